From an optimization exercise on the open Yosys and OpenROAD flow, aimed at small area, a short achievable clock period and few clock cycles per item; shortcuts taken in it are not production practice. Where RTL was checked, it was by simulation tests only, not by an equivalence proof against the original. Runs are listed by start time; runs that overlapped did not see each other's results, and the first one shown may already differ from the original design. Not every run is shown, and edits may drop behaviour that the tests do not exercise. Function not checked in runs 2 to 7, 10, 16 to 19 and 21: the RTL went through the layout flow alone. Power and IR drop assume default switching activity.

## flow/constraint.sdc

```tcl
create_clock -name core_clock -period 8.5 [get_ports {clk}]
set_input_delay 1.7000 -clock core_clock [delete_from_list [all_inputs] [get_ports {clk}]]
set_output_delay 1.7000 -clock core_clock [all_outputs]
set_load 0.01 [all_outputs]
```

## flow/design.v

```verilog
`default_nettype none
package sha1_pkg;
	localparam int word_bits    = 32;
	localparam int block_words  = 16;
	localparam int digest_words = 5;
	typedef logic [word_bits-1:0]              word_t;
	typedef logic [block_words*word_bits-1:0]  block_t;
	typedef logic [digest_words*word_bits-1:0] digest_t;
	typedef logic [1:0] group_t;
	localparam digest_t init_hash = {
		32'h67452301,
		32'hEFCDAB89,
		32'h98BADCFE,
		32'h10325476,
		32'hC3D2E1F0
	};
	localparam logic [4*word_bits-1:0] k_const = {
		32'hCA62C1D6,
		32'h8F1BBCDC,
		32'h6ED9EBA1,
		32'h5A827999
	};
	localparam int round_count = 80;
	localparam int group_len   = 20;
endpackage
`default_nettype wire
`default_nettype none
package sha1_ctrl_pkg;
	typedef logic [6:0] round_t;
	typedef enum logic [1:0]
	{
		st_idle,
		st_load,
		st_run
	} sched_state_t;
endpackage
`default_nettype wire
`default_nettype none
`timescale 1ns/10ps
module sha1_schedule (
	input  logic                  clk,
	input  logic                  reset,
	input  logic                  start,
	input  sha1_pkg::block_t      block,
	output logic                  busy,
	output logic                  load,
	output logic                  round_en,
	output sha1_ctrl_pkg::round_t round,
	output sha1_pkg::word_t       w,
	output logic                  finish
);
	sha1_ctrl_pkg::sched_state_t state;
	sha1_ctrl_pkg::sched_state_t state_next;
	logic         accept;
	logic         last_round;
	logic         expand;
	sha1_pkg::word_t        sched_q [sha1_pkg::block_words];
	sha1_pkg::word_t        mix;
	sha1_pkg::word_t        w_exp;
	assign accept     = start && !busy;
	assign last_round = (round == sha1_ctrl_pkg::round_t'(sha1_pkg::round_count - 1));
	always_comb
	begin
		state_next = state;
		case (state)
			sha1_ctrl_pkg::st_idle:
				if (accept)
					state_next = sha1_ctrl_pkg::st_load;
			sha1_ctrl_pkg::st_load:
				state_next = sha1_ctrl_pkg::st_run;
			sha1_ctrl_pkg::st_run:
				if (last_round)
					state_next = sha1_ctrl_pkg::st_idle;
			default:
				state_next = sha1_ctrl_pkg::st_idle;
		endcase
	end
	always_ff @(posedge clk)
	begin
		if (reset)
			state <= sha1_ctrl_pkg::st_idle;
		else
			state <= state_next;
	end
	assign load     = (state == sha1_ctrl_pkg::st_load);
	assign round_en = (state == sha1_ctrl_pkg::st_run);
	always_ff @(posedge clk)
	begin
		if (reset)
			round <= '0;
		else if (load)
			round <= '0;
		else if (round_en && !last_round)
			round <= round + sha1_ctrl_pkg::round_t'(1);
	end
	always_ff @(posedge clk)
	begin
		if (reset)
		begin
			finish <= 1'b0;
			busy   <= 1'b0;
		end
		else
		begin
			finish <= round_en && last_round;
			if (accept)
				busy <= 1'b1;
			else if (finish)
				busy <= 1'b0;
		end
	end
	assign expand = (round >= sha1_ctrl_pkg::round_t'(sha1_pkg::block_words));
	assign mix    = sched_q[sha1_pkg::block_words - 3] ^ sched_q[sha1_pkg::block_words - 8]
		^ sched_q[sha1_pkg::block_words - 14] ^ sched_q[0];
	assign w_exp  = {mix[sha1_pkg::word_bits-2:0], mix[sha1_pkg::word_bits-1]};
	assign w      = expand ? w_exp : sched_q[0];
	always_ff @(posedge clk)
	begin
		if (accept)
		begin
			for (int i = 0; i < sha1_pkg::block_words; i++)
				sched_q[i] <= block[(sha1_pkg::block_words - 1 - i) * sha1_pkg::word_bits +: sha1_pkg::word_bits];
		end
		else if (round_en)
		begin
			for (int i = 0; i < sha1_pkg::block_words - 1; i++)
				sched_q[i] <= sched_q[i + 1];
			sched_q[sha1_pkg::block_words - 1] <= w;
		end
	end
endmodule
`default_nettype wire
`default_nettype none
`timescale 1ns/10ps
module sha1_round (
	input  logic                  clk,
	input  logic                  reset,
	input  logic                  load,
	input  logic                  round_en,
	input  sha1_ctrl_pkg::round_t round,
	input  sha1_pkg::word_t       w,
	output sha1_pkg::digest_t     work
);
	sha1_pkg::group_t rnd_group;
	sha1_pkg::word_t  a;
	sha1_pkg::word_t  b;
	sha1_pkg::word_t  c;
	sha1_pkg::word_t  d;
	sha1_pkg::word_t  e;
	sha1_pkg::word_t  f;
	sha1_pkg::word_t  k;
	sha1_pkg::word_t  a_rot5;
	sha1_pkg::word_t  b_rot30;
	sha1_pkg::word_t  a_next;
	assign {a, b, c, d, e} = work;
	assign rnd_group = sha1_pkg::group_t'(round / sha1_pkg::group_len);
	assign k         = sha1_pkg::k_const[rnd_group*sha1_pkg::word_bits +: sha1_pkg::word_bits];
	always_comb
	begin
		case (rnd_group)
			2'd0:
				f = (b & c) | (~b & d);
			2'd2:
				f = (b & c) | (b & d) | (c & d);
			default:
				f = b ^ c ^ d;
		endcase
	end
	assign a_rot5  = {a[sha1_pkg::word_bits-6:0], a[sha1_pkg::word_bits-1:sha1_pkg::word_bits-5]};
	assign b_rot30 = {b[1:0], b[sha1_pkg::word_bits-1:2]};
	assign a_next  = a_rot5 + f + e + k + w;
	always_ff @(posedge clk)
	begin
		if (reset)
			work <= '0;
		else if (load)
			work <= sha1_pkg::init_hash;
		else if (round_en)
			work <= {a_next, a, b_rot30, c, d};
	end
endmodule
`default_nettype wire
`default_nettype none
`timescale 1ns/10ps
module sha1_digest (
	input  logic              clk,
	input  logic              reset,
	input  logic              finish,
	input  sha1_pkg::digest_t work,
	output sha1_pkg::digest_t hash,
	output logic              done
);
	sha1_pkg::digest_t sum;
	always_comb
	begin
		for (int i = 0; i < sha1_pkg::digest_words; i++)
			sum[i*sha1_pkg::word_bits +: sha1_pkg::word_bits] = sha1_pkg::init_hash[i*sha1_pkg::word_bits +: sha1_pkg::word_bits]
				+ work[i*sha1_pkg::word_bits +: sha1_pkg::word_bits];
	end
	always_ff @(posedge clk)
	begin
		if (reset)
		begin
			hash <= '0;
			done <= 1'b0;
		end
		else
		begin
			done <= finish;
			if (finish)
				hash <= sum;
		end
	end
endmodule
`default_nettype wire
`default_nettype none
`timescale 1ns/10ps
module sha1_core (
	input  logic              clk,
	input  logic              reset,
	input  logic              start,
	input  sha1_pkg::block_t  block,
	output logic              busy,
	output logic              done,
	output sha1_pkg::digest_t hash
);
	logic    load;
	logic    round_en;
	logic    finish;
	sha1_ctrl_pkg::round_t  round;
	sha1_pkg::word_t   w;
	sha1_pkg::digest_t work;
	sha1_schedule schedule_i (
		.clk      (clk),
		.reset    (reset),
		.start    (start),
		.block    (block),
		.busy     (busy),
		.load     (load),
		.round_en (round_en),
		.round    (round),
		.w        (w),
		.finish   (finish)
	);
	sha1_round round_i (
		.clk      (clk),
		.reset    (reset),
		.load     (load),
		.round_en (round_en),
		.round    (round),
		.w        (w),
		.work     (work)
	);
	sha1_digest digest_i (
		.clk      (clk),
		.reset    (reset),
		.finish   (finish),
		.work     (work),
		.hash     (hash),
		.done     (done)
	);
endmodule
`default_nettype wire
```

## flow/run.sh

```bash
#!/bin/bash
# synth_recipe.tcl (not shown) runs the flow's synth.tcl, then flattens the netlist and writes it again
# the make line also repeats each setting of config.mk as NAME=value (left out here)
make -C /OpenROAD-flow-scripts/flow DESIGN_CONFIG=/design/flow/config.mk WORK_HOME=/design/flow/orfs CLKGATE_MAP_FILE= SYNTH_SCRIPT=/design/flow/synth_recipe.tcl finish
```

## flow/config.mk

```make
export PLATFORM = sky130hd
export DESIGN_NAME = sha1_core
export DESIGN_NICKNAME = sha1_core
export VERILOG_FILES = /design/flow/design.v
export SDC_FILE = /design/flow/constraint.sdc
export NUM_CORES = 4
export LEC_CHECK = 0
export CAP_MARGIN = 20
export CORE_MARGIN = 2
export CORE_UTILIZATION = 40
export SLEW_MARGIN = 20
```

==> reports/results.txt, run 1 <==
Post-layout nets - 5870
Largest net degree at the start of global routing - 205
CP endpoint kind - register
IO buf count - 676
Pre-CTS setup slack - 1.24 ns
Resize count post-CTS - 0
Period utilization - 86.0%
GRT Residual Overflow - 0
Worst vdd ir - 0.000167 V
Max incr delay on CP - 0.53 ns
Standard-cell rows - 120
Drt first pass iters - 5
Synth warnings - 4
Compound-Gate Fraction of Synth Area - 7.93%
Synth Flop Type - edfxtp_1
Pwr/cell area - 231 nW/um^2
Detailed-route via count - 34800
Commonest non-fill, non-tap cell in the layout - nand2_1
WHS Path Cells - 2
Max cap viols - 0
Clock latency (worst-skew pair) - 0.71 ns
Crit path DAT - 7.89 ns
Synth cell types - 82
Post-Route WL - 163000 um
Worst hold path startpoint - digest_i.hash[43]
Comb pwr share - 24.5%
Die X - 332 um
Switching portion of total power - 32.3%
Yosys top cell area share - 35.8%
Share of layout cells above drive strength 1 - 4.32%
Most frequent cells in the layout - 1558 x nand2_1, 675 x clkdlybuf4s50_1, 512 x edfxtp_1
EDFF count, synth - 512
Fmax - 137 MHz
Crit path cell chain - inv_1, ha_1, o21ai_0, o221ai_1, maj3_1, a21o_1, inv_1, ha_1, inv_1, o21ai_0, fa_1, inv_1, fa_1, fa_1, inv_1, ha_1, fa_1, a211oi_1, o21a_1, nor4_2, o211ai_1, a211oi_1, nor3_1, a311o_1
Final Hold Vio Count - 0
Internal Power - 8.44 mW
Clk root buf - clkbuf_16
Mux cell area share after synthesis - 3.77%
Reg2Reg Launch Point - schedule_i.round[4]
Synth area leader - edfxtp_1
NetSw - 4.02 mW
Ranking of synthesized cells by area - edfxtp_1 36%, dfxtp_1 15%, nand2_1 14%
Gate count of the mapped netlist - 4637
Hold Path Sink - digest_i.hash[43]
Cts hold-fix bufs - 0
Final Setup Violations - 0
Gpl congestion - 0.932
Hold/Removal Path Class - reg2reg
Vias in the first global route - 33400
Slew Limit Fails - 0
Layout area overhead - 25.9%
Clock skew - 0.0346 ns
Die span in y - 332 um
WS Path Type - reg2reg
Setup TNS - 0 ns
Antenna Nets Post-Route - 0
Status - timing/DRC/antenna clean
CTS tree - built
GR Util All Layers - 28.9%
Largest family of logic cells by synthesized area - simple AND/OR/NAND/NOR gates
Worst endpoint required time - 9.08 ns
Leak - 21.6 nW
H-tree depth - 3
Synth Register Bits - 844
Final worst slack - 1.19 ns
R2r endpoint - round_i.work[155]
Worst path slowest cell - nor4_2
Total power - 12.5 mW
Die area - 110000 sq um
Sink Count - 844
Drt via density - 5.21
Routed wire per std cell - 24.4 um
Xor and xnor fraction of the mapped netlist area - 4.82%
Antenna violations before repair - 56
FFs w/ async S/R, synth - 0%
Post-synthesis net count - 5329
Syn Area/Cell - 9.25 sq um
Post-DP HPWL - 124000 um
Starting density of the core - 40.2%
Simple-Gate Fraction of Synth Area - 20.5%
Clock share of power - 33.4%
Top cell by count, worst path - inv_1
Boundary Pins - 677
Sequential element share of the synthesized area - 51.3%
Min Tclk post-route - 7.31 ns
Core box area - 107000 sq um
Unrepaired setup endpoints after global routing - false
CTS max path bufs - 3
TritonCTS Buffers - 97
Reg-to-reg slack, setup - 1.19 ns
First-pass GRT wire length - 232000 um
Final Core Density - 50.6%
Adder-Cell Fraction of Synth Area - 7.28%
CP max FO - 33
Reg clk slew, reported paths - 0.06 ns
Mapped cell area - 42900 sq um
Setup crit start kind - register
DR DRC count - 0
# Post-CTS Setup Buffers - 0
Initial detailed-routing violation count - 3168
Worst relative slew slack - 26.0%
Worst r2r path cells - 24
# fillers - 10000
Sequential share of power - 42.1%
Worst Tran Pin Value - 1.11 ns
sequential cells by signal (all words and copies together), names as in the netlist:
| name | count |
|---|---|
| digest_i.hash | 160 |
| digest_i.done | 1 |
| schedule_i.busy | 1 |
| schedule_i.sched_q | 512 |
| schedule_i.finish | 1 |
| schedule_i.round | 7 |
| round_i.work | 160 |
| schedule_i.state | 2 |
critical path, delay by kind of cell (launching register included):
kind,cells,cell delay (ns)
and+or+nand+nor,2,0.62
buffers and inverters,5,0.98
adders and majority gates,8,2.84
AOI/OAI and AO/OA,9,2.23
DFF,1,0.49
per-layer routing:
| metal | vias up | track usage [%] | share of wire, % |
|---|---|---|---|
| met4 | 58 | 12.1 | 4.1 |
| met2 | 1363 | 48.8 | 49 |
| met3 | 286 | 7.33 | 7.5 |
| met5 | - | 0 | 0.25 |
| li1 | 16500 | - | - |
| met1 | 16600 | 35.0 | 40 |
cell families (layout without fill, tap and decap cells):
kind of cell,Yosys count,after routing
xor gates and xnor gates,236,236
AOI/OAI and AO/OA,514,514
DFF,844,844
muxes,161,161
and+or+nand+nor,2213,2213
adders and majority gates,178,178
other,0,22
buffers and inverters,491,1104
power groups by stage:
stage	sequential [mW]	clock [mW]	combinational, mW
2_1_floorplan	5.14	0	2.09
3_3_place_gp	5.31	0	3.00
3_5_place_dp	5.32	0	3.01
4_1_cts	5.24	4.21	3.04
5_1_grt	5.28	4.36	3.38
6_report	5.25	4.16	3.05
metrics by stage:
step	instance area [sq um]	std cells	hold slack, ns
6_report	54000	6675	0.470
5_1_grt	54000	6669	0.490
4_1_cts	54000	6653	0.473
2_1_floorplan	42900	4637	0.465
3_5_place_dp	50900	6482	0.466
3_3_place_gp	50800	6481	0.452
layout make-up:
class / instances / area [sq um] / share of cell area, %
Sequential cell: 844 / 22000 / 40.8
Multi-Input combinational cell: 3302 / 19100 / 35.4
Timing Repair Buffer: 720 / 7170 / 13.3
Clock buffer: 125 / 2620 / 4.86
Tap cell: 1403 / 1760 / 3.25
Inverter: 213 / 800 / 1.48
Clock inverter: 46 / 475 / 0.880
Antenna cell: 22 / 55.1 / 0.102
worst max path at each step:
stage | cells after the start | endpoint | slack [ns] | from
floorplan | 29 | round_i.work[158] | 1.60 | schedule_i.round[4]
global route | 24 | round_i.work[155] | 0.78 | schedule_i.round[4]
global placement | 24 | round_i.work[155] | 1.37 | schedule_i.round[4]
CTS | 26 | round_i.work[158] | 1.21 | schedule_i.round[4]
detailed placement | 26 | round_i.work[158] | 1.24 | schedule_i.round[4]
finish | 24 | round_i.work[155] | 1.19 | schedule_i.round[4]
synthesized netlist by cell type (17+ instances only):
library cell	instances
a211oi_1	70
a21o_1	18
a21oi_1	167
a221oi_1	26
a311oi_1	17
buf_1	28
clkbuf_1	241
dfxtp_1	332
edfxtp_1	512
fa_1	120
ha_1	57
inv_1	213
mux2i_1	157
nand2_1	1561
nand3_1	31
nor2_1	417
nor3_1	97
o21ai_0	96
or3_1	19
xnor2_1	184
xor2_1	52
Testbench counts, summed over its fixed seeds: cycles 10,624, items 128.
==> inputs of run 2 (changes only) <==
==> flow/design.v (replaced) <==
`default_nettype none
package sha1_pkg;
	localparam int word_bits    = 32;
	localparam int block_words  = 16;
	localparam int digest_words = 5;
	typedef logic [word_bits-1:0]              word_t;
	typedef logic [block_words*word_bits-1:0]  block_t;
	typedef logic [digest_words*word_bits-1:0] digest_t;
	typedef logic [1:0] group_t;
	localparam digest_t init_hash = {
		32'h67452301,
		32'hEFCDAB89,
		32'h98BADCFE,
		32'h10325476,
		32'hC3D2E1F0
	};
	localparam logic [4*word_bits-1:0] k_const = {
		32'hCA62C1D6,
		32'h8F1BBCDC,
		32'h6ED9EBA1,
		32'h5A827999
	};
	localparam int round_count = 80;
	localparam int group_len   = 20;
endpackage
`default_nettype wire
`default_nettype none
`timescale 1ns/10ps
module sha1_core (
	input  logic              clk,
	input  logic              reset,
	input  logic              start,
	input  sha1_pkg::block_t  block,
	output logic              busy,
	output logic              done,
	output sha1_pkg::digest_t hash
);
	localparam int R  = 2;
	localparam int N  = sha1_pkg::round_count / R;
	localparam int CW = $clog2(N);
	localparam logic [31:0] iv_a = sha1_pkg::init_hash[159:128];
	localparam logic [31:0] iv_b = sha1_pkg::init_hash[127:96];
	localparam logic [31:0] iv_c = sha1_pkg::init_hash[95:64];
	localparam logic [31:0] iv_d = sha1_pkg::init_hash[63:32];
	localparam logic [31:0] iv_e = sha1_pkg::init_hash[31:0];
	localparam logic [31:0] k0   = sha1_pkg::k_const[31:0];
	function automatic logic [31:0] rotl(input logic [31:0] x, input int n);
		rotl = (x << n) | (x >> (32 - n));
	endfunction
	function automatic logic [31:0] kof(input logic [1:0] g);
		kof = sha1_pkg::k_const[g*32 +: 32];
	endfunction
	function automatic logic [63:0] csa(input logic [31:0] x, input logic [31:0] y, input logic [31:0] z);
		logic [31:0] s;
		logic [31:0] cy;
		s  = x ^ y ^ z;
		cy = (x & y) | (x & z) | (y & z);
		csa = {s, cy[30:0], 1'b0};
	endfunction
	logic           accept;
	logic           last;
	logic [CW-1:0]  cnt;
	logic [1:0]     grp;
	logic [1:0]     grp_next;
	logic           f_ch;
	logic           f_maj;
	logic [31:0]    a, b, c, d, e, p;
	logic [31:0]    win [16];
	logic [31:0]    x [16+R];
	logic [31:0]    ta, tb, tc, td, te;
	logic [31:0]    f, an, k;
	logic [63:0]    v;
	logic [31:0]    p_next;
	assign accept = start && !busy;
	assign last   = (cnt == CW'(N - 1));
	always_comb
	begin
		grp_next = grp;
		if (cnt == CW'(20 / R - 1) || cnt == CW'(40 / R - 1) || cnt == CW'(60 / R - 1))
			grp_next = grp + 2'd1;
	end
	assign k = kof(grp);
	always_comb
	begin
		for (int i = 0; i < 16; i++)
			x[i] = win[i];
		for (int j = 0; j < R; j++)
			x[16 + j] = rotl(x[13 + j] ^ x[8 + j] ^ x[2 + j] ^ x[j], 1);
	end
	always_comb
	begin
		ta = a;
		tb = b;
		tc = c;
		td = d;
		te = e;
		for (int j = 0; j < R; j++)
		begin
			if (f_ch)
				f = (tb & tc) | (~tb & td);
			else if (f_maj)
				f = (tb & tc) | (tb & td) | (tc & td);
			else
				f = tb ^ tc ^ td;
			if (j == 0)
				v = csa(rotl(ta, 5), f, p);
			else
			begin
				v = csa(te, k, x[j]);
				v = csa(v[63:32], v[31:0], f);
				v = csa(v[63:32], v[31:0], rotl(ta, 5));
			end
			an = v[63:32] + v[31:0];
			te = td;
			td = tc;
			tc = rotl(tb, 30);
			tb = ta;
			ta = an;
		end
	end
	assign p_next = te + kof(grp_next) + x[R];
	always_ff @(posedge clk)
	begin
		if (accept)
		begin
			for (int i = 0; i < 16; i++)
				win[i] <= block[(15 - i) * 32 +: 32];
			a     <= iv_a;
			b     <= iv_b;
			c     <= iv_c;
			d     <= iv_d;
			e     <= iv_e;
			p     <= block[511:480] + (iv_e + k0);
			cnt   <= '0;
			grp   <= 2'd0;
			f_ch  <= 1'b1;
			f_maj <= 1'b0;
		end
		else
		begin
			for (int i = 0; i < 16; i++)
				win[i] <= x[i + R];
			a     <= ta;
			b     <= tb;
			c     <= tc;
			d     <= td;
			e     <= te;
			p     <= p_next;
			cnt   <= cnt + CW'(1);
			grp   <= grp_next;
			f_ch  <= (grp_next == 2'd0);
			f_maj <= (grp_next == 2'd2);
		end
	end
	always_ff @(posedge clk)
	begin
		if (reset)
		begin
			busy <= 1'b0;
			done <= 1'b0;
		end
		else
		begin
			done <= busy && last;
			busy <= accept || (busy && !last);
		end
	end
	assign hash = {a + iv_a, b + iv_b, c + iv_c, d + iv_d, e + iv_e};
endmodule
`default_nettype wire
==> run 2 against run 1 <==
Against the previous run: first-iteration DRC count down 18%; critical path type unchanged; hold slack lost 0.056 ns; cell area shrank 8.1%; clock-buffer cell count is 15 lower; clock skew increased by 0.0067 ns; highest routed layer unchanged; register-to-register slack worse by 0.22 ns.
==> reports/results.txt, run 2 <==
CTS max path bufs - 3 (unchanged)
# Post-CTS Setup Buffers - 0 (unchanged)
Largest reg by FF count - win (was schedule_i.sched_q)
Sequential element share of the synthesized area - 37.1% (was 51.3%)
Min Tclk post-route - 7.53 ns (was 7.31 ns)
First-pass GRT wire length - 211000 um (was 232000 um)
Mux cell area share after synthesis - 2.23% (was 3.77%)
Commonest non-fill, non-tap cell in the layout - nand2_1 (unchanged)
Routed wire per std cell - 21.9 um (was 24.4 um)
H-tree depth - 3 (unchanged)
Worst Tran Pin Value - 1.25 ns (was 1.11 ns)
Synth cell types - 79 (was 82)
WHS Path Cells - 2 (unchanged)
TritonCTS Buffers - 82 (was 97)
Reg clk slew, reported paths - 0.07 ns (was 0.06 ns)
Mapped cell area - 38600 sq um (was 42900 sq um)
Core box area - 95300 sq um (was 107000 sq um)
Gpl congestion - 0.965 (was 0.932)
Final Setup Violations - 0 (unchanged)
Simple-Gate Fraction of Synth Area - 21.5% (was 20.5%)
Post-DP HPWL - 118000 um (was 124000 um)
Share of layout cells above drive strength 1 - 4.04% (was 4.32%)
WS Path Type - reg2reg (unchanged)
Worst path slowest cell - dfxtp_1 (was nor4_2)
R2r endpoint - a[31] (was round_i.work[155])
Reg-to-reg slack, setup - 0.97 ns (was 1.19 ns)
EDFF count, synth - 0 (was 512)
Adder-Cell Fraction of Synth Area - 14.7% (was 7.28%)
Yosys top cell area share - 37.1% (was 35.8%)
Reg2Reg Launch Point - c[1] (was schedule_i.round[4])
Hold/Removal Path Class - reg2reg (unchanged)
Clk root buf - clkbuf_16 (unchanged)
Starting density of the core - 40.5% (was 40.2%)
Antenna Nets Post-Route - 0 (unchanged)
Final Core Density - 52.1% (was 50.6%)
Synth Flop Type - dfxtp_1 (was edfxtp_1)
Top-count cell post-synth - nand2_1 (unchanged)
Setup TNS - 0 ns (unchanged)
Period utilization - 88.6% (was 86.0%)
Drt via density - 4.93 (was 5.21)
Initial detailed-routing violation count - 2603 (was 3168)
CP max FO - 7 (was 33)
Sink Count - 716 (was 844)
Antenna violations before repair - 46 (was 56)
Post-layout nets - 6169 (was 5870)
Most frequent cells in the layout - 1550 x nand2_1, 714 x dfxtp_1, 676 x clkdlybuf4s50_1 (was 1558 x nand2_1, 675 x clkdlybuf4s50_1, 512 x edfxtp_1)
Largest net degree at the start of global routing - 244 (was 205)
Cts hold-fix bufs - 0 (unchanged)
Synth warnings - 3 (was 4)
CP endpoint kind - register (unchanged)
# fillers - 9194 (was 10000)
Worst relative slew slack - 16.7% (was 26.0%)
Compound-Gate Fraction of Synth Area - 9.33% (was 7.93%)
Worst r2r path cells - 31 (was 24)
Clock skew - 0.0413 ns (was 0.0346 ns)
Vias in the first global route - 32300 (was 33400)
Worst endpoint required time - 9.00 ns (was 9.08 ns)
Largest family of logic cells by synthesized area - simple AND/OR/NAND/NOR gates (unchanged)
Crit path launch - c[1] (was schedule_i.round[4])
Synth Register Bits - 716 (was 844)
Boundary Pins - 677 (unchanged)
Layout area overhead - 28.5% (was 25.9%)
Final Hold Vio Count - 0 (unchanged)
Crit path DAT - 8.03 ns (was 7.89 ns)
Gate count of the mapped netlist - 4725 (was 4637)
Unrepaired setup endpoints after global routing - false (unchanged)
GRT Residual Overflow - 0 (unchanged)
Hold Path Sink - win[3][10] (was digest_i.hash[43])
Syn Area/Cell - 8.18 sq um (was 9.25 sq um)
Standard-cell rows - 113 (was 120)
Drt first pass iters - 5 (unchanged)
Max incr delay on CP - 0.55 ns (was 0.53 ns)
Max reg flops - 512 (unchanged)
Worst hold path startpoint - win[5][10] (was digest_i.hash[43])
Die X - 315 um (was 332 um)
Detailed-route via count - 33000 (was 34800)
Slew Limit Fails - 0 (unchanged)
Die span in y - 315 um (was 332 um)
Top cells by count, synth - 1550 x nand2_1, 716 x dfxtp_1, 361 x xnor2_1 (was 1561 x nand2_1, 512 x edfxtp_1, 417 x nor2_1)
Status - timing/DRC/antenna clean (unchanged)
CTS tree - built (unchanged)
Post-Route WL - 146000 um (was 163000 um)
Fmax - 133 MHz (was 137 MHz)
Clock latency (worst-skew pair) - 0.68 ns (was 0.71 ns)
Max cap viols - 0 (unchanged)
Post-synthesis net count - 5568 (was 5329)
FFs w/ async S/R, synth - 0% (unchanged)
DR DRC count - 0 (unchanged)
Resize count post-CTS - 0 (unchanged)
Setup crit start kind - register (unchanged)
Die area - 99100 sq um (was 110000 sq um)
Ranking of synthesized cells by area - dfxtp_1 37%, nand2_1 15%, fa_1 11% (was edfxtp_1 36%, dfxtp_1 15%, nand2_1 14%)
Xor and xnor fraction of the mapped netlist area - 9.89% (was 4.82%)
IO buf count - 676 (unchanged)
Synth area leader - dfxtp_1 (was edfxtp_1)
GR Util All Layers - 29.0% (was 28.9%)
## run 2: metal layers
layer / global-route usage (%) / routed length (um) / vias to the layer above
li1: - / - / 16100
met1: 39.2 / 64000 / 15500
met2: 47.2 / 68000 / 1123
met3: 5.56 / 10600 / 194
met4: 8.31 / 3570 / 24
met5: 0 / 141 / -
## run 2: cells by family after synthesis
family                     Yosys count
AOI/OAI and AO/OA                  590
adders and majority gates          328
and+or+nand+nor                   2038
DFF                                716
buffers and inverters              533
muxes                               84
xor gates and xnor gates           436
## run 2: stage by stage
step	instance area, sq um	instances	setup slack (ns)	hold slack [ns]
2_1_floorplan	38600	4725	1.81	0.399
3_3_place_gp	46600	6507	1.12	0.402
3_5_place_dp	46600	6507	1.06	0.404
4_1_cts	49600	6660	1.01	0.409
5_1_grt	49600	6673	0.405	0.424
6_report	49600	6681	0.973	0.414
## run 2: layout make-up
type,count,area [sq um],area share [%]
timing repair buffer,707,7070,14.3
inverter,343,1290,2.59
antenna,21,52.6,0.106
tap,1265,1580,3.19
clock buffer,110,2360,4.75
multi-input combinational,3476,22300,44.9
clock inverter,43,632,1.27
sequential,716,14300,28.9
## run 2: worst max-delay path by stage
| stage | slack (ns) | to |
|---|---|---|
| 6_report | 0.97 | a[31] |
| 5_1_grt | 0.40 | a[31] |
| 4_1_cts | 1.01 | a[31] |
| 3_5_place_dp | 1.06 | a[31] |
| 3_3_place_gp | 1.12 | a[31] |
| 2_1_floorplan | 1.81 | a[30] |
## run 2: worst max-delay path: cells and delay by family, from the launching register on
family,cells,cell delay [ns]
AO/OA/AOI/OAI,15,3.15
XOR/XNOR,1,0.22
adder cells (fa/ha/maj),6,2.48
buffers and inverters,5,0.51
flip-flops,1,0.55
multiplexers,1,0.13
AND/OR/NAND/NOR,3,0.35
Power of run 2 is not shown: default switching activity piles up to over one toggle a cycle in this logic, so the estimate is an artifact.
==> inputs of run 3 (changes only) <==
--- a/flow/config.mk
+++ b/flow/config.mk
@@ -9,3 +9,4 @@
 export CORE_MARGIN = 2
 export CORE_UTILIZATION = 40
+export SETUP_SLACK_MARGIN = 2.5
 export SLEW_MARGIN = 20
==> run 3 against run 2 <==
Against the previous run: clock skew is 0.019 ns lower; cell area grew 1.4%; synthesized cell count is the same; critical path type unchanged.
==> reports/results.txt, run 3 <==
Gpl congestion - 0.953 (was 0.965)
Multi-input gate area - 22800 sq um (was 22300 sq um)
Die area - 99100 sq um (unchanged)
TritonCTS Buffers - 83 (was 82)
CTS max path bufs - 3 (unchanged)
FFs w/ async S/R, synth - 0% (unchanged)
Die X - 315 um (unchanged)
Post-layout nets - 6202 (was 6169)
Highest routed layer - met5 (unchanged)
Mapped cell area - 38600 sq um (unchanged)
Reg area - 14400 sq um (was 14300 sq um)
Core box area - 95300 sq um (unchanged)
Synth Flop Type - dfxtp_1 (unchanged)
Syn Area/Cell - 8.18 sq um (unchanged)
Top cells by count, synth - 1550 x nand2_1, 716 x dfxtp_1, 361 x xnor2_1 (unchanged)
Unrepaired setup endpoints after global routing - true (was false)
Fmax - 151 MHz (was 133 MHz)
Starting density of the core - 40.5% (unchanged)
IO buf count - 676 (unchanged)
Crit path DAT - 7.13 ns (was 8.03 ns)
Drt first pass iters - 5 (unchanged)
Post-DP HPWL - 119000 um (was 118000 um)
CP max FO - 7 (unchanged)
Largest net degree at the start of global routing - 216 (was 244)
Layout area overhead - 30.3% (was 28.5%)
Reg clk slew, reported paths - 0.06 ns (was 0.07 ns)
Worst Tran Pin Value - 1.04 ns (was 1.25 ns)
Setup TNS - 0 ns (unchanged)
Post-synthesis net count - 5568 (unchanged)
Setup crit start kind - register (unchanged)
Gate count of the mapped netlist - 4725 (unchanged)
Sink Count - 716 (unchanged)
Routed wire per std cell - 22.3 um (was 21.9 um)
Routed wl met3 - 11200 um (was 10600 um)
Routed metal-1 wirelength - 64200 um (was 64000 um)
Post-Route WL - 149000 um (was 146000 um)
Antenna Nets Post-Route - 0 (unchanged)
Clock skew - 0.0221 ns (was 0.0413 ns)
CTS tree - built (unchanged)
Standard-cell rows - 113 (unchanged)
Min Tclk post-route - 6.63 ns (was 7.53 ns)
Synth warnings - 3 (unchanged)
Commonest non-fill, non-tap cell in the layout - nand2_1 (unchanged)
Clock latency (worst-skew pair) - 0.66 ns (was 0.68 ns)
Worst endpoint required time - 9.01 ns (was 9.00 ns)
EDFF count, synth - 0 (unchanged)
Largest reg by FF count - win (unchanged)
Yosys top cell area share - 37.1% (unchanged)
H-tree depth - 3 (unchanged)
Top-count cell post-synth - nand2_1 (unchanged)
# fillers - 9085 (was 9194)
GR Util All Layers - 29.5% (was 29.0%)
DR DRC count - 0 (unchanged)
Die span in y - 315 um (unchanged)
GRT Residual Overflow - 0 (unchanged)
Slew Limit Fails - 0 (unchanged)
Metal2 WL - 69300 um (was 68000 um)
Max reg flops - 512 (unchanged)
Drt via density - 5.01 (was 4.93)
Clk root buf - clkbuf_16 (unchanged)
Synth area leader - dfxtp_1 (unchanged)
Share of layout cells above drive strength 1 - 6.45% (was 4.04%)
Vias in the first global route - 32600 (was 32300)
Cts hold-fix bufs - 0 (unchanged)
CP endpoint kind - register (unchanged)
Synth Register Bits - 716 (unchanged)
Hold/Removal Path Class - reg2reg (unchanged)
Sequential element share of the synthesized area - 37.1% (unchanged)
Worst relative slew slack - 30.4% (was 16.7%)
First-pass GRT wire length - 214000 um (was 211000 um)
Final Setup Violations - 0 (unchanged)
Period utilization - 78.0% (was 88.6%)
Max cap viols - 0 (unchanged)
Final Hold Vio Count - 0 (unchanged)
WS Path Type - reg2reg (unchanged)
Status - timing/DRC/antenna clean (unchanged)
Most frequent cells in the layout - 1549 x nand2_1, 679 x dfxtp_1, 676 x clkdlybuf4s50_1 (was 1550 x nand2_1, 714 x dfxtp_1, 676 x clkdlybuf4s50_1)
Antenna violations before repair - 49 (was 46)
Initial detailed-routing violation count - 2863 (was 2603)
Synth cell types - 79 (unchanged)
Detailed-route via count - 33600 (was 33000)
Boundary Pins - 677 (unchanged)
Ranking of synthesized cells by area - dfxtp_1 37%, nand2_1 15%, fa_1 11% (unchanged)
run 3: path summary, 6_finish.rpt:
| path | from | end | slack [ns] | cells after the start |
|---|---|---|---|---|
| hold reg to reg | win[4][0] | win[2][0] | 0.41 | 2 |
| hold / removal | win[4][0] | win[2][0] | 0.41 | 2 |
| setup reg to reg | d[3] | a[31] | 1.87 | 26 |
| setup / recovery | d[3] | a[31] | 1.87 | 26 |
run 3: cells by family after synthesis:
logic type               count (synthesis)  share of synthesized area, %
AO/OA/AOI/OAI                          590                          9.33
adder cells (fa/ha/maj)                328                          14.7
AND/OR/NAND/NOR                       2038                          21.5
multiplexers                            84                          2.23
XOR/XNOR                               436                          9.89
buffers and inverters                  533                          5.24
flip-flops                             716                          37.1
run 3: layer usage:
layer,track usage [%],vias to the layer above
li1,-,16200
met2,47.8,1208
met5,0,-
met1,39.3,15900
met4,9.99,40
met3,5.91,233
run 3: stage by stage:
stage | worst slack (ns) | hold WS (ns) | instance area, sq um | std cells | util (%)
after floorplan | 2.36 | 0.399 | 38800 | 4725 | -
after global placement | 1.15 | 0.402 | 46600 | 6498 | 48.9
after detailed placement | 1.09 | 0.404 | 46600 | 6498 | 48.9
after CTS | 1.79 | 0.415 | 50000 | 6680 | 52.5
after global routing | 1.63 | 0.427 | 50300 | 6702 | 52.8
final | 1.87 | 0.414 | 50300 | 6710 | 52.8
run 3: area by class of cell:
type	count	share of cell area, %
clock inverter	31	0.786
timing repair buffer	739	14.7
multi-input combinational	3476	45.3
antenna	22	0.109
sequential	716	28.6
clock buffer	118	4.73
inverter	343	2.56
tap	1265	3.14
run 3: worst max-delay path, cell delays in order (launching register included):
cell	delay, ns
dfxtp_2	0.41
fa_1	0.42
nor2b_1	0.13
a211oi_1	0.17
a21oi_1	0.09
fa_1	0.56
ha_4	0.22
nor2b_2	0.16
o31a_1	0.29
o31ai_4	0.31
a21oi_2	0.13
o311ai_4	0.40
a21oi_2	0.15
a211oi_2	0.18
xor2_1	0.09
buf_4	0.15
fa_2	0.55
fa_2	0.21
nor2b_2	0.06
o31a_1	0.28
o211a_1	0.26
a221o_1	0.39
a21oi_4	0.23
o21ai_4	0.11
o41ai_2	0.31
or2_1	0.15
a21oi_1	0.05
run 3: repair_timing:
| item | 4_1_cts | 5_1_grt |
|---|---|---|
| setup buffers | 33 | 8 |
| pin swaps | 46 | 28 |
| resized for setup | 85 | 42 |
| endpoints found under the setup margin | 65 | 46 |
Power of run 3 is left out for the same reason.
==> inputs of run 4 (changes only) <==
--- a/flow/config.mk
+++ b/flow/config.mk
@@ -6,4 +6,5 @@
 export NUM_CORES = 4
 export LEC_CHECK = 0
+export ABC_AREA = 1
 export CAP_MARGIN = 20
 export CORE_MARGIN = 2
==> run 4 against run 3 <==
Against the previous run: first-iteration DRC count rose by 58%; hold slack about the same; via count grew 22%; die area increased by 6.9%; non-clock buffer count down 10; wire length grew 36%; global-route usage rose by 8.0 points; critical path depth decreased by 9; synthesized cell count up 22%; cell count grew 17%.
==> reports/results.txt, run 4 <==
Clock latency (worst-skew pair) - 0.68 ns (was 0.66 ns)
Crit path cell chain - inv_1, ha_1, o21ai_4, inv_1, ha_1, nor2_1, fa_1, inv_1, ha_1, a21oi_1, o21ai_1, a21oi_1, inv_1, nand2_1, nand2_1, o21ai_0, o21ai_0
Top cell by count, worst path - inv_1
Max reg flops - 512 (unchanged)
CTS max path bufs - 3 (unchanged)
WS Path Type - reg2reg (unchanged)
Hold/Removal Path Class - reg2reg (unchanged)
Antenna violations before repair - 29 (was 49)
Final Hold Vio Count - 0 (unchanged)
GRT Residual Overflow - 0 (unchanged)
Setup crit start kind - register (unchanged)
Synth area leader - dfxtp_1 (unchanged)
Synth warnings - 3 (unchanged)
Pre-CTS setup slack - 1.89 ns (was 1.09 ns)
Worst path top cell family by delay - compound AO/OA/AOI/OAI gates (unchanged)
Die X - 325 um (was 315 um)
Placed cells - 7675 (was 6498)
Share of layout cells above drive strength 1 - 6.45% (about the same)
Synth cell types - 53 (was 79)
Fmax - 168 MHz (was 151 MHz)
Commonest non-fill, non-tap cell in the layout - nand2_1 (unchanged)
Max incr delay on CP - 0.69 ns (was 0.56 ns)
Antenna Nets Post-Route - 0 (unchanged)
Synth Register Bits - 716 (unchanged)
Drt via density - 5.24 (was 5.01)
Vias in the first global route - 39600 (was 32600)
Starting density of the core - 40.4% (was 40.5%)
Post-synthesis net count - 6623 (was 5568)
CP endpoint kind - register (unchanged)
CP Buf/Inv Count - 4 (was 1)
Final Setup Violations - 0 (unchanged)
Mapped cell area - 41300 sq um (was 38600 sq um)
Boundary Pins - 677 (unchanged)
Worst relative slew slack - 27.6% (was 30.4%)
Detailed-route via count - 41200 (was 33600)
Top-count cell post-synth - nand2_1 (unchanged)
Period utilization - 69.9% (was 78.0%)
Yosys top cell area share - 34.7% (was 37.1%)
Drt first pass iters - 6 (was 5)
Largest net degree at the start of global routing - 203 (was 216)
EDFF count, synth - 0 (unchanged)
Worst Tran Pin Value - 1.09 ns (was 1.04 ns)
First-pass GRT wire length - 285000 um (was 214000 um)
Final worst slack - 2.56 ns (was 1.87 ns)
Gate count of the mapped netlist - 5780 (was 4725)
Core box area - 102000 sq um (was 95300 sq um)
Clk root buf - clkbuf_16 (unchanged)
Layout area overhead - 28.4% (was 30.3%)
GR Util All Layers - 37.5% (was 29.5%)
Die span in y - 325 um (was 315 um)
Initial detailed-routing violation count - 4528 (was 2863)
Most frequent cells in the layout - 2077 x nand2_1, 676 x clkdlybuf4s50_1, 650 x dfxtp_1 (was 1549 x nand2_1, 679 x dfxtp_1, 676 x clkdlybuf4s50_1)
Worst endpoint required time - 8.96 ns (was 9.01 ns)
Max cap viols - 0 (unchanged)
Final Core Density - 51.9% (was 52.8%)
Top cells by count, synth - 2085 x nand2_1, 716 x dfxtp_1, 605 x inv_1 (was 1550 x nand2_1, 716 x dfxtp_1, 361 x xnor2_1)
IO buf count - 676 (unchanged)
Cts hold-fix bufs - 0 (unchanged)
Crit path DAT - 6.41 ns (was 7.13 ns)
Unrepaired setup endpoints after global routing - true (unchanged)
Clock skew - 0.0273 ns (was 0.0221 ns)
Min Tclk post-route - 5.94 ns (was 6.63 ns)
Routed wire per std cell - 25.9 um (was 22.3 um)
CP max FO - 8 (was 7)
CTS tree - built (unchanged)
Die area - 106000 sq um (was 99100 sq um)
Syn Area/Cell - 7.15 sq um (was 8.18 sq um)
# fillers - 10300 (was 9085)
Post-layout nets - 7258 (was 6202)
Ranking of synthesized cells by area - dfxtp_1 35%, nand2_1 19%, fa_1 10% (was dfxtp_1 37%, nand2_1 15%, fa_1 11%)
DR DRC count - 0 (unchanged)
Sink Count - 716 (unchanged)
Standard-cell rows - 117 (was 113)
H-tree depth - 3 (unchanged)
Status - timing/DRC/antenna clean (unchanged)
Synth Flop Type - dfxtp_1 (unchanged)
Slew Limit Fails - 0 (unchanged)
Finished Layout Cells - 7863 (was 6710)
Worst path slowest cell - dfxtp_1 (was fa_1)
Gpl congestion - 1.09 (was 0.953)
Post-Route WL - 204000 um (was 149000 um)
Largest reg by FF count - win (unchanged)
Setup TNS - 0 ns (unchanged)
FFs w/ async S/R, synth - 0% (unchanged)
Post-DP HPWL - 167000 um (was 119000 um)
Reg clk slew, reported paths - 0.06 ns (about the same)
Sequential element share of the synthesized area - 34.7% (was 37.1%)
TritonCTS Buffers - 83 (unchanged)
==> run 4: changes by cell type after synthesis, moves of 32 or more <==
cell      before   now
xnor2_1      361   165
nand2_1     1550  2085
inv_1        343   605
mux2i_1       66     0
o21ai_0      194   336
nand2b_1      54     0
and2_1        49     2
a21oi_1      175   287
nor2_1       205   441
nand3_1       45   179
xor2_1        75   165
a21o_1        43    11
==> run 4: layout make-up <==
class / instances / area, sq um / share of cell area, %
diodes: 17 / 42.5 / 0.0802
clock buffers: 127 / 2470 / 4.67
clock inverters: 21 / 355 / 0.670
inverters: 627 / 2390 / 4.50
multi-input cells: 4258 / 24300 / 45.8
flip-flops and latches: 716 / 14500 / 27.3
well taps: 1368 / 1710 / 3.23
repair buffers: 729 / 7300 / 13.8
==> run 4: path summary, 6_finish.rpt <==
check                            startpoint  slack [ns]     endpoint  depth (start not counted)
worst max-delay path                 grp[0]        2.56        p[12]                         17
worst min-delay path            win[15][11]        0.41  win[13][11]                          2
worst max register to register       grp[0]        2.56        p[12]                         17
worst min register to register  win[15][11]        0.41  win[13][11]                          2
==> run 4: stage by stage <==
| step | hold WS, ns | cell area, sq um |
|---|---|---|
| global route | 0.434 | 53000 |
| floorplan | 0.403 | 41300 |
| detailed placement | 0.407 | 49400 |
| finish | 0.414 | 53000 |
| CTS | 0.411 | 52400 |
| global placement | 0.405 | 49400 |
==> run 4: per-layer routing <==
layer	routed length (um)	track usage [%]
met3	17800	7.45
met4	11100	17.4
met2	90900	59.8
met5	147	0
met1	83800	48.8
==> run 4: logic make-up (layout without fill, tap and decap cells) <==
logic type	Yosys count	after routing	share of synthesized area [%]
AO/OA/AOI/OAI	733	733	9.42
buffers and inverters	806	1504	7.45
AND/OR/NAND/NOR	2867	2867	27.7
XOR/XNOR	330	330	7.00
flip-flops	716	716	34.7
adder cells (fa/ha/maj)	328	328	13.7
other	0	17	0
==> run 4: repair_timing <==
| item | in CTS | in global routing |
|---|---|---|
| gates resized for setup | 47 | 173 |
| endpoints found under the setup margin | 28 | 28 |
| setup buffers | 3 | 20 |
| pin swaps | 0 | 14 |
| endpoints found under the hold margin | 0 | 0 |
==> run 4: worst min-delay path: stages (launching register included) <==
cell and delay (ns):
dfxtp_1 0.30, nand2_1 0.04, nand2_1 0.05
Power of run 4 is left out for the same reason.
==> inputs of run 5 (changes only) <==
==> flow/design.v (replaced) <==
`default_nettype none
package sha1_pkg;
	localparam int word_bits    = 32;
	localparam int block_words  = 16;
	localparam int digest_words = 5;
	typedef logic [word_bits-1:0]              word_t;
	typedef logic [block_words*word_bits-1:0]  block_t;
	typedef logic [digest_words*word_bits-1:0] digest_t;
	typedef logic [1:0] group_t;
	localparam digest_t init_hash = {
		32'h67452301,
		32'hEFCDAB89,
		32'h98BADCFE,
		32'h10325476,
		32'hC3D2E1F0
	};
	localparam logic [4*word_bits-1:0] k_const = {
		32'hCA62C1D6,
		32'h8F1BBCDC,
		32'h6ED9EBA1,
		32'h5A827999
	};
	localparam int round_count = 80;
	localparam int group_len   = 20;
endpackage
`default_nettype wire
`default_nettype none
`timescale 1ns/10ps
module sha1_core (
	input  logic              clk,
	input  logic              reset,
	input  logic              start,
	input  sha1_pkg::block_t  block,
	output logic              busy,
	output logic              done,
	output sha1_pkg::digest_t hash
);
	localparam logic [31:0] iv_a = sha1_pkg::init_hash[159:128];
	localparam logic [31:0] iv_b = sha1_pkg::init_hash[127:96];
	localparam logic [31:0] iv_c = sha1_pkg::init_hash[95:64];
	localparam logic [31:0] iv_d = sha1_pkg::init_hash[63:32];
	localparam logic [31:0] iv_e = sha1_pkg::init_hash[31:0];
	localparam logic [31:0] k0   = sha1_pkg::k_const[31:0];
	localparam logic [31:0] z0   = ((iv_b & iv_c) | (~iv_b & iv_d)) + iv_e + k0;
	function automatic logic [31:0] rotl5(input logic [31:0] x);
		rotl5 = {x[26:0], x[31:27]};
	endfunction
	function automatic logic [31:0] rotl30(input logic [31:0] x);
		rotl30 = {x[1:0], x[31:2]};
	endfunction
	function automatic logic [31:0] rotl1(input logic [31:0] x);
		rotl1 = {x[30:0], x[31]};
	endfunction
	function automatic logic [31:0] kof(input logic [1:0] g);
		kof = sha1_pkg::k_const[g*32 +: 32];
	endfunction
	function automatic logic [1:0] gof(input logic [5:0] t);
		if (t < 6'd10)
			gof = 2'd0;
		else if (t < 6'd20)
			gof = 2'd1;
		else if (t < 6'd30)
			gof = 2'd2;
		else
			gof = 2'd3;
	endfunction
	function automatic logic [31:0] fof(input logic ch, input logic maj,
		input logic [31:0] x, input logic [31:0] y, input logic [31:0] z);
		if (ch)
			fof = (x & y) | (~x & z);
		else if (maj)
			fof = (x & y) | (x & z) | (y & z);
		else
			fof = x ^ y ^ z;
	endfunction
	logic           accept;
	logic           last;
	logic [5:0]     cnt;
	logic [1:0]     g_cur;       
	logic [1:0]     g_nxt;       
	logic           cur_ch, cur_maj, nxt_ch, nxt_maj;
	logic [31:0]    a, b, c, d, e, p;
	logic [31:0]    win [16];
	logic [31:0]    x [18];
	logic [31:0]    a1, a2;
	logic [31:0]    z1s, z1c, t1, t2;
	logic [31:0]    s2, c2;
	logic [31:0]    kn, ps, pc, f2, s3, c3, p_next;
	assign accept = start && !busy;
	assign last   = (cnt == 6'd39);
	always_comb
	begin
		for (int i = 0; i < 16; i++)
			x[i] = win[i];
		for (int j = 0; j < 2; j++)
			x[16 + j] = rotl1(x[13 + j] ^ x[8 + j] ^ x[2 + j] ^ x[j]);
	end
	assign a1 = rotl5(a) + p;
	always_comb
	begin
		t1  = fof(cur_ch, cur_maj, a, rotl30(b), c);
		t2  = kof(g_cur);
		s2  = t1 ^ t2 ^ d;
		c2  = {((t1 & t2) | (t1 & d) | (t2 & d)), 1'b0} ;
		z1s = s2 ^ c2 ^ x[1];
		z1c = {((s2 & c2) | (s2 & x[1]) | (c2 & x[1])), 1'b0};
	end
	always_comb
	begin
		s3 = rotl5(a1) ^ z1s ^ z1c;
		c3 = {((rotl5(a1) & z1s) | (rotl5(a1) & z1c) | (z1s & z1c)), 1'b0};
	end
	assign a2 = s3 + c3;
	always_comb
	begin
		kn = kof(g_nxt);
		ps = c ^ kn ^ x[2];
		pc = {((c & kn) | (c & x[2]) | (kn & x[2])), 1'b0};
		f2 = fof(nxt_ch, nxt_maj, a1, rotl30(a), rotl30(b));
	end
	assign p_next = (f2 ^ ps ^ pc) + {((f2 & ps) | (f2 & pc) | (ps & pc)), 1'b0};
	always_ff @(posedge clk)
	begin
		if (accept)
		begin
			for (int i = 0; i < 16; i++)
				win[i] <= block[(15 - i) * 32 +: 32];
			a       <= iv_a;
			b       <= iv_b;
			c       <= iv_c;
			d       <= iv_d;
			e       <= iv_e;
			p       <= block[511:480] + z0;
			cnt     <= 6'd0;
			g_cur   <= 2'd0;
			g_nxt   <= 2'd0;
			cur_ch  <= 1'b1;
			cur_maj <= 1'b0;
			nxt_ch  <= 1'b1;
			nxt_maj <= 1'b0;
		end
		else
		begin
			for (int i = 0; i < 16; i++)
				win[i] <= x[i + 2];
			a       <= a2;
			b       <= a1;
			c       <= rotl30(a);
			d       <= rotl30(b);
			e       <= c;
			p       <= p_next;
			cnt     <= cnt + 6'd1;
			g_cur   <= g_nxt;
			g_nxt   <= gof(cnt + 6'd2);
			cur_ch  <= nxt_ch;
			cur_maj <= nxt_maj;
			nxt_ch  <= (gof(cnt + 6'd2) == 2'd0);
			nxt_maj <= (gof(cnt + 6'd2) == 2'd2);
		end
	end
	always_ff @(posedge clk)
	begin
		if (reset)
		begin
			busy <= 1'b0;
			done <= 1'b0;
		end
		else
		begin
			done <= busy && last;
			busy <= accept || (busy && !last);
		end
	end
	assign hash = {a + iv_a, b + iv_b, c + iv_c, d + iv_d, e + iv_e};
endmodule
`default_nettype wire
--- a/flow/config.mk
+++ b/flow/config.mk
@@ -10,4 +10,4 @@
 export CORE_MARGIN = 2
 export CORE_UTILIZATION = 40
-export SETUP_SLACK_MARGIN = 2.5
+export SETUP_SLACK_MARGIN = 4
 export SLEW_MARGIN = 20
==> run 5 against run 4 <==
Against the previous run: first-iteration DRC count down 21%; core utilization is 6.5 points higher; wire length is 4.0% lower; synthesized cell count fell by 5.3%; clock-buffer cell count shrank 5; clock skew up 0.0025 ns; sequential share of layout area down 2.1 points; synthesized area shrank 2.3%; critical path type unchanged; largest cell class unchanged.
==> reports/results.txt, run 5 <==
CP Buf/Inv Count - 3 (was 4)
Slew Limit Fails - 0 (unchanged)
Reg-to-reg slack, setup - 3.55 ns (was 2.56 ns)
Clock skew - 0.0299 ns (was 0.0273 ns)
Antenna Nets Post-Route - 0 (unchanged)
Commonest non-fill, non-tap cell in the layout - nand2_1 (unchanged)
Boundary Pins - 677 (unchanged)
Initial detailed-routing violation count - 3588 (was 4528)
Setup TNS - 0 ns (unchanged)
Min Tclk post-route - 4.95 ns (was 5.94 ns)
Hold/Removal Path Class - reg2reg (unchanged)
Crit path DAT - 5.52 ns (was 6.41 ns)
Die span in y - 322 um (was 325 um)
Cts hold-fix bufs - 0 (unchanged)
Synth Register Bits - 720 (was 716)
Share of layout cells above drive strength 1 - 20.8% (was 6.45%)
First-pass GRT wire length - 274000 um (was 285000 um)
Gate count of the mapped netlist - 5472 (was 5780)
GR Util All Layers - 36.9% (was 37.5%)
IO buf count - 676 (unchanged)
Drt via density - 5.19 (was 5.24)
TritonCTS Buffers - 85 (was 83)
Most frequent cells in the layout - 1815 x nand2_1, 624 x dfxtp_1, 586 x clkdlybuf4s50_1 (was 2077 x nand2_1, 676 x clkdlybuf4s50_1, 650 x dfxtp_1)
Ranking of synthesized cells by area - dfxtp_1 36%, nand2_1 18%, fa_1 10% (was dfxtp_1 35%, nand2_1 19%, fa_1 10%)
Status - timing/DRC/antenna clean (unchanged)
Pre-CTS setup slack - 2.40 ns (was 1.89 ns)
Post-DP HPWL - 153000 um (was 167000 um)
Max incr delay on CP - 0.55 ns (was 0.69 ns)
Gpl congestion - 1.06 (was 1.09)
Largest net degree at the start of global routing - 212 (was 203)
Vias in the first global route - 39800 (was 39600)
DR DRC count - 0 (unchanged)
Sequential element share of the synthesized area - 35.7% (was 34.7%)
Synth area leader - dfxtp_1 (unchanged)
Top cell by count, worst path - fa_1 (was inv_1)
Post-layout nets - 7257 (was 7258)
Standard-cell rows - 116 (was 117)
Worst path top cell family by delay - adder cells (was compound AO/OA/AOI/OAI gates)
Core box area - 100000 sq um (was 102000 sq um)
Yosys top cell area share - 35.7% (was 34.7%)
WS Path Type - reg2reg (unchanged)
FFs w/ async S/R, synth - 0% (unchanged)
CP endpoint kind - register (unchanged)
Max cap viols - 0 (unchanged)
Worst path slowest cell - fa_1 (was dfxtp_1)
Die area - 103000 sq um (was 106000 sq um)
Routed wire per std cell - 25.1 um (was 25.9 um)
Crit path cell chain - fa_1, o21ai_0, o21ai_2, fa_1, fa_1, inv_1, fa_1, inv_1, ha_4, nand2_1, nor2_1, inv_1, nor2_1, o21ai_0, nand3_2, a21boi_1, nand2_1, nand2_1, nor2_4 (was inv_1, ha_1, o21ai_4, inv_1, ha_1, nor2_1, fa_1, inv_1, ha_1, a21oi_1, o21ai_1, a21oi_1, inv_1, nand2_1, nand2_1, o21ai_0, o21ai_0)
# fillers - 9216 (was 10300)
Worst Tran Pin Value - 1.18 ns (was 1.09 ns)
Drt first pass iters - 5 (was 6)
Post-synthesis net count - 6316 (was 6623)
Mapped cell area - 40400 sq um (was 41300 sq um)
Synth Flop Type - dfxtp_1 (unchanged)
Largest reg by FF count - win (unchanged)
CP max FO - 6 (was 8)
Die X - 322 um (was 325 um)
Setup crit start kind - register (unchanged)
Post-Route WL - 196000 um (was 204000 um)
Unrepaired setup endpoints after global routing - true (unchanged)
EDFF count, synth - 0 (unchanged)
Clock latency (worst-skew pair) - 0.68 ns (about the same)
H-tree depth - 3 (unchanged)
Max reg flops - 512 (unchanged)
Synth cell types - 70 (was 53)
Reg clk slew, reported paths - 0.06 ns (about the same)
Worst relative slew slack - 21.4% (was 27.6%)
Antenna violations before repair - 42 (was 29)
Syn Area/Cell - 7.38 sq um (was 7.15 sq um)
Final Core Density - 58.4% (was 51.9%)
Top cells by count, synth - 1925 x nand2_1, 720 x dfxtp_1, 566 x inv_1 (was 2085 x nand2_1, 716 x dfxtp_1, 605 x inv_1)
GRT Residual Overflow - 0 (unchanged)
CTS max path bufs - 3 (unchanged)
Detailed-route via count - 40400 (was 41200)
Final Hold Vio Count - 0 (unchanged)
Worst endpoint required time - 9.07 ns (was 8.96 ns)
Fmax - 202 MHz (was 168 MHz)
Sink Count - 720 (was 716)
Synth warnings - 3 (unchanged)
Clk root buf - clkbuf_16 (unchanged)
CTS tree - built (unchanged)
Starting density of the core - 40.4% (about the same)
Period utilization - 58.2% (was 69.9%)
Final worst slack - 3.55 ns (was 2.56 ns)
DP Area - 48400 sq um (was 49400 sq um)
Top-count cell post-synth - nand2_1 (unchanged)
Final Setup Violations - 0 (unchanged)
Final Cell Area - 58400 sq um (was 53000 sq um)
Layout area overhead - 44.8% (was 28.4%)
==> run 5: changes by cell type after synthesis, moves of 21 or more <==
cell     before   now
inv_1       605   566
xor2_1      165   195
nor2_1      441   413
o21ai_0     336   282
xnor2_1     165   144
nand3_1     179   120
nand2_1    2085  1925
==> run 5: per-stage QoR <==
step / hold WS, ns / std cells
floorplan: 0.403 / 5472
CTS: 0.416 / 7706
detailed placement: 0.407 / 7297
global route: 0.433 / 7791
finish: 0.415 / 7796
global placement: 0.406 / 7296
==> run 5: path summary, 6_finish.rpt <==
kind                   start  depth (start not counted)    endpoint
setup / recovery       a[16]                         19       a[27]
hold / removal    win[12][0]                          2  win[10][0]
setup reg to reg       a[16]                         19       a[27]
hold reg to reg   win[12][0]                          2  win[10][0]
==> run 5: cell type report <==
| type | count | area, sq um | share of cell area, % |
|---|---|---|---|
| Multi-Input combinational cell | 3986 | 27100 | 46.4 |
| Clock inverter | 31 | 452 | 0.773 |
| Sequential cell | 720 | 14700 | 25.1 |
| Timing Repair Buffer | 1028 | 9660 | 16.5 |
| Tap cell | 1298 | 1620 | 2.78 |
| Antenna cell | 19 | 47.5 | 0.0813 |
| Inverter | 592 | 2370 | 4.06 |
| Clock buffer | 122 | 2500 | 4.27 |
==> run 5: tightest hold or removal path: cells and delay by family (launching register included) <==
kind | cells | cell delay, ns
DFF | 1 | 0.31
and+or+nand+nor | 2 | 0.10
==> run 5: what timing repair did <==
action                                   CTS  global route
gates cloned                               2             0
setup buffers                            254            71
endpoints found under the setup margin   164           115
resized for setup                       1090           278
pin swaps                                280           183
==> run 5: cell families (layout without fill, tap and decap cells) <==
logic type | Yosys count | count (layout) | share of synthesized area, %
AND/OR/NAND/NOR | 2607 | 2607 | 25.7
buffers and inverters | 766 | 1773 | 7.20
flip-flops | 720 | 720 | 35.7
AO/OA/AOI/OAI | 707 | 707 | 9.77
XOR/XNOR | 343 | 343 | 7.52
adder cells (fa/ha/maj) | 329 | 329 | 14.1
other | 0 | 19 | 0
==> run 5: routing by layer <==
metal	part of all wire (%)	track usage [%]	vias to the layer above
met4	6.9	21.6	40
met2	47	62.8	1785
li1	-	-	18900
met3	7.3	7.21	522
met5	0.13	0	-
met1	38	43.3	19100
Power of run 5 is left out for the same reason.
==> inputs of run 6 (changes only) <==
--- a/flow/config.mk
+++ b/flow/config.mk
@@ -6,5 +6,4 @@
 export NUM_CORES = 4
 export LEC_CHECK = 0
-export ABC_AREA = 1
 export CAP_MARGIN = 20
 export CORE_MARGIN = 2
==> run 6 against run 5 <==
Against the previous run: still clean; cell count is 11% lower; first-iteration DRC count is 20% lower; critical path depth is 6 higher; non-clock buffer count is 91 lower; maximum frequency is 15% lower; cell area is 7.9% lower; synthesized area is 3.8% lower; wire length is 21% lower; hold slack worse by 0.0095 ns; register-to-register slack worse by 0.87 ns; synthesized cell count is 13% lower; core utilization is 2.6 points lower.
==> reports/results.txt, run 6 <==
H-tree depth - 3 (unchanged)
# fillers - 8986 (was 9216)
Worst r2r path cells - 25 (was 19)
Top-count cell post-synth - nand2_1 (unchanged)
Xor and xnor fraction of the mapped netlist area - 9.84% (was 7.52%)
Most frequent cells in the layout - 1569 x nand2_1, 658 x dfxtp_1, 586 x clkdlybuf4s50_1 (was 1815 x nand2_1, 624 x dfxtp_1, 586 x clkdlybuf4s50_1)
Starting density of the core - 40.3% (was 40.4%)
DR DRC count - 0 (unchanged)
CP max FO - 5 (was 6)
Hold/Removal Path Class - reg2reg (unchanged)
CTS max path bufs - 3 (unchanged)
Final Setup Violations - 0 (unchanged)
Routed wire per std cell - 22.3 um (was 25.1 um)
Post-synthesis net count - 5612 (was 6316)
Post-DP HPWL - 121000 um (was 153000 um)
EDFF count, synth - 0 (unchanged)
Largest net degree at the start of global routing - 206 (was 212)
GRT Residual Overflow - 0 (unchanged)
Worst relative slew slack - 34.5% (was 21.4%)
Standard-cell rows - 114 (was 116)
Gpl congestion - 0.972 (was 1.06)
Post-layout nets - 6438 (was 7257)
Largest family of logic cells by synthesized area - simple AND/OR/NAND/NOR gates (unchanged)
Max cap viols - 0 (unchanged)
Yosys top cell area share - 37.1% (was 35.7%)
Gate count of the mapped netlist - 4768 (was 5472)
Reg-to-reg slack, setup - 2.68 ns (was 3.55 ns)
Boundary Pins - 677 (unchanged)
R2r endpoint - p[30] (was a[27])
Simple-Gate Fraction of Synth Area - 22.1% (was 25.7%)
Compound-Gate Fraction of Synth Area - 8.82% (was 9.77%)
Synth area leader - dfxtp_1 (unchanged)
Unrepaired setup endpoints after global routing - true (unchanged)
Die area - 99600 sq um (was 103000 sq um)
Synth Register Bits - 720 (unchanged)
Reg2Reg Launch Point - p[0] (was a[16])
Sink Count - 720 (unchanged)
CP endpoint kind - register (unchanged)
Drt via density - 5.04 (was 5.19)
Cts hold-fix bufs - 0 (unchanged)
Top cells by count, synth - 1587 x nand2_1, 720 x dfxtp_1, 351 x xnor2_1 (was 1925 x nand2_1, 720 x dfxtp_1, 566 x inv_1)
CTS tree - built (unchanged)
Max reg flops - 512 (unchanged)
Mux cell area share after synthesis - 2.23% (was 0%)
Reg clk slew, reported paths - 0.06 ns (about the same)
Synth cell types - 75 (was 70)
Finished Layout Cells - 6953 (was 7796)
GR Util All Layers - 30.4% (was 36.9%)
Crit path launch - p[0] (was a[16])
Reg area - 14600 sq um (was 14700 sq um)
TritonCTS Buffers - 81 (was 85)
IO buf count - 676 (unchanged)
Core box area - 96400 sq um (was 100000 sq um)
Final Hold Vio Count - 0 (unchanged)
Slew Limit Fails - 0 (unchanged)
Status - timing/DRC/antenna clean (unchanged)
Clk root buf - clkbuf_16 (unchanged)
Fmax - 172 MHz (was 202 MHz)
Post-Route WL - 155000 um (was 196000 um)
Initial detailed-routing violation count - 2863 (was 3588)
Clock latency (worst-skew pair) - 0.68 ns (about the same)
Placed cells - 6551 (was 7297)
Antenna violations before repair - 55 (was 42)
Crit path DAT - 6.40 ns (was 5.52 ns)
Clock skew - 0.0497 ns (was 0.0299 ns)
Vias in the first global route - 33800 (was 39800)
Die X - 316 um (was 322 um)
Ranking of synthesized cells by area - dfxtp_1 37%, nand2_1 15%, fa_1 11% (was dfxtp_1 36%, nand2_1 18%, fa_1 10%)
Detailed-route via count - 35000 (was 40400)
Setup TNS - 0 ns (unchanged)
Synth warnings - 3 (unchanged)
Antenna Nets Post-Route - 0 (unchanged)
WS Path Type - reg2reg (unchanged)
Worst Tran Pin Value - 0.982 ns (was 1.18 ns)
Share of layout cells above drive strength 1 - 15.7% (was 20.8%)
Layout area overhead - 38.6% (was 44.8%)
Mapped cell area - 38800 sq um (was 40400 sq um)
Drt first pass iters - 5 (unchanged)
Die span in y - 316 um (was 322 um)
Syn Area/Cell - 8.14 sq um (was 7.38 sq um)
Setup crit start kind - register (unchanged)
Adder-Cell Fraction of Synth Area - 14.6% (was 14.1%)
Worst endpoint required time - 9.08 ns (was 9.07 ns)
Largest reg by FF count - win (unchanged)
Synth Flop Type - dfxtp_1 (unchanged)
Critical Path End - p[30] (was a[27])
Sequential element share of the synthesized area - 37.1% (was 35.7%)
First-pass GRT wire length - 222000 um (was 274000 um)
Final worst slack - 2.68 ns (was 3.55 ns)
Multi-input gate area - 24800 sq um (was 27100 sq um)
FFs w/ async S/R, synth - 0% (unchanged)
Pre-CTS setup slack - 2.03 ns (was 2.40 ns)
Min Tclk post-route - 5.82 ns (was 4.95 ns)
Commonest non-fill, non-tap cell in the layout - nand2_1 (unchanged)
Period utilization - 68.5% (was 58.2%)
==> run 6: how the worst min path moves through the flow <==
stage                           start    endpoint  slack (ns)  cells after the start
after floorplan            win[12][0]  win[10][0]        0.40                      2
final                     win[11][29]  win[9][29]        0.41                      2
after CTS                  win[5][16]  win[3][16]        0.40                      2
after global placement     win[7][19]  win[5][19]        0.40                      2
after detailed placement   win[10][9]   win[8][9]        0.40                      2
after global routing       win[7][23]  win[5][23]        0.43                      2
==> run 6: critical path, stage by stage, from the launching register on <==
cell      delay [ns]
dfxtp_2         0.33
ha_4            0.16
inv_2           0.05
fa_2            0.22
nor2b_4         0.05
o21ai_2         0.19
a21boi_2        0.11
o31ai_4         0.32
a21oi_4         0.13
a41o_1          0.29
a311o_2         0.44
buf_4           0.16
buf_12          0.12
xnor2_4         0.22
fa_1            0.49
mux2i_4         0.26
nor2_1          0.08
a21oi_2         0.20
fa_1            0.48
ha_1            0.32
a21oi_2         0.25
o21bai_1        0.09
a21oi_1         0.22
o21ai_0         0.12
a41o_1          0.21
a211oi_1        0.19
==> run 6: metal layers <==
metal | vias up | global-route usage (%) | wire length (um)
met3 | 284 | 6.12 | 11700
li1 | 16800 | - | -
met4 | 52 | 9.93 | 5230
met1 | 16700 | 40.2 | 66100
met5 | - | 0 | 315
met2 | 1244 | 49.7 | 71800
==> run 6: final cells by class <==
| class | count | area share [%] |
|---|---|---|
| antenna | 20 | 0.0930 |
| clock buffer | 113 | 4.40 |
| clock inverter | 33 | 0.902 |
| tap | 1276 | 2.97 |
| sequential | 720 | 27.1 |
| timing repair buffer | 937 | 16.2 |
| multi-input combinational | 3513 | 46.0 |
| inverter | 341 | 2.40 |
==> run 6: kinds of logic after synthesis <==
logic type                 Yosys count
and+or+nand+nor                   2106
DFF                                720
AOI/OAI and AO/OA                  562
buffers and inverters              535
xor gates and xnor gates           431
adders and majority gates          329
muxes                               85
==> run 6: stage by stage <==
stage | hold WS [ns] | cell area, sq um | utilization (%)
2_1_floorplan | 0.399 | 39300 | -
3_5_place_dp | 0.404 | 47200 | 48.9
5_1_grt | 0.430 | 53800 | 55.8
3_3_place_gp | 0.402 | 47200 | 48.9
4_1_cts | 0.401 | 52500 | 54.5
6_report | 0.405 | 53800 | 55.8
==> run 6: what timing repair did <==
action,in CTS,in global routing
gates cloned,0,0
setup buffers,158,78
setup endpoints to repair,163,137
resized for setup,629,188
pin swaps,150,165
Power of run 6 is left out for the same reason.
==> inputs of run 7 (changes only) <==
==> flow/flow/run.sh (new file) <==
#!/bin/bash
# Standard layout, with plain buf_1 cells as the port buffers.
set -e
cp standard.sh standard_sh.log
cp config.mk config_mk.log
echo 'export BUFFER_PORTS_ARGS = -buffer_cell sky130_fd_sc_hd__buf_1' >> config.mk
bash standard.sh > standard.log 2>&1
==> flow/standard.sh (new file) <==
#!/bin/bash
# synth_recipe.tcl (not shown) runs the flow's synth.tcl, then flattens the netlist and writes it again
# the make line also repeats each setting of config.mk as NAME=value (left out here)
make -C /OpenROAD-flow-scripts/flow DESIGN_CONFIG=/design/flow/config.mk WORK_HOME=/design/flow/orfs CLKGATE_MAP_FILE= SYNTH_SCRIPT=/design/flow/synth_recipe.tcl "${@:-finish}"
--- a/flow/config.mk
+++ b/flow/config.mk
@@ -6,4 +6,5 @@
 export NUM_CORES = 4
 export LEC_CHECK = 0
+export ABC_AREA = 1
 export CAP_MARGIN = 20
 export CORE_MARGIN = 2
@@ -11,2 +12,3 @@
 export SETUP_SLACK_MARGIN = 4
 export SLEW_MARGIN = 20
+export BUFFER_PORTS_ARGS = -buffer_cell sky130_fd_sc_hd__buf_1
removed: flow/run.sh
==> run 7 against run 6 <==
Against the previous run: die area is 3.9% higher; largest cell class unchanged; first-iteration DRC count is 29% higher; wire length is 22% higher; sequential cell count stayed put; still clean; synthesized cell count is 15% higher; critical path depth is 2 higher.
==> reports/results.txt, run 7 <==
Status - timing/DRC/antenna clean (unchanged)
Worst relative slew slack - 21.4% (was 34.5%)
Core box area - 100000 sq um (was 96400 sq um)
Boundary Pins - 677 (unchanged)
Min Tclk post-route - 4.86 ns (was 5.82 ns)
Routed wire per std cell - 24.6 um (was 22.3 um)
Mux cell area share after synthesis - 0% (was 2.23%)
Clock latency (worst-skew pair) - 0.69 ns (was 0.68 ns)
Die area - 103000 sq um (was 99600 sq um)
Worst Tran Pin Value - 1.18 ns (was 0.982 ns)
Share of layout cells above drive strength 1 - 18.4% (was 15.7%)
Adder-Cell Fraction of Synth Area - 14.1% (was 14.6%)
H-tree depth - 3 (unchanged)
EDFF count, synth - 0 (unchanged)
Die span in y - 322 um (was 316 um)
Starting density of the core - 40.4% (was 40.3%)
Worst endpoint required time - 9.02 ns (was 9.08 ns)
Largest net degree at the start of global routing - 189 (was 206)
CTS max path bufs - 3 (unchanged)
Vias in the first global route - 38800 (was 33800)
Hold/Removal Path Class - reg2reg (unchanged)
Sequential element share of the synthesized area - 35.7% (was 37.1%)
CP max FO - 7 (was 5)
Setup crit start kind - register (unchanged)
FFs w/ async S/R, synth - 0% (unchanged)
Period utilization - 57.2% (was 68.5%)
Yosys top cell area share - 35.7% (was 37.1%)
Post-DP HPWL - 150000 um (was 121000 um)
Met2 Usage GRT - 58.4% (was 49.7%)
Final Setup Violations - 0 (unchanged)
Antenna Nets Post-Route - 0 (unchanged)
Sink Count - 720 (unchanged)
CTS tree - built (unchanged)
Post-synthesis net count - 6316 (was 5612)
Post-layout nets - 7165 (was 6438)
GRT Residual Overflow - 0 (unchanged)
Xor and xnor fraction of the mapped netlist area - 7.52% (was 9.84%)
Antenna violations before repair - 28 (was 55)
Synth Flop Type - dfxtp_1 (unchanged)
Gate count of the mapped netlist - 5472 (was 4768)
Ranking of synthesized cells by area - dfxtp_1 36%, nand2_1 18%, fa_1 10% (was dfxtp_1 37%, nand2_1 15%, fa_1 11%)
Drt first pass iters - 6 (was 5)
Top-count cell post-synth - nand2_1 (unchanged)
Standard-cell rows - 116 (was 114)
Grt peak-use layer - met2 (unchanged)
Met3 GRT Util - 7.02% (was 6.12%)
First-pass GRT wire length - 266000 um (was 222000 um)
Simple-Gate Fraction of Synth Area - 25.7% (was 22.1%)
Synth cell types - 70 (was 75)
Drt via density - 5.20 (was 5.04)
Unrepaired setup endpoints after global routing - true (unchanged)
Die X - 322 um (was 316 um)
Max cap viols - 0 (unchanged)
Largest family of logic cells by synthesized area - simple AND/OR/NAND/NOR gates (unchanged)
Initial detailed-routing violation count - 3703 (was 2863)
Max reg flops - 512 (unchanged)
TritonCTS Buffers - 82 (was 81)
Reg clk slew, reported paths - 0.06 ns (about the same)
Compound-Gate Fraction of Synth Area - 9.77% (was 8.82%)
Slew Limit Fails - 0 (unchanged)
Setup TNS - 0 ns (unchanged)
Commonest non-fill, non-tap cell in the layout - nand2_1 (unchanged)
Syn Area/Cell - 7.38 sq um (was 8.14 sq um)
Mapped cell area - 40400 sq um (was 38800 sq um)
Layout area overhead - 30.9% (was 38.6%)
WS Path Type - reg2reg (unchanged)
Met1 Use GR - 43.5% (was 40.2%)
Reg-to-reg slack, setup - 3.64 ns (was 2.68 ns)
Crit path DAT - 5.38 ns (was 6.40 ns)
Detailed-route via count - 40000 (was 35000)
IO buf count - 676 (unchanged)
Clk root buf - clkbuf_16 (unchanged)
Synth area leader - dfxtp_1 (unchanged)
Post-Route WL - 189000 um (was 155000 um)
CP endpoint kind - register (unchanged)
Clock skew - 0.0425 ns (was 0.0497 ns)
Gpl congestion - 1.04 (was 0.972)
Largest reg by FF count - win (unchanged)
GR Util All Layers - 35.8% (was 30.4%)
Fmax - 206 MHz (was 172 MHz)
Synth Register Bits - 720 (unchanged)
Synth warnings - 3 (unchanged)
DR DRC count - 0 (unchanged)
Top cells by count, synth - 1925 x nand2_1, 720 x dfxtp_1, 566 x inv_1 (was 1587 x nand2_1, 720 x dfxtp_1, 351 x xnor2_1)
Most frequent cells in the layout - 1840 x nand2_1, 645 x buf_1, 631 x dfxtp_1 (was 1569 x nand2_1, 658 x dfxtp_1, 586 x clkdlybuf4s50_1)
Final Hold Vio Count - 0 (unchanged)
run 7: cell types whose count changed in the layout (fill, tap and decap cells not counted), moves of 61 or more:
cell and change:
a21oi_1 +65, buf_1 +645, clkdlybuf4s50_1 -586, inv_1 +173, mux2i_1 -73, nand2_1 +271
nand2_2 +68, nand3_1 +61, nor2_1 +165, xnor2_1 -171, xor2_1 +108
run 7: metal layers:
metal	routed length (um)	vias to the layer above
li1	-	18700
met1	73700	19100
met2	87500	1796
met3	14700	448
met4	13100	20
met5	132	-
run 7: final timing paths:
path / startpoint / to / cells after the start
setup reg to reg: a[3] / p[29] / 27
hold / removal: win[11][17] / win[9][17] / 2
hold reg to reg: win[11][17] / win[9][17] / 2
setup / recovery: a[3] / p[29] / 27
run 7: what timing repair did:
action                     in CTS  in global routing
setup endpoints to repair     119                105
hold buffers                    0                  0
resized for setup             762                284
pin swaps                     192                159
setup buffers                 171                 65
gates cloned                    1                  0
run 7: area by class of cell:
cell class / count / area (sq um)
clock inverters: 36 / 494
well taps: 1298 / 1620
inverters: 592 / 2340
clock buffers: 112 / 2350
multi-input cells: 3986 / 26500
diodes: 17 / 42.5
repair buffers: 939 / 4850
fillers: 9792 / 47200
flip-flops and latches: 720 / 14600
run 7: worst max-delay path, cell delays in order, from the launching register on:
cell     delay (ns)
dfxtp_1        0.32
buf_8          0.16
ha_4           0.33
nand2_2        0.11
nor2_2         0.13
nor2_2         0.06
o21ai_2        0.22
a21oi_4        0.09
buf_6          0.13
o21ai_4        0.16
xor2_4         0.24
fa_1           0.46
nand2_1        0.11
nand3_2        0.11
o21ai_4        0.13
fa_2           0.51
ha_4           0.33
nand2_4        0.08
nor2_4         0.12
buf_4          0.12
buf_6          0.08
buf_4          0.09
buf_4          0.10
buf_6          0.09
nand4_1        0.08
nand2_1        0.09
xor2_1         0.15
a21oi_1        0.08
run 7: stage by stage:
stage                     util, %  instances  cell area (sq um)  setup slack (ns)  hold WS, ns
after global placement       44.1       7298              44100              2.32        0.406
after global routing         52.8       7694              52800              3.42        0.426
after CTS                    51.2       7618              51200              3.67        0.404
final                        52.8       7700              52800              3.64        0.415
after floorplan                 -       5472              40400              4.00        0.403
after detailed placement     44.1       7298              44100              2.48        0.408
run 7: cells by family after synthesis:
kind of cell / after synthesis
XOR/XNOR: 343
adder cells (fa/ha/maj): 329
AO/OA/AOI/OAI: 707
AND/OR/NAND/NOR: 2607
buffers and inverters: 766
flip-flops: 720
Power of run 7 is left out for the same reason.
==> inputs of run 8 (changes only) <==
--- a/flow/design.v
+++ b/flow/design.v
@@ -80,4 +80,5 @@
 	logic [1:0]     g_nxt;       
 	logic           cur_ch, cur_maj, nxt_ch, nxt_maj;
+	logic           fin;         
 	logic [31:0]    a, b, c, d, e, p;
 	logic [31:0]    win [16];
@@ -86,5 +87,5 @@
 	logic [31:0]    z1s, z1c, t1, t2;
 	logic [31:0]    s2, c2;
-	logic [31:0]    kn, ps, pc, f2, s3, c3, p_next;
+	logic [31:0]    f2, kn, wn, ps, pc, fx, fy, sx, cx, sy, cy, s4, c4, s3, c3, p_next;
 	assign accept = start && !busy;
 	assign last   = (cnt == 6'd39);
@@ -100,5 +101,5 @@
 	begin
 		t1  = fof(cur_ch, cur_maj, a, rotl30(b), c);
-		t2  = kof(g_cur);
+		t2  = fin ? (kof(2'd3) + iv_a) : kof(g_cur);
 		s2  = t1 ^ t2 ^ d;
 		c2  = {((t1 & t2) | (t1 & d) | (t2 & d)), 1'b0} ;
@@ -114,10 +115,16 @@
 	always_comb
 	begin
-		kn = kof(g_nxt);
-		ps = c ^ kn ^ x[2];
-		pc = {((c & kn) | (c & x[2]) | (kn & x[2])), 1'b0};
-		f2 = fof(nxt_ch, nxt_maj, a1, rotl30(a), rotl30(b));
+		kn = fin ? iv_e : kof(g_nxt);
+		wn = fin ? 32'd0 : x[2];
+		ps = c ^ kn ^ wn;
+		pc = {((c & kn) | (c & wn) | (kn & wn)), 1'b0};
+		fy = fof(nxt_ch, nxt_maj, 32'd0, rotl30(a), rotl30(b)) & {32{!fin}};
+		fx = fof(nxt_ch, nxt_maj, 32'hFFFFFFFF, rotl30(a), rotl30(b)) & {32{!fin}};
+		for (int i = 0; i < 32; i++)
+			f2[i] = a1[i] ? fx[i] : fy[i];
+		s4 = f2 ^ ps ^ pc;
+		c4 = (f2 & ps) | (f2 & pc) | (ps & pc);
 	end
-	assign p_next = (f2 ^ ps ^ pc) + {((f2 & ps) | (f2 & pc) | (ps & pc)), 1'b0};
+	assign p_next = s4 + {c4[30:0], 1'b0};
 	always_ff @(posedge clk)
 	begin
@@ -139,4 +146,5 @@
 			nxt_ch  <= 1'b1;
 			nxt_maj <= 1'b0;
+			fin     <= 1'b0;
 		end
 		else
@@ -157,4 +165,5 @@
 			nxt_ch  <= (gof(cnt + 6'd2) == 2'd0);
 			nxt_maj <= (gof(cnt + 6'd2) == 2'd2);
+			fin     <= (cnt == 6'd38);
 		end
 	end
@@ -172,5 +181,5 @@
 		end
 	end
-	assign hash = {a + iv_a, b + iv_b, c + iv_c, d + iv_d, e + iv_e};
+	assign hash = {a, b + iv_b, c + iv_c, d + iv_d, p};
 endmodule
 `default_nettype wire
--- a/flow/config.mk
+++ b/flow/config.mk
@@ -9,5 +9,6 @@
 export CAP_MARGIN = 20
 export CORE_MARGIN = 2
-export CORE_UTILIZATION = 40
+export CORE_UTILIZATION = 60
+export CTS_BUF_LIST = sky130_fd_sc_hd__clkbuf_8
 export SETUP_SLACK_MARGIN = 4
 export SLEW_MARGIN = 20
==> run 8 against run 7 <==
Against the previous run: clock-buffer cell count grew 32; critical path type unchanged; first-iteration DRC count grew 26%; non-clock buffer count shrank 113; maximum frequency grew 6.4%; highest routed layer unchanged; synthesized cell count shrank 2.2%; wire length shrank 15%; cell area shrank 8.0%.
==> reports/results.txt, run 8 <==
GR Util All Layers - 45.1% (was 35.8%)
Final Hold Vio Count - 0 (unchanged)
Setup crit start kind - register (unchanged)
Die area - 67600 sq um (was 103000 sq um)
WS Path Type - reg2reg (unchanged)
Top-count cell post-synth - nand2_1 (unchanged)
Finished Layout Cells - 7089 (was 7700)
Detailed-route via count - 40400 (was 40000)
Placed cells - 6720 (was 7298)
Top cells by count, synth - 1903 x nand2_1, 689 x dfxtp_1, 472 x inv_1 (was 1925 x nand2_1, 720 x dfxtp_1, 566 x inv_1)
Worst Tran Pin Value - 1.07 ns (was 1.18 ns)
Synth Register Bits - 689 (was 720)
Slew Limit Fails - 0 (unchanged)
Mapped cell area - 39300 sq um (was 40400 sq um)
Period utilization - 53.7% (was 57.2%)
Final Setup Violations - 0 (unchanged)
DR DRC count - 0 (unchanged)
FFs w/ async S/R, synth - 0% (unchanged)
Reg clk slew, reported paths - 0.07 ns (was 0.06 ns)
Drt via density - 5.70 (was 5.20)
CTS tree - built (unchanged)
Commonest non-fill, non-tap cell in the layout - nand2_1 (unchanged)
GRT Residual Overflow - 0 (unchanged)
Clock latency (worst-skew pair) - 0.77 ns (was 0.69 ns)
Worst path slowest cell - fa_1 (was fa_2)
Drt first pass iters - 10 (was 6)
Min Tclk post-route - 4.57 ns (was 4.86 ns)
Setup TNS - 0 ns (unchanged)
CTS max path bufs - 3 (unchanged)
Antenna violations before repair - 42 (was 28)
WHS Path Cells - 2 (unchanged)
Syn Area/Cell - 7.35 sq um (was 7.38 sq um)
Core box area - 64600 sq um (was 100000 sq um)
Max cap viols - 0 (unchanged)
Synth area leader - dfxtp_1 (unchanged)
Initial detailed-routing violation count - 4683 (was 3703)
Vias in the first global route - 37500 (was 38800)
Post-synthesis net count - 6229 (was 6316)
Sequential element share of the synthesized area - 35.1% (was 35.7%)
Clock skew - 0.0542 ns (was 0.0425 ns)
Worst relative slew slack - 28.8% (was 21.4%)
Standard-cell rows - 93 (was 116)
CP endpoint kind - register (unchanged)
EDFF count, synth - 0 (unchanged)
Status - timing/DRC/antenna clean (unchanged)
Fmax - 219 MHz (was 206 MHz)
Largest net degree at the start of global routing - 206 (was 189)
Clk root buf - clkbuf_8 (was clkbuf_16)
Post-layout nets - 6982 (was 7165)
Reg-to-reg slack, setup - 3.93 ns (was 3.64 ns)
Gpl congestion - 1.03 (was 1.04)
Layout area overhead - 23.6% (was 30.9%)
Worst r2r path cells - 30 (was 27)
Most frequent cells in the layout - 1842 x nand2_1, 661 x buf_1, 565 x dfxtp_1 (was 1840 x nand2_1, 645 x buf_1, 631 x dfxtp_1)
Top cell by count, worst path - nand2_2
Antenna Nets Post-Route - 0 (unchanged)
Synth cell types - 66 (was 70)
Starting density of the core - 60.9% (was 40.4%)
Synth warnings - 3 (unchanged)
Boundary Pins - 677 (unchanged)
Gate count of the mapped netlist - 5352 (was 5472)
Routed wire per std cell - 22.6 um (was 24.6 um)
Die X - 260 um (was 322 um)
Hold/Removal Path Class - reg2reg (unchanged)
Yosys top cell area share - 35.1% (was 35.7%)
Die span in y - 260 um (was 322 um)
Max incr delay on CP - 0.42 ns (was 0.51 ns)
Crit path DAT - 5.24 ns (was 5.38 ns)
Post-DP HPWL - 122000 um (was 150000 um)
Sink Count - 689 (was 720)
First-pass GRT wire length - 226000 um (was 266000 um)
Max reg flops - 512 (unchanged)
Unrepaired setup endpoints after global routing - true (unchanged)
Worst endpoint required time - 9.17 ns (was 9.02 ns)
CP max FO - 5 (was 7)
H-tree depth - 3 (unchanged)
Post-Route WL - 160000 um (was 189000 um)
Synth Flop Type - dfxtp_1 (unchanged)
Share of layout cells above drive strength 1 - 14.8% (was 18.4%)
IO buf count - 676 (unchanged)
TritonCTS Buffers - 110 (was 82)
Largest reg by FF count - win (unchanged)
Ranking of synthesized cells by area - dfxtp_1 35%, nand2_1 18%, fa_1 9.1% (was dfxtp_1 36%, nand2_1 18%, fa_1 10%)
==> run 8: changes by cell type after synthesis, sizes merged, moves of 11 or more <==
cell / previous run / this run
buf: 27 / 39
xor2: 199 / 151
a21oi: 281 / 296
o21ai: 323 / 302
nand2: 1943 / 1927
fa: 209 / 179
o31ai: 3 / 15
inv: 584 / 476
nand3: 129 / 140
dfxtp: 720 / 689
ha: 120 / 183
==> run 8: stage by stage <==
| stage | util [%] | area [sq um] | hold WS (ns) | setup WS, ns |
|---|---|---|---|---|
| 2_1_floorplan | - | 39300 | 0.396 | 4.09 |
| 3_3_place_gp | 65.6 | 42400 | 0.398 | 2.95 |
| 3_5_place_dp | 65.6 | 42400 | 0.401 | 2.86 |
| 4_1_cts | 72.0 | 46500 | 0.383 | 3.89 |
| 5_1_grt | 75.2 | 48600 | 0.401 | 3.74 |
| 6_report | 75.3 | 48600 | 0.383 | 3.93 |
==> run 8: path summary, 6_finish.rpt <==
| path | startpoint | to |
|---|---|---|
| max reg2reg | a[27] | a[29] |
| min | win[15][23] | win[13][23] |
| max | a[27] | a[29] |
| min reg2reg | win[15][23] | win[13][23] |
==> run 8: repair_timing <==
action / 4_1_cts / 5_1_grt
gates resized for setup: 380 / 384
pin swaps: 57 / 123
hold buffers: 0 / 0
cloned: 0 / 2
setup buffers: 56 / 70
endpoints found under the setup margin: 97 / 83
==> run 8: cells by family (layout without fill, tap and decap cells) <==
| logic type | count (synthesis) | after routing | synth area share [%] |
|---|---|---|---|
| other cells | 0 | 34 | 0 |
| xor+xnor | 291 | 291 | 6.52 |
| flops | 689 | 689 | 35.1 |
| fa+ha+maj | 362 | 362 | 14.9 |
| compound gates | 748 | 748 | 10.7 |
| buf+inv | 663 | 1511 | 6.51 |
| simple gates | 2599 | 2599 | 26.2 |
==> run 8: critical path, delay by kind of cell, from the launching register on <==
kind | cells | cell delay, ns
adders and majority gates | 5 | 1.48
and+or+nand+nor | 13 | 1.19
AOI/OAI and AO/OA | 7 | 1.03
DFF | 1 | 0.40
buffers and inverters | 5 | 0.36
==> run 8: layout make-up <==
| class | count | area, sq um |
|---|---|---|
| inverter | 478 | 1850 |
| clock buffer | 144 | 1980 |
| sequential | 689 | 14100 |
| antenna | 34 | 85.1 |
| clock inverter | 63 | 454 |
| tap | 855 | 1070 |
| fill | 4924 | 16000 |
| multi-input combinational | 4000 | 25200 |
| timing repair buffer | 826 | 3900 |
==> run 8: layer usage <==
layer  track usage, %  wire [um]
met3             10.1      18100
met2             70.4      70600
met5                0        103
met1             56.3      59100
met4             29.1      12200
Testbench counts for the RTL of run 8, summed over its fixed seeds: cycles 5,248, items 128.
Power of run 8 is left out for the same reason.
==> inputs of run 9 (changes only) <==
--- a/flow/config.mk
+++ b/flow/config.mk
@@ -9,6 +9,5 @@
 export CAP_MARGIN = 20
 export CORE_MARGIN = 2
-export CORE_UTILIZATION = 60
-export CTS_BUF_LIST = sky130_fd_sc_hd__clkbuf_8
+export CORE_UTILIZATION = 40
 export SETUP_SLACK_MARGIN = 4
 export SLEW_MARGIN = 20
==> run 9 against run 8 <==
Against the previous run: still clean; worst setup slack improved by 0.014 ns; clock skew is 0.016 ns lower; maximum frequency up 0.30%; cell area rose by 1.3%; global-route usage shrank 13 points; first-iteration DRC count decreased by 28%; critical path depth fell by 14; largest cell class unchanged.
==> reports/results.txt, run 9 <==
Status - timing/DRC/antenna clean (unchanged)
Setup TNS - 0 ns (unchanged)
Synth warnings - 3 (unchanged)
Largest net degree at the start of global routing - 253 (was 206)
Die X - 318 um (was 260 um)
IO buf count - 676 (unchanged)
Final Core Density - 50.8% (was 75.3%)
Initial detailed-routing violation count - 3362 (was 4683)
H-tree depth - 3 (unchanged)
CP max FO - 5 (unchanged)
CP endpoint kind - register (unchanged)
Detailed-route via count - 38200 (was 40400)
Yosys top cell area share - 35.1% (unchanged)
Min Tclk post-route - 4.55 ns (was 4.57 ns)
Starting density of the core - 40.5% (was 60.9%)
Drt via density - 5.16 (was 5.70)
Routed wire per std cell - 22.4 um (was 22.6 um)
DR DRC count - 0 (unchanged)
Max incr delay on CP - 0.64 ns (was 0.42 ns)
Synth cell types - 66 (unchanged)
CP Buf/Inv Count - 1 (was 5)
Vias in the first global route - 36700 (was 37500)
Worst path slowest cell - fa_2 (was fa_1)
Top-count cell post-synth - nand2_1 (unchanged)
Reg clk slew, reported paths - 0.06 ns (was 0.07 ns)
Sink Count - 689 (unchanged)
Core box area - 97000 sq um (was 64600 sq um)
Pre-CTS setup slack - 2.68 ns (was 2.86 ns)
Sequential element share of the synthesized area - 35.1% (unchanged)
Clk root buf - clkbuf_16 (was clkbuf_8)
Final Hold Vio Count - 0 (unchanged)
Worst path top cell family by delay - adder cells (unchanged)
GRT Residual Overflow - 0 (unchanged)
Most frequent cells in the layout - 1861 x nand2_1, 669 x buf_1, 572 x dfxtp_1 (was 1842 x nand2_1, 661 x buf_1, 565 x dfxtp_1)
Gpl congestion - 1.00 (was 1.03)
Unrepaired setup endpoints after global routing - true (unchanged)
Mapped cell area - 39300 sq um (unchanged)
Fmax - 220 MHz (was 219 MHz)
Top cell by count, worst path - fa_1 (was nand2_2)
Top cells by count, synth - 1903 x nand2_1, 689 x dfxtp_1, 472 x inv_1 (unchanged)
Post-synthesis net count - 6229 (unchanged)
GR Util All Layers - 31.8% (was 45.1%)
Antenna Nets Post-Route - 0 (unchanged)
Synth Flop Type - dfxtp_1 (unchanged)
Hold/Removal Path Class - reg2reg (unchanged)
FFs w/ async S/R, synth - 0% (unchanged)
Largest reg by FF count - win (unchanged)
Layout area overhead - 25.3% (was 23.6%)
Drt first pass iters - 5 (was 10)
TritonCTS Buffers - 80 (was 110)
Reg2Reg Launch Point - a[5] (was a[27])
Final worst slack - 3.95 ns (was 3.93 ns)
Post-layout nets - 6937 (was 6982)
Share of layout cells above drive strength 1 - 13.5% (was 14.8%)
First-pass GRT wire length - 239000 um (was 226000 um)
Clock skew - 0.0381 ns (was 0.0542 ns)
Ranking of synthesized cells by area - dfxtp_1 35%, nand2_1 18%, fa_1 9.1% (unchanged)
EDFF count, synth - 0 (unchanged)
Post-DP HPWL - 131000 um (was 122000 um)
WS Path Type - reg2reg (unchanged)
Hold_ws - 0.398 ns (was 0.383 ns)
Worst hold path startpoint - win[4][3] (was win[15][23])
CTS tree - built (unchanged)
Commonest non-fill, non-tap cell in the layout - nand2_1 (unchanged)
Crit path launch - a[5] (was a[27])
Syn Area/Cell - 7.35 sq um (unchanged)
Period utilization - 53.6% (was 53.7%)
Setup crit start kind - register (unchanged)
Final Setup Violations - 0 (unchanged)
Standard-cell rows - 114 (was 93)
Crit path cell chain - buf_12, fa_1, o21ai_0, o21ai_1, fa_1, fa_1, fa_2, ha_4, a21oi_1, o21ai_0, nand2_1, nand2_1, a31oi_4, o21ai_4, xor2_1, or2_2
Antenna violations before repair - 20 (was 42)
Die span in y - 318 um (was 260 um)
Die area - 101000 sq um (was 67600 sq um)
Worst relative slew slack - 29.8% (was 28.8%)
Boundary Pins - 677 (unchanged)
Slew Limit Fails - 0 (unchanged)
Synth Register Bits - 689 (unchanged)
Crit path DAT - 5.09 ns (was 5.24 ns)
Worst Tran Pin Value - 1.05 ns (was 1.07 ns)
CTS max path bufs - 3 (unchanged)
Max reg flops - 512 (unchanged)
Post-Route WL - 166000 um (was 160000 um)
Clock latency (worst-skew pair) - 0.66 ns (was 0.77 ns)
Synth area leader - dfxtp_1 (unchanged)
Worst endpoint required time - 9.04 ns (was 9.17 ns)
Gate count of the mapped netlist - 5352 (unchanged)
Max cap viols - 0 (unchanged)
[run 9: cell count changes in the layout (fill, tap and decap cells not counted), sizes merged]
| cell | previous run | this run |
|---|---|---|
| inv | 505 | 469 |
| buf | 821 | 810 |
| clkbuf | 149 | 119 |
| clkinvlp | 9 | 12 |
| clkinv | 24 | 13 |
| bufinv | 3 | 8 |
| diode | 34 | 10 |
[run 9: metrics by stage]
| step | area, sq um | cells |
|---|---|---|
| 6_report | 49300 | 7406 |
| 5_1_grt | 49300 | 7402 |
| 4_1_cts | 47500 | 7326 |
| 3_5_place_dp | 42900 | 7137 |
| 3_3_place_gp | 42900 | 7137 |
| 2_1_floorplan | 39300 | 5352 |
[run 9: final cells by class]
class | instances | area, sq um
Antenna cell | 10 | 25.0
Clock buffer | 118 | 2370
Clock inverter | 24 | 428
Fill cell | 9736 | 47700
Inverter | 478 | 1850
Multi-Input combinational cell | 4000 | 25100
Sequential cell | 689 | 14100
Tap cell | 1276 | 1600
Timing Repair Buffer | 811 | 3770
[run 9: logic make-up after synthesis]
family                   synth area share, %
buffers and inverters                   6.51
flip-flops                              35.1
AND/OR/NAND/NOR                         26.2
XOR/XNOR                                6.52
AO/OA/AOI/OAI                           10.7
adder cells (fa/ha/maj)                 14.9
[run 9: final timing paths]
check	endpoint	cells after the start	slack (ns)
worst min-delay path	win[2][3]	2	0.40
worst max-delay path	a[16]	16	3.95
worst max register to register	a[16]	16	3.95
worst min register to register	win[2][3]	2	0.40
[run 9: worst register-to-register path, cell delays in order, from the launching register on]
cell and delay [ns]:
dfxtp_4 0.37, buf_12 0.14, fa_1 0.44, o21ai_0 0.15
o21ai_1 0.13, fa_1 0.62, fa_1 0.48, fa_2 0.64
ha_4 0.24, a21oi_1 0.18, o21ai_0 0.11, nand2_1 0.07
nand2_1 0.08, a31oi_4 0.25, o21ai_4 0.10, xor2_1 0.16
or2_2 0.27
[run 9: repair_timing]
item | CTS | global route
gates resized for setup | 426 | 321
setup buffers | 47 | 70
hold buffers | 0 | 0
endpoints found under the setup margin | 97 | 64
pin swaps | 51 | 104
[run 9: metal layers]
layer | GRT usage, % | wire length (um) | vias up
li1 | - | - | 18300
met4 | 12.3 | 6860 | 16
met5 | 0 | 107 | -
met1 | 42.6 | 71700 | 18100
met2 | 51.4 | 75500 | 1516
met3 | 5.10 | 11900 | 261
Power of run 9 is left out for the same reason.
==> inputs of run 10 (changes only) <==
--- a/flow/design.v
+++ b/flow/design.v
@@ -67,10 +67,22 @@
 	function automatic logic [31:0] fof(input logic ch, input logic maj,
 		input logic [31:0] x, input logic [31:0] y, input logic [31:0] z);
+		logic [31:0] f1;
+		logic [31:0] f0;
 		if (ch)
-			fof = (x & y) | (~x & z);
+		begin
+			f1 = y;
+			f0 = z;
+		end
 		else if (maj)
-			fof = (x & y) | (x & z) | (y & z);
-		else
-			fof = x ^ y ^ z;
+		begin
+			f1 = y | z;
+			f0 = y & z;
+		end
+		else
+		begin
+			f1 = ~(y ^ z);
+			f0 = y ^ z;
+		end
+		fof = (x & f1) | (~x & f0);
 	endfunction
 	logic           accept;
@@ -81,5 +93,5 @@
 	logic           cur_ch, cur_maj, nxt_ch, nxt_maj;
 	logic           fin;         
-	logic [31:0]    a, b, c, d, e, p;
+	logic [31:0]    a, b, c, d, p;
 	logic [31:0]    win [16];
 	logic [31:0]    x [18];
@@ -87,5 +99,6 @@
 	logic [31:0]    z1s, z1c, t1, t2;
 	logic [31:0]    s2, c2;
-	logic [31:0]    f2, kn, wn, ps, pc, fx, fy, sx, cx, sy, cy, s4, c4, s3, c3, p_next;
+	logic [31:0]    r5, zx, zo, za, px, po, pa;
+	logic [31:0]    f2, cn, kn, wn, ps, pc, fx, fy, sx, cx, sy, cy, s4, c4, s3, c3, p_next;
 	assign accept = start && !busy;
 	assign last   = (cnt == 6'd39);
@@ -100,34 +113,63 @@
 	always_comb
 	begin
+		t2  = fin ? (kof(2'd3) + iv_a) : kof(g_cur);
+		s2  = d ^ t2 ^ x[1];
+		c2  = {((d & t2) | (d & x[1]) | (t2 & x[1])), 1'b0};
 		t1  = fof(cur_ch, cur_maj, a, rotl30(b), c);
-		t2  = fin ? (kof(2'd3) + iv_a) : kof(g_cur);
-		s2  = t1 ^ t2 ^ d;
-		c2  = {((t1 & t2) | (t1 & d) | (t2 & d)), 1'b0} ;
-		z1s = s2 ^ c2 ^ x[1];
-		z1c = {((s2 & c2) | (s2 & x[1]) | (c2 & x[1])), 1'b0};
-	end
-	always_comb
-	begin
-		s3 = rotl5(a1) ^ z1s ^ z1c;
-		c3 = {((rotl5(a1) & z1s) | (rotl5(a1) & z1c) | (z1s & z1c)), 1'b0};
-	end
-	assign a2 = s3 + c3;
-	always_comb
-	begin
-		kn = fin ? iv_e : kof(g_nxt);
-		wn = fin ? 32'd0 : x[2];
-		ps = c ^ kn ^ wn;
-		pc = {((c & kn) | (c & wn) | (kn & wn)), 1'b0};
-		fy = fof(nxt_ch, nxt_maj, 32'd0, rotl30(a), rotl30(b)) & {32{!fin}};
-		fx = fof(nxt_ch, nxt_maj, 32'hFFFFFFFF, rotl30(a), rotl30(b)) & {32{!fin}};
+		z1s = s2 ^ c2 ^ t1;
+		z1c = {((s2 & c2) | (s2 & t1) | (c2 & t1)), 1'b0};
+	end
+	always_comb
+	begin
+		zx = z1s ^ z1c;
+		zo = z1s | z1c;
+		za = z1s & z1c;
+		r5 = rotl5(a1);
+		s3 = r5 ^ zx;
+		for (int i = 0; i < 32; i++)
+			c3[i] = r5[i] ? zo[i] : za[i];
+	end
+	assign a2 = s3 + {c3[30:0], 1'b0};
+	always_comb
+	begin
+		if (!busy)
+			kn = z0;
+		else if (fin)
+			kn = iv_e;
+		else
+			kn = kof(g_nxt);
+		wn = x[2] & {32{busy && !fin}};
+		cn = c & {32{busy}};
+		ps = cn ^ kn ^ wn;
+		pc = {((cn & kn) | (cn & wn) | (kn & wn)), 1'b0};
+		if (!busy)
+		begin
+			fy = block[511:480];
+			fx = block[511:480];
+		end
+		else if (fin)
+		begin
+			fy = 32'd0;
+			fx = 32'd0;
+		end
+		else
+		begin
+			fy = fof(nxt_ch, nxt_maj, 32'd0, rotl30(a), rotl30(b));
+			fx = fof(nxt_ch, nxt_maj, 32'hFFFFFFFF, rotl30(a), rotl30(b));
+		end
 		for (int i = 0; i < 32; i++)
 			f2[i] = a1[i] ? fx[i] : fy[i];
-		s4 = f2 ^ ps ^ pc;
-		c4 = (f2 & ps) | (f2 & pc) | (ps & pc);
+		px = ps ^ pc;
+		po = ps | pc;
+		pa = ps & pc;
+		s4 = f2 ^ px;
+		for (int i = 0; i < 32; i++)
+			c4[i] = f2[i] ? po[i] : pa[i];
 	end
 	assign p_next = s4 + {c4[30:0], 1'b0};
 	always_ff @(posedge clk)
 	begin
-		if (accept)
+		p <= p_next;
+		if (!busy)
 		begin
 			for (int i = 0; i < 16; i++)
@@ -137,6 +179,4 @@
 			c       <= iv_c;
 			d       <= iv_d;
-			e       <= iv_e;
-			p       <= block[511:480] + z0;
 			cnt     <= 6'd0;
 			g_cur   <= 2'd0;
@@ -156,6 +196,4 @@
 			c       <= rotl30(a);
 			d       <= rotl30(b);
-			e       <= c;
-			p       <= p_next;
 			cnt     <= cnt + 6'd1;
 			g_cur   <= g_nxt;
==> run 10 against run 9 <==
Against the previous run: clock skew decreased by 0.010 ns; still clean; worst setup slack improved by 0.090 ns; sequential cell count is the same; hold slack better by 0.023 ns; first-iteration DRC count increased by 20%; synthesized area increased by 5.0%; maximum frequency rose by 2.0%; sequential share of layout area is 1.3 points lower; die area grew 4.9%; largest cell class unchanged; via count increased by 8.1%.
==> reports/results.txt, run 10 <==
Status - timing/DRC/antenna clean (unchanged)
Boundary Pins - 677 (unchanged)
Gpl congestion - 1.01 (was 1.00)
IO buf count - 676 (unchanged)
Syn Area/Cell - 7.20 sq um (was 7.35 sq um)
GRT Residual Overflow - 0 (unchanged)
Setup crit start kind - register (unchanged)
Worst endpoint required time - 6.80 ns (was 9.04 ns)
Multi-input gate area - 25800 sq um (was 25100 sq um)
Synth cell types - 58 (was 66)
Unrepaired setup endpoints after global routing - true (unchanged)
Post-synthesis net count - 6701 (was 6229)
TritonCTS Buffers - 80 (unchanged)
# fillers - 10400 (was 9736)
Compound-Gate Fraction of Synth Area - 10.6% (was 10.7%)
Largest reg by FF count - win (unchanged)
Starting density of the core - 40.5% (about the same)
Clock latency (worst-skew pair) - 0.68 ns (was 0.66 ns)
Standard-cell rows - 117 (was 114)
Die span in y - 325 um (was 318 um)
Antenna Nets Post-Route - 0 (unchanged)
Most frequent cells in the layout - 2078 x nand2_1, 662 x buf_1, 610 x dfxtp_1 (was 1861 x nand2_1, 669 x buf_1, 572 x dfxtp_1)
Synth Flop Type - dfxtp_1 (unchanged)
CTS max path bufs - 3 (unchanged)
Reg2Reg Launch Point - a[27] (was a[5])
CP max FO - 5 (unchanged)
Drt first pass iters - 13 (was 5)
Core box area - 102000 sq um (was 97000 sq um)
CP endpoint kind - output pin (was register)
Post-layout nets - 7447 (was 6937)
Max reg flops - 512 (unchanged)
Ranking of synthesized cells by area - dfxtp_1 33%, nand2_1 19%, ha_1 11% (was dfxtp_1 35%, nand2_1 18%, fa_1 9.1%)
Vias in the first global route - 38500 (was 36700)
Largest family of logic cells by synthesized area - simple AND/OR/NAND/NOR gates (unchanged)
GR Util All Layers - 35.9% (was 31.8%)
Detailed-route via count - 41300 (was 38200)
Die area - 106000 sq um (was 101000 sq um)
FFs w/ async S/R, synth - 0% (unchanged)
Worst Tran Pin Value - 0.938 ns (was 1.05 ns)
Synth warnings - 3 (unchanged)
Mapped cell area - 41300 sq um (was 39300 sq um)
Cts hold-fix bufs - 0 (unchanged)
Clock skew - 0.0278 ns (was 0.0381 ns)
Largest net degree at the start of global routing - 185 (was 253)
Synth Register Bits - 689 (unchanged)
Drt via density - 5.21 (was 5.16)
Fmax - 224 MHz (was 220 MHz)
Post-DP HPWL - 161000 um (was 131000 um)
EDFF count, synth - 0 (unchanged)
Top cells by count, synth - 2131 x nand2_1, 689 x dfxtp_1, 592 x inv_1 (was 1903 x nand2_1, 689 x dfxtp_1, 472 x inv_1)
Post-Route WL - 202000 um (was 166000 um)
Final Hold Vio Count - 0 (unchanged)
Yosys top cell area share - 33.4% (was 35.1%)
Routed wire per std cell - 25.5 um (was 22.4 um)
WS Path Type - reg2out (was reg2reg)
Hold/Removal Path Class - reg2reg (unchanged)
Clk root buf - clkbuf_16 (unchanged)
Layout area overhead - 23.8% (was 25.3%)
Setup TNS - 0 ns (unchanged)
First-pass GRT wire length - 272000 um (was 239000 um)
Mux cell area share after synthesis - 0% (unchanged)
Antenna violations before repair - 36 (was 20)
Crit path launch - c[14] (was a[5])
Reg clk slew, reported paths - 0.06 ns (about the same)
Share of layout cells above drive strength 1 - 12.2% (was 13.5%)
Sequential element share of the synthesized area - 33.4% (was 35.1%)
Synth area leader - dfxtp_1 (unchanged)
Commonest non-fill, non-tap cell in the layout - nand2_1 (unchanged)
Top-count cell post-synth - nand2_1 (unchanged)
Die X - 325 um (was 318 um)
H-tree depth - 3 (unchanged)
Max cap viols - 0 (unchanged)
Xor and xnor fraction of the mapped netlist area - 8.07% (was 6.52%)
Crit path DAT - 2.76 ns (was 5.09 ns)
Slew Limit Fails - 0 (unchanged)
Initial detailed-routing violation count - 4019 (was 3362)
CTS tree - built (unchanged)
Simple-Gate Fraction of Synth Area - 25.2% (was 26.2%)
Worst relative slew slack - 37.4% (was 29.8%)
Reg area - 14000 sq um (was 14100 sq um)
Period utilization - 52.5% (was 53.6%)
Min Tclk post-route - 4.46 ns (was 4.55 ns)
Adder-Cell Fraction of Synth Area - 15.4% (was 14.9%)
Final Setup Violations - 0 (unchanged)
DR DRC count - 0 (unchanged)
Worst hold path startpoint - win[10][2] (was win[4][3])
Sink Count - 689 (unchanged)
Gate count of the mapped netlist - 5733 (was 5352)
Reg-to-reg slack, setup - 4.10 ns (was 3.95 ns)
[run 10: repair_timing]
action | 4_1_cts | 5_1_grt
setup buffers | 31 | 100
endpoints found under the setup margin | 90 | 70
pin swaps | 19 | 80
gates resized for setup | 210 | 330
cloned | 5 | 8
[run 10: layout make-up]
| class | instances | share of cell area (%) |
|---|---|---|
| Antenna cell | 15 | 0.0734 |
| Clock inverter | 34 | 0.869 |
| Timing Repair Buffer | 864 | 8.68 |
| Sequential cell | 689 | 27.3 |
| Tap cell | 1368 | 3.35 |
| Inverter | 604 | 4.65 |
| Timing Repair inverter | 2 | 0.0441 |
| Multi-Input combinational cell | 4238 | 50.5 |
| Clock buffer | 109 | 4.48 |
[run 10: path summary, 6_finish.rpt]
path               endpoint  cells past startpoint
setup / recovery   hash[94]                     10
hold / removal    win[8][2]                      2
setup reg to reg      p[31]                     22
hold reg to reg   win[8][2]                      2
[run 10: worst max-delay path, cell delays in order, from the launching register on]
cell and delay [ns]:
dfxtp_1 0.49, inv_1 0.19, nand2_1 0.13, nand2_1 0.08, nand2_1 0.09, inv_1 0.06, o21ai_0 0.28, nand2_1 0.10
nand3_1 0.19, xor2_1 0.30, buf_1 0.19
[run 10: metal layers]
metal,track usage [%],up-vias,share of wire (%)
li1,-,19400,-
met1,40.6,19400,37
met2,62.3,1939,48
met3,6.96,528,7.6
met4,21.9,28,7.4
met5,0,-,0.090
[run 10: per-stage QoR]
stage          setup slack (ns)  instances  instance area [sq um]  hold WS, ns  util (%)
2_1_floorplan              4.13       5733                  41300        0.403         -
3_3_place_gp               3.25       7621                  45100        0.406      44.2
3_5_place_dp               3.14       7621                  45100        0.407      44.2
4_1_cts                    3.93       7800                  49000        0.421      48.0
5_1_grt                    3.92       7915                  51100        0.435      50.1
6_report                   4.04       7923                  51100        0.421      50.1
[run 10: logic make-up (layout without fill, tap and decap cells)]
logic type | after synthesis | count (layout)
xor gates and xnor gates | 376 | 376
and+or+nand+nor | 2625 | 2625
DFF | 689 | 689
AOI/OAI and AO/OA | 784 | 784
other | 0 | 15
buffers and inverters | 806 | 1613
adders and majority gates | 453 | 453
Power of run 10 is not shown: the default activity estimate is doubtful for this run.
==> inputs of run 11 (changes only) <==
==> flow/design.v: back to that of run 8 <==
==> flow/flow/run.sh (replaced) <==
#!/bin/bash
# Standard layout, with plain buf_1 cells as the port buffers and power
# recovery (downsizing of gates off the critical paths) after global route.
set -e
cp config.mk config_mk.log
echo 'export BUFFER_PORTS_ARGS = -buffer_cell sky130_fd_sc_hd__buf_1' >> config.mk
echo 'export RECOVER_POWER = 100' >> config.mk
bash standard.sh > standard.log 2>&1
--- a/flow/config.mk
+++ b/flow/config.mk
@@ -13,2 +13,3 @@
 export SLEW_MARGIN = 20
 export BUFFER_PORTS_ARGS = -buffer_cell sky130_fd_sc_hd__buf_1
+export RECOVER_POWER = 100
==> run 11 against run 10 <==
Against the previous run: now fails the layout checks on max-capacitance violations, max-slew violations; sequential share of layout area rose by 1.4 points; global-route usage is 4.1 points lower; synthesized area down 4.8%; first-iteration DRC count fell by 19%; worst setup slack worse by 1.7 ns; sequential cell count did not move; maximum frequency shrank 28%; via count down 8.0%; critical path depth decreased by 2; synthesized cell count fell by 6.6%; cell count down 6.5%.
==> reports/results.txt, run 11 <==
Status - finished with violations (was timing/DRC/antenna clean)
Checks failing in the layout checks - max-capacitance violations, max-slew violations
Unrepaired setup endpoints after global routing - true (unchanged)
First-pass GRT wire length - 239000 um (was 272000 um)
IO buf count - 676 (unchanged)
Largest reg by FF count - win (unchanged)
Core box area - 97000 sq um (was 102000 sq um)
CP Buf/Inv Count - 5 (was 3)
Slew Limit Fails - 489 (was 0)
Reg-to-reg slack, setup - 2.41 ns (was 4.10 ns)
Vias in the first global route - 36700 (was 38500)
DR DRC count - 0 (unchanged)
Starting density of the core - 40.5% (about the same)
Antenna Nets Post-Route - 0 (unchanged)
Multi-input gate area - 24700 sq um (was 25800 sq um)
Hold Path Sink - win[2][3] (was win[8][2])
Top cells by count, synth - 1903 x nand2_1, 689 x dfxtp_1, 472 x inv_1 (was 2131 x nand2_1, 689 x dfxtp_1, 592 x inv_1)
Post-synthesis net count - 6229 (was 6701)
Met3 GRT Util - 5.10% (was 6.96%)
Met2 Usage GRT - 51.4% (was 62.3%)
Synth Register Bits - 689 (unchanged)
Drt via density - 5.13 (was 5.21)
Min Tclk post-route - 6.16 ns (was 4.46 ns)
Clock latency (worst-skew pair) - 0.66 ns (was 0.68 ns)
Worst Tran Pin Value - 4.03 ns (was 0.938 ns)
R2r endpoint - a[27] (was p[31])
GRT Residual Overflow - 0 (unchanged)
Hold/Removal Path Class - reg2reg (unchanged)
Hold_ws - 0.398 ns (was 0.421 ns)
H-tree depth - 3 (unchanged)
Post-Route WL - 166000 um (was 202000 um)
Mapped cell area - 39300 sq um (was 41300 sq um)
# fillers - 9844 (was 10400)
Synth warnings - 3 (unchanged)
Sequential element share of the synthesized area - 35.1% (was 33.4%)
Crit path DAT - 6.74 ns (was 2.76 ns)
Share of layout cells above drive strength 1 - 11.3% (was 12.2%)
Post-layout nets - 6937 (was 7447)
Reg area - 14000 sq um (about the same)
Synth cell types - 66 (was 58)
Cts hold-fix bufs - 0 (unchanged)
TritonCTS Buffers - 80 (unchanged)
Worst hold path startpoint - win[4][3] (was win[10][2])
Syn Area/Cell - 7.35 sq um (was 7.20 sq um)
Antenna violations before repair - 20 (was 36)
CTS tree - built (unchanged)
Top cell by count, worst path - nand2_1 (unchanged)
Boundary Pins - 677 (unchanged)
Setup crit start kind - primary input (was register)
CP endpoint kind - register (was output pin)
Post-DP HPWL - 131000 um (was 161000 um)
WHS Path Cells - 2 (unchanged)
Top-count cell post-synth - nand2_1 (unchanged)
Clk root buf - clkbuf_16 (unchanged)
Period utilization - 72.5% (was 52.5%)
Worst relative slew slack - -169% (was 37.4%)
Max cap viols - 3 (was 0)
Largest net degree at the start of global routing - 253 (was 185)
Worst endpoint required time - 9.07 ns (was 6.80 ns)
Gpl congestion - 1.00 (was 1.01)
Clock skew - 0.0393 ns (was 0.0278 ns)
Worst r2r path cells - 28 (was 22)
Die X - 318 um (was 325 um)
Synth Flop Type - dfxtp_1 (unchanged)
Sink Count - 689 (unchanged)
Yosys top cell area share - 35.1% (was 33.4%)
FFs w/ async S/R, synth - 0% (unchanged)
Placed cells - 7137 (was 7621)
Crit path cell chain - buf_1, inv_1, nor2_1, buf_12, inv_8, clkbuf_2, nand2_1, nand2_1 (was inv_1, nand2_1, nand2_1, nand2_1, inv_1, o21ai_0, nand2_1, nand3_1, xor2_1, buf_1)
Final Hold Vio Count - 0 (unchanged)
Ranking of synthesized cells by area - dfxtp_1 35%, nand2_1 18%, fa_1 9.1% (was dfxtp_1 33%, nand2_1 19%, ha_1 11%)
Layout area overhead - 23.6% (was 23.8%)
CTS max path bufs - 3 (unchanged)
Initial detailed-routing violation count - 3275 (was 4019)
EDFF count, synth - 0 (unchanged)
Met1 Use GR - 42.6% (was 40.6%)
Reg clk slew, reported paths - 0.06 ns (about the same)
Final Setup Violations - 0 (unchanged)
Synth area leader - dfxtp_1 (unchanged)
Commonest non-fill, non-tap cell in the layout - nand2_1 (unchanged)
Worst path top cell family by delay - buffers and inverters (was simple AND/OR/NAND/NOR gates)
CP max FO - 184 (was 5)
Detailed-route via count - 38000 (was 41300)
Die area - 101000 sq um (was 106000 sq um)
Reg2Reg Launch Point - a[29] (was a[27])
Worst path slowest cell - clkbuf_2 (was dfxtp_1)
GR Util All Layers - 31.8% (was 35.9%)
Standard-cell rows - 114 (was 117)
Setup TNS - 0 ns (unchanged)
Routed wire per std cell - 22.4 um (was 25.5 um)
Max incr delay on CP - 2.62 ns (was 0.49 ns)
Gate count of the mapped netlist - 5352 (was 5733)
Most frequent cells in the layout - 1875 x nand2_1, 664 x buf_1, 619 x dfxtp_1 (was 2078 x nand2_1, 662 x buf_1, 610 x dfxtp_1)
Drt first pass iters - 5 (was 13)
Finished Layout Cells - 7405 (was 7923)
Die span in y - 318 um (was 325 um)
Grt peak-use layer - met2 (unchanged)
Fmax - 162 MHz (was 224 MHz)
Max reg flops - 512 (unchanged)
WS Path Type - in2reg (was reg2out)
-- run 11: cell count changes after synthesis, sizes merged, moves of 29 or more --
cell    change
nor2      +198
o21ai      -42
clkbuf     -30
or2        -29
inv       -126
fa         +89
nand2     -223
ha        -180
xnor2      -94
-- run 11: layer usage --
layer  up-vias  share of wire, %
li1      18300                 -
met1     17900                43
met3       265               7.0
met5         -             0.058
met4        16               4.2
met2      1487                46
-- run 11: cells by family after synthesis --
kind of cell	synth area share, %
adder cells (fa/ha/maj)	14.9
AND/OR/NAND/NOR	26.2
AO/OA/AOI/OAI	10.7
XOR/XNOR	6.52
flip-flops	35.1
buffers and inverters	6.51
-- run 11: layout make-up --
type	instances	share of cell area, %
Multi-Input combinational cell	4000	50.8
Sequential cell	689	28.7
Timing Repair Buffer	811	7.55
Clock buffer	118	4.89
Inverter	478	3.81
Tap cell	1276	3.28
Clock inverter	24	0.880
Antenna cell	9	0.0463
-- run 11: worst max path at each step --
stage	startpoint	endpoint	slack (ns)	cells after the start
6_report	start	win[11][24]	2.34	8
5_1_grt	start	p[25]	1.99	8
4_1_cts	a[8]	a[27]	3.94	28
3_5_place_dp	a[27]	a[27]	2.68	29
3_3_place_gp	cur_ch	a[27]	2.79	22
2_1_floorplan	a[1]	a[27]	4.09	20
-- run 11: metrics by stage --
step                worst slack, ns  utilization [%]  cell area [sq um]
detailed placement             2.68             44.2              42900
finish                         2.34             50.1              48600
global placement               2.79             44.2              42900
floorplan                      4.09                -              39300
global route                   1.99             50.1              48600
CTS                            3.94             48.9              47500
-- run 11: what timing repair did --
item | 4_1_cts | 5_1_grt
setup buffers | 47 | 70
pin swaps | 51 | 104
endpoints found under the hold margin | 0 | 0
cloned | 0 | 0
setup endpoints to repair | 97 | 64
gates resized for setup | 426 | 321
-- run 11: worst min-delay path: stages, from the launching register on --
cell	delay, ns
dfxtp_1	0.31
nand2_1	0.05
nand2_1	0.04
Testbench counts for the RTL of run 11, summed over its fixed seeds: cycles 5,248, items 128.
Power of run 11 is left out: the tool's default activity adds up to more than one toggle a clock period on the data nets, which glitch-free logic cannot reach.
==> inputs of run 12 (changes only) <==
==> flow/flow/run.sh (replaced) <==
#!/bin/bash
# Standard layout, with plain buf_1 cells as the port buffers.
set -e
cp standard.sh standard_sh.log
cp config.mk config_mk.log
echo 'export BUFFER_PORTS_ARGS = -buffer_cell sky130_fd_sc_hd__buf_1' >> config.mk
bash standard.sh > standard.log 2>&1
--- a/flow/config.mk
+++ b/flow/config.mk
@@ -10,6 +10,5 @@
 export CORE_MARGIN = 2
 export CORE_UTILIZATION = 40
-export SETUP_SLACK_MARGIN = 4
+export SETUP_SLACK_MARGIN = 5
 export SLEW_MARGIN = 20
 export BUFFER_PORTS_ARGS = -buffer_cell sky130_fd_sc_hd__buf_1
-export RECOVER_POWER = 100
==> run 12 against run 11 <==
Against the previous run: the run now finishes clean; cell area up 12%; worst setup slack better by 1.6 ns; clock skew down 0.015 ns; register-to-register slack better by 1.5 ns; synthesized area unchanged; via count up 5.3%; critical path depth up 20; non-clock buffer count up 244; wire length up 5.9%; synthesized cell count unchanged.
==> reports/results.txt, run 12 <==
Status - timing/DRC/antenna clean (was finished with violations)
GRT Residual Overflow - 0 (unchanged)
Max incr delay on CP - 0.49 ns (was 2.62 ns)
Share of layout cells above drive strength 1 - 23.2% (was 11.3%)
Cts hold-fix bufs - 0 (unchanged)
# fillers - 8861 (was 9844)
Reg clk slew, reported paths - 0.06 ns (about the same)
Synth area leader - dfxtp_1 (unchanged)
Hold/Removal Path Class - reg2reg (unchanged)
Top-count cell post-synth - nand2_1 (unchanged)
CP Buf/Inv Count - 4 (was 5)
Gate count of the mapped netlist - 5352 (unchanged)
Final Hold Vio Count - 0 (unchanged)
GR Util All Layers - 33.1% (was 31.8%)
Routed wire per std cell - 23.0 um (was 22.4 um)
Worst endpoint required time - 9.05 ns (was 9.07 ns)
Core box area - 97000 sq um (unchanged)
Gpl congestion - 0.977 (was 1.00)
Most frequent cells in the layout - 1794 x nand2_1, 592 x buf_1, 557 x dfxtp_1 (was 1875 x nand2_1, 664 x buf_1, 619 x dfxtp_1)
Setup TNS - 0 ns (unchanged)
Commonest non-fill, non-tap cell in the layout - nand2_1 (unchanged)
Synth Flop Type - dfxtp_1 (unchanged)
Mapped cell area - 39300 sq um (unchanged)
Detailed-route via count - 40000 (was 38000)
Antenna violations before repair - 13 (was 20)
Crit path DAT - 5.14 ns (was 6.74 ns)
Clock latency (worst-skew pair) - 0.68 ns (was 0.66 ns)
Synth Register Bits - 689 (unchanged)
Max cap viols - 0 (was 3)
Post-layout nets - 7182 (was 6937)
CP endpoint kind - register (unchanged)
Post-synthesis net count - 6229 (unchanged)
Worst path slowest cell - fa_1 (was clkbuf_2)
First-pass GRT wire length - 248000 um (was 239000 um)
EDFF count, synth - 0 (unchanged)
Worst Tran Pin Value - 1.06 ns (was 4.03 ns)
Syn Area/Cell - 7.35 sq um (unchanged)
Worst path top cell family by delay - adder cells (was buffers and inverters)
Clk root buf - clkbuf_16 (unchanged)
Die area - 101000 sq um (unchanged)
Largest reg by FF count - win (unchanged)
Max reg flops - 512 (unchanged)
Top cell by count, worst path - nand2_4 (was nand2_1)
Starting density of the core - 40.5% (unchanged)
Drt via density - 5.23 (was 5.13)
Period utilization - 54.1% (was 72.5%)
CTS max path bufs - 3 (unchanged)
Slew Limit Fails - 0 (was 489)
Sequential element share of the synthesized area - 35.1% (unchanged)
Min Tclk post-route - 4.60 ns (was 6.16 ns)
Layout area overhead - 38.3% (was 23.6%)
Clock skew - 0.0247 ns (was 0.0393 ns)
H-tree depth - 3 (unchanged)
Synth warnings - 3 (unchanged)
Post-DP HPWL - 133000 um (was 131000 um)
Top cells by count, synth - 1903 x nand2_1, 689 x dfxtp_1, 472 x inv_1 (unchanged)
Yosys top cell area share - 35.1% (unchanged)
Largest net degree at the start of global routing - 215 (was 253)
Vias in the first global route - 38500 (was 36700)
Post-Route WL - 176000 um (was 166000 um)
Drt first pass iters - 6 (was 5)
Unrepaired setup endpoints after global routing - true (unchanged)
CP max FO - 3 (was 184)
Boundary Pins - 677 (unchanged)
IO buf count - 676 (unchanged)
FFs w/ async S/R, synth - 0% (unchanged)
Worst relative slew slack - 29.5% (was -169%)
TritonCTS Buffers - 80 (unchanged)
Ranking of synthesized cells by area - dfxtp_1 35%, nand2_1 18%, fa_1 9.1% (unchanged)
Synth cell types - 66 (unchanged)
Standard-cell rows - 114 (unchanged)
Final Setup Violations - 0 (unchanged)
DR DRC count - 0 (unchanged)
Setup crit start kind - register (was primary input)
Antenna Nets Post-Route - 0 (unchanged)
Fmax - 218 MHz (was 162 MHz)
Die X - 318 um (unchanged)
CTS tree - built (unchanged)
WS Path Type - reg2reg (was in2reg)
Initial detailed-routing violation count - 3425 (was 3275)
Die span in y - 318 um (unchanged)
Sink Count - 689 (unchanged)
## run 12: cell types whose count changed in the layout (fill, tap and decap cells not counted), sizes merged
| cell | change |
|---|---|
| bufbuf | +3 |
| clkbuf | -36 |
| clkinvlp | +3 |
| clkinv | +6 |
| inv | +1 |
| clkdlybuf4s25 | -1 |
| diode | -2 |
| bufinv | -1 |
| buf | +266 |
## run 12: layout make-up
cell class | count | area (sq um) | area share [%]
Antenna cell | 7 | 17.5 | 0.0322
Timing Repair inverter | 1 | 7.51 | 0.0138
Clock inverter | 32 | 477 | 0.877
Clock buffer | 106 | 2260 | 4.16
Inverter | 478 | 1950 | 3.58
Multi-Input combinational cell | 4000 | 27400 | 50.4
Timing Repair Buffer | 1055 | 6500 | 12.0
Tap cell | 1276 | 1600 | 2.94
Sequential cell | 689 | 14100 | 26.0
## run 12: worst paths after layout
| path | slack [ns] | cells past startpoint | end | startpoint |
|---|---|---|---|---|
| worst max-delay path | 3.90 | 28 | p[31] | a[27] |
| worst min-delay path | 0.41 | 2 | win[10][21] | win[12][21] |
| worst max register to register | 3.90 | 28 | p[31] | a[27] |
| worst min register to register | 0.41 | 2 | win[10][21] | win[12][21] |
## run 12: cell families after synthesis
| group | after synthesis | synth area share, % |
|---|---|---|
| AO/OA/AOI/OAI | 748 | 10.7 |
| XOR/XNOR | 291 | 6.52 |
| adder cells (fa/ha/maj) | 362 | 14.9 |
| buffers and inverters | 663 | 6.51 |
| flip-flops | 689 | 35.1 |
| AND/OR/NAND/NOR | 2599 | 26.2 |
## run 12: timing repair
item,in CTS,in global routing
endpoints found under the setup margin,270,210
setup buffers,245,104
pin swaps,235,225
resized for setup,954,356
gates cloned,5,4
## run 12: metrics by stage
stage	instance area [sq um]	worst slack [ns]	instances	hold slack, ns	utilization, %
final	54400	3.90	7644	0.409	56.0
after global routing	54400	3.75	7641	0.425	56.0
after CTS	52000	3.95	7529	0.411	53.6
after detailed placement	43800	3.12	7141	0.401	45.1
after global placement	43800	3.13	7141	0.398	45.1
after floorplan	40200	4.39	5352	0.396	-
## run 12: worst reg2reg max path: cells and delay by family, from the launching register on
kind	cells	cell delay [ns]
simple gates	15	1.31
buf+inv	4	0.36
compound gates	4	0.84
flops	1	0.41
fa+ha+maj	4	1.34
xor+xnor	1	0.21
## run 12: layer usage
metal / track usage [%] / vias up / wire length (um)
met2: 54.0 / 1771 / 79600
li1: - / 18800 / -
met4: 14.5 / 16 / 9830
met1: 42.5 / 19000 / 72000
met5: 0 / - / 90
met3: 6.64 / 431 / 14300
Power of run 12 is left out for the same reason.
==> inputs of run 13 (changes only) <==
--- a/flow/config.mk
+++ b/flow/config.mk
@@ -10,5 +10,6 @@
 export CORE_MARGIN = 2
 export CORE_UTILIZATION = 40
-export SETUP_SLACK_MARGIN = 5
+export CTS_BUF_LIST = sky130_fd_sc_hd__clkbuf_4
+export SETUP_SLACK_MARGIN = 4
 export SLEW_MARGIN = 20
 export BUFFER_PORTS_ARGS = -buffer_cell sky130_fd_sc_hd__buf_1
==> run 13 against run 12 <==
Against the previous run: still clean; synthesized cell count stayed put; sequential share of layout area increased by 1.5 points; via count shrank 1.1%; clock skew is 0.041 ns higher; die area unchanged; non-clock buffer count shrank 124; maximum frequency decreased by 3.8%; clock-buffer cell count up 165; global-route usage fell by 0.74 points; worst setup slack lost 0.18 ns; synthesized area stayed put; critical path type is now reg2out.
==> reports/results.txt, run 13 <==
Status - timing/DRC/antenna clean (unchanged)
Final Cell Area - 51400 sq um (was 54400 sq um)
Max incr delay on CP - 0.32 ns (was 0.49 ns)
Ranking of synthesized cells by area - dfxtp_1 35%, nand2_1 18%, fa_1 9.1% (unchanged)
Commonest non-fill, non-tap cell in the layout - nand2_1 (unchanged)
Vias in the first global route - 38100 (was 38500)
Grt peak-use layer - met2 (unchanged)
Die area - 101000 sq um (unchanged)
Worst hold path startpoint - win[4][3] (was win[12][21])
Standard-cell rows - 114 (unchanged)
Final Setup Violations - 0 (unchanged)
Worst relative slew slack - 32.1% (was 29.5%)
Crit path launch - b[0] (was a[27])
DR DRC count - 0 (unchanged)
Top cells by count, synth - 1903 x nand2_1, 689 x dfxtp_1, 472 x inv_1 (unchanged)
Met3 GRT Util - 5.90% (was 6.64%)
Drt via density - 5.13 (was 5.23)
Synth warnings - 3 (unchanged)
Largest net degree at the start of global routing - 253 (was 215)
DP Area - 42900 sq um (was 43800 sq um)
FFs w/ async S/R, synth - 0% (unchanged)
Sink Count - 689 (unchanged)
Yosys top cell area share - 35.1% (unchanged)
Worst path slowest cell - dfxtp_2 (was fa_1)
Slew Limit Fails - 0 (unchanged)
Clock skew - 0.0661 ns (was 0.0247 ns)
Worst Tran Pin Value - 1.02 ns (was 1.06 ns)
Unrepaired setup endpoints after global routing - true (unchanged)
Post-synthesis net count - 6229 (unchanged)
Gate count of the mapped netlist - 5352 (unchanged)
Crit path cell chain - buf_6, ha_4, nand2_4, nand2_4, nand2_4, nor2_4, nor3_4, buf_6, o21ai_4, nand3_2, nand3_2, nand2_2, nand2_1, xor2_1, buf_2
Core box area - 97000 sq um (unchanged)
First-pass GRT wire length - 242000 um (was 248000 um)
Sequential element share of the synthesized area - 35.1% (unchanged)
Share of layout cells above drive strength 1 - 21.2% (was 23.2%)
Top cell by count, worst path - nand2_4 (unchanged)
Antenna Nets Post-Route - 0 (unchanged)
Detailed-route via count - 39500 (was 40000)
Layout area overhead - 30.6% (was 38.3%)
Syn Area/Cell - 7.35 sq um (unchanged)
Most frequent cells in the layout - 1818 x nand2_1, 619 x buf_1, 555 x dfxtp_1 (was 1794 x nand2_1, 592 x buf_1, 557 x dfxtp_1)
CP max FO - 4 (was 3)
Post-DP HPWL - 131000 um (was 133000 um)
Die span in y - 318 um (unchanged)
Mapped cell area - 39300 sq um (unchanged)
Reg clk slew, reported paths - 0.07 ns (was 0.06 ns)
Worst endpoint required time - 6.80 ns (was 9.05 ns)
GR Util All Layers - 32.4% (was 33.1%)
Worst path top cell family by delay - simple AND/OR/NAND/NOR gates (was adder cells)
Initial detailed-routing violation count - 3353 (was 3425)
Final Core Density - 53.0% (was 56.0%)
Final Hold Vio Count - 0 (unchanged)
Min Tclk post-route - 4.78 ns (was 4.60 ns)
Clk root buf - clkbuf_4 (was clkbuf_16)
Setup crit start kind - register (unchanged)
Boundary Pins - 677 (unchanged)
Crit path DAT - 3.08 ns (was 5.14 ns)
IO buf count - 676 (unchanged)
Drt first pass iters - 7 (was 6)
H-tree depth - 4 (was 3)
WS Path Type - reg2out (was reg2reg)
Clock latency (worst-skew pair) - 1.13 ns (was 0.68 ns)
Met1 Use GR - 42.8% (was 42.5%)
GRT Residual Overflow - 0 (unchanged)
Synth Register Bits - 689 (unchanged)
Period utilization - 56.2% (was 54.1%)
Hold/Removal Path Class - reg2reg (unchanged)
Synth Flop Type - dfxtp_1 (unchanged)
Gpl congestion - 1.00 (was 0.977)
CP Buf/Inv Count - 3 (was 4)
Synth area leader - dfxtp_1 (unchanged)
Post-Route WL - 169000 um (was 176000 um)
Fmax - 209 MHz (was 218 MHz)
Post-layout nets - 7166 (was 7182)
EDFF count, synth - 0 (unchanged)
Starting density of the core - 40.5% (unchanged)
Top-count cell post-synth - nand2_1 (unchanged)
CP endpoint kind - output pin (was register)
Max reg flops - 512 (unchanged)
Setup TNS - 0 ns (unchanged)
TritonCTS Buffers - 189 (was 80)
CTS tree - built (unchanged)
Reg2Reg Launch Point - b[3] (was a[27])
Die X - 318 um (unchanged)
Routed wire per std cell - 22.0 um (was 23.0 um)
Cts hold-fix bufs - 0 (unchanged)
Largest reg by FF count - win (unchanged)
Synth cell types - 66 (unchanged)
Max cap viols - 0 (unchanged)
Met2 Usage GRT - 51.8% (was 54.0%)
CTS max path bufs - 3 (unchanged)
Antenna violations before repair - 21 (was 13)
==> run 13: metal layers <==
| metal | wire length (um) | vias up |
|---|---|---|
| met4 | 7380 | 16 |
| met5 | 102 | - |
| met3 | 12000 | 305 |
| li1 | - | 18900 |
| met2 | 77200 | 1613 |
| met1 | 72700 | 18700 |
==> run 13: repair_timing <==
action | in CTS | in global routing
setup buffers | 124 | 113
pin swaps | 111 | 234
endpoints found under the setup margin | 126 | 103
resized for setup | 651 | 527
==> run 13: kinds of logic (layout without fill, tap and decap cells) <==
kind of cell,count (synthesis),after routing,synth area share [%]
AND/OR/NAND/NOR,2599,2599,26.2
AO/OA/AOI/OAI,748,748,10.7
buffers and inverters,663,1727,6.51
adder cells (fa/ha/maj),362,362,14.9
flip-flops,689,689,35.1
XOR/XNOR,291,291,6.52
other,0,14,0
==> run 13: worst paths after layout <==
check,end,slack (ns),cells after the start
worst max-delay path,hash[116],3.72,15
worst min-delay path,win[2][3],0.38,2
worst max register to register,a[23],3.84,21
worst min register to register,win[2][3],0.38,2
==> run 13: layout make-up <==
cell class | count | area (sq um)
antenna | 14 | 35.0
clock buffer | 271 | 2030
clock inverter | 47 | 355
fill | 9610 | 45600
inverter | 478 | 1890
multi-input combinational | 4000 | 26400
sequential | 689 | 14200
tap | 1276 | 1600
timing repair buffer | 931 | 4940
==> run 13: worst min-delay path: cells and delay by family (launching register included) <==
kind	cells	cell delay [ns]
flip-flops	1	0.31
AND/OR/NAND/NOR	2	0.09
==> run 13: per-stage QoR <==
step / instances / hold WS (ns) / setup slack [ns]
2_1_floorplan: 5352 / 0.396 / 4.09
3_3_place_gp: 7137 / 0.399 / 2.79
3_5_place_dp: 7137 / 0.401 / 2.68
4_1_cts: 7579 / 0.394 / 3.52
5_1_grt: 7700 / 0.408 / 3.52
6_report: 7706 / 0.378 / 3.72
Power of run 13 is left out for the same reason.
==> inputs of run 14 (changes only) <==
--- a/flow/config.mk
+++ b/flow/config.mk
@@ -10,6 +10,5 @@
 export CORE_MARGIN = 2
 export CORE_UTILIZATION = 40
-export CTS_BUF_LIST = sky130_fd_sc_hd__clkbuf_4
-export SETUP_SLACK_MARGIN = 4
+export SETUP_SLACK_MARGIN = 3
 export SLEW_MARGIN = 20
 export BUFFER_PORTS_ARGS = -buffer_cell sky130_fd_sc_hd__buf_1
==> run 14 against run 13 <==
Against the previous run: synthesized area unchanged; global-route usage down 0.96 points; maximum frequency is 10% lower; cell count decreased by 5.4%; wire length decreased by 4.0%; via count is 5.7% lower; core utilization down 5.7 points; sequential cell count did not move.
==> reports/results.txt, run 14 <==
Status - timing/DRC/antenna clean (unchanged)
# fillers - 10000 (was 9610)
Largest reg by FF count - win (unchanged)
Layout area overhead - 16.5% (was 30.6%)
CP endpoint kind - register (was output pin)
FFs w/ async S/R, synth - 0% (unchanged)
Core box area - 97000 sq um (unchanged)
Period utilization - 62.5% (was 56.2%)
Synth cell types - 66 (unchanged)
CP max FO - 38 (was 4)
Most frequent cells in the layout - 1902 x nand2_1, 682 x dfxtp_1, 676 x buf_1 (was 1818 x nand2_1, 619 x buf_1, 555 x dfxtp_1)
Post-Route WL - 163000 um (was 169000 um)
GR Util All Layers - 31.4% (was 32.4%)
Yosys top cell area share - 35.1% (unchanged)
Crit path DAT - 5.83 ns (was 3.08 ns)
Standard-cell rows - 114 (unchanged)
Initial detailed-routing violation count - 3357 (was 3353)
H-tree depth - 3 (was 4)
Drt first pass iters - 5 (was 7)
Synth area leader - dfxtp_1 (unchanged)
Unrepaired setup endpoints after global routing - true (unchanged)
Clock skew - 0.0376 ns (was 0.0661 ns)
Final Setup Violations - 0 (unchanged)
WS Path Type - reg2reg (was reg2out)
Finished Layout Cells - 7290 (was 7706)
Worst endpoint required time - 9.02 ns (was 6.80 ns)
Routed wire per std cell - 22.3 um (was 22.0 um)
Synth Register Bits - 689 (unchanged)
Max cap viols - 0 (unchanged)
Slew Limit Fails - 0 (unchanged)
Synth Flop Type - dfxtp_1 (unchanged)
Detailed-route via count - 37300 (was 39500)
Die span in y - 318 um (unchanged)
Die X - 318 um (unchanged)
Top-count cell post-synth - nand2_1 (unchanged)
Sink Count - 689 (unchanged)
Final Hold Vio Count - 0 (unchanged)
CTS tree - built (unchanged)
WHS Path Cells - 2 (unchanged)
Mapped cell area - 39300 sq um (unchanged)
Largest net degree at the start of global routing - 253 (unchanged)
DR DRC count - 0 (unchanged)
Starting density of the core - 40.5% (unchanged)
Reg clk slew, reported paths - 0.06 ns (was 0.07 ns)
EDFF count, synth - 0 (unchanged)
Worst r2r path cells - 14 (was 21)
Share of layout cells above drive strength 1 - 4.25% (was 21.2%)
Syn Area/Cell - 7.35 sq um (unchanged)
Die area - 101000 sq um (unchanged)
Max reg flops - 512 (unchanged)
Antenna violations before repair - 19 (was 21)
Boundary Pins - 677 (unchanged)
Commonest non-fill, non-tap cell in the layout - nand2_1 (unchanged)
Ranking of synthesized cells by area - dfxtp_1 35%, nand2_1 18%, fa_1 9.1% (unchanged)
Gpl congestion - 1.00 (unchanged)
Placed cells - 7137 (unchanged)
Gate count of the mapped netlist - 5352 (unchanged)
Multi-input gate area - 23000 sq um (was 26400 sq um)
Synth warnings - 3 (unchanged)
Top cells by count, synth - 1903 x nand2_1, 689 x dfxtp_1, 472 x inv_1 (unchanged)
CTS max path bufs - 3 (unchanged)
Hold/Removal Path Class - reg2reg (unchanged)
Min Tclk post-route - 5.31 ns (was 4.78 ns)
Clock latency (worst-skew pair) - 0.66 ns (was 1.13 ns)
Vias in the first global route - 36200 (was 38100)
Worst relative slew slack - 25.9% (was 32.1%)
Post-synthesis net count - 6229 (unchanged)
Setup TNS - 0 ns (unchanged)
Worst Tran Pin Value - 1.11 ns (was 1.02 ns)
Antenna Nets Post-Route - 0 (unchanged)
Cts hold-fix bufs - 0 (unchanged)
TritonCTS Buffers - 80 (was 189)
Sequential element share of the synthesized area - 35.1% (unchanged)
First-pass GRT wire length - 235000 um (was 242000 um)
Fmax - 188 MHz (was 209 MHz)
Setup crit start kind - register (unchanged)
Clk root buf - clkbuf_16 (was clkbuf_4)
Post-DP HPWL - 131000 um (unchanged)
Reg area - 13800 sq um (was 14200 sq um)
IO buf count - 676 (unchanged)
Reg-to-reg slack, setup - 3.19 ns (was 3.84 ns)
GRT Residual Overflow - 0 (unchanged)
Drt via density - 5.11 (was 5.13)
Post-layout nets - 6821 (was 7166)
==> run 14: layout make-up <==
cell class	count	area share, %
Multi-Input combinational cell	4000	50.3
Sequential cell	689	30.1
Timing Repair Buffer	695	6.00
Clock buffer	118	5.18
Inverter	478	3.95
Tap cell	1276	3.49
Clock inverter	24	0.934
Antenna cell	10	0.0546
==> run 14: metal layers <==
layer / vias up / track usage, % / routed length, um
met5: - / 0 / 94
met4: 16 / 10.4 / 5190
met3: 195 / 4.71 / 11000
met2: 1413 / 51.4 / 74700
met1: 17600 / 42.4 / 71600
li1: 18100 / - / -
==> run 14: stage by stage <==
step / util [%] / setup slack [ns] / hold slack [ns] / cell area (sq um)
floorplan: - / 4.09 / 0.396 / 39300
global placement: 44.2 / 2.79 / 0.399 / 42900
detailed placement: 44.2 / 2.68 / 0.401 / 42900
CTS: 47.1 / 3.02 / 0.407 / 45700
global route: 47.2 / 2.91 / 0.421 / 45800
finish: 47.2 / 3.19 / 0.397 / 45800
==> run 14: final timing paths <==
check	start	endpoint
max reg2reg	cur_ch	a[29]
min reg2reg	win[4][3]	win[2][3]
min	win[4][3]	win[2][3]
max	cur_ch	a[29]
==> run 14: cell families after synthesis <==
group           after synthesis  synth area share, %
compound gates              748                 10.7
xor+xnor                    291                 6.52
simple gates               2599                 26.2
fa+ha+maj                   362                 14.9
flops                       689                 35.1
buf+inv                     663                 6.51
==> run 14: what timing repair did <==
item	in CTS	in global routing
endpoints found under the setup margin	17	24
gates resized for setup	5	18
setup buffers	0	1
==> run 14: worst max-delay path, cell delays in order (launching register included) <==
cell      delay [ns]
dfxtp_4         0.44
inv_1           0.20
buf_4           0.45
o21ai_0         0.18
o21ai_0         0.30
fa_1            0.52
fa_1            0.53
fa_1            0.46
ha_1            0.41
a21oi_1         0.27
o21ai_0         0.28
a221oi_1        0.58
o211ai_1        0.22
a21oi_1         0.15
o21ai_0         0.13
Power of run 14 is left out for the same reason.
==> inputs of run 15 (changes only) <==
--- a/flow/config.mk
+++ b/flow/config.mk
@@ -10,5 +10,7 @@
 export CORE_MARGIN = 2
 export CORE_UTILIZATION = 40
-export SETUP_SLACK_MARGIN = 3
+export CTS_CLUSTER_DIAMETER = 150
+export CTS_CLUSTER_SIZE = 22
+export SETUP_SLACK_MARGIN = 4
 export SLEW_MARGIN = 20
 export BUFFER_PORTS_ARGS = -buffer_cell sky130_fd_sc_hd__buf_1
==> run 15 against run 14 <==
Against the previous run: still clean on timing, DRC and antenna; core utilization is 1.7 points higher; sequential cell count stayed put; clock skew is 0.00073 ns lower; hold slack better by 0.0077 ns; critical path type unchanged.
==> reports/results.txt, run 15 <==
Status - timing/DRC/antenna clean (unchanged)
Period utilization - 53.2% (was 62.5%)
Mapped cell area - 39300 sq um (unchanged)
Routed wire per std cell - 22.5 um (was 22.3 um)
Final Hold Vio Count - 0 (unchanged)
Finished Layout Cells - 7311 (was 7290)
Worst endpoint required time - 9.02 ns (about the same)
Share of layout cells above drive strength 1 - 12.3% (was 4.25%)
Die X - 318 um (unchanged)
Drt first pass iters - 6 (was 5)
IO buf count - 676 (unchanged)
Sink Count - 689 (unchanged)
Ranking of synthesized cells by area - dfxtp_1 35%, nand2_1 18%, fa_1 9.1% (unchanged)
Top cells by count, synth - 1903 x nand2_1, 689 x dfxtp_1, 472 x inv_1 (unchanged)
Die area - 101000 sq um (unchanged)
Simple-Gate Fraction of Synth Area - 26.2% (unchanged)
Commonest non-fill, non-tap cell in the layout - nand2_1 (unchanged)
Hold/Removal Path Class - reg2reg (unchanged)
First-pass GRT wire length - 237000 um (was 235000 um)
Final Setup Violations - 0 (unchanged)
Reg2Reg Launch Point - a[27] (was cur_ch)
Gate count of the mapped netlist - 5352 (unchanged)
Post-synthesis net count - 6229 (unchanged)
WHS Path Cells - 2 (unchanged)
FFs w/ async S/R, synth - 0% (unchanged)
Sequential element share of the synthesized area - 35.1% (unchanged)
Post-Route WL - 164000 um (was 163000 um)
Pre-CTS setup slack - 2.68 ns (unchanged)
Final worst slack - 3.98 ns (was 3.19 ns)
Largest net degree at the start of global routing - 253 (unchanged)
Synth area leader - dfxtp_1 (unchanged)
CP max FO - 4 (was 38)
Compound-Gate Fraction of Synth Area - 10.7% (unchanged)
TritonCTS Buffers - 37 (was 80)
Gpl congestion - 1.00 (unchanged)
GR Util All Layers - 31.5% (was 31.4%)
Clk root buf - clkbuf_16 (unchanged)
Max incr delay on CP - 0.43 ns (was 0.58 ns)
EDFF count, synth - 0 (unchanged)
Max cap viols - 0 (unchanged)
H-tree depth - 2 (was 3)
Worst Tran Pin Value - 1.05 ns (was 1.11 ns)
Vias in the first global route - 36100 (was 36200)
Fmax - 221 MHz (was 188 MHz)
Worst hold path startpoint - win[5][12] (was win[4][3])
Die span in y - 318 um (unchanged)
Starting density of the core - 40.5% (unchanged)
CTS tree - built (unchanged)
Crit path DAT - 5.04 ns (was 5.83 ns)
Synth warnings - 3 (unchanged)
Mux cell area share after synthesis - 0% (unchanged)
Core box area - 97000 sq um (unchanged)
Post-layout nets - 6902 (was 6821)
Clock skew - 0.0369 ns (was 0.0376 ns)
Standard-cell rows - 114 (unchanged)
Setup crit start kind - register (unchanged)
Adder-Cell Fraction of Synth Area - 14.9% (unchanged)
Top cell by count, worst path - nand2_2 (was o21ai_0)
CTS max path bufs - 3 (unchanged)
Placed cells - 7137 (unchanged)
Drt via density - 5.16 (was 5.11)
Xor and xnor fraction of the mapped netlist area - 6.52% (unchanged)
Setup TNS - 0 ns (unchanged)
Clock latency (worst-skew pair) - 0.63 ns (was 0.66 ns)
Reg clk slew, reported paths - 0.12 ns (was 0.06 ns)
Boundary Pins - 677 (unchanged)
Synth Register Bits - 689 (unchanged)
Slew Limit Fails - 0 (unchanged)
GRT Residual Overflow - 0 (unchanged)
Reg area - 14100 sq um (was 13800 sq um)
Min Tclk post-route - 4.52 ns (was 5.31 ns)
Post-DP HPWL - 131000 um (unchanged)
Synth Flop Type - dfxtp_1 (unchanged)
Multi-input gate area - 25100 sq um (was 23000 sq um)
Max reg flops - 512 (unchanged)
Worst path slowest cell - dfxtp_4 (was a221oi_1)
Hold Path Sink - win[3][12] (was win[2][3])
# fillers - 9902 (was 10000)
Synth cell types - 66 (unchanged)
CP endpoint kind - register (unchanged)
Worst r2r path cells - 31 (was 14)
Initial detailed-routing violation count - 3197 (was 3357)
Most frequent cells in the layout - 1855 x nand2_1, 667 x buf_1, 575 x dfxtp_1 (was 1902 x nand2_1, 682 x dfxtp_1, 676 x buf_1)
R2r endpoint - a[27] (was a[29])
Yosys top cell area share - 35.1% (unchanged)
Syn Area/Cell - 7.35 sq um (unchanged)
Worst relative slew slack - 30.2% (was 25.9%)
Top-count cell post-synth - nand2_1 (unchanged)
Largest reg by FF count - win (unchanged)
WS Path Type - reg2reg (unchanged)
Antenna violations before repair - 17 (was 19)
Layout area overhead - 20.8% (was 16.5%)
Largest family of logic cells by synthesized area - simple AND/OR/NAND/NOR gates (unchanged)
Unrepaired setup endpoints after global routing - true (unchanged)
Reg-to-reg slack, setup - 3.98 ns (was 3.19 ns)
Detailed-route via count - 37700 (was 37300)
Antenna Nets Post-Route - 0 (unchanged)
DR DRC count - 0 (unchanged)
## run 15: cell counts after synthesis
Identical to the previous run, type by type.
## run 15: critical path: cells and delay by family (launching register included)
family          cells  cell delay (ns)
simple gates       15             1.38
buf+inv             5             0.36
compound gates      6             0.80
fa+ha+maj           5             1.43
flops               1             0.43
## run 15: layer usage
layer / routed length, um / global-route usage, % / up-vias
met5: 107 / 0 / -
met4: 5900 / 10.0 / 16
met3: 11300 / 4.15 / 226
met2: 75600 / 51.5 / 1430
met1: 71500 / 43.0 / 17900
li1: - / - / 18200
## run 15: stage by stage
stage                     hold slack, ns  util, %  cell area [sq um]
final                              0.404     49.0              47500
after detailed placement           0.401     44.2              42900
after global placement             0.399     44.2              42900
after global routing               0.411     49.0              47500
after CTS                          0.394     47.1              45600
after floorplan                    0.396        -              39300
## run 15: worst max path at each step
stage | start | endpoint | slack (ns) | cells past startpoint
final | a[27] | a[27] | 3.98 | 31
after CTS | a[27] | a[27] | 3.90 | 31
after floorplan | a[1] | a[27] | 4.09 | 20
after detailed placement | a[27] | a[27] | 2.68 | 29
after global placement | cur_ch | a[27] | 2.79 | 22
after global routing | a[27] | a[29] | 3.79 | 30
## run 15: cells by family after synthesis
family,count (synthesis)
fa+ha+maj,362
simple gates,2599
xor+xnor,291
compound gates,748
flops,689
buf+inv,663
## run 15: timing repair
action | CTS | global route
pin swaps | 45 | 106
resized for setup | 401 | 340
setup buffers | 46 | 79
endpoints found under the setup margin | 95 | 66
hold buffers | 0 | 0
cloned | 0 | 0
## run 15: layout make-up
cell class,instances,area share [%]
diodes,8,0.0421
clock buffers,38,2.00
clock inverters,3,0.161
repair buffers,819,8.07
flip-flops and latches,689,29.7
multi-input cells,4000,52.8
well taps,1276,3.36
inverters,478,3.89
Power of run 15 is left out for the same reason.
==> inputs of run 16 (changes only) <==
--- a/flow/design.v
+++ b/flow/design.v
@@ -81,5 +81,5 @@
 	logic           cur_ch, cur_maj, nxt_ch, nxt_maj;
 	logic           fin;         
-	logic [31:0]    a, b, c, d, e, p;
+	logic [31:0]    a, b, c, d, p;
 	logic [31:0]    win [16];
 	logic [31:0]    x [18];
@@ -87,5 +87,5 @@
 	logic [31:0]    z1s, z1c, t1, t2;
 	logic [31:0]    s2, c2;
-	logic [31:0]    f2, kn, wn, ps, pc, fx, fy, sx, cx, sy, cy, s4, c4, s3, c3, p_next;
+	logic [31:0]    f2, cn, kn, wn, ps, pc, fx, fy, sx, cx, sy, cy, s4, c4, s3, c3, p_next;
 	assign accept = start && !busy;
 	assign last   = (cnt == 6'd39);
@@ -115,10 +115,24 @@
 	always_comb
 	begin
-		kn = fin ? iv_e : kof(g_nxt);
-		wn = fin ? 32'd0 : x[2];
-		ps = c ^ kn ^ wn;
-		pc = {((c & kn) | (c & wn) | (kn & wn)), 1'b0};
-		fy = fof(nxt_ch, nxt_maj, 32'd0, rotl30(a), rotl30(b)) & {32{!fin}};
-		fx = fof(nxt_ch, nxt_maj, 32'hFFFFFFFF, rotl30(a), rotl30(b)) & {32{!fin}};
+		if (!busy)
+		begin
+			kn = z0;
+			wn = block[511:480];
+		end
+		else if (fin)
+		begin
+			kn = iv_e;
+			wn = 32'd0;
+		end
+		else
+		begin
+			kn = kof(g_nxt);
+			wn = x[2];
+		end
+		cn = c & {32{busy}};
+		ps = cn ^ kn ^ wn;
+		pc = {((cn & kn) | (cn & wn) | (kn & wn)), 1'b0};
+		fy = fof(nxt_ch, nxt_maj, 32'd0, rotl30(a), rotl30(b)) & {32{busy && !fin}};
+		fx = fof(nxt_ch, nxt_maj, 32'hFFFFFFFF, rotl30(a), rotl30(b)) & {32{busy && !fin}};
 		for (int i = 0; i < 32; i++)
 			f2[i] = a1[i] ? fx[i] : fy[i];
@@ -129,5 +143,6 @@
 	always_ff @(posedge clk)
 	begin
-		if (accept)
+		p <= p_next;
+		if (!busy)
 		begin
 			for (int i = 0; i < 16; i++)
@@ -137,6 +152,4 @@
 			c       <= iv_c;
 			d       <= iv_d;
-			e       <= iv_e;
-			p       <= block[511:480] + z0;
 			cnt     <= 6'd0;
 			g_cur   <= 2'd0;
@@ -156,6 +169,4 @@
 			c       <= rotl30(a);
 			d       <= rotl30(b);
-			e       <= c;
-			p       <= p_next;
 			cnt     <= cnt + 6'd1;
 			g_cur   <= g_nxt;
--- a/flow/config.mk
+++ b/flow/config.mk
@@ -10,6 +10,5 @@
 export CORE_MARGIN = 2
 export CORE_UTILIZATION = 40
-export CTS_CLUSTER_DIAMETER = 150
-export CTS_CLUSTER_SIZE = 22
+export PLACE_DENSITY = 0.8
 export SETUP_SLACK_MARGIN = 4
 export SLEW_MARGIN = 20
==> run 16 against run 15 <==
Against the previous run: wire length up 9.4%; die area down 0.49%; critical path depth down 13; still clean on timing, DRC and antenna; worst setup slack worse by 0.096 ns; maximum frequency down 2.1%; core utilization up 2.2 points.
==> reports/results.txt, run 16 <==
Synth Flop Type - dfxtp_1 (unchanged)
Synth cell types - 61 (was 66)
Routed wire per std cell - 24.4 um (was 22.5 um)
Sink Count - 689 (unchanged)
Crit path DAT - 5.12 ns (was 5.04 ns)
Layout area overhead - 26.7% (was 20.8%)
Setup TNS - 0 ns (unchanged)
Fmax - 217 MHz (was 221 MHz)
H-tree depth - 3 (was 2)
Hold Path Sink - win[9][29] (was win[3][12])
Drt via density - 5.35 (was 5.16)
Reg clk slew, reported paths - 0.07 ns (was 0.12 ns)
DR DRC count - 0 (unchanged)
Max cap viols - 0 (unchanged)
Setup crit start kind - register (unchanged)
Min Tclk post-route - 4.62 ns (was 4.52 ns)
Period utilization - 54.3% (was 53.2%)
Antenna Nets Post-Route - 0 (unchanged)
WS Path Type - reg2reg (unchanged)
Post-DP HPWL - 140000 um (was 131000 um)
FFs w/ async S/R, synth - 0% (unchanged)
WHS Path Cells - 2 (unchanged)
CTS tree - built (unchanged)
Worst r2r path cells - 18 (was 31)
Reg-to-reg slack, setup - 3.88 ns (was 3.98 ns)
Largest net degree at the start of global routing - 231 (was 253)
Vias in the first global route - 36900 (was 36100)
Gate count of the mapped netlist - 5281 (was 5352)
IO buf count - 676 (unchanged)
R2r endpoint - a[15] (was a[27])
Commonest non-fill, non-tap cell in the layout - nand2_1 (unchanged)
Standard-cell rows - 114 (unchanged)
Drt first pass iters - 6 (unchanged)
Share of layout cells above drive strength 1 - 14.7% (was 12.3%)
EDFF count, synth - 0 (unchanged)
Gpl congestion - 1.12 (was 1.00)
Post-Route WL - 180000 um (was 164000 um)
Top cells by count, synth - 2019 x nand2_1, 689 x dfxtp_1, 507 x inv_1 (was 1903 x nand2_1, 689 x dfxtp_1, 472 x inv_1)
CP endpoint kind - register (unchanged)
Boundary Pins - 677 (unchanged)
Worst hold path startpoint - win[11][29] (was win[5][12])
GR Util All Layers - 34.2% (was 31.5%)
Top-count cell post-synth - nand2_1 (unchanged)
Post-synthesis net count - 6156 (was 6229)
Final Setup Violations - 0 (unchanged)
Clock skew - 0.0526 ns (was 0.0369 ns)
Hold/Removal Path Class - reg2reg (unchanged)
Max reg flops - 512 (unchanged)
Core box area - 96900 sq um (was 97000 sq um)
Worst Tran Pin Value - 0.935 ns (was 1.05 ns)
Antenna violations before repair - 21 (was 17)
Sequential element share of the synthesized area - 35.3% (was 35.1%)
Crit path launch - b[3] (was a[27])
Initial detailed-routing violation count - 4598 (was 3197)
GRT Residual Overflow - 0 (unchanged)
Synth Register Bits - 689 (unchanged)
Largest reg by FF count - win (unchanged)
Worst endpoint required time - 9.01 ns (was 9.02 ns)
Starting density of the core - 40.4% (was 40.5%)
Syn Area/Cell - 7.41 sq um (was 7.35 sq um)
Detailed-route via count - 39400 (was 37700)
CTS max path bufs - 3 (unchanged)
Slew Limit Fails - 0 (unchanged)
CP max FO - 4 (unchanged)
Post-layout nets - 6882 (was 6902)
Ranking of synthesized cells by area - dfxtp_1 35%, nand2_1 19%, fa_1 9.3% (was dfxtp_1 35%, nand2_1 18%, fa_1 9.1%)
Clock latency (worst-skew pair) - 0.68 ns (was 0.63 ns)
Unrepaired setup endpoints after global routing - true (unchanged)
Status - timing/DRC/antenna clean (unchanged)
Synth area leader - dfxtp_1 (unchanged)
Mapped cell area - 39100 sq um (was 39300 sq um)
Yosys top cell area share - 35.3% (was 35.1%)
Worst relative slew slack - 37.2% (was 30.2%)
TritonCTS Buffers - 79 (was 37)
Synth warnings - 3 (unchanged)
# fillers - 9218 (was 9902)
Most frequent cells in the layout - 1961 x nand2_1, 671 x buf_1, 576 x dfxtp_1 (was 1855 x nand2_1, 667 x buf_1, 575 x dfxtp_1)
Clk root buf - clkbuf_16 (unchanged)
Reg2Reg Launch Point - b[3] (was a[27])
Die span in y - 317 um (was 318 um)
Final Hold Vio Count - 0 (unchanged)
Die area - 100000 sq um (was 101000 sq um)
First-pass GRT wire length - 247000 um (was 237000 um)
Die X - 317 um (was 318 um)
[run 16: changes by cell type after synthesis, moves of 11 or more]
cell	before	now
a21oi_1	285	221
a31oi_1	20	7
buf_2	34	14
clkbuf_1	144	162
inv_1	472	507
inv_2	4	16
nand2_1	1903	2019
nand3_1	135	124
nor2_1	425	225
xnor2_1	139	217
xor2_1	150	107
[run 16: timing repair]
item	CTS	global route
cloned	4	5
setup buffers	47	71
hold buffers	0	0
endpoints found under the setup margin	92	68
pin swaps	36	103
resized for setup	382	390
[run 16: layer usage]
| metal | part of all wire, % | vias to the layer above | track usage [%] |
|---|---|---|---|
| met4 | 6.2 | 8 | 18.6 |
| met5 | 0.028 | - | 0 |
| met3 | 12 | 472 | 9.05 |
| li1 | - | 18000 | - |
| met2 | 44 | 2413 | 52.1 |
| met1 | 38 | 18600 | 44.2 |
[run 16: per-stage QoR]
stage | cell area (sq um) | instances | setup slack (ns) | util, % | hold WS [ns]
after CTS | 47400 | 7268 | 3.95 | 48.9 | 0.423
after floorplan | 39100 | 5281 | 4.06 | - | 0.403
after global routing | 49600 | 7357 | 3.80 | 51.2 | 0.433
final | 49600 | 7359 | 3.88 | 51.2 | 0.421
after global placement | 42800 | 7075 | 2.63 | 44.2 | 0.404
after detailed placement | 42800 | 7075 | 2.73 | 44.2 | 0.409
[run 16: critical path, cell delays in order, from the launching register on]
cell     delay [ns]
dfxtp_4        0.37
fa_1           0.56
o21ai_2        0.08
o21ai_4        0.23
fa_1           0.52
inv_2          0.11
fa_1           0.43
fa_1           0.51
inv_2          0.05
ha_4           0.15
fa_2           0.34
nand2_2        0.08
nand2_2        0.07
o21ai_4        0.11
o21ai_4        0.10
nand2_2        0.09
nand2_4        0.08
buf_4          0.14
a21oi_1        0.41
[run 16: cell type report]
class	count	area (sq um)	area share, %
clock inverters	37	617	1.24
repair inverters	1	8.76	0.0177
clock buffers	105	2240	4.51
flip-flops and latches	689	14100	28.4
multi-input cells	3875	24800	50.1
repair buffers	837	4170	8.41
well taps	1276	1600	3.22
diodes	15	37.5	0.0757
inverters	524	2020	4.07
[run 16: logic make-up after synthesis]
family | synth area share, %
simple gates | 25.5
flops | 35.3
compound gates | 9.91
fa+ha+maj | 15.0
buf+inv | 6.95
xor+xnor | 7.38
[run 16: worst max-delay path by stage]
stage | end | slack (ns)
finish | a[15] | 3.88
global route | a[20] | 3.80
CTS | a[19] | 3.95
detailed placement | a[31] | 2.73
global placement | a[31] | 2.63
floorplan | p[27] | 4.06
Power of run 16 is not shown: the default activity estimate is doubtful for this run.
==> inputs of run 17 (changes only) <==
--- a/flow/config.mk
+++ b/flow/config.mk
@@ -10,5 +10,6 @@
 export CORE_MARGIN = 2
 export CORE_UTILIZATION = 40
-export PLACE_DENSITY = 0.8
+export CTS_CLUSTER_DIAMETER = 150
+export CTS_CLUSTER_SIZE = 20
 export SETUP_SLACK_MARGIN = 4
 export SLEW_MARGIN = 20
==> run 17 against run 16 <==
Against the previous run: sequential cell count is the same; first-iteration DRC count shrank 13%; hold slack lost 0.011 ns; cell area shrank 4.5%; synthesized cell count is the same; critical path depth grew 2; clock-buffer cell count shrank 62; core utilization shrank 2.3 points; clock skew shrank 0.0057 ns; register-to-register slack gained 0.04 ns; critical endpoint is now a[20].
==> reports/results.txt, run 17 <==
Status - timing/DRC/antenna clean (unchanged)
Commonest non-fill, non-tap cell in the layout - nand2_1 (unchanged)
Initial detailed-routing violation count - 4023 (was 4598)
Post-layout nets - 6827 (was 6882)
Starting density of the core - 40.4% (unchanged)
Boundary Pins - 677 (unchanged)
Synth Register Bits - 689 (unchanged)
Antenna Nets Post-Route - 0 (unchanged)
Setup TNS - 0 ns (unchanged)
Largest reg by FF count - win (unchanged)
Drt via density - 5.24 (was 5.35)
Top cells by count, synth - 2019 x nand2_1, 689 x dfxtp_1, 507 x inv_1 (unchanged)
Post-DP HPWL - 139000 um (was 140000 um)
Detailed-route via count - 37900 (was 39400)
H-tree depth - 2 (was 3)
FFs w/ async S/R, synth - 0% (unchanged)
Synth area leader - dfxtp_1 (unchanged)
Clock skew - 0.0469 ns (was 0.0526 ns)
Die span in y - 317 um (unchanged)
Die area - 100000 sq um (unchanged)
Clk root buf - clkbuf_16 (unchanged)
Multi-input gate area - 24400 sq um (was 24800 sq um)
Standard-cell rows - 114 (unchanged)
Largest net degree at the start of global routing - 114 (was 231)
DR DRC count - 0 (unchanged)
Crit path DAT - 5.09 ns (was 5.12 ns)
Clock latency (worst-skew pair) - 0.63 ns (was 0.68 ns)
First-pass GRT wire length - 246000 um (was 247000 um)
Syn Area/Cell - 7.41 sq um (unchanged)
Routed wire per std cell - 24.5 um (was 24.4 um)
IO buf count - 676 (unchanged)
Max cap viols - 0 (unchanged)
WS Path Type - reg2reg (unchanged)
Reg area - 14100 sq um (about the same)
CTS tree - built (unchanged)
Unrepaired setup endpoints after global routing - true (unchanged)
Min Tclk post-route - 4.57 ns (was 4.62 ns)
Sink Count - 689 (unchanged)
Die X - 317 um (unchanged)
Worst relative slew slack - 30.7% (was 37.2%)
Reg clk slew, reported paths - 0.11 ns (was 0.07 ns)
Final Hold Vio Count - 0 (unchanged)
Fmax - 219 MHz (was 217 MHz)
Worst endpoint required time - 9.02 ns (was 9.01 ns)
Layout area overhead - 21.0% (was 26.7%)
Ranking of synthesized cells by area - dfxtp_1 35%, nand2_1 19%, fa_1 9.3% (unchanged)
TritonCTS Buffers - 41 (was 79)
GRT Residual Overflow - 0 (unchanged)
Period utilization - 53.8% (was 54.3%)
Post-Route WL - 177000 um (was 180000 um)
Cts hold-fix bufs - 0 (unchanged)
Top-count cell post-synth - nand2_1 (unchanged)
CP max FO - 5 (was 4)
CP endpoint kind - register (unchanged)
Hold/Removal Path Class - reg2reg (unchanged)
Synth warnings - 3 (unchanged)
GR Util All Layers - 34.1% (was 34.2%)
Gpl congestion - 1.08 (was 1.12)
Mapped cell area - 39100 sq um (unchanged)
Slew Limit Fails - 0 (unchanged)
Post-synthesis net count - 6156 (unchanged)
Share of layout cells above drive strength 1 - 12.8% (was 14.7%)
# fillers - 9866 (was 9218)
Max reg flops - 512 (unchanged)
Sequential element share of the synthesized area - 35.3% (unchanged)
Worst Tran Pin Value - 1.04 ns (was 0.935 ns)
Drt first pass iters - 8 (was 6)
CTS max path bufs - 3 (unchanged)
Vias in the first global route - 36000 (was 36900)
Setup crit start kind - register (unchanged)
Antenna violations before repair - 28 (was 21)
Gate count of the mapped netlist - 5281 (unchanged)
Most frequent cells in the layout - 1965 x nand2_1, 667 x buf_1, 564 x dfxtp_1 (was 1961 x nand2_1, 671 x buf_1, 576 x dfxtp_1)
Core box area - 96900 sq um (unchanged)
Final Setup Violations - 0 (unchanged)
EDFF count, synth - 0 (unchanged)
Synth cell types - 61 (unchanged)
Yosys top cell area share - 35.3% (unchanged)
Synth Flop Type - dfxtp_1 (unchanged)
[run 17: metrics by stage]
stage                     hold slack, ns  utilization (%)  worst slack [ns]  cells  area [sq um]
after floorplan                    0.403                -              4.06   5281         39100
after global placement             0.406             44.2              2.76   7068         42800
after detailed placement           0.408             44.2              2.84   7068         42800
after CTS                          0.403             47.0              3.94   7168         45500
after global routing               0.433             48.9              3.79   7235         47300
final                              0.410             48.9              3.93   7237         47300
[run 17: layer usage]
| metal | wire (um) | part of all wire [%] | global-route usage [%] |
|---|---|---|---|
| met1 | 71200 | 40 | 44.5 |
| met2 | 77800 | 44 | 52.7 |
| met3 | 17800 | 10 | 8.51 |
| met4 | 10200 | 5.8 | 16.7 |
| met5 | 187 | 0.11 | 0 |
[run 17: cell families after synthesis]
kind of cell	after synthesis	share of synthesized area [%]
AO/OA/AOI/OAI	681	9.91
XOR/XNOR	327	7.38
adder cells (fa/ha/maj)	360	15.0
buffers and inverters	717	6.95
flip-flops	689	35.3
AND/OR/NAND/NOR	2507	25.5
[run 17: path summary, 6_finish.rpt]
check	from	endpoint	slack, ns	cells after the start
worst max-delay path	b[7]	a[20]	3.93	20
worst min-delay path	win[11][17]	win[9][17]	0.41	2
worst max register to register	b[7]	a[20]	3.93	20
worst min register to register	win[11][17]	win[9][17]	0.41	2
[run 17: timing repair]
action | 4_1_cts | 5_1_grt
setup endpoints to repair | 93 | 67
hold endpoints to repair | 0 | 0
gates cloned | 5 | 2
setup buffers | 48 | 62
pin swaps | 36 | 86
gates resized for setup | 374 | 358
[run 17: critical path, stage by stage (launching register included)]
cell      delay [ns]
dfxtp_4         0.41
fa_1            0.51
a21oi_2         0.16
nand2_2         0.08
o21ai_4         0.10
fa_1            0.51
fa_1            0.50
inv_1           0.05
fa_1            0.51
ha_2            0.32
a21oi_4         0.20
o21ai_0         0.13
a21oi_2         0.20
o21ai_4         0.11
nand2_1         0.07
nand2_1         0.05
inv_1           0.09
o21bai_1        0.11
nand2_1         0.08
nand2_1         0.05
nor2_2          0.19
[run 17: cell type report]
class,instances,share of cell area [%]
Antenna cell,5,0.0264
Clock buffer,43,2.23
Clock inverter,4,0.196
Inverter,524,4.27
Multi-Input combinational cell,3875,51.6
Sequential cell,689,29.9
Tap cell,1276,3.37
Timing Repair Buffer,820,8.39
Timing Repair inverter,1,0.0185
Power of run 17 is not shown: the default activity estimate is doubtful for this run.
==> inputs of run 18 (changes only) <==
--- a/flow/design.v
+++ b/flow/design.v
@@ -74,4 +74,5 @@
 			fof = x ^ y ^ z;
 	endfunction
+	logic           idle;
 	logic           accept;
 	logic           last;
@@ -144,8 +145,8 @@
 	begin
 		p <= p_next;
+		for (int i = 0; i < 16; i++)
+			win[i] <= (x[i + 2] & {32{busy}}) | (block[(15 - i) * 32 +: 32] & {32{idle}});
 		if (!busy)
 		begin
-			for (int i = 0; i < 16; i++)
-				win[i] <= block[(15 - i) * 32 +: 32];
 			a       <= iv_a;
 			b       <= iv_b;
@@ -163,6 +164,4 @@
 		else
 		begin
-			for (int i = 0; i < 16; i++)
-				win[i] <= x[i + 2];
 			a       <= a2;
 			b       <= a1;
@@ -184,4 +183,5 @@
 		begin
 			busy <= 1'b0;
+			idle <= 1'b1;
 			done <= 1'b0;
 		end
@@ -190,4 +190,5 @@
 			done <= busy && last;
 			busy <= accept || (busy && !last);
+			idle <= !(accept || (busy && !last));
 		end
 	end
==> run 18 against run 17 <==
Against the previous run: register-to-register slack better by 0.03 ns; still clean; sequential cell count is 1 higher; wire length is 0.38% higher; die area is 2.6% lower; largest cell class unchanged; critical path type unchanged; core utilization is 0.26 points lower; hold slack better by 0.031 ns; worst setup slack better by 0.030 ns; cell area is 2.7% lower; cell count is 12% lower; synthesized area is 2.6% lower; non-clock buffer count is 26 lower; critical path depth is 2 higher.
==> reports/results.txt, run 18 <==
WS Path Type - reg2reg (unchanged)
Standard-cell rows - 113 (was 114)
Clk root buf - clkbuf_16 (unchanged)
Synth warnings - 3 (unchanged)
Gate count of the mapped netlist - 4445 (was 5281)
Antenna violations before repair - 46 (was 28)
Routed wire per std cell - 27.9 um (was 24.5 um)
Min Tclk post-route - 4.54 ns (was 4.57 ns)
Crit path cell chain - buf_6, fa_1, o21ai_2, o21ai_2, fa_1, inv_1, fa_1, fa_1, inv_2, ha_4, fa_2, nand2_2, nand2_2, o21ai_4, inv_2, buf_4, nand4_1, nand3_2, nand2_1, nand2_1, a21oi_1, o21ai_0 (was fa_1, a21oi_2, nand2_2, o21ai_4, fa_1, fa_1, inv_1, fa_1, ha_2, a21oi_4, o21ai_0, a21oi_2, o21ai_4, nand2_1, nand2_1, inv_1, o21bai_1, nand2_1, nand2_1, nor2_2)
Max incr delay on CP - 0.53 ns (was 0.51 ns)
H-tree depth - 2 (unchanged)
Core box area - 94700 sq um (was 96900 sq um)
Final Setup Violations - 0 (unchanged)
Commonest non-fill, non-tap cell in the layout - buf_1 (was nand2_1)
Yosys top cell area share - 36.3% (was 35.3%)
Final worst slack - 3.96 ns (was 3.93 ns)
Syn Area/Cell - 8.57 sq um (was 7.41 sq um)
Most frequent cells in the layout - 672 x buf_1, 664 x nand2_1, 613 x dfxtp_1 (was 1965 x nand2_1, 667 x buf_1, 564 x dfxtp_1)
Worst path slowest cell - fa_1 (unchanged)
Slew Limit Fails - 0 (unchanged)
Die span in y - 313 um (was 317 um)
First-pass GRT wire length - 244000 um (was 246000 um)
Synth cell types - 56 (was 61)
CP endpoint kind - register (unchanged)
Mapped cell area - 38100 sq um (was 39100 sq um)
Detailed-route via count - 35300 (was 37900)
Clock skew - 0.0387 ns (was 0.0469 ns)
Sink Count - 690 (was 689)
FFs w/ async S/R, synth - 0% (unchanged)
Largest net degree at the start of global routing - 206 (was 114)
Synth Register Bits - 690 (was 689)
Die X - 313 um (was 317 um)
CTS max path bufs - 3 (unchanged)
Setup crit start kind - register (unchanged)
Ranking of synthesized cells by area - dfxtp_1 36%, a22o_1 9.6%, fa_1 9.5% (was dfxtp_1 35%, nand2_1 19%, fa_1 9.3%)
TritonCTS Buffers - 41 (unchanged)
Worst endpoint required time - 9.02 ns (about the same)
Status - timing/DRC/antenna clean (unchanged)
Boundary Pins - 677 (unchanged)
Die area - 97700 sq um (was 100000 sq um)
Max cap viols - 0 (unchanged)
Post-Route WL - 178000 um (was 177000 um)
Top-count cell post-synth - nand2_1 (unchanged)
Gpl congestion - 1.06 (was 1.08)
DR DRC count - 0 (unchanged)
IO buf count - 676 (unchanged)
Post-layout nets - 5968 (was 6827)
Layout area overhead - 20.8% (was 21.0%)
# fillers - 9429 (was 9866)
Setup TNS - 0 ns (unchanged)
EDFF count, synth - 0 (unchanged)
GR Util All Layers - 34.8% (was 34.1%)
Worst Tran Pin Value - 1.17 ns (was 1.04 ns)
Synth Flop Type - dfxtp_1 (unchanged)
CTS tree - built (unchanged)
Max reg flops - 512 (unchanged)
Clock latency (worst-skew pair) - 0.64 ns (was 0.63 ns)
Top cells by count, synth - 703 x nand2_1, 690 x dfxtp_1, 570 x inv_1 (was 2019 x nand2_1, 689 x dfxtp_1, 507 x inv_1)
Antenna Nets Post-Route - 0 (unchanged)
Reg clk slew, reported paths - 0.11 ns (about the same)
Post-DP HPWL - 142000 um (was 139000 um)
Period utilization - 53.4% (was 53.8%)
Top cell by count, worst path - fa_1
Crit path DAT - 5.06 ns (was 5.09 ns)
Fmax - 220 MHz (was 219 MHz)
Worst relative slew slack - 22.0% (was 30.7%)
CP max FO - 4 (was 5)
Largest reg by FF count - win (unchanged)
Hold/Removal Path Class - reg2reg (unchanged)
Drt first pass iters - 6 (was 8)
Pre-CTS setup slack - 3.07 ns (was 2.84 ns)
Final Hold Vio Count - 0 (unchanged)
Post-synthesis net count - 5320 (was 6156)
Cts hold-fix bufs - 0 (unchanged)
Synth area leader - dfxtp_1 (unchanged)
Sequential element share of the synthesized area - 36.3% (was 35.3%)
Vias in the first global route - 33300 (was 36000)
GRT Residual Overflow - 0 (unchanged)
Initial detailed-routing violation count - 3537 (was 4023)
Share of layout cells above drive strength 1 - 13.6% (was 12.8%)
Starting density of the core - 40.2% (was 40.4%)
Drt via density - 5.54 (was 5.24)
Unrepaired setup endpoints after global routing - true (unchanged)
run 18: changes by cell type after synthesis, moves of 11 or more:
cell     previous run  this run
nand2_1          2019       703
a22o_1              0       417
xnor2_1           217        25
xor2_1            107       242
o21ai_0           290       208
a32o_1              0        64
or2_2               9        73
inv_1             507       570
o22ai_1            10        67
a21oi_1           221       241
o31ai_1            23         9
nand2_2            24        13
run 18: per-layer routing:
metal / routed length [um] / GRT usage (%) / vias to the layer above
li1: - / - / 16200
met1: 70600 / 44.2 / 17000
met2: 83000 / 57.4 / 1717
met3: 14800 / 7.21 / 384
met4: 9260 / 15.1 / 28
met5: 184 / 0 / -
run 18: stage by stage:
stage               hold WS, ns  instance area (sq um)  cells  utilization (%)
finish                    0.441                  46000   6384             48.6
global route              0.459                  46000   6379             48.6
CTS                       0.442                  44500   6323             46.9
detailed placement        0.439                  41900   6244             44.2
global placement          0.434                  41900   6244             44.2
floorplan                 0.433                  38100   4445                -
run 18: worst paths after layout:
| kind | startpoint | slack [ns] | depth (start not counted) | end |
|---|---|---|---|---|
| hold reg to reg | win[10][11] | 0.44 | 1 | win[8][11] |
| setup reg to reg | a[1] | 3.96 | 22 | a[25] |
| setup / recovery | a[1] | 3.96 | 22 | a[25] |
| hold / removal | win[10][11] | 0.44 | 1 | win[8][11] |
run 18: final cells by class:
class	count	area, sq um	share of cell area, %
antenna	21	52.6	0.114
clock buffer	43	1050	2.29
clock inverter	5	101	0.220
inverter	578	2200	4.78
multi-input combinational	2988	23200	50.5
sequential	690	14000	30.4
tap	1265	1580	3.44
timing repair buffer	794	3820	8.30
run 18: timing repair:
action / in CTS / in global routing
setup buffers: 27 / 38
pin swaps: 34 / 76
setup endpoints to repair: 85 / 70
resized for setup: 294 / 317
cloned: 4 / 1
run 18: worst max-delay path: cells and delay by family (launching register included):
family	cells	cell delay, ns
AOI/OAI and AO/OA	5	0.55
adders and majority gates	6	2.50
buffers and inverters	5	0.43
DFF	1	0.33
and+or+nand+nor	6	0.60
run 18: kinds of logic after synthesis:
kind of cell / after synthesis / share of synthesized area, %
xor+xnor: 268 / 6.18
compound gates: 1125 / 20.8
flops: 690 / 36.3
simple gates: 1235 / 13.8
fa+ha+maj: 360 / 15.4
buf+inv: 767 / 7.61
Power of run 18 is not shown: the default activity estimate is doubtful for this run.
==> inputs of run 19 (changes only) <==
--- a/flow/config.mk
+++ b/flow/config.mk
@@ -12,5 +12,5 @@
 export CTS_CLUSTER_DIAMETER = 150
 export CTS_CLUSTER_SIZE = 20
-export SETUP_SLACK_MARGIN = 4
+export SETUP_SLACK_MARGIN = 4.5
 export SLEW_MARGIN = 20
 export BUFFER_PORTS_ARGS = -buffer_cell sky130_fd_sc_hd__buf_1
==> run 19 against run 18 <==
Against the previous run: maximum frequency grew 1.6%; sequential share of layout area shrank 2.9 points; synthesized area is the same; clock-buffer cell count grew 1; sequential cell count is the same.
==> reports/results.txt, run 19 <==
Sequential element share of the synthesized area - 36.3% (unchanged)
Post-DP HPWL - 140000 um (was 142000 um)
Starting density of the core - 40.2% (unchanged)
EDFF count, synth - 0 (unchanged)
Min Tclk post-route - 4.47 ns (was 4.54 ns)
FFs w/ async S/R, synth - 0% (unchanged)
Largest reg by FF count - win (unchanged)
Mapped cell area - 38100 sq um (unchanged)
Worst path top cell family by delay - adder cells (unchanged)
Clk root buf - clkbuf_16 (unchanged)
Ranking of synthesized cells by area - dfxtp_1 36%, a22o_1 9.6%, fa_1 9.5% (unchanged)
Die area - 97700 sq um (unchanged)
Gpl congestion - 1.04 (was 1.06)
Synth cell types - 56 (unchanged)
GRT Residual Overflow - 0 (unchanged)
GR Util All Layers - 35.2% (was 34.8%)
Worst relative slew slack - 23.1% (was 22.0%)
Post-layout nets - 6217 (was 5968)
Clock latency (worst-skew pair) - 0.64 ns (about the same)
Core box area - 94700 sq um (unchanged)
Worst hold path startpoint - win[6][13] (was win[10][11])
Max cap viols - 0 (unchanged)
Grt peak-use layer - met2 (unchanged)
Top cell by count, worst path - fa_1 (unchanged)
Antenna Nets Post-Route - 0 (unchanged)
Synth area leader - dfxtp_1 (unchanged)
H-tree depth - 2 (unchanged)
Crit path cell chain - fa_1, o21ai_1, o21ai_2, fa_1, inv_2, fa_1, fa_1, inv_2, ha_4, a21oi_4, o21ai_1, inv_1, nor2_1, nor2_2, inv_1, a21oi_2, nand2_2, a21oi_2, o21ai_2 (was buf_6, fa_1, o21ai_2, o21ai_2, fa_1, inv_1, fa_1, fa_1, inv_2, ha_4, fa_2, nand2_2, nand2_2, o21ai_4, inv_2, buf_4, nand4_1, nand3_2, nand2_1, nand2_1, a21oi_1, o21ai_0)
Synth warnings - 3 (unchanged)
Worst Tran Pin Value - 1.15 ns (was 1.17 ns)
Synth Flop Type - dfxtp_1 (unchanged)
Layout area overhead - 35.5% (was 20.8%)
Status - timing/DRC/antenna clean (unchanged)
Hold/Removal Path Class - reg2reg (unchanged)
Largest net degree at the start of global routing - 234 (was 206)
Crit path DAT - 4.98 ns (was 5.06 ns)
Period utilization - 52.6% (was 53.4%)
Met1 Use GR - 42.9% (was 44.2%)
CP Buf/Inv Count - 4 (was 5)
DR DRC count - 0 (unchanged)
Standard-cell rows - 113 (unchanged)
Antenna violations before repair - 32 (was 46)
Initial detailed-routing violation count - 3457 (was 3537)
Drt via density - 5.62 (was 5.54)
CTS max path bufs - 3 (unchanged)
Drt first pass iters - 9 (was 6)
CP max FO - 5 (was 4)
Detailed-route via count - 37200 (was 35300)
Die span in y - 313 um (unchanged)
Final Core Density - 54.5% (was 48.6%)
Synth Register Bits - 690 (unchanged)
Die X - 313 um (unchanged)
Cts hold-fix bufs - 0 (unchanged)
IO buf count - 676 (unchanged)
Max incr delay on CP - 0.64 ns (was 0.53 ns)
Worst path slowest cell - fa_1 (unchanged)
Most frequent cells in the layout - 607 x buf_1, 570 x dfxtp_1, 550 x nand2_1 (was 672 x buf_1, 664 x nand2_1, 613 x dfxtp_1)
Unrepaired setup endpoints after global routing - true (unchanged)
First-pass GRT wire length - 248000 um (was 244000 um)
Clock skew - 0.0274 ns (was 0.0387 ns)
Met2 Usage GRT - 57.3% (was 57.4%)
Vias in the first global route - 35100 (was 33300)
Final Hold Vio Count - 0 (unchanged)
Yosys top cell area share - 36.3% (unchanged)
Commonest non-fill, non-tap cell in the layout - buf_1 (unchanged)
Gate count of the mapped netlist - 4445 (unchanged)
Met3 GRT Util - 7.21% (unchanged)
Boundary Pins - 677 (unchanged)
Final Setup Violations - 0 (unchanged)
Max reg flops - 512 (unchanged)
CP endpoint kind - register (unchanged)
Worst endpoint required time - 9.01 ns (was 9.02 ns)
Share of layout cells above drive strength 1 - 27.5% (was 13.6%)
Setup crit start kind - register (unchanged)
Routed wire per std cell - 27.6 um (was 27.9 um)
TritonCTS Buffers - 40 (was 41)
WS Path Type - reg2reg (unchanged)
Top cells by count, synth - 703 x nand2_1, 690 x dfxtp_1, 570 x inv_1 (unchanged)
Slew Limit Fails - 0 (unchanged)
Crit path launch - c[14] (was a[1])
Fmax - 224 MHz (was 220 MHz)
Reg2Reg Launch Point - c[14] (was a[1])
Setup TNS - 0 ns (unchanged)
Reg clk slew, reported paths - 0.10 ns (was 0.11 ns)
CTS tree - built (unchanged)
Post-Route WL - 183000 um (was 178000 um)
Top-count cell post-synth - nand2_1 (unchanged)
Sink Count - 690 (unchanged)
Syn Area/Cell - 8.57 sq um (unchanged)
Post-synthesis net count - 5320 (unchanged)
## run 19: worst paths after layout
path | endpoint | slack [ns] | cells past startpoint
min | win[4][13] | 0.44 | 1
max | a[29] | 4.03 | 19
min reg2reg | win[4][13] | 0.44 | 1
max reg2reg | a[29] | 4.03 | 19
## run 19: routing by layer
layer,up-vias,share of wire (%)
met5,-,0.098
met4,26,7.7
met3,556,8.9
met2,2009,46
met1,17900,38
li1,16700,-
## run 19: cells by family after synthesis
logic type / Yosys count / share of synthesized area (%)
and+or+nand+nor: 1235 / 13.8
AOI/OAI and AO/OA: 1125 / 20.8
buffers and inverters: 767 / 7.61
DFF: 690 / 36.3
adders and majority gates: 360 / 15.4
xor gates and xnor gates: 268 / 6.18
## run 19: per-stage QoR
step | hold WS, ns | cells | setup slack [ns] | instance area [sq um]
global route | 0.458 | 6622 | 3.93 | 51600
floorplan | 0.433 | 4445 | 4.10 | 38400
global placement | 0.436 | 6232 | 3.29 | 42100
finish | 0.445 | 6626 | 4.03 | 51600
detailed placement | 0.440 | 6232 | 3.33 | 42100
CTS | 0.451 | 6499 | 4.07 | 48700
## run 19: what timing repair did
item / CTS / global route
resized for setup: 975 / 505
endpoints found under the setup margin: 130 / 121
cloned: 3 / 4
setup buffers: 216 / 110
pin swaps: 183 / 265
## run 19: layout make-up
cell class | count | area, sq um
timing repair buffer | 1044 | 6270
inverter | 578 | 2290
sequential | 690 | 14200
antenna | 13 | 32.5
fill | 8805 | 43100
tap | 1265 | 1580
clock inverter | 4 | 85.1
clock buffer | 44 | 1040
multi-input combinational | 2988 | 26100
## run 19: worst register-to-register path: stages, from the launching register on
cell and delay (ns):
dfxtp_2 0.48, fa_1 0.47, o21ai_1 0.20, o21ai_2 0.08
fa_1 0.53, inv_2 0.05, fa_1 0.50, fa_1 0.64
inv_2 0.07, ha_4 0.25, a21oi_4 0.14, o21ai_1 0.07
inv_1 0.08, nor2_1 0.05, nor2_2 0.18, inv_1 0.08
a21oi_2 0.13, nand2_2 0.09, a21oi_2 0.15, o21ai_2 0.13
Power of run 19 is not shown: the default activity estimate is doubtful for this run.
==> inputs of run 20 (changes only) <==
--- a/flow/design.v
+++ b/flow/design.v
@@ -101,10 +101,10 @@
 	always_comb
 	begin
+		t2  = fin ? (kof(2'd3) + iv_a) : kof(g_cur);
+		s2  = d ^ t2 ^ x[1];
+		c2  = {((d & t2) | (d & x[1]) | (t2 & x[1])), 1'b0};
 		t1  = fof(cur_ch, cur_maj, a, rotl30(b), c);
-		t2  = fin ? (kof(2'd3) + iv_a) : kof(g_cur);
-		s2  = t1 ^ t2 ^ d;
-		c2  = {((t1 & t2) | (t1 & d) | (t2 & d)), 1'b0} ;
-		z1s = s2 ^ c2 ^ x[1];
-		z1c = {((s2 & c2) | (s2 & x[1]) | (c2 & x[1])), 1'b0};
+		z1s = s2 ^ c2 ^ t1;
+		z1c = {((s2 & c2) | (s2 & t1) | (c2 & t1)), 1'b0};
 	end
 	always_comb
--- a/flow/config.mk
+++ b/flow/config.mk
@@ -12,5 +12,5 @@
 export CTS_CLUSTER_DIAMETER = 150
 export CTS_CLUSTER_SIZE = 20
-export SETUP_SLACK_MARGIN = 4.5
+export SETUP_SLACK_MARGIN = 4
 export SLEW_MARGIN = 20
 export BUFFER_PORTS_ARGS = -buffer_cell sky130_fd_sc_hd__buf_1
==> run 20 against run 19 <==
Against the previous run: synthesized area hardly changed; cell count shrank 4.2%; maximum frequency up 0.50%; core utilization is 6.7 points lower; die area is essentially flat; clock-buffer cell count is 3 lower; non-clock buffer count is 279 lower; largest cell class unchanged.
==> reports/results.txt, run 20 <==
Status - timing/DRC/antenna clean (unchanged)
Core box area - 94700 sq um (unchanged)
Min Tclk post-route - 4.45 ns (was 4.47 ns)
Setup crit start kind - register (unchanged)
Initial detailed-routing violation count - 3454 (was 3457)
Fmax - 225 MHz (was 224 MHz)
Top cells by count, synth - 735 x nand2_1, 690 x dfxtp_1, 568 x inv_1 (was 703 x nand2_1, 690 x dfxtp_1, 570 x inv_1)
Synth area leader - dfxtp_1 (unchanged)
CP endpoint kind - output pin (was register)
CTS tree - built (unchanged)
Sink Count - 690 (unchanged)
H-tree depth - 2 (unchanged)
Unrepaired setup endpoints after global routing - true (unchanged)
Top-count cell post-synth - nand2_1 (unchanged)
Commonest non-fill, non-tap cell in the layout - nand2_1 (was buf_1)
FFs w/ async S/R, synth - 0% (unchanged)
Gpl congestion - 1.04 (about the same)
Synth warnings - 3 (unchanged)
Worst Tran Pin Value - 1.15 ns (about the same)
Layout area overhead - 18.8% (was 35.5%)
Max reg flops - 512 (unchanged)
DR DRC count - 0 (unchanged)
Standard-cell rows - 113 (unchanged)
Final Hold Vio Count - 0 (unchanged)
Yosys top cell area share - 36.2% (was 36.3%)
WS Path Type - reg2out (was reg2reg)
CTS max path bufs - 3 (unchanged)
Slew Limit Fails - 0 (unchanged)
Post-DP HPWL - 151000 um (was 140000 um)
Final Core Density - 47.8% (was 54.5%)
Reg clk slew, reported paths - 0.10 ns (about the same)
Antenna Nets Post-Route - 0 (unchanged)
Clock latency (worst-skew pair) - 0.65 ns (was 0.64 ns)
Hold/Removal Path Class - reg2reg (unchanged)
Final Setup Violations - 0 (unchanged)
Die span in y - 313 um (about the same)
Post-Route WL - 185000 um (was 183000 um)
GRT Residual Overflow - 0 (unchanged)
TritonCTS Buffers - 40 (unchanged)
Boundary Pins - 677 (unchanged)
Routed wire per std cell - 29.1 um (was 27.6 um)
Detailed-route via count - 35500 (was 37200)
Post-layout nets - 5935 (was 6217)
GR Util All Layers - 36.4% (was 35.2%)
Clock skew - 0.0475 ns (was 0.0274 ns)
Die area - 97800 sq um (was 97700 sq um)
Vias in the first global route - 33500 (was 35100)
Worst endpoint required time - 6.80 ns (was 9.01 ns)
First-pass GRT wire length - 252000 um (was 248000 um)
Hold_ws - 0.451 ns (was 0.445 ns)
Synth cell types - 61 (was 56)
WHS Path Cells - 1 (unchanged)
Antenna violations before repair - 44 (was 32)
Largest net degree at the start of global routing - 209 (was 234)
Drt via density - 5.60 (was 5.62)
Worst relative slew slack - 23.2% (was 23.1%)
Max cap viols - 0 (unchanged)
Drt first pass iters - 6 (was 9)
EDFF count, synth - 0 (unchanged)
Sequential element share of the synthesized area - 36.2% (was 36.3%)
Ranking of synthesized cells by area - dfxtp_1 36%, a22o_1 9.6%, fa_1 9.5% (unchanged)
Die X - 313 um (about the same)
Post-synthesis net count - 5314 (was 5320)
Clk root buf - clkbuf_16 (unchanged)
Syn Area/Cell - 8.59 sq um (was 8.57 sq um)
CP max FO - 9 (was 5)
Share of layout cells above drive strength 1 - 11.7% (was 27.5%)
Starting density of the core - 40.2% (about the same)
Gate count of the mapped netlist - 4437 (was 4445)
Synth Flop Type - dfxtp_1 (unchanged)
Worst r2r path cells - 15 (was 19)
Mapped cell area - 38100 sq um (about the same)
Largest reg by FF count - win (unchanged)
IO buf count - 676 (unchanged)
Synth Register Bits - 690 (unchanged)
Period utilization - 52.3% (was 52.6%)
Most frequent cells in the layout - 703 x nand2_1, 675 x buf_1, 627 x dfxtp_1 (was 607 x buf_1, 570 x dfxtp_1, 550 x nand2_1)
Crit path DAT - 2.75 ns (was 4.98 ns)
Setup TNS - 0 ns (unchanged)
## run 20: metal layers
layer	vias to the layer above	part of all wire (%)	GRT usage, %
li1	16100	-	-
met1	17200	38	43.7
met2	1789	46	59.2
met3	466	8.5	8.07
met4	36	7.4	22.7
met5	-	0.13	0
## run 20: cell families (layout without fill, tap and decap cells)
group,after synthesis,after routing,share of synthesized area (%)
buf+inv,772,1396,7.66
xor+xnor,262,262,6.08
other cells,0,24,0
flops,690,690,36.2
compound gates,1097,1097,20.6
simple gates,1254,1255,14.0
fa+ha+maj,362,362,15.5
## run 20: per-stage QoR
step                      setup slack, ns  instances  cell area [sq um]
after floorplan                      4.06       4437              38100
after global placement               2.89       6234              41900
after detailed placement             2.85       6234              41900
after CTS                            3.90       6299              43800
after global routing                 3.90       6344              45300
final                                4.05       6351              45300
## run 20: what timing repair did
item / in CTS / in global routing
cloned: 6 / 0
setup buffers: 13 / 28
hold endpoints to repair: 0 / 0
hold buffers: 0 / 0
pin swaps: 9 / 40
resized for setup: 172 / 292
endpoints found under the setup margin: 87 / 77
## run 20: worst paths after layout
kind / from / end / slack, ns
max: b[10] / hash[123] / 4.05
min: win[7][19] / win[5][19] / 0.45
max reg2reg: b[26] / a[29] / 4.06
min reg2reg: win[7][19] / win[5][19] / 0.45
## run 20: area by class of cell
cell class	instances	area (sq um)
Antenna cell	24	60.1
Clock inverter	5	72.6
Tap cell	1265	1580
Timing Repair inverter	1	5.00
Inverter	584	2210
Sequential cell	690	13900
Clock buffer	41	1000
Fill cell	9479	49400
Timing Repair Buffer	765	3430
Multi-Input combinational cell	2976	23000
## run 20: worst max-delay path, stage by stage, from the launching register on
cell and delay [ns]:
dfxtp_4 0.44, inv_1 0.11, nor2_1 0.19, nand3_2 0.17, o22ai_4 0.30, buf_4 0.18, nand2_1 0.04, nand3_1 0.10
nand2_1 0.10, nand3_1 0.13, xor2_1 0.19, buf_1 0.18
Testbench counts for the RTL of run 20, summed over its fixed seeds: cycles 5,248, items 128.
Power of run 20 is not shown: the default activity estimate is doubtful for this run.
==> inputs of run 21 (changes only) <==
--- a/flow/design.v
+++ b/flow/design.v
@@ -101,10 +101,10 @@
 	always_comb
 	begin
+		t1  = fof(cur_ch, cur_maj, a, rotl30(b), c);
 		t2  = fin ? (kof(2'd3) + iv_a) : kof(g_cur);
-		s2  = d ^ t2 ^ x[1];
-		c2  = {((d & t2) | (d & x[1]) | (t2 & x[1])), 1'b0};
-		t1  = fof(cur_ch, cur_maj, a, rotl30(b), c);
-		z1s = s2 ^ c2 ^ t1;
-		z1c = {((s2 & c2) | (s2 & t1) | (c2 & t1)), 1'b0};
+		s2  = t1 ^ t2 ^ d;
+		c2  = {((t1 & t2) | (t1 & d) | (t2 & d)), 1'b0} ;
+		z1s = s2 ^ c2 ^ x[1];
+		z1c = {((s2 & c2) | (s2 & x[1]) | (c2 & x[1])), 1'b0};
 	end
 	always_comb
--- a/flow/config.mk
+++ b/flow/config.mk
@@ -14,3 +14,4 @@
 export SETUP_SLACK_MARGIN = 4
 export SLEW_MARGIN = 20
+export TNS_END_PERCENT = 20
 export BUFFER_PORTS_ARGS = -buffer_cell sky130_fd_sc_hd__buf_1
==> run 21 against run 20 <==
Against the previous run: still clean; global-route usage down 1.7 points; synthesized area hardly changed; cell area increased by 0.96%; core utilization grew 0.46 points; maximum frequency down 1.8%; first-iteration DRC count increased by 8.8%; die area about the same; clock skew is 0.013 ns lower; wire length fell by 4.1%; clock-buffer cell count increased by 2; critical endpoint is now a[31]; highest routed layer unchanged.
==> reports/results.txt, run 21 <==
Max cap viols - 0 (unchanged)
Period utilization - 53.3% (was 52.3%)
Largest reg by FF count - win (unchanged)
Max incr delay on CP - 0.59 ns (was 0.44 ns)
Metal2 WL - 82500 um (was 85300 um)
Share of layout cells above drive strength 1 - 12.5% (was 11.7%)
Unrepaired setup endpoints after global routing - true (unchanged)
Drt first pass iters - 6 (unchanged)
# fillers - 9463 (was 9479)
IO buf count - 676 (unchanged)
DR DRC count - 0 (unchanged)
Worst path top cell family by delay - adder cells (was simple AND/OR/NAND/NOR gates)
Mapped cell area - 38100 sq um (about the same)
EDFF count, synth - 0 (unchanged)
Clk root buf - clkbuf_16 (unchanged)
Antenna violations before repair - 47 (was 44)
Layout area overhead - 20.0% (was 18.8%)
Routed metal-1 wirelength - 70600 um (was 70200 um)
GRT Residual Overflow - 0 (unchanged)
CTS max path bufs - 3 (unchanged)
Synth area leader - dfxtp_1 (unchanged)
First-pass GRT wire length - 243000 um (was 252000 um)
Highest routed layer - met5 (unchanged)
Worst relative slew slack - 25.7% (was 23.2%)
Yosys top cell area share - 36.3% (was 36.2%)
Ranking of synthesized cells by area - dfxtp_1 36%, a22o_1 9.6%, fa_1 9.5% (unchanged)
Post-Route WL - 177000 um (was 185000 um)
Core box area - 94700 sq um (unchanged)
Most frequent cells in the layout - 675 x buf_1, 671 x nand2_1, 616 x dfxtp_1 (was 703 x nand2_1, 675 x buf_1, 627 x dfxtp_1)
Initial detailed-routing violation count - 3758 (was 3454)
Routed wl met3 - 14700 um (was 15700 um)
Worst hold path startpoint - win[10][13] (was win[7][19])
Worst endpoint required time - 9.04 ns (was 6.80 ns)
Setup crit start kind - register (unchanged)
Synth cell types - 56 (was 61)
Worst Tran Pin Value - 1.11 ns (was 1.15 ns)
Gpl congestion - 1.06 (was 1.04)
Post-synthesis net count - 5320 (was 5314)
Cts hold-fix bufs - 0 (unchanged)
CP max FO - 5 (was 9)
Synth Register Bits - 690 (unchanged)
Post-DP HPWL - 142000 um (was 151000 um)
Routed wire per std cell - 27.8 um (was 29.1 um)
Largest net degree at the start of global routing - 206 (was 209)
Reg-to-reg slack, setup - 3.97 ns (was 4.06 ns)
Status - timing/DRC/antenna clean (unchanged)
Clock skew - 0.0348 ns (was 0.0475 ns)
Synth warnings - 3 (unchanged)
Final Setup Violations - 0 (unchanged)
CP endpoint kind - register (was output pin)
Syn Area/Cell - 8.57 sq um (was 8.59 sq um)
Standard-cell rows - 113 (unchanged)
Die X - 313 um (about the same)
Crit path cell chain - fa_1, o21ai_0, o22ai_1, fa_1, fa_1, fa_1, ha_1, nand2_1, nand2_1, a21oi_1, o21bai_1, a21oi_1, o21ai_1, a21oi_4, nand3_1, nand2_1, nor2_1 (was inv_1, nor2_1, nand3_2, o22ai_4, buf_4, nand2_1, nand3_1, nand2_1, nand3_1, xor2_1, buf_1)
Drt via density - 5.54 (was 5.60)
Die span in y - 313 um (about the same)
Detailed-route via count - 35300 (was 35500)
Boundary Pins - 677 (unchanged)
Reg clk slew, reported paths - 0.11 ns (was 0.10 ns)
Hold/Removal Path Class - reg2reg (unchanged)
Fmax - 221 MHz (was 225 MHz)
CTS tree - built (unchanged)
Sink Count - 690 (unchanged)
TritonCTS Buffers - 41 (was 40)
Reg2Reg Launch Point - b[30] (was b[26])
Commonest non-fill, non-tap cell in the layout - buf_1 (was nand2_1)
Synth Flop Type - dfxtp_1 (unchanged)
Sequential element share of the synthesized area - 36.3% (was 36.2%)
Slew Limit Fails - 0 (unchanged)
Post-layout nets - 5957 (was 5935)
GR Util All Layers - 34.7% (was 36.4%)
Max reg flops - 512 (unchanged)
Antenna Nets Post-Route - 0 (unchanged)
Vias in the first global route - 33200 (was 33500)
Setup TNS - 0 ns (unchanged)
WS Path Type - reg2reg (was reg2out)
Starting density of the core - 40.2% (about the same)
Die area - 97700 sq um (was 97800 sq um)
Min Tclk post-route - 4.53 ns (was 4.45 ns)
FFs w/ async S/R, synth - 0% (unchanged)
Gate count of the mapped netlist - 4445 (was 4437)
Top cell by count, worst path - fa_1
Top-count cell post-synth - nand2_1 (unchanged)
Clock latency (worst-skew pair) - 0.64 ns (was 0.65 ns)
Final Hold Vio Count - 0 (unchanged)
Crit path DAT - 5.07 ns (was 2.75 ns)
Crit path launch - b[30] (was b[10])
Worst path slowest cell - fa_1 (was dfxtp_4)
H-tree depth - 2 (unchanged)
Top cells by count, synth - 703 x nand2_1, 690 x dfxtp_1, 570 x inv_1 (was 735 x nand2_1, 690 x dfxtp_1, 568 x inv_1)
CP Buf/Inv Count - 0 (was 3)
## run 21: cell types whose count changed after synthesis, moves of 8 or more
cell,change
o21ai_1,-11
a21oi_1,+27
nor2_1,+15
inv_2,-9
nand2_2,+8
nand2_1,-32
o21ai_0,+21
## run 21: what timing repair did
action / CTS / global route
resized for setup: 248 / 307
setup buffers: 20 / 36
setup endpoints to repair: 85 / 71
pin swaps: 28 / 71
gates cloned: 1 / 2
hold endpoints to repair: 0 / 0
## run 21: routing by layer
metal	GRT usage [%]	vias up
met5	0	-
met4	14.9	30
li1	-	16200
met1	43.9	17100
met3	7.19	404
met2	57.3	1660
## run 21: logic make-up (layout without fill, tap and decap cells)
family,after synthesis,after routing,synth area share (%)
AO/OA/AOI/OAI,1125,1125,20.8
XOR/XNOR,268,268,6.18
adder cells (fa/ha/maj),360,360,15.4
buffers and inverters,767,1409,7.61
flip-flops,690,690,36.3
other,0,24,0
AND/OR/NAND/NOR,1235,1235,13.8
## run 21: stage by stage
stage	worst slack, ns	instance area, sq um	cells	hold slack (ns)	util (%)
floorplan	4.01	38100	4445	0.433	-
global placement	3.08	41900	6244	0.434	44.2
detailed placement	3.07	41900	6244	0.439	44.2
CTS	3.92	44200	6313	0.442	46.6
global route	3.86	45700	6369	0.459	48.2
finish	3.97	45700	6376	0.439	48.3
## run 21: worst register-to-register path, stage by stage, from the launching register on
cell	delay [ns]
dfxtp_1	0.48
fa_1	0.59
o21ai_0	0.07
o22ai_1	0.31
fa_1	0.55
fa_1	0.54
fa_1	0.43
ha_1	0.36
nand2_1	0.08
nand2_1	0.06
a21oi_1	0.16
o21bai_1	0.10
a21oi_1	0.16
o21ai_1	0.12
a21oi_4	0.20
nand3_1	0.12
nand2_1	0.07
nor2_1	0.05
## run 21: final timing paths
path,endpoint,cells past startpoint
worst min register to register,win[8][13],1
worst max register to register,a[31],17
worst max-delay path,a[31],17
worst min-delay path,win[8][13],1
## run 21: cell type report
type                       instances  area, sq um  share of cell area (%)
antenna                           24         60.1                   0.131
clock buffer                      43         1050                    2.31
clock inverter                     5          101                   0.222
inverter                         578         2200                    4.81
multi-input combinational       2988        23100                    50.5
sequential                       690        14000                    30.6
tap                             1265         1580                    3.46
timing repair buffer             783         3670                    8.02
Power of run 21 is not shown: the default activity estimate is doubtful for this run.
==> inputs of run 22 (changes only) <==
--- a/flow/design.v
+++ b/flow/design.v
@@ -101,10 +101,10 @@
 	always_comb
 	begin
+		t2  = fin ? (kof(2'd3) + iv_a) : kof(g_cur);
+		s2  = d ^ t2 ^ x[1];
+		c2  = {((d & t2) | (d & x[1]) | (t2 & x[1])), 1'b0};
 		t1  = fof(cur_ch, cur_maj, a, rotl30(b), c);
-		t2  = fin ? (kof(2'd3) + iv_a) : kof(g_cur);
-		s2  = t1 ^ t2 ^ d;
-		c2  = {((t1 & t2) | (t1 & d) | (t2 & d)), 1'b0} ;
-		z1s = s2 ^ c2 ^ x[1];
-		z1c = {((s2 & c2) | (s2 & x[1]) | (c2 & x[1])), 1'b0};
+		z1s = s2 ^ c2 ^ t1;
+		z1c = {((s2 & c2) | (s2 & t1) | (c2 & t1)), 1'b0};
 	end
 	always_comb
--- a/flow/config.mk
+++ b/flow/config.mk
@@ -11,7 +11,6 @@
 export CORE_UTILIZATION = 40
 export CTS_CLUSTER_DIAMETER = 150
-export CTS_CLUSTER_SIZE = 20
+export CTS_CLUSTER_SIZE = 18
 export SETUP_SLACK_MARGIN = 4
 export SLEW_MARGIN = 20
-export TNS_END_PERCENT = 20
 export BUFFER_PORTS_ARGS = -buffer_cell sky130_fd_sc_hd__buf_1
==> run 22 against run 21 <==
Against the previous run: maximum frequency increased by 1.1%; non-clock buffer count decreased by 21; largest cell class unchanged; cell count decreased by 0.33%; critical path depth decreased by 6; synthesized cell count decreased by 0.18%; clock skew increased by 0.014 ns; first-iteration DRC count decreased by 5.8%; die area about the same; synthesized area about the same.
==> reports/results.txt, run 22 <==
Status - timing/DRC/antenna clean (unchanged)
Period utilization - 52.7% (was 53.3%)
Yosys top cell area share - 36.2% (was 36.3%)
Die span in y - 313 um (about the same)
Slew Limit Fails - 0 (unchanged)
Final Setup Violations - 0 (unchanged)
Die area - 97800 sq um (was 97700 sq um)
Starting density of the core - 40.2% (about the same)
Fmax - 223 MHz (was 221 MHz)
Worst Tran Pin Value - 1.04 ns (was 1.11 ns)
Core box area - 94700 sq um (unchanged)
CTS tree - built (unchanged)
IO buf count - 676 (unchanged)
Synth Flop Type - dfxtp_1 (unchanged)
Setup TNS - 0 ns (unchanged)
Crit path DAT - 2.78 ns (was 5.07 ns)
Gate count of the mapped netlist - 4437 (was 4445)
Antenna violations before repair - 44 (was 47)
Routed wire per std cell - 29.2 um (was 27.8 um)
Worst r2r path cells - 18 (was 17)
Final Hold Vio Count - 0 (unchanged)
GR Util All Layers - 36.4% (was 34.7%)
R2r endpoint - p[23] (was a[31])
Drt via density - 5.58 (was 5.54)
Reg-to-reg slack, setup - 4.07 ns (was 3.97 ns)
Placed cells - 6234 (was 6244)
Finished Layout Cells - 6355 (was 6376)
Top cells by count, synth - 735 x nand2_1, 690 x dfxtp_1, 568 x inv_1 (was 703 x nand2_1, 690 x dfxtp_1, 570 x inv_1)
Crit path launch - b[10] (was b[30])
Synth cell types - 61 (was 56)
H-tree depth - 2 (unchanged)
Setup crit start kind - register (unchanged)
Share of layout cells above drive strength 1 - 11.7% (was 12.5%)
Reg clk slew, reported paths - 0.10 ns (was 0.11 ns)
Initial detailed-routing violation count - 3541 (was 3758)
Vias in the first global route - 33500 (was 33200)
Gpl congestion - 1.04 (was 1.06)
First-pass GRT wire length - 252000 um (was 243000 um)
TritonCTS Buffers - 44 (was 41)
Commonest non-fill, non-tap cell in the layout - nand2_1 (was buf_1)
Max cap viols - 0 (unchanged)
Post-synthesis net count - 5314 (was 5320)
Largest net degree at the start of global routing - 209 (was 206)
Boundary Pins - 677 (unchanged)
Detailed-route via count - 35500 (was 35300)
Min Tclk post-route - 4.48 ns (was 4.53 ns)
FFs w/ async S/R, synth - 0% (unchanged)
Die X - 313 um (about the same)
# fillers - 9459 (was 9463)
Clock skew - 0.0487 ns (was 0.0348 ns)
DR DRC count - 0 (unchanged)
Ranking of synthesized cells by area - dfxtp_1 36%, a22o_1 9.6%, fa_1 9.5% (unchanged)
Syn Area/Cell - 8.59 sq um (was 8.57 sq um)
Clk root buf - clkbuf_16 (unchanged)
Post-layout nets - 5936 (was 5957)
Layout area overhead - 19.0% (was 20.0%)
Cts hold-fix bufs - 0 (unchanged)
Critical Path End - hash[123] (was a[31])
CP endpoint kind - output pin (was register)
EDFF count, synth - 0 (unchanged)
CP max FO - 9 (was 5)
Hold/Removal Path Class - reg2reg (unchanged)
WS Path Type - reg2out (was reg2reg)
Antenna Nets Post-Route - 0 (unchanged)
GRT Residual Overflow - 0 (unchanged)
Hold_ws - 0.444 ns (was 0.439 ns)
Standard-cell rows - 113 (unchanged)
Top-count cell post-synth - nand2_1 (unchanged)
Sink Count - 690 (unchanged)
Worst endpoint required time - 6.80 ns (was 9.04 ns)
Sequential element share of the synthesized area - 36.2% (was 36.3%)
Max reg flops - 512 (unchanged)
Unrepaired setup endpoints after global routing - true (unchanged)
Synth warnings - 3 (unchanged)
Post-DP HPWL - 151000 um (was 142000 um)
Drt first pass iters - 6 (unchanged)
Synth Register Bits - 690 (unchanged)
Reg2Reg Launch Point - a[27] (was b[30])
Most frequent cells in the layout - 700 x nand2_1, 672 x buf_1, 627 x dfxtp_1 (was 675 x buf_1, 671 x nand2_1, 616 x dfxtp_1)
Synth area leader - dfxtp_1 (unchanged)
Worst relative slew slack - 30.7% (was 25.7%)
DP Area - 41900 sq um (unchanged)
Mapped cell area - 38100 sq um (about the same)
WHS Path Cells - 1 (unchanged)
Final Cell Area - 45400 sq um (was 45700 sq um)
Largest reg by FF count - win (unchanged)
Post-Route WL - 186000 um (was 177000 um)
Clock latency (worst-skew pair) - 0.66 ns (was 0.64 ns)
CTS max path bufs - 3 (unchanged)
==> run 22: layout make-up <==
type / instances / area (sq um) / share of cell area (%)
Inverter: 584 / 2210 / 4.88
Tap cell: 1265 / 1580 / 3.49
Sequential cell: 690 / 13900 / 30.7
Clock inverter: 5 / 75.1 / 0.165
Antenna cell: 27 / 67.6 / 0.149
Clock buffer: 45 / 1100 / 2.44
Timing Repair Buffer: 762 / 3430 / 7.55
Multi-Input combinational cell: 2976 / 22900 / 50.6
Timing Repair inverter: 1 / 5.00 / 0.0110
==> run 22: critical path: stages (launching register included) <==
cell	delay (ns)
dfxtp_4	0.44
inv_1	0.11
nor2_1	0.19
nand3_2	0.20
o22ai_4	0.29
buf_4	0.17
nand2_1	0.04
nand3_1	0.09
nand2_1	0.10
nand3_1	0.14
xor2_1	0.21
buf_1	0.18
==> run 22: how the worst min path moves through the flow <==
stage	startpoint	endpoint	slack, ns
3_5_place_dp	win[4][13]	win[2][13]	0.44
6_report	win[11][20]	win[9][20]	0.44
2_1_floorplan	win[12][0]	win[10][0]	0.43
3_3_place_gp	win[10][22]	win[8][22]	0.43
5_1_grt	win[7][19]	win[5][19]	0.46
4_1_cts	win[11][20]	win[9][20]	0.44
==> run 22: repair_timing <==
item | 4_1_cts | 5_1_grt
cloned | 6 | 0
pin swaps | 11 | 42
setup endpoints to repair | 90 | 81
setup buffers | 12 | 26
gates resized for setup | 176 | 286
==> run 22: metrics by stage <==
stage / worst slack [ns] / utilization, %
2_1_floorplan: 4.06 / -
3_3_place_gp: 2.89 / 44.2
3_5_place_dp: 2.85 / 44.2
4_1_cts: 3.91 / 46.4
5_1_grt: 3.90 / 47.9
6_report: 4.02 / 47.9
==> run 22: logic make-up (layout without fill, tap and decap cells) <==
logic type	count (synthesis)	after routing	share of synthesized area [%]
and+or+nand+nor	1254	1255	14.0
AOI/OAI and AO/OA	1097	1097	20.6
buffers and inverters	772	1397	7.66
DFF	690	690	36.2
adders and majority gates	362	362	15.5
xor gates and xnor gates	262	262	6.08
other	0	27	0
==> run 22: per-layer routing <==
metal | part of all wire, % | vias up | track usage (%)
li1 | - | 16100 | -
met1 | 38 | 17200 | 44.4
met2 | 46 | 1756 | 59.3
met3 | 8.6 | 424 | 7.44
met4 | 7.1 | 28 | 22.4
met5 | 0.094 | - | 0
Testbench counts for the RTL of run 22, summed over its fixed seeds: cycles 5,248, items 128.
Power of run 22 is not shown: the default activity estimate is doubtful for this run.
==> inputs of run 23 (changes only) <==
--- a/flow/config.mk
+++ b/flow/config.mk
@@ -14,3 +14,4 @@
 export SETUP_SLACK_MARGIN = 4
 export SLEW_MARGIN = 20
+export TNS_END_PERCENT = 20
 export BUFFER_PORTS_ARGS = -buffer_cell sky130_fd_sc_hd__buf_1
==> run 23 against run 22 <==
Against the previous run: clock-buffer cell count unchanged; highest routed layer unchanged; first-iteration DRC count is 2.0% higher; non-clock buffer count is 5 lower; via count about the same; clock skew increased by 0.00077 ns; critical path depth is the same; core utilization decreased by 0.063 points; cell count about the same; sequential share of layout area barely moved.
==> reports/results.txt, run 23 <==
Clock latency (worst-skew pair) - 0.66 ns (about the same)
FFs w/ async S/R, synth - 0% (unchanged)
EDFF count, synth - 0 (unchanged)
Worst endpoint required time - 6.80 ns (about the same)
Post-synthesis net count - 5314 (unchanged)
Hold/Removal Path Class - reg2reg (unchanged)
Final Setup Violations - 0 (unchanged)
Reg clk slew, reported paths - 0.09 ns (was 0.10 ns)
Antenna Nets Post-Route - 0 (unchanged)
Compound-Gate Fraction of Synth Area - 20.6% (unchanged)
Layout area overhead - 18.9% (was 19.0%)
CP max FO - 9 (unchanged)
Status - timing/DRC/antenna clean (unchanged)
Adder-Cell Fraction of Synth Area - 15.5% (unchanged)
Min Tclk post-route - 4.48 ns (about the same)
Routed wire per std cell - 29.2 um (about the same)
Final Hold Vio Count - 0 (unchanged)
Setup crit start kind - register (unchanged)
Slew Limit Fails - 0 (unchanged)
Die X - 313 um (unchanged)
Reg2Reg Launch Point - a[14] (was a[27])
Post-DP HPWL - 151000 um (unchanged)
GR Util All Layers - 36.4% (about the same)
Synth warnings - 3 (unchanged)
DR DRC count - 0 (unchanged)
Clk root buf - clkbuf_16 (unchanged)
Gpl congestion - 1.04 (unchanged)
Max cap viols - 0 (unchanged)
Synth Flop Type - dfxtp_1 (unchanged)
Initial detailed-routing violation count - 3611 (was 3541)
Synth area leader - dfxtp_1 (unchanged)
Drt via density - 5.59 (was 5.58)
CP endpoint kind - output pin (unchanged)
Fmax - 223 MHz (about the same)
WS Path Type - reg2out (unchanged)
Drt first pass iters - 6 (unchanged)
Share of layout cells above drive strength 1 - 11.4% (was 11.7%)
Sink Count - 690 (unchanged)
Top-count cell post-synth - nand2_1 (unchanged)
Hold_ws - 0.441 ns (was 0.444 ns)
Reg-to-reg slack, setup - 4.06 ns (was 4.07 ns)
CTS tree - built (unchanged)
Synth Register Bits - 690 (unchanged)
Vias in the first global route - 33500 (about the same)
IO buf count - 676 (unchanged)
Ranking of synthesized cells by area - dfxtp_1 36%, a22o_1 9.6%, fa_1 9.5% (unchanged)
Mapped cell area - 38100 sq um (unchanged)
Setup TNS - 0 ns (unchanged)
Gate count of the mapped netlist - 4437 (unchanged)
Clock skew - 0.0495 ns (was 0.0487 ns)
Synth cell types - 61 (unchanged)
Largest reg by FF count - win (unchanged)
R2r endpoint - p[31] (was p[23])
Final Cell Area - 45300 sq um (was 45400 sq um)
Period utilization - 52.7% (about the same)
Worst relative slew slack - 29.0% (was 30.7%)
TritonCTS Buffers - 44 (unchanged)
Antenna violations before repair - 46 (was 44)
Worst hold path startpoint - win[11][20] (unchanged)
Die span in y - 313 um (unchanged)
Commonest non-fill, non-tap cell in the layout - nand2_1 (unchanged)
Top cells by count, synth - 735 x nand2_1, 690 x dfxtp_1, 568 x inv_1 (unchanged)
H-tree depth - 2 (unchanged)
Post-layout nets - 5931 (was 5936)
Die area - 97800 sq um (unchanged)
Post-Route WL - 185000 um (was 186000 um)
Detailed-route via count - 35500 (about the same)
Worst r2r path cells - 24 (was 18)
Most frequent cells in the layout - 702 x nand2_1, 676 x buf_1, 631 x dfxtp_1 (was 700 x nand2_1, 672 x buf_1, 627 x dfxtp_1)
Max reg flops - 512 (unchanged)
Crit path DAT - 2.78 ns (about the same)
Largest family of logic cells by synthesized area - compound AO/OA/AOI/OAI gates (unchanged)
Boundary Pins - 677 (unchanged)
First-pass GRT wire length - 252000 um (about the same)
Sequential element share of the synthesized area - 36.2% (unchanged)
Final worst slack - 4.02 ns (about the same)
Simple-Gate Fraction of Synth Area - 14.0% (unchanged)
Cts hold-fix bufs - 0 (unchanged)
Xor and xnor fraction of the mapped netlist area - 6.08% (unchanged)
Pre-CTS setup slack - 2.85 ns (unchanged)
GRT Residual Overflow - 0 (unchanged)
Starting density of the core - 40.2% (unchanged)
DP Area - 41900 sq um (unchanged)
Hold Path Sink - win[9][20] (unchanged)
Mux cell area share after synthesis - 0% (unchanged)
Yosys top cell area share - 36.2% (unchanged)
CTS max path bufs - 3 (unchanged)
Worst Tran Pin Value - 1.06 ns (was 1.04 ns)
Core box area - 94700 sq um (unchanged)
Unrepaired setup endpoints after global routing - true (unchanged)
WHS Path Cells - 1 (unchanged)
Largest net degree at the start of global routing - 209 (unchanged)
Syn Area/Cell - 8.59 sq um (unchanged)
Standard-cell rows - 113 (unchanged)
==> run 23: cell counts after synthesis <==
Identical to the previous run, type by type.
==> run 23: critical path, cell delays in order, from the launching register on <==
cell and delay [ns]:
dfxtp_4 0.43, inv_1 0.10, nor2_1 0.14, nand3_1 0.24
o22ai_4 0.32, buf_4 0.17, nand2_1 0.04, nand3_1 0.10
nand2_1 0.10, nand3_1 0.13, xor2_1 0.20, buf_1 0.18
==> run 23: area by class of cell <==
| class | instances | area [sq um] |
|---|---|---|
| antenna | 27 | 67.6 |
| clock buffer | 45 | 1100 |
| clock inverter | 5 | 75.1 |
| fill | 9472 | 49400 |
| inverter | 584 | 2210 |
| multi-input combinational | 2976 | 22900 |
| sequential | 690 | 13900 |
| tap | 1265 | 1580 |
| timing repair buffer | 757 | 3410 |
| timing repair inverter | 1 | 5.00 |
==> run 23: stage by stage <==
stage / util (%) / instances
2_1_floorplan: - / 4437
3_3_place_gp: 44.2 / 6234
3_5_place_dp: 44.2 / 6234
4_1_cts: 46.3 / 6302
5_1_grt: 47.8 / 6342
6_report: 47.8 / 6350
==> run 23: how the worst max path moves through the flow <==
stage | start | endpoint | slack (ns) | cells after the start
global route | b[10] | hash[115] | 3.91 | 11
CTS | c[11] | a[20] | 3.90 | 18
floorplan | block[481] | p[27] | 4.06 | 15
global placement | fin | p[31] | 2.89 | 15
finish | b[10] | hash[123] | 4.02 | 11
detailed placement | fin | p[23] | 2.85 | 15
==> run 23: layer usage <==
layer	vias up	GRT usage, %	share of wire [%]
met5	-	0	0.11
met4	32	22.8	7.5
met3	463	7.75	8.8
met2	1814	59.0	46
met1	17100	44.2	38
li1	16100	-	-
==> run 23: repair_timing <==
| item | in CTS | in global routing |
|---|---|---|
| setup buffers | 12 | 21 |
| endpoints found under the setup margin | 90 | 90 |
| gates resized for setup | 133 | 312 |
| cloned | 6 | 0 |
| pin swaps | 7 | 41 |
==> run 23: kinds of logic (layout without fill, tap and decap cells) <==
family | after synthesis | count (layout)
other cells | 0 | 27
fa+ha+maj | 362 | 362
compound gates | 1097 | 1097
flops | 690 | 690
buf+inv | 772 | 1392
simple gates | 1254 | 1255
xor+xnor | 262 | 262
Power of run 23 is not shown: the default activity estimate is doubtful for this run.
==> inputs of run 24 (changes only) <==
--- a/flow/config.mk
+++ b/flow/config.mk
@@ -12,6 +12,5 @@
 export CTS_CLUSTER_DIAMETER = 150
 export CTS_CLUSTER_SIZE = 18
-export SETUP_SLACK_MARGIN = 4
+export SETUP_SLACK_MARGIN = 3.6
 export SLEW_MARGIN = 20
-export TNS_END_PERCENT = 20
 export BUFFER_PORTS_ARGS = -buffer_cell sky130_fd_sc_hd__buf_1
==> run 24 against run 23 <==
Against the previous run: highest routed layer unchanged; critical path type is now reg2reg; critical endpoint is now a[20]; worst setup slack got worse by 0.28 ns; first-iteration DRC count decreased by 0.30%; sequential share of layout area increased by 0.88 points; core utilization decreased by 1.7 points; cell count decreased by 0.27%; clock-buffer cell count increased by 1.
==> reports/results.txt, run 24 <==
Status - timing/DRC/antenna clean (unchanged)
Syn Area/Cell - 8.59 sq um (unchanged)
Fmax - 210 MHz (was 223 MHz)
CTS tree - built (unchanged)
WS Path Type - reg2reg (was reg2out)
GR Util All Layers - 35.3% (was 36.4%)
Layout area overhead - 14.7% (was 18.9%)
Largest net degree at the start of global routing - 180 (was 209)
Period utilization - 56.0% (was 52.7%)
Worst Tran Pin Value - 1.12 ns (was 1.06 ns)
Post-DP HPWL - 149000 um (was 151000 um)
Die X - 313 um (unchanged)
Max reg flops - 512 (unchanged)
Sequential element share of the synthesized area - 36.2% (unchanged)
Boundary Pins - 677 (unchanged)
Critical Path End - a[20] (was hash[123])
Die area - 97800 sq um (unchanged)
Routed wire per std cell - 28.4 um (was 29.2 um)
Synth area leader - dfxtp_1 (unchanged)
Setup crit start kind - register (unchanged)
Drt via density - 5.52 (was 5.59)
CP max FO - 33 (was 9)
Max incr delay on CP - 0.52 ns (was 0.43 ns)
Reg-to-reg slack, setup - 3.74 ns (was 4.06 ns)
Sink Count - 690 (unchanged)
Clock latency (worst-skew pair) - 0.65 ns (was 0.66 ns)
Finished Layout Cells - 6333 (was 6350)
Worst r2r path cells - 21 (was 24)
Detailed-route via count - 34900 (was 35500)
Synth Register Bits - 690 (unchanged)
Vias in the first global route - 33300 (was 33500)
Post-synthesis net count - 5314 (unchanged)
Most frequent cells in the layout - 726 x nand2_1, 679 x dfxtp_1, 676 x buf_1 (was 702 x nand2_1, 676 x buf_1, 631 x dfxtp_1)
R2r endpoint - a[20] (was p[31])
Gpl congestion - 1.03 (was 1.04)
Reg2Reg Launch Point - cur_maj (was a[14])
H-tree depth - 2 (unchanged)
Ranking of synthesized cells by area - dfxtp_1 36%, a22o_1 9.6%, fa_1 9.5% (unchanged)
Final Hold Vio Count - 0 (unchanged)
Final Core Density - 46.2% (was 47.8%)
Clock skew - 0.0428 ns (was 0.0495 ns)
GRT Residual Overflow - 0 (unchanged)
Crit path cell chain - buf_6, clkinvlp_4, buf_4, a21oi_1, nand2_1, o21ai_0, fa_1, inv_1, fa_1, ha_1, nand2_1, nor2_2, nand2_1, o21ai_2, nand2_1, nand2_1, inv_1, o21bai_1, nand2_1, nand2_1, nor2_1 (was inv_1, nor2_1, nand3_1, o22ai_4, buf_4, nand2_1, nand3_1, nand2_1, nand3_1, xor2_1, buf_1)
CP Buf/Inv Count - 5 (was 3)
Mapped cell area - 38100 sq um (unchanged)
Antenna Nets Post-Route - 0 (unchanged)
Gate count of the mapped netlist - 4437 (unchanged)
Initial detailed-routing violation count - 3600 (was 3611)
Max cap viols - 0 (unchanged)
Crit path launch - cur_maj (was b[10])
Die span in y - 313 um (unchanged)
Instance count on the critical path - 21 (was 11)
Post-layout nets - 5908 (was 5931)
EDFF count, synth - 0 (unchanged)
Pre-CTS setup slack - 3.30 ns (was 2.85 ns)
Largest reg by FF count - win (unchanged)
Commonest non-fill, non-tap cell in the layout - nand2_1 (unchanged)
Slew Limit Fails - 0 (unchanged)
Top cells by count, synth - 735 x nand2_1, 690 x dfxtp_1, 568 x inv_1 (unchanged)
Clk root buf - clkbuf_16 (unchanged)
Top-count cell post-synth - nand2_1 (unchanged)
Drt first pass iters - 5 (was 6)
Synth warnings - 3 (unchanged)
IO buf count - 676 (unchanged)
Worst path slowest cell - fa_1 (was dfxtp_4)
Share of layout cells above drive strength 1 - 6.65% (was 11.4%)
Reg clk slew, reported paths - 0.10 ns (was 0.09 ns)
Worst endpoint required time - 9.04 ns (was 6.80 ns)
Top cell by count, worst path - nand2_1 (was nand3_1)
Antenna violations before repair - 49 (was 46)
Placed cells - 6238 (was 6234)
DR DRC count - 0 (unchanged)
TritonCTS Buffers - 44 (unchanged)
Yosys top cell area share - 36.2% (unchanged)
Post-Route WL - 180000 um (was 185000 um)
Synth Flop Type - dfxtp_1 (unchanged)
CTS max path bufs - 3 (unchanged)
Hold/Removal Path Class - reg2reg (unchanged)
CP endpoint kind - register (was output pin)
Worst relative slew slack - 25.0% (was 29.0%)
Worst path top cell family by delay - adder cells (was simple AND/OR/NAND/NOR gates)
Min Tclk post-route - 4.76 ns (was 4.48 ns)
Starting density of the core - 40.2% (unchanged)
First-pass GRT wire length - 246000 um (was 252000 um)
Unrepaired setup endpoints after global routing - true (unchanged)
Synth cell types - 61 (unchanged)
Final worst slack - 3.74 ns (was 4.02 ns)
Final Setup Violations - 0 (unchanged)
Core box area - 94700 sq um (unchanged)
Setup TNS - 0 ns (unchanged)
FFs w/ async S/R, synth - 0% (unchanged)
Crit path DAT - 5.30 ns (was 2.78 ns)
Standard-cell rows - 113 (unchanged)
## run 24: cell count changes in the layout (fill, tap and decap cells not counted), sizes merged
cell      previous run  this run
buf                753       735
bufbuf               4         0
clkinv               2         6
diode               27        31
inv                584       581
bufinv               0         1
clkbuf              45        46
clkinvlp             4         3
nand2              744       743
## run 24: timing repair
item | 4_1_cts | 5_1_grt
setup buffers | 0 | 11
cloned | 1 | 0
hold buffers | 0 | 0
pin swaps | 0 | 3
gates resized for setup | 19 | 87
endpoints found under the setup margin | 30 | 44
## run 24: final cells by class
type	instances	area, sq um
timing repair buffer	735	3030
timing repair inverter	1	7.51
sequential	690	13800
inverter	584	2200
multi-input combinational	2975	21800
clock buffer	46	1120
clock inverter	6	116
antenna	31	77.6
tap	1265	1580
fill	9710	51000
## run 24: worst min path at each step
stage / cells after the start / startpoint / slack, ns / end
final: 1 / win[4][22] / 0.43 / win[2][22]
after global routing: 1 / win[4][22] / 0.44 / win[2][22]
after CTS: 1 / win[4][22] / 0.42 / win[2][22]
after detailed placement: 1 / win[15][17] / 0.44 / win[13][17]
after global placement: 1 / win[5][12] / 0.43 / win[3][12]
after floorplan: 1 / win[12][0] / 0.43 / win[10][0]
## run 24: logic make-up after synthesis
family | Yosys count | share of synthesized area, %
DFF | 690 | 36.2
buffers and inverters | 772 | 7.66
xor gates and xnor gates | 262 | 6.08
and+or+nand+nor | 1254 | 14.0
adders and majority gates | 362 | 15.5
AOI/OAI and AO/OA | 1097 | 20.6
## run 24: metrics by stage
step           hold WS, ns  instance area (sq um)
2_1_floorplan        0.433                  38100
3_3_place_gp         0.435                  41900
3_5_place_dp         0.440                  41900
4_1_cts              0.422                  43200
5_1_grt              0.441                  43700
6_report             0.433                  43700
## run 24: worst register-to-register path: cells and delay by family, from the launching register on
kind | cells | cell delay, ns
AND/OR/NAND/NOR | 9 | 0.90
flip-flops | 1 | 0.34
AO/OA/AOI/OAI | 4 | 1.00
adder cells (fa/ha/maj) | 3 | 1.33
buffers and inverters | 5 | 1.09
## run 24: per-layer routing
| metal | up-vias | wire, um | track usage [%] |
|---|---|---|---|
| met4 | 34 | 12000 | 21.4 |
| met3 | 383 | 14500 | 7.30 |
| met1 | 16800 | 69700 | 43.0 |
| met5 | - | 234 | 0 |
| met2 | 1672 | 83200 | 57.6 |
| li1 | 16000 | - | - |
Power of run 24 is not shown: the default activity estimate is doubtful for this run.
==> inputs of run 25 (changes only) <==
--- a/flow/config.mk
+++ b/flow/config.mk
@@ -9,8 +9,8 @@
 export CAP_MARGIN = 20
 export CORE_MARGIN = 2
-export CORE_UTILIZATION = 40
+export CORE_UTILIZATION = 55
 export CTS_CLUSTER_DIAMETER = 150
 export CTS_CLUSTER_SIZE = 18
-export SETUP_SLACK_MARGIN = 3.6
+export SETUP_SLACK_MARGIN = 4
 export SLEW_MARGIN = 20
 export BUFFER_PORTS_ARGS = -buffer_cell sky130_fd_sc_hd__buf_1
==> run 25 against run 24 <==
Against the previous run: still clean on timing, DRC and antenna; maximum frequency up 6.4%; cell count shrank 5.3%; clock-buffer cell count fell by 1; wire length decreased by 7.4%; core utilization rose by 19 points; worst setup slack better by 0.29 ns; clock skew fell by 0.00078 ns; synthesized area is the same; hold slack better by 0.012 ns; critical path depth fell by 13; sequential share of layout area is 0.24 points lower; largest cell class unchanged; highest routed layer unchanged.
==> reports/results.txt, run 25 <==
EDFF count, synth - 0 (unchanged)
Die X - 267 um (was 313 um)
Gpl congestion - 1.02 (was 1.03)
WS Path Type - reg2out (was reg2reg)
Crit path DAT - 2.78 ns (was 5.30 ns)
Initial detailed-routing violation count - 4284 (was 3600)
Setup TNS - 0 ns (unchanged)
Gate count of the mapped netlist - 4437 (unchanged)
Synth cell types - 61 (unchanged)
Vias in the first global route - 32800 (was 33300)
Top-count cell post-synth - nand2_1 (unchanged)
Commonest non-fill, non-tap cell in the layout - nand2_1 (unchanged)
GR Util All Layers - 45.2% (was 35.3%)
Min Tclk post-route - 4.48 ns (was 4.76 ns)
IO buf count - 676 (unchanged)
Largest net degree at the start of global routing - 212 (was 180)
CP max FO - 7 (was 33)
Boundary Pins - 677 (unchanged)
TritonCTS Buffers - 44 (unchanged)
Clock latency (worst-skew pair) - 0.65 ns (about the same)
Drt first pass iters - 6 (was 5)
Setup crit start kind - register (unchanged)
Post-layout nets - 5913 (was 5908)
Sink Count - 690 (unchanged)
Drt via density - 5.97 (was 5.52)
Ranking of synthesized cells by area - dfxtp_1 36%, a22o_1 9.6%, fa_1 9.5% (unchanged)
Syn Area/Cell - 8.59 sq um (unchanged)
Yosys top cell area share - 36.2% (unchanged)
Max cap viols - 0 (unchanged)
Hold/Removal Path Class - reg2reg (unchanged)
Synth warnings - 3 (unchanged)
First-pass GRT wire length - 230000 um (was 246000 um)
Starting density of the core - 55.6% (was 40.2%)
Post-DP HPWL - 134000 um (was 149000 um)
Worst Tran Pin Value - 1.09 ns (was 1.12 ns)
Final Hold Vio Count - 0 (unchanged)
H-tree depth - 2 (unchanged)
Slew Limit Fails - 0 (unchanged)
Clock skew - 0.0420 ns (was 0.0428 ns)
Antenna Nets Post-Route - 0 (unchanged)
Largest reg by FF count - win (unchanged)
Mapped cell area - 38100 sq um (unchanged)
Max reg flops - 512 (unchanged)
Detailed-route via count - 35800 (was 34900)
Period utilization - 52.7% (was 56.0%)
Layout area overhead - 16.4% (was 14.7%)
Status - timing/DRC/antenna clean (unchanged)
Fmax - 223 MHz (was 210 MHz)
Die span in y - 267 um (was 313 um)
Post-Route WL - 166000 um (was 180000 um)
CTS tree - built (unchanged)
Final Setup Violations - 0 (unchanged)
Top cells by count, synth - 735 x nand2_1, 690 x dfxtp_1, 568 x inv_1 (unchanged)
Worst endpoint required time - 6.80 ns (was 9.04 ns)
Top cell by count, worst path - nand2_1 (unchanged)
GRT Residual Overflow - 0 (unchanged)
Synth Flop Type - dfxtp_1 (unchanged)
Sequential element share of the synthesized area - 36.2% (unchanged)
CP endpoint kind - output pin (was register)
Routed wire per std cell - 27.8 um (was 28.4 um)
Clk root buf - clkbuf_16 (unchanged)
Crit path cell chain - inv_1, nor2_1, nand4_1, o21ai_4, nand2_1, nand2_1, xor2_1, buf_1 (was buf_6, clkinvlp_4, buf_4, a21oi_1, nand2_1, o21ai_0, fa_1, inv_1, fa_1, ha_1, nand2_1, nor2_2, nand2_1, o21ai_2, nand2_1, nand2_1, inv_1, o21bai_1, nand2_1, nand2_1, nor2_1)
Standard-cell rows - 96 (was 113)
Die area - 71400 sq um (was 97800 sq um)
Core box area - 68600 sq um (was 94700 sq um)
Worst relative slew slack - 27.3% (was 25.0%)
Synth area leader - dfxtp_1 (unchanged)
Worst path slowest cell - dfxtp_1 (was fa_1)
Reg clk slew, reported paths - 0.10 ns (about the same)
Antenna violations before repair - 34 (was 49)
FFs w/ async S/R, synth - 0% (unchanged)
DR DRC count - 0 (unchanged)
Share of layout cells above drive strength 1 - 10.0% (was 6.65%)
CTS max path bufs - 3 (unchanged)
Max incr delay on CP - 0.54 ns (was 0.52 ns)
Unrepaired setup endpoints after global routing - true (unchanged)
Post-synthesis net count - 5314 (unchanged)
Synth Register Bits - 690 (unchanged)
Most frequent cells in the layout - 712 x nand2_1, 672 x buf_1, 630 x dfxtp_1 (was 726 x nand2_1, 679 x dfxtp_1, 676 x buf_1)
==> run 25: cell counts after synthesis <==
No cell type changed its count.
==> run 25: kinds of logic (layout without fill, tap and decap cells) <==
family | count (synthesis) | count (layout) | share of synthesized area (%)
AOI/OAI and AO/OA | 1097 | 1097 | 20.6
xor gates and xnor gates | 262 | 262 | 6.08
adders and majority gates | 362 | 362 | 15.5
buffers and inverters | 772 | 1374 | 7.66
DFF | 690 | 690 | 36.2
other | 0 | 26 | 0
and+or+nand+nor | 1254 | 1254 | 14.0
==> run 25: metal layers <==
layer | share of wire, % | track usage [%] | up-vias
met2 | 45 | 70.4 | 2166
li1 | - | - | 16000
met1 | 37 | 55.6 | 17100
met4 | 8.9 | 34.1 | 14
met3 | 9.8 | 9.01 | 514
met5 | 0.053 | 0 | -
==> run 25: critical path, delay by kind of cell, from the launching register on <==
family | cells | cell delay [ns]
and+or+nand+nor | 4 | 0.63
DFF | 1 | 0.54
buffers and inverters | 2 | 0.46
AOI/OAI and AO/OA | 1 | 0.27
xor gates and xnor gates | 1 | 0.23
==> run 25: repair_timing <==
item | CTS | global route
setup buffers | 10 | 20
pin swaps | 5 | 31
gates cloned | 1 | 1
gates resized for setup | 149 | 210
hold buffers | 0 | 0
endpoints found under the setup margin | 87 | 72
==> run 25: final timing paths <==
check | from | to | slack, ns | cells after the start
worst max-delay path | b[14] | hash[126] | 4.02 | 8
worst min-delay path | win[6][19] | win[4][19] | 0.45 | 1
worst max register to register | a[27] | p[23] | 4.03 | 18
worst min register to register | win[6][19] | win[4][19] | 0.45 | 1
==> run 25: layout make-up <==
cell class | instances | area (sq um)
antenna | 26 | 65.1
clock buffer | 45 | 1100
clock inverter | 4 | 96.3
fill | 6065 | 24200
inverter | 584 | 2200
multi-input combinational | 2975 | 22600
sequential | 690 | 13900
tap | 931 | 1160
timing repair buffer | 741 | 3210
==> run 25: stage by stage <==
stage	hold slack (ns)	cells	setup WS, ns	cell area [sq um]	utilization [%]
2_1_floorplan	0.433	4437	4.06	38100	-
6_report	0.445	5996	4.02	44400	64.7
4_1_cts	0.439	5949	3.97	43300	63.1
5_1_grt	0.461	5994	3.89	44400	64.7
3_5_place_dp	0.439	5889	2.82	41400	60.3
3_3_place_gp	0.434	5889	2.95	41400	60.3
Power of run 25 is not shown: the default activity estimate is doubtful for this run.
==> inputs of run 26 (changes only) <==
--- a/flow/config.mk
+++ b/flow/config.mk
@@ -9,5 +9,5 @@
 export CAP_MARGIN = 20
 export CORE_MARGIN = 2
-export CORE_UTILIZATION = 55
+export CORE_UTILIZATION = 65
 export CTS_CLUSTER_DIAMETER = 150
 export CTS_CLUSTER_SIZE = 18
==> run 26 against run 25 <==
Against the previous run: via count increased by 6.0%; sequential share of layout area up 0.19 points; core utilization increased by 12 points; clock-buffer cell count did not move; cell area decreased by 0.31%; die area is 15% lower; register-to-register slack got worse by 0.07 ns; non-clock buffer count is 9 higher; hold slack better by 0.0066 ns; first-iteration DRC count rose by 36%; critical path depth rose by 12; cell count decreased by 2.3%; critical endpoint is now a[24].
==> reports/results.txt, run 26 <==
Final Hold Vio Count - 0 (unchanged)
Max cap viols - 0 (unchanged)
Yosys top cell area share - 36.2% (unchanged)
Hold Path Sink - win[9][2] (was win[4][19])
Worst endpoint required time - 9.00 ns (was 6.80 ns)
WS Path Type - reg2reg (was reg2out)
Gate count of the mapped netlist - 4437 (unchanged)
Boundary Pins - 677 (unchanged)
Clk root buf - clkbuf_16 (unchanged)
Reg2Reg Launch Point - a[20] (was a[27])
IO buf count - 676 (unchanged)
Slew Limit Fails - 0 (unchanged)
Synth area leader - dfxtp_1 (unchanged)
Sequential element share of the synthesized area - 36.2% (unchanged)
Final worst slack - 3.96 ns (was 4.02 ns)
Sink Count - 690 (unchanged)
Clock skew - 0.0441 ns (was 0.0420 ns)
Standard-cell rows - 88 (was 96)
Starting density of the core - 65.9% (was 55.6%)
Detailed-route via count - 37900 (was 35800)
Layout area overhead - 16.0% (was 16.4%)
Unrepaired setup endpoints after global routing - true (unchanged)
Worst r2r path cells - 20 (was 18)
CTS tree - built (unchanged)
Antenna Nets Post-Route - 0 (unchanged)
Antenna violations before repair - 49 (was 34)
Gpl congestion - 1.12 (was 1.02)
Syn Area/Cell - 8.59 sq um (unchanged)
Post-Route WL - 170000 um (was 166000 um)
Commonest non-fill, non-tap cell in the layout - nand2_1 (unchanged)
Top-count cell post-synth - nand2_1 (unchanged)
Largest reg by FF count - win (unchanged)
Synth warnings - 3 (unchanged)
Largest net degree at the start of global routing - 226 (was 212)
DR DRC count - 0 (unchanged)
# fillers - 4080 (was 6065)
Post-DP HPWL - 132000 um (was 134000 um)
EDFF count, synth - 0 (unchanged)
CP max FO - 8 (was 7)
Die span in y - 246 um (was 267 um)
Routed wire per std cell - 29.1 um (was 27.8 um)
H-tree depth - 2 (unchanged)
Worst relative slew slack - 22.3% (was 27.3%)
Clock latency (worst-skew pair) - 0.65 ns (about the same)
Setup TNS - 0 ns (unchanged)
WHS Path Cells - 1 (unchanged)
Hold_ws - 0.452 ns (was 0.445 ns)
Initial detailed-routing violation count - 5822 (was 4284)
Synth Flop Type - dfxtp_1 (unchanged)
Min Tclk post-route - 4.54 ns (was 4.48 ns)
GR Util All Layers - 53.4% (was 45.2%)
Share of layout cells above drive strength 1 - 10.0% (about the same)
Die area - 60600 sq um (was 71400 sq um)
Die X - 246 um (was 267 um)
Post-layout nets - 5922 (was 5913)
Reg-to-reg slack, setup - 3.96 ns (was 4.03 ns)
Period utilization - 53.4% (was 52.7%)
Post-synthesis net count - 5314 (unchanged)
Core box area - 57800 sq um (was 68600 sq um)
Worst Tran Pin Value - 1.16 ns (was 1.09 ns)
Vias in the first global route - 34500 (was 32800)
Ranking of synthesized cells by area - dfxtp_1 36%, a22o_1 9.6%, fa_1 9.5% (unchanged)
CTS max path bufs - 3 (unchanged)
R2r endpoint - a[24] (was p[23])
Mapped cell area - 38100 sq um (unchanged)
Status - timing/DRC/antenna clean (unchanged)
TritonCTS Buffers - 44 (unchanged)
Drt via density - 6.47 (was 5.97)
GRT Residual Overflow - 0 (unchanged)
Fmax - 220 MHz (was 223 MHz)
Max reg flops - 512 (unchanged)
Setup crit start kind - register (unchanged)
Top cells by count, synth - 735 x nand2_1, 690 x dfxtp_1, 568 x inv_1 (unchanged)
Synth Register Bits - 690 (unchanged)
CP endpoint kind - register (was output pin)
Crit path DAT - 5.04 ns (was 2.78 ns)
Hold/Removal Path Class - reg2reg (unchanged)
Reg clk slew, reported paths - 0.09 ns (was 0.10 ns)
Pre-CTS setup slack - 2.77 ns (was 2.82 ns)
Final Setup Violations - 0 (unchanged)
Drt first pass iters - 7 (was 6)
Most frequent cells in the layout - 712 x nand2_1, 673 x buf_1, 621 x dfxtp_1 (was 712 x nand2_1, 672 x buf_1, 630 x dfxtp_1)
FFs w/ async S/R, synth - 0% (unchanged)
Synth cell types - 61 (unchanged)
First-pass GRT wire length - 232000 um (was 230000 um)
Worst hold path startpoint - win[11][2] (was win[6][19])
run 26: cell counts after synthesis:
No cell type changed its count.
run 26: cell families after synthesis:
group | after synthesis | synth area share (%)
and+or+nand+nor | 1254 | 14.0
DFF | 690 | 36.2
AOI/OAI and AO/OA | 1097 | 20.6
adders and majority gates | 362 | 15.5
xor gates and xnor gates | 262 | 6.08
buffers and inverters | 772 | 7.66
run 26: repair_timing:
item,4_1_cts,5_1_grt
resized for setup,136,221
pin swaps,5,43
setup endpoints to repair,75,68
hold buffers,0,0
gates cloned,1,1
setup buffers,7,36
run 26: final cells by class:
cell class              count  area (sq um)  area share (%)
multi-input cells        2975         22500            50.9
flip-flops and latches    690         14000            31.6
repair buffers            750          3260            7.38
inverters                 584          2200            4.98
clock buffers              45          1100            2.50
well taps                 765           957            2.16
diodes                     44           110           0.249
clock inverters             4          96.3           0.218
run 26: routing by layer:
metal / up-vias / GRT usage, % / wire (um)
li1: 16100 / - / -
met1: 17600 / 64.8 / 56200
met2: 3292 / 76.6 / 69800
met3: 915 / 15.4 / 24500
met4: 18 / 48.6 / 19800
met5: - / 0 / 120
run 26: worst max-delay path, stage by stage (launching register included):
cell	delay, ns
dfxtp_1	0.32
buf_4	0.24
ha_1	0.34
a21oi_1	0.28
o21a_1	0.24
o211ai_1	0.15
a21oi_1	0.28
nand2_1	0.08
nand2_1	0.17
nand2_2	0.17
ha_1	0.33
xnor2_1	0.13
ha_1	0.34
nand2_1	0.09
o21a_1	0.26
o21ai_4	0.21
inv_1	0.08
o21ai_2	0.25
nand4_1	0.24
nand4_1	0.13
nand3_1	0.08
run 26: per-stage QoR:
stage / area, sq um / instances / utilization (%)
floorplan: 38100 / 4437 / -
global placement: 41100 / 5719 / 71.2
detailed placement: 41100 / 5719 / 71.2
CTS: 43000 / 5776 / 74.3
global route: 44200 / 5841 / 76.4
finish: 44200 / 5857 / 76.5
run 26: how the worst max path moves through the flow:
stage | cells after the start | from | slack, ns | end
global placement | 16 | fin | 3.00 | p[22]
CTS | 15 | block[483] | 3.96 | p[22]
detailed placement | 16 | fin | 2.77 | p[22]
global route | 26 | a[0] | 3.92 | p[26]
floorplan | 15 | block[481] | 4.06 | p[27]
finish | 20 | a[20] | 3.96 | a[24]
Power of run 26 is not shown: the default activity estimate is doubtful for this run.

## what the ideal ports hide
The flow's constraints put no driver on any port. The routed layouts listed below were extracted and timed again, unchanged, in two steps.
Step 1 sets driving cells, clkbuf_16 on the clock port and buf_2 on the other inputs (assumed; they add their load-dependent delay and slew).
Step 2 adds t to the input delays and takes it off the output delays; t is the mean of the earliest and latest rising clock arrival at the registers after step 1. Input paths then give back, and output paths get back, about the clock's delay inside the block.
Three values: ideal ports, drivers, drivers and shift; two values: the first two.
run	t (ns)	setup WS [ns]	pins driven straight from the clock port
run 1	0.750	1.192 / 1.192 / 1.192	1
run 2	0.727	0.973 / 0.973 / 0.973	1
run 3	0.724	1.872 / 1.872 / 1.872	1
run 4	0.745	2.555 / 2.555 / 2.555	1
run 5	0.736	3.550 / 3.550 / 3.550	1
run 6	0.727	2.676 / 2.676 / 2.676	1
run 7	0.746	3.639 / 3.633 / 3.639	1
run 8	0.796	3.932 / 3.900 / 3.932	1
run 9	0.710	3.946 / 3.946 / 3.882	1
run 10	0.742	4.036 / 3.957 / 3.840	1
run 11	0.710	2.337 / 2.385 / 1.675	1
run 12	0.742	3.904 / 3.895 / 3.904	1
run 13	1.161	3.724 / 3.658 / 3.835	1
run 14	0.708	3.189 / 3.189 / 3.189	1
run 15	0.683	3.978 / 3.978 / 3.978	1
run 16	0.728	3.882 / 3.882 / 3.346	1
run 17	0.684	3.927 / 3.927 / 3.496	1
run 18	0.699	3.957 / 3.957 / 3.410	1
run 19	0.704	4.029 / 4.029 / 3.589	1
run 20	0.706	4.051 / 3.971 / 3.459	1
run 21	0.701	3.970 / 3.940 / 3.279	1
run 22	0.720	4.019 / 3.937 / 3.407	1
run 23	0.718	4.021 / 3.941 / 3.440	1
run 24	0.714	3.737 / 3.661 / 3.310	1
run 25	0.688	4.024 / 3.970 / 3.416	1
run 26	0.690	3.958 / 3.922 / 3.372	1
For run 21, which loses most, drivers alone change the setup slack by -0.030 ns; drivers and shift together by -0.691 ns.
